This design comes from an exercise in tuning for small area, a short achievable clock period and few clock cycles per item on the open sky130 flow, not from production work.
Where RTL was checked, it was by simulation tests only, not by an equivalence proof against the original.
The runs stand in the order in which they began. Some may have run side by side, so a run need not build on the results above it, and the first need not be the original design.
Some runs may be left out. An edit can pass the tests and still lose a function that they never use.
No functional check of the RTL was part of runs 2 to 5 and 13.

**flow/design.v**
```verilog
module gimli_non_linear_permutation (
  input  logic [31:0] i_x,
  input  logic [31:0] i_y,
  input  logic [31:0] i_z,
  output logic [31:0] o_x,
  output logic [31:0] o_y,
  output logic [31:0] o_z
);
  logic [31:0] w_x;
  logic [31:0] w_y;
  assign w_x = {i_x[7:0], i_x[31:8]};
  assign w_y = {i_y[22:0], i_y[31:23]};
  assign o_z = w_x ^ (i_z << 1) ^ ((w_y & i_z) << 2);
  assign o_y = w_y ^ w_x ^ ((w_x | i_z) << 1);
  assign o_x = i_z ^ w_y ^ ((w_x & w_y) << 3);
endmodule
module gimli_permutation_core #(
  parameter int NUMBER_OF_ROUNDS = 24
) (
  input  logic         clk,
  input  logic         rst,
  input  logic [383:0] din_state,
  input  logic         din_valid,
  output logic         din_ready,
  output logic [383:0] dout_state,
  output logic         dout_valid,
  input  logic         dout_ready,
  output logic         busy
);
  localparam logic [31:0] RC_BASE = 32'h9e377900;
  typedef enum logic [1:0] {S_IDLE = 2'd0, S_RUN = 2'd1, S_DONE = 2'd2} state_t;
  state_t       r_fsm;
  state_t       w_fsm_next;
  logic [383:0] r_state;
  logic [4:0]   r_round;
  logic [11:0][31:0] w_word;
  logic [11:0][31:0] w_sp_word;
  logic [11:0][31:0] w_next_word;
  logic [383:0] w_next_state;
  logic         w_round_end;
  for (genvar i = 0; i < 12; i++) begin : g_pack
    assign w_word[i]                = r_state[32*i +: 32];
    assign w_next_state[32*i +: 32] = w_next_word[i];
  end
  logic [3:0][31:0] w_sx;
  logic [3:0][31:0] w_sy;
  logic [3:0][31:0] w_sz;
  for (genvar j = 0; j < 4; j++) begin : g_sp
    gimli_non_linear_permutation u_sp (
      .i_x (w_word[j]),
      .i_y (w_word[j+4]),
      .i_z (w_word[j+8]),
      .o_x (w_sx[j]),
      .o_y (w_sy[j]),
      .o_z (w_sz[j])
    );
  end
  always_comb begin
    w_sp_word = w_word;
    for (int j = 0; j < 4; j++) begin
      w_sp_word[j]   = w_sx[j];
      w_sp_word[j+4] = w_sy[j];
      w_sp_word[j+8] = w_sz[j];
    end
  end
  assign w_round_end = 1'b1;
  always_comb begin
    w_next_word = w_sp_word;
    if (w_round_end && (r_round[1:0] == 2'b00)) begin
      w_next_word[0] = w_sp_word[1] ^ RC_BASE ^ {27'd0, r_round};
      w_next_word[1] = w_sp_word[0];
      w_next_word[2] = w_sp_word[3];
      w_next_word[3] = w_sp_word[2];
    end else if (w_round_end && (r_round[1:0] == 2'b10)) begin
      w_next_word[0] = w_sp_word[2];
      w_next_word[1] = w_sp_word[3];
      w_next_word[2] = w_sp_word[0];
      w_next_word[3] = w_sp_word[1];
    end
  end
  always_comb begin
    w_fsm_next = r_fsm;
    case (r_fsm)
      S_IDLE:  if (din_valid) w_fsm_next = S_RUN;
      S_RUN:   if (w_round_end && (r_round == 5'd1)) w_fsm_next = S_DONE;
      S_DONE:  if (dout_ready) w_fsm_next = S_IDLE;
      default: w_fsm_next = S_IDLE;
    endcase
  end
  always_ff @(posedge clk or posedge rst) begin
    if (rst) begin
      r_fsm   <= S_IDLE;
      r_state <= '0;
      r_round <= '0;
    end else begin
      r_fsm <= w_fsm_next;
      if ((r_fsm == S_IDLE) && din_valid) begin
        r_state <= din_state;
        r_round <= 5'(NUMBER_OF_ROUNDS);
      end else if (r_fsm == S_RUN) begin
        r_state <= w_next_state;
        if (w_round_end) r_round <= r_round - 5'd1;
      end
    end
  end
  assign din_ready  = (r_fsm == S_IDLE);
  assign busy       = (r_fsm == S_RUN);
  assign dout_valid = (r_fsm == S_DONE);
  assign dout_state = r_state;
endmodule
```
**flow/run.sh**
```bash
#!/bin/bash
# synth_recipe.tcl (not shown) runs the flow's synth.tcl, then flattens the netlist and writes it again
# the make line also repeats each setting of config.mk as NAME=value (left out here)
make -C /OpenROAD-flow-scripts/flow DESIGN_CONFIG=/design/flow/config.mk WORK_HOME=/design/flow/orfs CLKGATE_MAP_FILE= SYNTH_SCRIPT=/design/flow/synth_recipe.tcl finish
```
**flow/config.mk**
```make
export PLATFORM = sky130hd
export DESIGN_NAME = gimli_permutation_core
export DESIGN_NICKNAME = gimli_permutation_core
export VERILOG_FILES = /design/flow/design.v
export SDC_FILE = /design/flow/constraint.sdc
export NUM_CORES = 4
export LEC_CHECK = 0
export CAP_MARGIN = 20
export CORE_MARGIN = 2
export CORE_UTILIZATION = 40
export PLACE_DENSITY = 0.6
export SLEW_MARGIN = 20
```
**flow/constraint.sdc**
```tcl
create_clock -name core_clock -period 3.5 [get_ports {clk}]
set_input_delay 0.7000 -clock core_clock [delete_from_list [all_inputs] [get_ports {clk}]]
set_output_delay 0.7000 -clock core_clock [all_outputs]
set_load 0.01 [all_outputs]
```
==> results_tabular.tex, run 1 <==
\begin{tabular}{lr}
\hline
Metric & Value \\
\hline
\multicolumn{2}{l}{\textbf{Detailed routing}} \\
DRC errors left & 0 \\
Average wire per standard cell & 31.79 um \\
Total number of vias & 28120 \\
Vias per cell & 5.926 \\
Initial drt markers & 3152 \\
Count of nets left with antenna violations after detail routing & 0 \\
Post-Route WL & 150.8 mm \\
Detailed-router iteration count before antenna repair & 6 \\
\multicolumn{2}{l}{\textbf{Clock network}} \\
TritonCTS buffer count & 50 \\
Post-CTS Setup Repair Bufs & 0 \\
Post-cts repair resize count & 0 \\
Clock H-tree levels & 2 \\
Cts hold-fix bufs & 0 \\
CTS tree & done \\
Clock slew at reported path FFs & 0.06 ns \\
CTS sink cnt & 391 \\
Root buffer cell & sky130\_fd\_sc\_hd\_\_clkbuf\_16 \\
Latest clock arrival within the worst-skew pair & 0.63 ns \\
Maximum buffer depth of the clock tree & 3 \\
\multicolumn{2}{l}{\textbf{STA}} \\
Worst setup slack after layout & 0.3402 ns \\
Worst relative slew slack & 26.29\% \\
Min Clock Period, post-route & 3.160 ns \\
Slew at the pin closest to its max-slew limit & 1.098 ns \\
Clock tree skew after final layout & 0.03114 ns \\
Final count of hold timing violations & 0 \\
Hold Slack & 0.4245 ns \\
\# setup viols final & 0 \\
Highest clock rate & 316.5 MHz \\
Max-slew violation total from the final report & 0 \\
Final cycle utilization of the critical path & 90.28\% \\
RSZ-0062 raised after global routing & no \\
\multicolumn{2}{l}{\textbf{Worst setup path}} \\
Reg-to-reg setup timing slack & 0.83 ns \\
Required arrival time at the worst endpoint & 2.80 ns \\
Worst Path Class, Setup & reg -> out \\
Maximum fanout count along the critical path & 19 \\
Worst Setup End Kind & primary output \\
Cell count of the worst reg-to-reg path & 5 \\
Arrival time reported for the critical path endpoint & 2.46 ns \\
Crit path launch type & flop \\
Critical R2R Capture & r\_state[82] \\
Worst reg2reg startpoint & r\_fsm[0] \\
\multicolumn{2}{l}{\textbf{Logic synthesis}} \\
Most used flip-flop cell after synthesis & sky130\_fd\_sc\_hd\_\_dfrtp\_1 \\
Synth warnings & 1 \\
Top-count cell post-synth & sky130\_fd\_sc\_hd\_\_nand2\_1 \\
Library cell occupying the most area in the post-synthesis netlist & sky130\_fd\_sc\_hd\_\_dfrtp\_1 \\
Number of enable flip-flop cells after synthesis & 0 \\
Count of state elements after synthesis & 391 \\
Largest cells by area after synthesis & sky130\_fd\_sc\_hd\_\_dfrtp\_1 (36\%), sky130\_fd\_sc\_hd\_\_xnor2\_1 (15\%), sky130\_fd\_sc\_hd\_\_ha\_1 (11\%) \\
Fraction of registers with async set or reset after synthesis & 100.0\% \\
Average footprint of a synthesized cell & 8.786 um\^{}2 \\
Synth Net Count & 3712 \\
Gate count after technology mapping & 3084 \\
Number of different library cells in the post-synthesis netlist & 41 \\
Share of the yosys chip area belonging to registers & 36.11\% \\
Top cells by instance count after synthesis & sky130\_fd\_sc\_hd\_\_nand2\_1 (480), sky130\_fd\_sc\_hd\_\_xnor2\_1 (478), sky130\_fd\_sc\_hd\_\_nor2\_1 (408) \\
Post-Synthesis Cell Area & 0.02709 mm\^{}2 \\
Fraction of post-synthesis cell area in the top cell type by area & 36.11\% \\
\multicolumn{2}{l}{\textbf{Run status}} \\
Result of the run & finished clean \\
\multicolumn{2}{l}{\textbf{Layout}} \\
Ratio of cells with drive above 1 in the final layout & 5.385\% \\
Count of nets after finishing & 4434 \\
Synthesis-to-layout area growth & 39.73\% \\
\multicolumn{2}{l}{\textbf{Flow run}} \\
Count of max-cap constraint violations & 0 \\
\multicolumn{2}{l}{\textbf{Place}} \\
Dpl ws & 0.7151 ns \\
Detailed Place HPWL & 119.4 mm \\
Buffers added on ports & 774 \\
Placer Congestion & 0.9907 \\
\multicolumn{2}{l}{\textbf{Global routing}} \\
Number of global-route vias before repair & 27560 \\
Antenna violations before repair & 43 \\
Total track usage & 41.99\% \\
Maximum number of pins on one net before global-route repair & 88 \\
Wire length of the first global-routing pass & 210.4 mm \\
Overflow left after global routing & 0 \\
\multicolumn{2}{l}{\textbf{Die}} \\
Die Span X & 264.3 um \\
Die outline height & 264.3 um \\
IO Pins & 775 \\
Die area & 0.06984 mm\^{}2 \\
Effective utilization at floorplan & 40.34\% \\
Number of placement rows & 95 \\
CORE AREA & 0.06716 mm\^{}2 \\
\multicolumn{2}{l}{\textbf{Min path}} \\
Min-Delay Path Class & in -> async \\
\hline
\end{tabular}
-- layout make-up --
type | count | area (um^2)
Antenna cell | 28 | 70.07
Clock inverter | 19 | 198.9
Clock buffer | 71 | 1471
Multi-Input combinational cell | 2495 | 16470
Inverter | 6 | 26.28
Fill cell | 6138 | 29300
Timing Repair Buffer | 862 | 8746
Tap cell | 873 | 1092
Sequential cell | 391 | 9784
-- flip-flops by register name, indices dropped and copies added, names as in the netlist --
register  flops
r_fsm         2
r_round       5
r_state     384
-- worst max path at each step --
stage / start / cells past startpoint / endpoint / slack [ns]
6_report: r_fsm[0] / 3 / busy / 0.34
5_1_grt: r_fsm[0] / 3 / busy / 0.36
4_1_cts: r_fsm[0] / 3 / busy / 0.39
3_5_place_dp: din_valid / 7 / r_state[257] / 0.72
3_3_place_gp: din_valid / 7 / r_state[257] / 0.69
2_1_floorplan: rst / 1 / r_fsm[0] / -2.46
-- metrics by stage --
step / setup TNS (ns) / util (%) / area (um^2) / instances
floorplan: -961.81 / - / 27100 / 3084
global placement: 0 / 53.78 / 36120 / 4627
detailed placement: 0 / 53.78 / 36120 / 4627
CTS: 0 / 56.27 / 37790 / 4717
global route: 0 / 56.33 / 37830 / 4734
finish: 0 / 56.37 / 37860 / 4745
-- layer usage --
layer | GRT usage (%) | part of all wire, %
met2 | 68.14 | 47
met3 | 10.10 | 9.3
met5 | 0 | 0.15
met1 | 52.55 | 39
met4 | 19.99 | 5.1
-- cells by family after synthesis --
logic type / synth area share [%]
multiplexers: 3.237
AND/OR/NAND/NOR: 13.00
adder cells (fa/ha/maj): 11.08
XOR/XNOR: 16.52
flip-flops: 36.11
buffers and inverters: 3.297
AO/OA/AOI/OAI: 16.75
-- cell usage in the layout (no fill, tap or decap), drive strengths merged, types with 16 or more instances in the layout --
cell           count
xor2              33
a21oi            313
nand2            480
buf               88
a31oi            120
o221ai            26
clkbuf            71
mux2i             73
a22o              26
nor2             410
clkdlybuf4s50    774
o21ai            104
xnor2            478
a221o             46
dfrtp            391
ha               240
o211ai            16
diode             28
a22oi             71
-- critical path, stage by stage (launching register included) --
cell and delay [ns]:
sky130_fd_sc_hd__dfrtp_1 0.59, sky130_fd_sc_hd__nand2b_2 0.43, sky130_fd_sc_hd__inv_2 0.15, sky130_fd_sc_hd__clkdlybuf4s50_1 0.66
Testbench counts, summed over its fixed seeds: cycles 3,328, items 128.
Power of run 1 is not shown: the default activity estimate is doubtful for this run.
==> run 2, diff against run 1 <==
==> flow/design.v (replaced) <==
module gimli_non_linear_permutation (
  input  logic [31:0] i_x,
  input  logic [31:0] i_y,
  input  logic [31:0] i_z,
  output logic [31:0] o_x,
  output logic [31:0] o_y,
  output logic [31:0] o_z
);
  logic [31:0] w_x;
  logic [31:0] w_y;
  assign w_x = {i_x[7:0], i_x[31:8]};
  assign w_y = {i_y[22:0], i_y[31:23]};
  assign o_z = w_x ^ (i_z << 1) ^ ((w_y & i_z) << 2);
  assign o_y = w_y ^ w_x ^ ((w_x | i_z) << 1);
  assign o_x = i_z ^ w_y ^ ((w_x & w_y) << 3);
endmodule
module gimli_round #(
  parameter bit STATIC_PHASE = 1'b0,
  parameter int PHASE        = 0
) (
  input  logic [383:0] i_state,
  input  logic [4:0]   i_round,
  output logic [383:0] o_state
);
  localparam logic [31:0] RC_BASE = 32'h9e377900;
  logic [11:0][31:0] w_in;
  logic [11:0][31:0] w_sp;
  logic [1:0]        w_phase;
  assign w_in    = i_state;
  assign w_phase = STATIC_PHASE ? 2'(PHASE) : i_round[1:0];
  for (genvar j = 0; j < 4; j++) begin : g_sp
    gimli_non_linear_permutation u_sp (
      .i_x (w_in[j]),
      .i_y (w_in[j+4]),
      .i_z (w_in[j+8]),
      .o_x (w_sp[j]),
      .o_y (w_sp[j+4]),
      .o_z (w_sp[j+8])
    );
  end
  always_comb begin
    o_state = w_sp;
    if (w_phase == 2'b00) begin
      o_state[31:0]   = w_sp[1] ^ RC_BASE ^ {27'd0, i_round};
      o_state[63:32]  = w_sp[0];
      o_state[95:64]  = w_sp[3];
      o_state[127:96] = w_sp[2];
    end else if (w_phase == 2'b10) begin
      o_state[31:0]   = w_sp[2];
      o_state[63:32]  = w_sp[3];
      o_state[95:64]  = w_sp[0];
      o_state[127:96] = w_sp[1];
    end
  end
endmodule
module gimli_permutation_core #(
  parameter int NUMBER_OF_ROUNDS = 24
) (
  input  logic         clk,
  input  logic         rst,
  input  logic [383:0] din_state,
  input  logic         din_valid,
  output logic         din_ready,
  output logic [383:0] dout_state,
  output logic         dout_valid,
  input  logic         dout_ready,
  output logic         busy
);
  localparam int K = 4;
  logic         r_run;     
  logic         r_done;    
  logic [4:0]   r_round;   
  logic [383:0] r_state;
  logic         w_take;
  logic         w_last;
  logic [383:0] w_blk_in;
  logic [K:0][383:0] w_blk;
  assign din_ready = !r_run && (!r_done || dout_ready);
  assign w_take    = din_valid && din_ready;
  assign w_last    = (r_round == 5'(K));
  assign w_blk_in = r_run ? r_state : din_state;
  assign w_blk[0] = w_blk_in;
  for (genvar j = 0; j < K; j++) begin : g_rnd
    gimli_round #(
      .STATIC_PHASE (K % 4 == 0),
      .PHASE        ((4 - (j % 4)) % 4)
    ) u_round (
      .i_state (w_blk[j]),
      .i_round (r_round - 5'(j)),
      .o_state (w_blk[j+1])
    );
  end
  always_ff @(posedge clk) begin
    if (r_run || w_take) r_state <= w_blk[K];
  end
  always_ff @(posedge clk or posedge rst) begin
    if (rst) begin
      r_run   <= 1'b0;
      r_done  <= 1'b0;
      r_round <= 5'(NUMBER_OF_ROUNDS);
    end else if (r_run) begin
      if (w_last) begin
        r_run   <= 1'b0;
        r_done  <= 1'b1;
        r_round <= 5'(NUMBER_OF_ROUNDS);
      end else begin
        r_round <= r_round - 5'(K);
      end
    end else if (w_take) begin
      if (NUMBER_OF_ROUNDS == K) begin
        r_done  <= 1'b1;
      end else begin
        r_run   <= 1'b1;
        r_done  <= 1'b0;
        r_round <= r_round - 5'(K);
      end
    end else if (r_done && dout_ready) begin
      r_done <= 1'b0;
    end
  end
  assign busy       = r_run && !rst;
  assign dout_valid = r_done && !rst;
  assign dout_state = r_state;
endmodule
==> results_tabular.tex, run 2 <==
\begin{tabular}{lr}
\hline
Metric & Value \\
\hline
\multicolumn{2}{l}{\textbf{Logic synthesis}} \\
Library cell occupying the most area in the post-synthesis netlist & sky130\_fd\_sc\_hd\_\_edfxtp\_1 (was sky130\_fd\_sc\_hd\_\_dfrtp\_1) \\
Share of the yosys chip area belonging to registers & 21.82\% (was 36.11\%) \\
Most used flip-flop cell after synthesis & sky130\_fd\_sc\_hd\_\_edfxtp\_1 (was sky130\_fd\_sc\_hd\_\_dfrtp\_1) \\
Post-Synthesis Cell Area & 0.05342 mm\^{}2 (was 0.02709 mm\^{}2) \\
Average footprint of a synthesized cell & 10.71 um\^{}2 (was 8.786 um\^{}2) \\
Gate count after technology mapping & 4989 (was 3084) \\
Number of different library cells in the post-synthesis netlist & 55 (was 41) \\
Top cells by instance count after synthesis & sky130\_fd\_sc\_hd\_\_xnor2\_1 (1159), sky130\_fd\_sc\_hd\_\_ha\_1 (863), sky130\_fd\_sc\_hd\_\_xor2\_1 (849) (was sky130\_fd\_sc\_hd\_\_nand2\_1 (480), sky130\_fd\_sc\_hd\_\_xnor2\_1 (478), sky130\_fd\_sc\_hd\_\_nor2\_1 (408)) \\
Synth warnings & 5 (was 1) \\
Largest cells by area after synthesis & sky130\_fd\_sc\_hd\_\_edfxtp\_1 (22\%), sky130\_fd\_sc\_hd\_\_ha\_1 (20\%), sky130\_fd\_sc\_hd\_\_xnor2\_1 (19\%) (was sky130\_fd\_sc\_hd\_\_dfrtp\_1 (36\%), sky130\_fd\_sc\_hd\_\_xnor2\_1 (15\%), sky130\_fd\_sc\_hd\_\_ha\_1 (11\%)) \\
Number of enable flip-flop cells after synthesis & 384 (was 0) \\
Top-count cell post-synth & sky130\_fd\_sc\_hd\_\_xnor2\_1 (was sky130\_fd\_sc\_hd\_\_nand2\_1) \\
Fraction of post-synthesis cell area in the top cell type by area & 21.59\% (was 36.11\%) \\
Synth Net Count & 6240 (was 3712) \\
Fraction of registers with async set or reset after synthesis & 1.285\% (was 100.0\%) \\
Count of state elements after synthesis & 389 (was 391) \\
\multicolumn{2}{l}{\textbf{Clock network}} \\
CTS tree & done (unchanged) \\
Root buffer cell & sky130\_fd\_sc\_hd\_\_clkbuf\_16 (unchanged) \\
Maximum buffer depth of the clock tree & 3 (unchanged) \\
Latest clock arrival within the worst-skew pair & 0.70 ns (was 0.63 ns) \\
Cts hold-fix bufs & 0 (unchanged) \\
CTS sink cnt & 389 (was 391) \\
TritonCTS buffer count & 52 (was 50) \\
Clock slew at reported path FFs & 0.06 ns (about the same) \\
Clock H-tree levels & 2 (unchanged) \\
\multicolumn{2}{l}{\textbf{Worst setup path}} \\
Worst Path Class, Setup & reg -> reg (was reg -> out) \\
Worst reg2reg startpoint & r\_run (was r\_fsm[0]) \\
CP endpoint & r\_state[338] (was busy) \\
Critical Path Most Common Cell & sky130\_fd\_sc\_hd\_\_buf\_4 \\
Slowest Stage Delay on Critical Path & 0.47 ns (was 0.66 ns) \\
Worst Setup End Kind & flop (was primary output) \\
Arrival time reported for the critical path endpoint & 4.89 ns (was 2.46 ns) \\
Maximum fanout count along the critical path & 6 (was 19) \\
Largest delay share family, worst path & buffers and inverters (unchanged) \\
Worst-path cell chain & buf\_12 -> buf\_16 -> buf\_12 -> buf\_4 -> mux2\_2 -> ha\_1 -> xor2\_1 -> buf\_4 -> buf\_4 -> xnor2\_2 -> xnor2\_1 -> buf\_4 -> ha\_1 -> xor2\_1 -> xnor2\_1 -> buf\_4 -> inv\_1 -> ha\_1 -> xnor2\_1 -> xnor2\_1 -> buf\_4 (was nand2b\_2 -> inv\_2 -> clkdlybuf4s50\_1) \\
Crit path launch type & flop (unchanged) \\
Reg-to-reg setup timing slack & -0.94 ns (was 0.83 ns) \\
Cell count of the worst reg-to-reg path & 21 (was 5) \\
Required arrival time at the worst endpoint & 3.95 ns (was 2.80 ns) \\
Critical R2R Capture & r\_state[338] (was r\_state[82]) \\
Cell type of the slowest stage on the worst timing path & sky130\_fd\_sc\_hd\_\_dfrtp\_4 (was sky130\_fd\_sc\_hd\_\_clkdlybuf4s50\_1) \\
Startpoint of the worst setup timing path & r\_run (was r\_fsm[0]) \\
Worst path bufs/invs & 10 (was 2) \\
WP depth & 21 (was 3) \\
\multicolumn{2}{l}{\textbf{Die}} \\
Number of placement rows & 134 (was 95) \\
CORE AREA & 0.1330 mm\^{}2 (was 0.06716 mm\^{}2) \\
Die outline height & 369.5 um (was 264.3 um) \\
IO Pins & 775 (unchanged) \\
Die area & 0.1365 mm\^{}2 (was 0.06984 mm\^{}2) \\
Die Span X & 369.5 um (was 264.3 um) \\
Effective utilization at floorplan & 40.18\% (was 40.34\%) \\
\multicolumn{2}{l}{\textbf{Global routing}} \\
Number of global-route vias before repair & 52390 (was 27560) \\
Overflow left after global routing & 0 (unchanged) \\
Total track usage & 44.40\% (was 41.99\%) \\
Antenna violations before repair & 24 (was 43) \\
Wire length of the first global-routing pass & 414.4 mm (was 210.4 mm) \\
Maximum number of pins on one net before global-route repair & 59 (was 88) \\
\multicolumn{2}{l}{\textbf{Run status}} \\
Checks failing in the layout checks & setup timing \\
Result of the run & failed layout checks (was finished clean) \\
\multicolumn{2}{l}{\textbf{Layout}} \\
Post-Route Utilization & 67.82\% (was 56.37\%) \\
Ratio of cells with drive above 1 in the final layout & 45.37\% (was 5.385\%) \\
Count of nets after finishing & 9427 (was 4434) \\
Commonest non-fill, non-tap cell in the layout & sky130\_fd\_sc\_hd\_\_buf\_4 (was sky130\_fd\_sc\_hd\_\_clkdlybuf4s50\_1) \\
Synthesis-to-layout area growth & 68.80\% (was 39.73\%) \\
Register bank with the most flops & r\_state (unchanged) \\
Number of fillers in the final layout & 10400 (was 6138) \\
Largest register FFs & 384 (unchanged) \\
Leading cell types in the layout, fill and taps excluded & sky130\_fd\_sc\_hd\_\_buf\_4 (2310), sky130\_fd\_sc\_hd\_\_xnor2\_1 (926), sky130\_fd\_sc\_hd\_\_clkdlybuf4s50\_1 (774), sky130\_fd\_sc\_hd\_\_xor2\_1 (716), sky130\_fd\_sc\_hd\_\_ha\_1 (649) (was sky130\_fd\_sc\_hd\_\_clkdlybuf4s50\_1 (774), sky130\_fd\_sc\_hd\_\_nand2\_1 (479), sky130\_fd\_sc\_hd\_\_xnor2\_1 (478), sky130\_fd\_sc\_hd\_\_nor2\_1 (407), sky130\_fd\_sc\_hd\_\_dfrtp\_1 (391)) \\
Largest regs & r\_state (384), r\_round (3) (was r\_state (384), r\_round (5), r\_fsm (2)) \\
\multicolumn{2}{l}{\textbf{Detailed routing}} \\
Met2 wire len & 134.3 mm (was 70.54 mm) \\
Detailed-router iteration count before antenna repair & 5 (was 6) \\
Routed wl met3 & 29.45 mm (was 14.06 mm) \\
M1 wire length & 126.8 mm (was 58.24 mm) \\
Average wire per standard cell & 31.47 um (was 31.79 um) \\
DRC errors left & 0 (unchanged) \\
Initial drt markers & 5510 (was 3152) \\
Top Metal Used & met5 (unchanged) \\
Count of nets left with antenna violations after detail routing & 0 (unchanged) \\
Total number of vias & 52530 (was 28120) \\
Post-Route WL & 314.7 mm (was 150.8 mm) \\
Vias per cell & 5.253 (was 5.926) \\
\multicolumn{2}{l}{\textbf{Place}} \\
Buffers added on ports & 774 (unchanged) \\
Detailed Place HPWL & 272.7 mm (was 119.4 mm) \\
Placer Congestion & 1.086 (was 0.9907) \\
\multicolumn{2}{l}{\textbf{STA}} \\
Worst setup slack after layout & -0.9437 ns (was 0.3402 ns) \\
Final cycle utilization of the critical path & 127.0\% (was 90.28\%) \\
Slew at the pin closest to its max-slew limit & 0.7780 ns (was 1.098 ns) \\
Hold Slack & 0.3218 ns (was 0.4245 ns) \\
Highest clock rate & 225.0 MHz (was 316.5 MHz) \\
Min Clock Period, post-route & 4.444 ns (was 3.160 ns) \\
Max-slew violation total from the final report & 0 (unchanged) \\
\# setup viols final & 385 (was 0) \\
Clock tree skew after final layout & 0.04440 ns (was 0.03114 ns) \\
Worst relative slew slack & 47.76\% (was 26.29\%) \\
RSZ-0062 raised after global routing & yes (was no) \\
Final count of hold timing violations & 0 (unchanged) \\
\multicolumn{2}{l}{\textbf{Min path}} \\
Min-Delay Path Class & in -> async (unchanged) \\
\multicolumn{2}{l}{\textbf{Flow run}} \\
Count of max-cap constraint violations & 0 (unchanged) \\
\hline
\end{tabular}
-- run 2: cell count changes in the layout (fill, tap and decap cells not counted), sizes merged, moves of 342 or more --
cell / delta
buf: +2332
dfrtp: -388
edfxtp: +384
ha: +623
mux2: +342
nand2: -395
xnor2: +810
xor2: +823
-- run 2: area by class of cell --
cell class / instances / area [um^2] / area share, %
clock inverters: 39 / 332.8 / 0.3691
clock buffers: 58 / 1324 / 1.468
flip-flops and latches: 389 / 11660 / 12.93
well taps: 1768 / 2212 / 2.453
repair buffers: 3206 / 27300 / 30.27
multi-input cells: 4394 / 46800 / 51.90
inverters: 133 / 520.5 / 0.5772
diodes: 12 / 30.03 / 0.03330
-- run 2: kinds of logic (layout without fill, tap and decap cells) --
logic type | count (synthesis) | in the layout | synth area share (%)
XOR/XNOR | 2182 | 2182 | 38.69
flip-flops | 389 | 389 | 21.82
buffers and inverters | 206 | 3436 | 1.914
other | 0 | 12 | 0
adder cells (fa/ha/maj) | 863 | 863 | 20.21
multiplexers | 459 | 459 | 9.530
AO/OA/AOI/OAI | 156 | 156 | 1.714
AND/OR/NAND/NOR | 734 | 734 | 6.120
-- run 2: layer usage --
metal	track usage, %	vias to the layer above
met3	8.698	740
met2	68.11	2953
met4	26.76	16
li1	-	23260
met1	57.60	25560
met5	0	-
-- run 2: stage by stage --
step / setup TNS (ns) / worst slack (ns) / instances / cell area (um^2)
after global placement: -368.29 / -1.630 / 9784 / 81630
after floorplan: -343.00 / -0.9249 / 4989 / 54420
after global routing: -304.76 / -1.047 / 9991 / 90160
after detailed placement: -369.76 / -1.529 / 9784 / 81630
after CTS: -271.73 / -0.8670 / 9937 / 86990
final: -279.85 / -0.9437 / 9999 / 90180
-- run 2: what timing repair did --
item,in CTS,in global routing
setup endpoints to repair,385,385
setup buffers,48,55
gates resized for setup,431,407
pin swaps,111,151
gates cloned,9,7
-- run 2: worst min path at each step --
| stage | startpoint | end | slack (ns) |
|---|---|---|---|
| after floorplan | rst | r_done | 0.48 |
| after global placement | r_done | r_done | 0.52 |
| after detailed placement | r_done | r_done | 0.53 |
| after CTS | rst | r_done | 0.29 |
| after global routing | rst | r_done | 0.35 |
| final | rst | r_done | 0.32 |
Power of run 2 is left out: the tool's default activity adds up to more than one toggle a clock period on the data nets, which glitch-free logic cannot reach.
==> run 3, diff against run 2 <==
--- a/flow/design.v
+++ b/flow/design.v
@@ -74,23 +74,25 @@
   logic         w_take;
   logic         w_last;
-  logic [383:0] w_blk_in;
+  logic [4:0]   w_round_base;
   logic [K:0][383:0] w_blk;
   assign din_ready = !r_run && (!r_done || dout_ready);
   assign w_take    = din_valid && din_ready;
   assign w_last    = (r_round == 5'(K));
-  assign w_blk_in = r_run ? r_state : din_state;
-  assign w_blk[0] = w_blk_in;
+  assign w_round_base = (K % 4 == 0) ? {r_round[4:2], 2'b00} :
+                        (K % 2 == 0) ? {r_round[4:1], 1'b0} : r_round;
   for (genvar j = 0; j < K; j++) begin : g_rnd
     gimli_round #(
-      .STATIC_PHASE (K % 4 == 0),
+      .STATIC_PHASE ((K % 4 == 0) || (K % 2 == 0 && j % 2 == 1)),
       .PHASE        ((4 - (j % 4)) % 4)
     ) u_round (
       .i_state (w_blk[j]),
-      .i_round (r_round - 5'(j)),
+      .i_round (w_round_base - 5'(j)),
       .o_state (w_blk[j+1])
     );
   end
+  assign w_blk[0] = r_state;
   always_ff @(posedge clk) begin
-    if (r_run || w_take) r_state <= w_blk[K];
+    if (w_take)     r_state <= din_state;
+    else if (r_run) r_state <= w_blk[K];
   end
   always_ff @(posedge clk or posedge rst) begin
@@ -108,11 +110,6 @@
       end
     end else if (w_take) begin
-      if (NUMBER_OF_ROUNDS == K) begin
-        r_done  <= 1'b1;
-      end else begin
-        r_run   <= 1'b1;
-        r_done  <= 1'b0;
-        r_round <= r_round - 5'(K);
-      end
+      r_run  <= 1'b1;
+      r_done <= 1'b0;
     end else if (r_done && dout_ready) begin
       r_done <= 1'b0;
==> results_tabular.tex, run 3 <==
\begin{tabular}{lr}
\hline
Metric & Value \\
\hline
\multicolumn{2}{l}{\textbf{STA}} \\
Highest clock rate & 264.5 MHz (was 225.0 MHz) \\
Worst relative slew slack & 56.11\% (was 47.76\%) \\
Final cycle utilization of the critical path & 108.0\% (was 127.0\%) \\
Worst setup slack after layout & -0.2810 ns (was -0.9437 ns) \\
RSZ-0062 raised after global routing & yes (unchanged) \\
Max-slew violation total from the final report & 0 (unchanged) \\
Slew at the pin closest to its max-slew limit & 0.6560 ns (was 0.7780 ns) \\
\# setup viols final & 209 (was 385) \\
Setup TNS & -13.23 ns (was -279.85 ns) \\
Min Clock Period, post-route & 3.781 ns (was 4.444 ns) \\
Clock tree skew after final layout & 0.05341 ns (was 0.04440 ns) \\
Final count of hold timing violations & 0 (unchanged) \\
\multicolumn{2}{l}{\textbf{Clock network}} \\
Cts hold-fix bufs & 0 (unchanged) \\
CTS sink cnt & 389 (unchanged) \\
Maximum buffer depth of the clock tree & 3 (unchanged) \\
Root buffer cell & sky130\_fd\_sc\_hd\_\_clkbuf\_16 (unchanged) \\
Latest clock arrival within the worst-skew pair & 0.70 ns (about the same) \\
TritonCTS buffer count & 51 (was 52) \\
Clock H-tree levels & 2 (unchanged) \\
Clock slew at reported path FFs & 0.07 ns (was 0.06 ns) \\
CTS tree & done (unchanged) \\
\multicolumn{2}{l}{\textbf{Worst setup path}} \\
Worst reg2reg startpoint & r\_state[1] (was r\_run) \\
Crit path launch type & flop (unchanged) \\
Worst Path Class, Setup & reg -> reg (unchanged) \\
Startpoint of the worst setup timing path & r\_state[1] (was r\_run) \\
Worst Setup End Kind & flop (unchanged) \\
Required arrival time at the worst endpoint & 3.95 ns (about the same) \\
Maximum fanout count along the critical path & 3 (was 6) \\
Arrival time reported for the critical path endpoint & 4.23 ns (was 4.89 ns) \\
Reg-to-reg setup timing slack & -0.28 ns (was -0.94 ns) \\
\multicolumn{2}{l}{\textbf{Detailed routing}} \\
Detailed-router iteration count before antenna repair & 5 (unchanged) \\
Top Metal Used & met5 (unchanged) \\
Routed wl met3 & 35.57 mm (was 29.45 mm) \\
DRC errors left & 0 (unchanged) \\
M1 wire length & 116.8 mm (was 126.8 mm) \\
Initial drt markers & 6532 (was 5510) \\
Average wire per standard cell & 33.20 um (was 31.47 um) \\
Count of nets left with antenna violations after detail routing & 0 (unchanged) \\
Met2 wire len & 134.0 mm (was 134.3 mm) \\
Post-Route WL & 319.4 mm (was 314.7 mm) \\
Vias per cell & 5.632 (was 5.253) \\
Total number of vias & 54190 (was 52530) \\
\multicolumn{2}{l}{\textbf{Logic synthesis}} \\
Top-count cell post-synth & sky130\_fd\_sc\_hd\_\_xnor2\_1 (unchanged) \\
Number of enable flip-flop cells after synthesis & 384 (unchanged) \\
Post-Synthesis Cell Area & 0.04866 mm\^{}2 (was 0.05342 mm\^{}2) \\
Largest cells by area after synthesis & sky130\_fd\_sc\_hd\_\_edfxtp\_1 (24\%), sky130\_fd\_sc\_hd\_\_ha\_1 (23\%), sky130\_fd\_sc\_hd\_\_xnor2\_1 (20\%) (was sky130\_fd\_sc\_hd\_\_edfxtp\_1 (22\%), sky130\_fd\_sc\_hd\_\_ha\_1 (20\%), sky130\_fd\_sc\_hd\_\_xnor2\_1 (19\%)) \\
Average footprint of a synthesized cell & 10.02 um\^{}2 (was 10.71 um\^{}2) \\
Count of state elements after synthesis & 389 (unchanged) \\
Number of different library cells in the post-synthesis netlist & 38 (was 55) \\
Fraction of post-synthesis cell area in the top cell type by area & 23.70\% (was 21.59\%) \\
Most used flip-flop cell after synthesis & sky130\_fd\_sc\_hd\_\_edfxtp\_1 (unchanged) \\
Fraction of registers with async set or reset after synthesis & 1.285\% (unchanged) \\
Share of the yosys chip area belonging to registers & 23.96\% (was 21.82\%) \\
Synth warnings & 5 (unchanged) \\
Library cell occupying the most area in the post-synthesis netlist & sky130\_fd\_sc\_hd\_\_edfxtp\_1 (unchanged) \\
Synth Net Count & 6148 (was 6240) \\
Top cells by instance count after synthesis & sky130\_fd\_sc\_hd\_\_xnor2\_1 (1093), sky130\_fd\_sc\_hd\_\_ha\_1 (902), sky130\_fd\_sc\_hd\_\_xor2\_1 (681) (was sky130\_fd\_sc\_hd\_\_xnor2\_1 (1159), sky130\_fd\_sc\_hd\_\_ha\_1 (863), sky130\_fd\_sc\_hd\_\_xor2\_1 (849)) \\
Gate count after technology mapping & 4858 (was 4989) \\
\multicolumn{2}{l}{\textbf{Place}} \\
Placer Congestion & 1.128 (was 1.086) \\
Buffers added on ports & 774 (unchanged) \\
Detailed Place HPWL & 255.3 mm (was 272.7 mm) \\
\multicolumn{2}{l}{\textbf{Die}} \\
Die Span X & 352.8 um (was 369.5 um) \\
Effective utilization at floorplan & 40.45\% (was 40.18\%) \\
CORE AREA & 0.1203 mm\^{}2 (was 0.1330 mm\^{}2) \\
Die area & 0.1245 mm\^{}2 (was 0.1365 mm\^{}2) \\
Die outline height & 352.8 um (was 369.5 um) \\
IO Pins & 775 (unchanged) \\
Number of placement rows & 127 (was 134) \\
\multicolumn{2}{l}{\textbf{Global routing}} \\
Number of global-route vias before repair & 52520 (was 52390) \\
Overflow left after global routing & 0 (unchanged) \\
Wire length of the first global-routing pass & 402.5 mm (was 414.4 mm) \\
Total track usage & 46.63\% (was 44.40\%) \\
Maximum number of pins on one net before global-route repair & 86 (was 59) \\
Antenna violations before repair & 17 (was 24) \\
\multicolumn{2}{l}{\textbf{Layout}} \\
Commonest non-fill, non-tap cell in the layout & sky130\_fd\_sc\_hd\_\_buf\_4 (unchanged) \\
Largest regs & r\_state (384), r\_round (3) (unchanged) \\
Ratio of cells with drive above 1 in the final layout & 50.94\% (was 45.37\%) \\
Largest register FFs & 384 (unchanged) \\
Count of nets after finishing & 9255 (was 9427) \\
Register bank with the most flops & r\_state (unchanged) \\
Synthesis-to-layout area growth & 89.74\% (was 68.80\%) \\
Leading cell types in the layout, fill and taps excluded & sky130\_fd\_sc\_hd\_\_buf\_4 (2148), sky130\_fd\_sc\_hd\_\_clkdlybuf4s50\_1 (774), sky130\_fd\_sc\_hd\_\_xnor2\_1 (622), sky130\_fd\_sc\_hd\_\_nor2\_1 (468), sky130\_fd\_sc\_hd\_\_ha\_1 (407) (was sky130\_fd\_sc\_hd\_\_buf\_4 (2310), sky130\_fd\_sc\_hd\_\_xnor2\_1 (926), sky130\_fd\_sc\_hd\_\_clkdlybuf4s50\_1 (774), sky130\_fd\_sc\_hd\_\_xor2\_1 (716), sky130\_fd\_sc\_hd\_\_ha\_1 (649)) \\
\multicolumn{2}{l}{\textbf{Min path}} \\
Min-Delay Path Class & in -> async (unchanged) \\
\multicolumn{2}{l}{\textbf{Run status}} \\
Result of the run & failed layout checks (unchanged) \\
Checks failing in the layout checks & setup timing (unchanged) \\
\multicolumn{2}{l}{\textbf{Flow run}} \\
Count of max-cap constraint violations & 0 (unchanged) \\
\hline
\end{tabular}
run 3: path summary, 6_finish.rpt:
kind	endpoint	cells after the start
max reg2reg	r_state[5]	15
min reg2reg	r_round[3]	2
max in group asynchronous	r_round[4]	2
min in group core_clock	r_round[3]	2
max	r_state[5]	15
min	r_done	2
run 3: area by class of cell:
class                   count  area, um^2
clock inverters            36       244.0
repair buffers           3139       26760
fillers                  7420       27960
multi-input cells        4227       49670
clock buffers              56        1336
well taps                1612        2017
flip-flops and latches    389       11660
inverters                 157       621.8
diodes                      6       15.01
run 3: per-layer routing:
metal / global-route usage (%) / up-vias
li1: - / 22340
met4: 30.96 / 14
met1: 59.41 / 26350
met5: 0 / -
met3: 9.018 / 1279
met2: 71.93 / 4207
run 3: through the flow:
step,setup WS [ns],cells,util [%],area (um^2),hold WS (ns)
4_1_cts,-0.2123,9477,69.21,83250,0.2747
5_1_grt,-0.3263,9617,76.74,92310,0.3538
3_5_place_dp,-1.089,9215,61.57,74070,0.5023
6_report,-0.2810,9622,76.75,92330,0.3280
2_1_floorplan,-0.7778,4858,-,48710,0.4715
3_3_place_gp,-1.167,9215,61.57,74070,0.4821
run 3: timing repair:
| item | CTS | global route |
|---|---|---|
| setup buffers | 197 | 188 |
| resized for setup | 970 | 1232 |
| endpoints found under the setup margin | 341 | 348 |
| pin swaps | 480 | 797 |
run 3: cell families (layout without fill, tap and decap cells):
logic type / after synthesis / in the layout / synth area share [%]
xor gates and xnor gates: 1908 / 1908 / 38.27
and+or+nand+nor: 1007 / 1007 / 8.336
adders and majority gates: 902 / 902 / 23.19
AOI/OAI and AO/OA: 406 / 406 / 4.276
DFF: 389 / 389 / 23.96
buffers and inverters: 242 / 3388 / 1.867
muxes: 4 / 4 / 0.09770
other: 0 / 6 / 0
run 3: worst max-delay path, cell delays in order (launching register included):
cell,delay (ns)
sky130_fd_sc_hd__edfxtp_1,0.49
sky130_fd_sc_hd__buf_4,0.20
sky130_fd_sc_hd__buf_4,0.14
sky130_fd_sc_hd__xor3_1,0.46
sky130_fd_sc_hd__nor2_2,0.41
sky130_fd_sc_hd__xnor2_4,0.21
sky130_fd_sc_hd__buf_4,0.17
sky130_fd_sc_hd__ha_1,0.20
sky130_fd_sc_hd__xnor2_2,0.13
sky130_fd_sc_hd__xnor2_1,0.14
sky130_fd_sc_hd__buf_4,0.16
sky130_fd_sc_hd__inv_1,0.07
sky130_fd_sc_hd__ha_4,0.26
sky130_fd_sc_hd__xnor2_4,0.20
sky130_fd_sc_hd__o21ai_1,0.10
sky130_fd_sc_hd__buf_4,0.18
Power of run 3 is left out for the same reason.
==> run 4, diff against run 3 <==
--- a/flow/design.v
+++ b/flow/design.v
@@ -67,5 +67,5 @@
   output logic         busy
 );
-  localparam int K = 4;
+  localparam int K = 2;
   logic         r_run;     
   logic         r_done;    
@@ -91,8 +91,7 @@
     );
   end
-  assign w_blk[0] = r_state;
+  assign w_blk[0] = r_run ? r_state : din_state;
   always_ff @(posedge clk) begin
-    if (w_take)     r_state <= din_state;
-    else if (r_run) r_state <= w_blk[K];
+    if (r_run || w_take) r_state <= w_blk[K];
   end
   always_ff @(posedge clk or posedge rst) begin
@@ -110,6 +109,11 @@
       end
     end else if (w_take) begin
-      r_run  <= 1'b1;
-      r_done <= 1'b0;
+      if (NUMBER_OF_ROUNDS == K) begin
+        r_done  <= 1'b1;
+      end else begin
+        r_run   <= 1'b1;
+        r_done  <= 1'b0;
+        r_round <= r_round - 5'(K);
+      end
     end else if (r_done && dout_ready) begin
       r_done <= 1'b0;
--- a/flow/config.mk
+++ b/flow/config.mk
@@ -6,7 +6,9 @@
 export NUM_CORES = 4
 export LEC_CHECK = 0
+export ABC_CLOCK_PERIOD_IN_PS = 2000
 export CAP_MARGIN = 20
 export CORE_MARGIN = 2
 export CORE_UTILIZATION = 40
 export PLACE_DENSITY = 0.6
+export SETUP_SLACK_MARGIN = 1.3
 export SLEW_MARGIN = 20
==> results_tabular.tex, run 4 <==
\begin{tabular}{lr}
\hline
Metric & Value \\
\hline
\multicolumn{2}{l}{\textbf{Run status}} \\
Result of the run & finished clean (was failed layout checks) \\
\multicolumn{2}{l}{\textbf{Layout}} \\
Count of nets after finishing & 5645 (was 9255) \\
Number of fillers in the final layout & 6337 (was 7420) \\
Largest register FFs & 384 (unchanged) \\
Leading cell types in the layout, fill and taps excluded & sky130\_fd\_sc\_hd\_\_buf\_4 (589), sky130\_fd\_sc\_hd\_\_xnor2\_1 (397), sky130\_fd\_sc\_hd\_\_clkdlybuf4s50\_1 (386), sky130\_fd\_sc\_hd\_\_dlymetal6s2s\_1 (384), sky130\_fd\_sc\_hd\_\_edfxtp\_1 (384) (was sky130\_fd\_sc\_hd\_\_buf\_4 (2148), sky130\_fd\_sc\_hd\_\_clkdlybuf4s50\_1 (774), sky130\_fd\_sc\_hd\_\_xnor2\_1 (622), sky130\_fd\_sc\_hd\_\_nor2\_1 (468), sky130\_fd\_sc\_hd\_\_ha\_1 (407)) \\
Final standard cell count with taps included and fillers excluded & 6014 (was 9622) \\
Register bank with the most flops & r\_state (unchanged) \\
Design area & 0.06509 mm\^{}2 (was 0.09233 mm\^{}2) \\
Commonest non-fill, non-tap cell in the layout & sky130\_fd\_sc\_hd\_\_buf\_4 (unchanged) \\
Ratio of cells with drive above 1 in the final layout & 45.36\% (was 50.94\%) \\
Synthesis-to-layout area growth & 77.78\% (was 89.74\%) \\
Largest regs & r\_state (384), r\_round (4) (was r\_state (384), r\_round (3)) \\
\multicolumn{2}{l}{\textbf{Detailed routing}} \\
Initial drt markers & 2945 (was 6532) \\
DRC errors left & 0 (unchanged) \\
Top Metal Used & met5 (unchanged) \\
M1 wire length & 69.98 mm (was 116.8 mm) \\
Count of nets left with antenna violations after detail routing & 0 (unchanged) \\
Vias per cell & 5.414 (was 5.632) \\
Total number of vias & 32560 (was 54190) \\
Routed wl met3 & 13.81 mm (was 35.57 mm) \\
Met2 wire len & 94.50 mm (was 134.0 mm) \\
Detailed-router iteration count before antenna repair & 8 (was 5) \\
Post-Route WL & 191.9 mm (was 319.4 mm) \\
Average wire per standard cell & 31.91 um (was 33.20 um) \\
\multicolumn{2}{l}{\textbf{STA}} \\
Max-slew violation total from the final report & 0 (unchanged) \\
Final count of hold timing violations & 0 (unchanged) \\
\# setup viols final & 0 (was 209) \\
Worst relative slew slack & 48.13\% (was 56.11\%) \\
Final cycle utilization of the critical path & 94.61\% (was 108.0\%) \\
RSZ-0062 raised after global routing & yes (unchanged) \\
Slew at the pin closest to its max-slew limit & 0.7780 ns (was 0.6560 ns) \\
Clock tree skew after final layout & 0.01552 ns (was 0.05341 ns) \\
Min Clock Period, post-route & 3.311 ns (was 3.781 ns) \\
Highest clock rate & 302.0 MHz (was 264.5 MHz) \\
Hold Slack & 0.1529 ns (was 0.3280 ns) \\
\multicolumn{2}{l}{\textbf{Place}} \\
Placer Congestion & 0.9763 (was 1.128) \\
Dpl cells & 5397 (was 9215) \\
Buffers added on ports & 774 (unchanged) \\
Post-detailed-placement cell area & 0.04990 mm\^{}2 (was 0.07407 mm\^{}2) \\
Detailed Place HPWL & 150.6 mm (was 255.3 mm) \\
\multicolumn{2}{l}{\textbf{Worst setup path}} \\
Worst Setup End Kind & flop (unchanged) \\
Worst reg2reg startpoint & r\_run (was r\_state[1]) \\
Required arrival time at the worst endpoint & 3.85 ns (was 3.95 ns) \\
Arrival time reported for the critical path endpoint & 3.66 ns (was 4.23 ns) \\
Startpoint of the worst setup timing path & r\_run (was r\_state[1]) \\
Worst Path Class, Setup & reg -> reg (unchanged) \\
Crit path launch type & flop (unchanged) \\
Maximum fanout count along the critical path & 6 (was 3) \\
\multicolumn{2}{l}{\textbf{Clock network}} \\
Maximum buffer depth of the clock tree & 3 (unchanged) \\
TritonCTS buffer count & 50 (was 51) \\
CTS tree & done (unchanged) \\
Clock slew at reported path FFs & 0.06 ns (was 0.07 ns) \\
Latest clock arrival within the worst-skew pair & 0.61 ns (was 0.70 ns) \\
CTS sink cnt & 390 (was 389) \\
Clock H-tree levels & 2 (unchanged) \\
Root buffer cell & sky130\_fd\_sc\_hd\_\_clkbuf\_16 (unchanged) \\
Cts hold-fix bufs & 0 (unchanged) \\
\multicolumn{2}{l}{\textbf{Logic synthesis}} \\
Top cells by instance count after synthesis & sky130\_fd\_sc\_hd\_\_xnor2\_1 (682), sky130\_fd\_sc\_hd\_\_ha\_1 (469), sky130\_fd\_sc\_hd\_\_xor2\_1 (452) (was sky130\_fd\_sc\_hd\_\_xnor2\_1 (1093), sky130\_fd\_sc\_hd\_\_ha\_1 (902), sky130\_fd\_sc\_hd\_\_xor2\_1 (681)) \\
Library cell occupying the most area in the post-synthesis netlist & sky130\_fd\_sc\_hd\_\_edfxtp\_1 (unchanged) \\
Share of the yosys chip area belonging to registers & 31.91\% (was 23.96\%) \\
Top-count cell post-synth & sky130\_fd\_sc\_hd\_\_xnor2\_1 (unchanged) \\
Number of enable flip-flop cells after synthesis & 384 (unchanged) \\
Largest cells by area after synthesis & sky130\_fd\_sc\_hd\_\_edfxtp\_1 (31\%), sky130\_fd\_sc\_hd\_\_xnor2\_1 (16\%), sky130\_fd\_sc\_hd\_\_ha\_1 (16\%) (was sky130\_fd\_sc\_hd\_\_edfxtp\_1 (24\%), sky130\_fd\_sc\_hd\_\_ha\_1 (23\%), sky130\_fd\_sc\_hd\_\_xnor2\_1 (20\%)) \\
Fraction of post-synthesis cell area in the top cell type by area & 31.50\% (was 23.70\%) \\
Most used flip-flop cell after synthesis & sky130\_fd\_sc\_hd\_\_edfxtp\_1 (unchanged) \\
Gate count after technology mapping & 3195 (was 4858) \\
Synth Net Count & 4052 (was 6148) \\
Fraction of registers with async set or reset after synthesis & 1.538\% (was 1.285\%) \\
Count of state elements after synthesis & 390 (was 389) \\
Number of different library cells in the post-synthesis netlist & 40 (was 38) \\
Synth warnings & 3 (was 5) \\
Average footprint of a synthesized cell & 11.46 um\^{}2 (was 10.02 um\^{}2) \\
Post-Synthesis Cell Area & 0.03661 mm\^{}2 (was 0.04866 mm\^{}2) \\
\multicolumn{2}{l}{\textbf{Die}} \\
Die Span X & 306.5 um (was 352.8 um) \\
Number of placement rows & 110 (was 127) \\
Effective utilization at floorplan & 40.49\% (was 40.45\%) \\
IO Pins & 775 (unchanged) \\
Die outline height & 306.5 um (was 352.8 um) \\
CORE AREA & 0.09042 mm\^{}2 (was 0.1203 mm\^{}2) \\
Die area & 0.09396 mm\^{}2 (was 0.1245 mm\^{}2) \\
\multicolumn{2}{l}{\textbf{Global routing}} \\
Maximum number of pins on one net before global-route repair & 61 (was 86) \\
Number of global-route vias before repair & 30190 (was 52520) \\
Total track usage & 36.34\% (was 46.63\%) \\
Antenna violations before repair & 23 (was 17) \\
Wire length of the first global-routing pass & 235.7 mm (was 402.5 mm) \\
Overflow left after global routing & 0 (unchanged) \\
\multicolumn{2}{l}{\textbf{Flow run}} \\
Count of max-cap constraint violations & 0 (unchanged) \\
\multicolumn{2}{l}{\textbf{Min path}} \\
Min-Delay Path Class & in -> async (unchanged) \\
\hline
\end{tabular}
-- run 4: metal layers --
| layer | vias to the layer above | global-route usage (%) |
|---|---|---|
| li1 | 14320 | - |
| met1 | 16200 | 42.47 |
| met5 | - | 0 |
| met2 | 1586 | 65.20 |
| met3 | 442 | 5.679 |
| met4 | 18 | 16.68 |
-- run 4: final cells by class --
class	instances	area [um^2]	area share (%)
antenna	14	35.03	0.05383
clock buffer	63	1321	2.030
clock inverter	25	235.2	0.3614
inverter	5	25.02	0.03845
multi-input combinational	2711	32740	50.30
sequential	390	11690	17.96
tap	1176	1471	2.261
timing repair buffer	1630	17570	27.00
-- run 4: timing repair --
item / 4_1_cts / 5_1_grt
pin swaps: 38 / 273
setup endpoints to repair: 1084 / 1136
cloned: 10 / 56
resized for setup: 129 / 1471
setup buffers: 41 / 408
hold endpoints to repair: 0 / 0
-- run 4: final timing paths --
| path | to | slack [ns] | cells after the start |
|---|---|---|---|
| hold reg to reg | r_round[4] | 0.53 | 2 |
| hold / removal | r_done | 0.15 | 2 |
| min in group core_clock | r_round[4] | 0.53 | 2 |
| setup reg to reg | r_state[203] | 0.19 | 13 |
| setup / recovery | r_state[203] | 0.19 | 13 |
| max in group asynchronous | r_round[3] | 3.03 | 2 |
-- run 4: stage by stage --
stage	TNS (ns)	utilization (%)	setup WS, ns
2_1_floorplan	-1431.07	-	-3.717
3_3_place_gp	-0.6657	55.18	-0.4106
3_5_place_dp	-0.6201	55.18	-0.4094
4_1_cts	0	58.47	0.2301
5_1_grt	0	71.96	0.1916
6_report	0	71.98	0.1886
-- run 4: worst max-delay path, stage by stage, from the launching register on --
cell and delay, ns:
sky130_fd_sc_hd__dfrtp_4 0.56, sky130_fd_sc_hd__buf_12 0.18, sky130_fd_sc_hd__buf_16 0.15, sky130_fd_sc_hd__buf_12 0.13
sky130_fd_sc_hd__buf_16 0.13, sky130_fd_sc_hd__mux2_4 0.33, sky130_fd_sc_hd__ha_4 0.30, sky130_fd_sc_hd__xor2_4 0.22
sky130_fd_sc_hd__buf_6 0.16, sky130_fd_sc_hd__nor2_1 0.05, sky130_fd_sc_hd__a21oi_2 0.23, sky130_fd_sc_hd__ha_1 0.29
sky130_fd_sc_hd__xnor2_1 0.15, sky130_fd_sc_hd__buf_4 0.16
-- run 4: cells by family (layout without fill, tap and decap cells) --
kind of cell	count (synthesis)	after routing	share of synthesized area [%]
xor+xnor	1149	1149	28.01
mux	495	495	14.79
fa+ha+maj	469	469	16.03
simple gates	448	448	4.792
flops	390	390	31.91
compound gates	150	150	2.662
buf+inv	94	1723	1.801
other cells	0	14	0
Power of run 4 is left out for the same reason.
==> run 5, diff against run 4 <==
--- a/flow/design.v
+++ b/flow/design.v
@@ -67,5 +67,5 @@
   output logic         busy
 );
-  localparam int K = 2;
+  localparam int K = 1;
   logic         r_run;     
   logic         r_done;    
--- a/flow/config.mk
+++ b/flow/config.mk
@@ -6,9 +6,9 @@
 export NUM_CORES = 4
 export LEC_CHECK = 0
-export ABC_CLOCK_PERIOD_IN_PS = 2000
+export ABC_CLOCK_PERIOD_IN_PS = 1600
 export CAP_MARGIN = 20
 export CORE_MARGIN = 2
 export CORE_UTILIZATION = 40
 export PLACE_DENSITY = 0.6
-export SETUP_SLACK_MARGIN = 1.3
+export SETUP_SLACK_MARGIN = 1.5
 export SLEW_MARGIN = 20
==> results_tabular.tex, run 5 <==
\begin{tabular}{lr}
\hline
Metric & Value \\
\hline
\multicolumn{2}{l}{\textbf{Logic synthesis}} \\
Post-Synthesis Cell Area & 0.02791 mm\^{}2 (was 0.03661 mm\^{}2) \\
Top-count cell post-synth & sky130\_fd\_sc\_hd\_\_xnor2\_1 (unchanged) \\
Average footprint of a synthesized cell & 11.42 um\^{}2 (was 11.46 um\^{}2) \\
Share of the yosys chip area belonging to registers & 41.95\% (was 31.91\%) \\
Gate count after technology mapping & 2445 (was 3195) \\
Top cells by instance count after synthesis & sky130\_fd\_sc\_hd\_\_xnor2\_1 (386), sky130\_fd\_sc\_hd\_\_edfxtp\_1 (384), sky130\_fd\_sc\_hd\_\_mux2i\_1 (354) (was sky130\_fd\_sc\_hd\_\_xnor2\_1 (682), sky130\_fd\_sc\_hd\_\_ha\_1 (469), sky130\_fd\_sc\_hd\_\_xor2\_1 (452)) \\
Count of state elements after synthesis & 391 (was 390) \\
Synth Net Count & 3072 (was 4052) \\
Most used flip-flop cell after synthesis & sky130\_fd\_sc\_hd\_\_edfxtp\_1 (unchanged) \\
Number of different library cells in the post-synthesis netlist & 35 (was 40) \\
Largest cells by area after synthesis & sky130\_fd\_sc\_hd\_\_edfxtp\_1 (41\%), sky130\_fd\_sc\_hd\_\_mux2i\_1 (13\%), sky130\_fd\_sc\_hd\_\_xnor2\_1 (12\%) (was sky130\_fd\_sc\_hd\_\_edfxtp\_1 (31\%), sky130\_fd\_sc\_hd\_\_xnor2\_1 (16\%), sky130\_fd\_sc\_hd\_\_ha\_1 (16\%)) \\
Fraction of post-synthesis cell area in the top cell type by area & 41.31\% (was 31.50\%) \\
Library cell occupying the most area in the post-synthesis netlist & sky130\_fd\_sc\_hd\_\_edfxtp\_1 (unchanged) \\
Fraction of registers with async set or reset after synthesis & 1.790\% (was 1.538\%) \\
Number of enable flip-flop cells after synthesis & 384 (unchanged) \\
Synth warnings & 2 (was 3) \\
\multicolumn{2}{l}{\textbf{Die}} \\
CORE AREA & 0.06883 mm\^{}2 (was 0.09042 mm\^{}2) \\
IO Pins & 775 (unchanged) \\
Die area & 0.07190 mm\^{}2 (was 0.09396 mm\^{}2) \\
Number of placement rows & 96 (was 110) \\
Effective utilization at floorplan & 40.55\% (was 40.49\%) \\
Die Span X & 268.2 um (was 306.5 um) \\
Die outline height & 268.2 um (was 306.5 um) \\
\multicolumn{2}{l}{\textbf{Worst setup path}} \\
Worst reg2reg startpoint & r\_run (unchanged) \\
Reg-to-reg setup timing slack & 0.76 ns (was 0.19 ns) \\
Arrival time reported for the critical path endpoint & 3.05 ns (was 3.66 ns) \\
Slowest Stage Delay on Critical Path & 0.48 ns (was 0.56 ns) \\
Worst-path cell chain & buf\_12 -> buf\_16 -> bufbuf\_16 -> mux2i\_4 -> inv\_1 -> ha\_4 -> xnor2\_4 -> mux2i\_1 -> nor2\_1 -> a21oi\_1 (was buf\_12 -> buf\_16 -> buf\_12 -> buf\_16 -> mux2\_4 -> ha\_4 -> xor2\_4 -> buf\_6 -> nor2\_1 -> a21oi\_2 -> ha\_1 -> xnor2\_1 -> buf\_4) \\
Worst Path Class, Setup & reg -> reg (unchanged) \\
Required arrival time at the worst endpoint & 3.81 ns (was 3.85 ns) \\
Worst path bufs/invs & 4 (was 6) \\
Maximum fanout count along the critical path & 9 (was 6) \\
Cell count of the worst reg-to-reg path & 10 (was 13) \\
WP depth & 10 (was 13) \\
Worst Setup End Kind & flop (unchanged) \\
Startpoint of the worst setup timing path & r\_run (unchanged) \\
Cell type of the slowest stage on the worst timing path & sky130\_fd\_sc\_hd\_\_dfrtp\_4 (unchanged) \\
Largest delay share family, worst path & buffers and inverters (unchanged) \\
Crit path launch type & flop (unchanged) \\
\multicolumn{2}{l}{\textbf{Clock network}} \\
Clock slew at reported path FFs & 0.06 ns (about the same) \\
CTS tree & done (unchanged) \\
Root buffer cell & sky130\_fd\_sc\_hd\_\_clkbuf\_16 (unchanged) \\
TritonCTS buffer count & 49 (was 50) \\
Latest clock arrival within the worst-skew pair & 0.61 ns (about the same) \\
CTS sink cnt & 391 (was 390) \\
Clock H-tree levels & 2 (unchanged) \\
Cts hold-fix bufs & 0 (unchanged) \\
Maximum buffer depth of the clock tree & 3 (unchanged) \\
\multicolumn{2}{l}{\textbf{Layout}} \\
Largest register FFs & 384 (unchanged) \\
Ratio of cells with drive above 1 in the final layout & 49.23\% (was 45.36\%) \\
Number of fillers in the final layout & 4274 (was 6337) \\
Final standard cell count with taps included and fillers excluded & 4820 (was 6014) \\
Count of nets after finishing & 4464 (was 5645) \\
Leading cell types in the layout, fill and taps excluded & sky130\_fd\_sc\_hd\_\_clkdlybuf4s50\_1 (386), sky130\_fd\_sc\_hd\_\_edfxtp\_1 (384), sky130\_fd\_sc\_hd\_\_buf\_4 (377), sky130\_fd\_sc\_hd\_\_xnor2\_1 (244), sky130\_fd\_sc\_hd\_\_buf\_2 (244) (was sky130\_fd\_sc\_hd\_\_buf\_4 (589), sky130\_fd\_sc\_hd\_\_xnor2\_1 (397), sky130\_fd\_sc\_hd\_\_clkdlybuf4s50\_1 (386), sky130\_fd\_sc\_hd\_\_dlymetal6s2s\_1 (384), sky130\_fd\_sc\_hd\_\_edfxtp\_1 (384)) \\
Register bank with the most flops & r\_state (unchanged) \\
Commonest non-fill, non-tap cell in the layout & sky130\_fd\_sc\_hd\_\_clkdlybuf4s50\_1 (was sky130\_fd\_sc\_hd\_\_buf\_4) \\
Synthesis-to-layout area growth & 90.59\% (was 77.78\%) \\
Largest regs & r\_state (384), r\_round (5) (was r\_state (384), r\_round (4)) \\
Design area & 0.05319 mm\^{}2 (was 0.06509 mm\^{}2) \\
\multicolumn{2}{l}{\textbf{Detailed routing}} \\
Total number of vias & 26440 (was 32560) \\
Initial drt markers & 2825 (was 2945) \\
Post-Route WL & 153.1 mm (was 191.9 mm) \\
Detailed-router iteration count before antenna repair & 8 (unchanged) \\
DRC errors left & 0 (unchanged) \\
Average wire per standard cell & 31.77 um (was 31.91 um) \\
Vias per cell & 5.486 (was 5.414) \\
Count of nets left with antenna violations after detail routing & 0 (unchanged) \\
\multicolumn{2}{l}{\textbf{STA}} \\
Worst relative slew slack & 35.66\% (was 48.13\%) \\
Highest clock rate & 365.0 MHz (was 302.0 MHz) \\
Final cycle utilization of the critical path & 78.28\% (was 94.61\%) \\
Final count of hold timing violations & 0 (unchanged) \\
RSZ-0062 raised after global routing & yes (unchanged) \\
Clock tree skew after final layout & 0.02524 ns (was 0.01552 ns) \\
Slew at the pin closest to its max-slew limit & 0.9651 ns (was 0.7780 ns) \\
Max-slew violation total from the final report & 0 (unchanged) \\
Min Clock Period, post-route & 2.740 ns (was 3.311 ns) \\
\# setup viols final & 0 (unchanged) \\
\multicolumn{2}{l}{\textbf{Place}} \\
Buffers added on ports & 774 (unchanged) \\
Dpl cells & 4116 (was 5397) \\
Placer Congestion & 0.9797 (was 0.9763) \\
Post-detailed-placement cell area & 0.03974 mm\^{}2 (was 0.04990 mm\^{}2) \\
Detailed Place HPWL & 110.5 mm (was 150.6 mm) \\
\multicolumn{2}{l}{\textbf{Global routing}} \\
Total track usage & 40.65\% (was 36.34\%) \\
Maximum number of pins on one net before global-route repair & 121 (was 61) \\
Antenna violations before repair & 28 (was 23) \\
Wire length of the first global-routing pass & 200.8 mm (was 235.7 mm) \\
Overflow left after global routing & 0 (unchanged) \\
Number of global-route vias before repair & 26250 (was 30190) \\
\multicolumn{2}{l}{\textbf{Flow run}} \\
Count of max-cap constraint violations & 0 (unchanged) \\
\multicolumn{2}{l}{\textbf{Min path}} \\
Min-Delay Path Class & in -> async (unchanged) \\
\multicolumn{2}{l}{\textbf{Run status}} \\
Result of the run & finished clean (unchanged) \\
\hline
\end{tabular}
run 5: cell count changes in the layout (fill, tap and decap cells not counted), sizes merged, moves of 223 or more:
cell and change:
xnor2 -300, mux2 -223, dlymetal6s2s -384, inv +233, mux2i +226, xor2 -315, nor2 -250, ha -230
run 5: logic make-up after synthesis:
| family | Yosys count | synth area share [%] |
|---|---|---|
| AOI/OAI and AO/OA | 162 | 3.089 |
| xor gates and xnor gates | 523 | 16.41 |
| adders and majority gates | 239 | 10.71 |
| buffers and inverters | 329 | 4.994 |
| DFF | 391 | 41.95 |
| muxes | 498 | 18.51 |
| and+or+nand+nor | 303 | 4.335 |
run 5: timing repair:
item | in CTS | in global routing
gates resized for setup | 2168 | 355
setup buffers | 329 | 161
endpoints found under the hold margin | 0 | 0
endpoints found under the setup margin | 1142 | 903
gates cloned | 101 | 10
pin swaps | 55 | 83
run 5: metal layers:
layer / part of all wire (%) / GRT usage [%] / up-vias
met5: 0.074 / 0 / -
met4: 6.3 / 20.20 / 16
met3: 9.5 / 9.786 / 402
met2: 47 / 66.67 / 1597
met1: 37 / 50.13 / 13140
li1: - / - / 11290
run 5: worst paths after layout:
path,to
setup / recovery,r_state[41]
hold / removal,r_done
setup reg to reg,r_state[41]
hold reg to reg,r_round[4]
max in group asynchronous,r_round[4]
min in group core_clock,r_round[4]
run 5: final cells by class:
cell class	instances	area (um^2)	share of cell area (%)
Multi-Input combinational cell	1725	22800	42.86
Tap cell	931	1165	2.190
Clock buffer	57	1299	2.441
Clock inverter	29	210.2	0.3952
Antenna cell	17	42.54	0.07997
Sequential cell	391	11710	22.02
Inverter	239	909.6	1.710
Timing Repair Buffer	1431	15060	28.31
run 5: through the flow:
| step | hold slack, ns | util (%) | setup slack [ns] | TNS [ns] |
|---|---|---|---|---|
| after floorplan | 0.5019 | - | -3.767 | -1432.26 |
| after global placement | 0.5860 | 57.74 | 0.5513 | 0 |
| after detailed placement | 0.5928 | 57.74 | 0.5553 | 0 |
| after CTS | 0.2358 | 72.67 | 0.8676 | 0 |
| after global routing | 0.2767 | 77.27 | 0.7371 | 0 |
| final | 0.2729 | 77.29 | 0.7602 | 0 |
run 5: worst register-to-register path: stages, from the launching register on:
cell                        delay (ns)
sky130_fd_sc_hd__dfrtp_4          0.48
sky130_fd_sc_hd__buf_12           0.21
sky130_fd_sc_hd__buf_16           0.18
sky130_fd_sc_hd__bufbuf_16        0.32
sky130_fd_sc_hd__mux2i_4          0.28
sky130_fd_sc_hd__inv_1            0.10
sky130_fd_sc_hd__ha_4             0.27
sky130_fd_sc_hd__xnor2_4          0.25
sky130_fd_sc_hd__mux2i_1          0.13
sky130_fd_sc_hd__nor2_1           0.16
sky130_fd_sc_hd__a21oi_1          0.06
Power of run 5 is left out for the same reason.
==> run 6, diff against run 5 <==
--- a/flow/design.v
+++ b/flow/design.v
@@ -67,5 +67,5 @@
   output logic         busy
 );
-  localparam int K = 1;
+  localparam int K = 2;
   logic         r_run;     
   logic         r_done;    
@@ -91,5 +91,16 @@
     );
   end
-  assign w_blk[0] = r_run ? r_state : din_state;
+  localparam int NSEL = 16;
+  logic [NSEL-1:0] r_sel;
+  always_ff @(posedge clk or posedge rst) begin
+    if (rst) begin
+      r_sel <= '0;
+    end else begin
+      for (int i = 0; i < NSEL; i++) r_sel[i] <= r_sel[i] ? !w_last : w_take;
+    end
+  end
+  for (genvar b = 0; b < 384; b++) begin : g_in
+    assign w_blk[0][b] = r_sel[(b * NSEL) / 384] ? r_state[b] : din_state[b];
+  end
   always_ff @(posedge clk) begin
     if (r_run || w_take) r_state <= w_blk[K];
--- a/flow/config.mk
+++ b/flow/config.mk
@@ -6,9 +6,7 @@
 export NUM_CORES = 4
 export LEC_CHECK = 0
-export ABC_CLOCK_PERIOD_IN_PS = 1600
 export CAP_MARGIN = 20
 export CORE_MARGIN = 2
 export CORE_UTILIZATION = 40
 export PLACE_DENSITY = 0.6
-export SETUP_SLACK_MARGIN = 1.5
 export SLEW_MARGIN = 20
==> results_tabular.tex, run 6 <==
\begin{tabular}{lr}
\hline
Metric & Value \\
\hline
\multicolumn{2}{l}{\textbf{STA}} \\
Final cycle utilization of the critical path & 100.1\% (was 78.28\%) \\
Clock tree skew after final layout & 0.01953 ns (was 0.02524 ns) \\
Final count of hold timing violations & 0 (unchanged) \\
Worst relative slew slack & 31.88\% (was 35.66\%) \\
Slew at the pin closest to its max-slew limit & 1.014 ns (was 0.9651 ns) \\
\# setup viols final & 1 (was 0) \\
Max-slew violation total from the final report & 0 (unchanged) \\
Setup TNS & -0.002981 ns (was 0 ns) \\
Worst setup slack after layout & -0.002981 ns (was 0.7602 ns) \\
Highest clock rate & 285.5 MHz (was 365.0 MHz) \\
Min Clock Period, post-route & 3.503 ns (was 2.740 ns) \\
\multicolumn{2}{l}{\textbf{Worst setup path}} \\
Worst Setup End Kind & flop (unchanged) \\
Maximum fanout count along the critical path & 14 (was 9) \\
Required arrival time at the worst endpoint & 3.98 ns (was 3.81 ns) \\
Arrival time reported for the critical path endpoint & 3.98 ns (was 3.05 ns) \\
Worst Path Class, Setup & reg -> reg (unchanged) \\
Crit path launch type & flop (unchanged) \\
\multicolumn{2}{l}{\textbf{Global routing}} \\
Met2 track demand over resource in global routing & 66.07\% (was 66.67\%) \\
Routing usage on met1 & 44.62\% (was 50.13\%) \\
Wire length of the first global-routing pass & 230.9 mm (was 200.8 mm) \\
Met3 Usage GRT & 5.585\% (was 9.786\%) \\
Overflow left after global routing & 0 (unchanged) \\
Routing layer with the top usage in global route & met2 (unchanged) \\
Total track usage & 36.97\% (was 40.65\%) \\
Maximum number of pins on one net before global-route repair & 112 (was 121) \\
Antenna violations before repair & 4 (was 28) \\
Number of global-route vias before repair & 28910 (was 26250) \\
\multicolumn{2}{l}{\textbf{Run status}} \\
Checks failing in the layout checks & setup timing \\
Result of the run & failed layout checks (was finished clean) \\
\multicolumn{2}{l}{\textbf{Die}} \\
CORE AREA & 0.08837 mm\^{}2 (was 0.06883 mm\^{}2) \\
Number of placement rows & 109 (was 96) \\
Effective utilization at floorplan & 40.36\% (was 40.55\%) \\
Die Span X & 302.6 um (was 268.2 um) \\
IO Pins & 775 (unchanged) \\
Die area & 0.09157 mm\^{}2 (was 0.07190 mm\^{}2) \\
Die outline height & 302.6 um (was 268.2 um) \\
\multicolumn{2}{l}{\textbf{Logic synthesis}} \\
Library cell occupying the most area in the post-synthesis netlist & sky130\_fd\_sc\_hd\_\_edfxtp\_1 (unchanged) \\
Largest cells by area after synthesis & sky130\_fd\_sc\_hd\_\_edfxtp\_1 (32\%), sky130\_fd\_sc\_hd\_\_ha\_1 (16\%), sky130\_fd\_sc\_hd\_\_xnor2\_1 (13\%) (was sky130\_fd\_sc\_hd\_\_edfxtp\_1 (41\%), sky130\_fd\_sc\_hd\_\_mux2i\_1 (13\%), sky130\_fd\_sc\_hd\_\_xnor2\_1 (12\%)) \\
Top cells by instance count after synthesis & sky130\_fd\_sc\_hd\_\_xnor2\_1 (531), sky130\_fd\_sc\_hd\_\_ha\_1 (469), sky130\_fd\_sc\_hd\_\_xor2\_1 (409) (was sky130\_fd\_sc\_hd\_\_xnor2\_1 (386), sky130\_fd\_sc\_hd\_\_edfxtp\_1 (384), sky130\_fd\_sc\_hd\_\_mux2i\_1 (354)) \\
Share of the yosys chip area belonging to registers & 33.88\% (was 41.95\%) \\
Top-count cell post-synth & sky130\_fd\_sc\_hd\_\_xnor2\_1 (unchanged) \\
Count of state elements after synthesis & 406 (was 391) \\
Most used flip-flop cell after synthesis & sky130\_fd\_sc\_hd\_\_edfxtp\_1 (unchanged) \\
Synth Net Count & 4082 (was 3072) \\
Average footprint of a synthesized cell & 11.06 um\^{}2 (was 11.42 um\^{}2) \\
Fraction of registers with async set or reset after synthesis & 5.419\% (was 1.790\%) \\
Number of different library cells in the post-synthesis netlist & 38 (was 35) \\
Post-Synthesis Cell Area & 0.03567 mm\^{}2 (was 0.02791 mm\^{}2) \\
Fraction of post-synthesis cell area in the top cell type by area & 32.33\% (was 41.31\%) \\
Synth warnings & 3 (was 2) \\
Number of enable flip-flop cells after synthesis & 384 (unchanged) \\
Gate count after technology mapping & 3225 (was 2445) \\
\multicolumn{2}{l}{\textbf{Detailed routing}} \\
Vias per cell & 5.130 (was 5.486) \\
DRC errors left & 0 (unchanged) \\
Count of nets left with antenna violations after detail routing & 0 (unchanged) \\
Post-Route WL & 173.9 mm (was 153.1 mm) \\
Total number of vias & 28710 (was 26440) \\
Detailed-router iteration count before antenna repair & 5 (was 8) \\
Initial drt markers & 2328 (was 2825) \\
Average wire per standard cell & 31.07 um (was 31.77 um) \\
\multicolumn{2}{l}{\textbf{Clock network}} \\
TritonCTS buffer count & 52 (was 49) \\
CTS sink cnt & 406 (was 391) \\
Post-CTS Setup Repair Bufs & 0 (was 329) \\
Clock H-tree levels & 2 (unchanged) \\
Latest clock arrival within the worst-skew pair & 0.61 ns (about the same) \\
Cts hold-fix bufs & 0 (unchanged) \\
Maximum buffer depth of the clock tree & 3 (unchanged) \\
CTS tree & done (unchanged) \\
Root buffer cell & sky130\_fd\_sc\_hd\_\_clkbuf\_16 (unchanged) \\
Clock slew at reported path FFs & 0.06 ns (about the same) \\
\multicolumn{2}{l}{\textbf{Place}} \\
Dpl cells & 5496 (was 4116) \\
Detailed Place HPWL & 151.4 mm (was 110.5 mm) \\
Placer Congestion & 1.033 (was 0.9797) \\
Buffers added on ports & 774 (unchanged) \\
\multicolumn{2}{l}{\textbf{Layout}} \\
Largest register FFs & 384 (unchanged) \\
Largest regs & r\_state (384), r\_sel (16), r\_round (4) (was r\_state (384), r\_round (5)) \\
Leading cell types in the layout, fill and taps excluded & sky130\_fd\_sc\_hd\_\_clkdlybuf4s50\_1 (774), sky130\_fd\_sc\_hd\_\_xnor2\_1 (531), sky130\_fd\_sc\_hd\_\_ha\_1 (469), sky130\_fd\_sc\_hd\_\_xor2\_1 (408), sky130\_fd\_sc\_hd\_\_buf\_4 (387) (was sky130\_fd\_sc\_hd\_\_clkdlybuf4s50\_1 (386), sky130\_fd\_sc\_hd\_\_edfxtp\_1 (384), sky130\_fd\_sc\_hd\_\_buf\_4 (377), sky130\_fd\_sc\_hd\_\_xnor2\_1 (244), sky130\_fd\_sc\_hd\_\_buf\_2 (244)) \\
Final standard cell count with taps included and fillers excluded & 5597 (was 4820) \\
Synthesis-to-layout area growth & 39.28\% (was 90.59\%) \\
Commonest non-fill, non-tap cell in the layout & sky130\_fd\_sc\_hd\_\_clkdlybuf4s50\_1 (unchanged) \\
Register bank with the most flops & r\_state (unchanged) \\
Count of nets after finishing & 5242 (was 4464) \\
Ratio of cells with drive above 1 in the final layout & 16.22\% (was 49.23\%) \\
\multicolumn{2}{l}{\textbf{Min path}} \\
Min-Delay Path Class & reg -> reg (was in -> async) \\
\multicolumn{2}{l}{\textbf{Flow run}} \\
Count of max-cap constraint violations & 0 (unchanged) \\
\hline
\end{tabular}
run 6: final cells by class:
class                           instances  area, um^2
Antenna cell                            5       12.51
Clock buffer                           63        1404
Sequential cell                       406       12090
Timing Repair Buffer                 1185       11130
Clock inverter                         33       518.0
Tap cell                             1165        1458
Inverter                              314        1182
Multi-Input combinational cell       2426       21870
Fill cell                            7862       38700
run 6: stage by stage:
step / cell area, um^2 / worst slack (ns) / hold WS, ns / utilization, %
global route: 49670 / -0.02718 / 0.5247 / 56.20
floorplan: 35690 / -3.757 / 0.4549 / -
detailed placement: 47730 / -0.1593 / 0.4817 / 54.01
finish: 49680 / -0.002981 / 0.5006 / 56.21
global placement: 47730 / -0.1755 / 0.4887 / 54.01
CTS: 49650 / 0.03281 / 0.4980 / 56.19
run 6: logic make-up after synthesis:
kind of cell / after synthesis / share of synthesized area (%)
xor+xnor: 1008 / 26.32
simple gates: 420 / 4.553
mux: 398 / 11.94
compound gates: 131 / 1.975
flops: 406 / 33.88
fa+ha+maj: 469 / 16.45
buf+inv: 393 / 4.873
run 6: timing repair:
action	4_1_cts	5_1_grt
resized for setup	1	2
setup endpoints to repair	1	1
gates cloned	0	0
run 6: critical path: stages (launching register included):
cell and delay, ns:
sky130_fd_sc_hd__dfrtp_4 0.65, sky130_fd_sc_hd__buf_4 0.21, sky130_fd_sc_hd__mux2i_1 0.55, sky130_fd_sc_hd__inv_1 0.10, sky130_fd_sc_hd__ha_1 0.23, sky130_fd_sc_hd__xor2_1 0.38, sky130_fd_sc_hd__buf_4 0.20, sky130_fd_sc_hd__nor2_1 0.03
sky130_fd_sc_hd__a21oi_1 0.12, sky130_fd_sc_hd__buf_4 0.18, sky130_fd_sc_hd__ha_1 0.25, sky130_fd_sc_hd__xnor2_1 0.29, sky130_fd_sc_hd__buf_4 0.17
run 6: path summary, 6_finish.rpt:
| kind | startpoint | to | slack, ns | depth (start not counted) |
|---|---|---|---|---|
| setup reg to reg | r_sel[2] | r_state[231] | -0.003 | 12 |
| min in group asynchronous | rst | r_sel[10] | 0.62 | 3 |
| hold / removal | r_round[4] | r_round[4] | 0.50 | 2 |
| hold reg to reg | r_round[4] | r_round[4] | 0.50 | 2 |
| setup / recovery | r_sel[2] | r_state[231] | -0.003 | 12 |
| max in group asynchronous | rst | r_sel[2] | 2.39 | 3 |
run 6: layer usage:
layer / share of wire [%] / routed length, um / up-vias
li1: - / - / 13130
met1: 39 / 67770 / 14120
met2: 50 / 87640 / 1193
met3: 6.3 / 10910 / 262
met4: 4.3 / 7564 / 4
met5: 0.013 / 23 / -
Testbench counts for the RTL of run 6, summed over its fixed seeds: cycles 1,544, items 128.
Power of run 6 is left out for the same reason.
==> run 7, diff against run 6 <==
--- a/flow/config.mk
+++ b/flow/config.mk
@@ -8,5 +8,6 @@
 export CAP_MARGIN = 20
 export CORE_MARGIN = 2
-export CORE_UTILIZATION = 40
-export PLACE_DENSITY = 0.6
+export CORE_UTILIZATION = 60
+export PLACE_DENSITY = 0.75
+export SETUP_SLACK_MARGIN = 0.2
 export SLEW_MARGIN = 20
==> results_tabular.tex, run 7 <==
\begin{tabular}{lr}
\hline
Metric & Value \\
\hline
\multicolumn{2}{l}{\textbf{Detailed routing}} \\
Count of nets left with antenna violations after detail routing & 0 (unchanged) \\
Initial drt markers & 3765 (was 2328) \\
DRC errors left & 0 (unchanged) \\
Detailed-router iteration count before antenna repair & 7 (was 5) \\
Top Metal Used & met4 (was met5) \\
Average wire per standard cell & 30.39 um (was 31.07 um) \\
Total number of vias & 30700 (was 28710) \\
Routed wl met3 & 20.05 mm (was 10.91 mm) \\
Met2 wire len & 68.79 mm (was 87.64 mm) \\
M1 wire length & 51.44 mm (was 67.77 mm) \\
Vias per cell & 5.993 (was 5.130) \\
Post-Route WL & 155.7 mm (was 173.9 mm) \\
\multicolumn{2}{l}{\textbf{STA}} \\
Clock tree skew after final layout & 0.02285 ns (was 0.01953 ns) \\
\# setup viols final & 0 (was 1) \\
Final count of hold timing violations & 0 (unchanged) \\
Highest clock rate & 294.6 MHz (was 285.5 MHz) \\
Max-slew violation total from the final report & 0 (unchanged) \\
Final cycle utilization of the critical path & 97.00\% (was 100.1\%) \\
Slew at the pin closest to its max-slew limit & 0.9955 ns (was 1.014 ns) \\
Min Clock Period, post-route & 3.395 ns (was 3.503 ns) \\
Worst relative slew slack & 32.93\% (was 31.88\%) \\
RSZ-0062 raised after global routing & yes \\
Worst setup slack after layout & 0.1051 ns (was -0.002981 ns) \\
\multicolumn{2}{l}{\textbf{Layout}} \\
Ratio of cells with drive above 1 in the final layout & 14.67\% (was 16.22\%) \\
Largest regs & r\_state (384), r\_sel (16), r\_round (4) (unchanged) \\
Count of nets after finishing & 5169 (was 5242) \\
Leading cell types in the layout, fill and taps excluded & sky130\_fd\_sc\_hd\_\_clkdlybuf4s50\_1 (774), sky130\_fd\_sc\_hd\_\_xnor2\_1 (525), sky130\_fd\_sc\_hd\_\_ha\_1 (469), sky130\_fd\_sc\_hd\_\_xor2\_1 (408), sky130\_fd\_sc\_hd\_\_edfxtp\_1 (384) (was sky130\_fd\_sc\_hd\_\_clkdlybuf4s50\_1 (774), sky130\_fd\_sc\_hd\_\_xnor2\_1 (531), sky130\_fd\_sc\_hd\_\_ha\_1 (469), sky130\_fd\_sc\_hd\_\_xor2\_1 (408), sky130\_fd\_sc\_hd\_\_buf\_4 (387)) \\
Commonest non-fill, non-tap cell in the layout & sky130\_fd\_sc\_hd\_\_clkdlybuf4s50\_1 (unchanged) \\
Register bank with the most flops & r\_state (unchanged) \\
Largest register FFs & 384 (unchanged) \\
Synthesis-to-layout area growth & 35.41\% (was 39.28\%) \\
\multicolumn{2}{l}{\textbf{Logic synthesis}} \\
Synthesized-area fraction occupied by and/or/nand/nor cells & 4.553\% (unchanged) \\
Multiplexer fraction of the synthesized cell area & 11.94\% (unchanged) \\
Library cell occupying the most area in the post-synthesis netlist & sky130\_fd\_sc\_hd\_\_edfxtp\_1 (unchanged) \\
Count of state elements after synthesis & 406 (unchanged) \\
Average footprint of a synthesized cell & 11.06 um\^{}2 (unchanged) \\
Fraction of registers with async set or reset after synthesis & 5.419\% (unchanged) \\
Fraction of the mapped netlist area in adder cells & 16.45\% (unchanged) \\
Share of the yosys chip area belonging to registers & 33.88\% (unchanged) \\
Number of enable flip-flop cells after synthesis & 384 (unchanged) \\
Top-count cell post-synth & sky130\_fd\_sc\_hd\_\_xnor2\_1 (unchanged) \\
Xor and xnor fraction of the mapped netlist area & 26.32\% (unchanged) \\
Compound-cell area share of the yosys netlist & 1.975\% (unchanged) \\
Synth warnings & 3 (unchanged) \\
Synth Net Count & 4082 (unchanged) \\
Gate count after technology mapping & 3225 (unchanged) \\
Top cells by instance count after synthesis & sky130\_fd\_sc\_hd\_\_xnor2\_1 (531), sky130\_fd\_sc\_hd\_\_ha\_1 (469), sky130\_fd\_sc\_hd\_\_xor2\_1 (409) (unchanged) \\
Most used flip-flop cell after synthesis & sky130\_fd\_sc\_hd\_\_edfxtp\_1 (unchanged) \\
Post-Synthesis Cell Area & 0.03567 mm\^{}2 (unchanged) \\
Fraction of post-synthesis cell area in the top cell type by area & 32.33\% (unchanged) \\
Number of different library cells in the post-synthesis netlist & 38 (unchanged) \\
Largest family of logic cells by synthesized area & XOR/XNOR gates (unchanged) \\
Largest cells by area after synthesis & sky130\_fd\_sc\_hd\_\_edfxtp\_1 (32\%), sky130\_fd\_sc\_hd\_\_ha\_1 (16\%), sky130\_fd\_sc\_hd\_\_xnor2\_1 (13\%) (unchanged) \\
\multicolumn{2}{l}{\textbf{Worst setup path}} \\
Worst Setup End Kind & flop (unchanged) \\
Worst Path Class, Setup & reg -> reg (unchanged) \\
Required arrival time at the worst endpoint & 3.85 ns (was 3.98 ns) \\
Crit path launch type & flop (unchanged) \\
Arrival time reported for the critical path endpoint & 3.74 ns (was 3.98 ns) \\
Cell count of the worst reg-to-reg path & 7 (was 12) \\
Cell type of the slowest stage on the worst timing path & sky130\_fd\_sc\_hd\_\_dfrtp\_1 (was sky130\_fd\_sc\_hd\_\_dfrtp\_4) \\
Worst-path cell chain & buf\_12 -> mux2\_2 -> ha\_1 -> xnor2\_1 -> a21oi\_1 -> ha\_1 -> xnor2\_1 (was buf\_4 -> mux2i\_1 -> inv\_1 -> ha\_1 -> xor2\_1 -> buf\_4 -> nor2\_1 -> a21oi\_1 -> buf\_4 -> ha\_1 -> xnor2\_1 -> buf\_4) \\
Worst reg2reg startpoint & r\_sel[9] (was r\_sel[2]) \\
Maximum fanout count along the critical path & 17 (was 14) \\
Slowest Stage Delay on Critical Path & 0.63 ns (was 0.65 ns) \\
Startpoint of the worst setup timing path & r\_sel[9] (was r\_sel[2]) \\
\multicolumn{2}{l}{\textbf{Global routing}} \\
Number of global-route vias before repair & 31150 (was 28910) \\
Total track usage & 49.38\% (was 36.97\%) \\
Maximum number of pins on one net before global-route repair & 112 (unchanged) \\
Wire length of the first global-routing pass & 213.0 mm (was 230.9 mm) \\
Antenna violations before repair & 2 (was 4) \\
Overflow left after global routing & 0 (unchanged) \\
\multicolumn{2}{l}{\textbf{Die}} \\
Die outline height & 247.8 um (was 302.6 um) \\
Die Span X & 247.8 um (was 302.6 um) \\
Number of placement rows & 89 (was 109) \\
Effective utilization at floorplan & 60.55\% (was 40.36\%) \\
CORE AREA & 0.05891 mm\^{}2 (was 0.08837 mm\^{}2) \\
Die area & 0.06141 mm\^{}2 (was 0.09157 mm\^{}2) \\
IO Pins & 775 (unchanged) \\
\multicolumn{2}{l}{\textbf{Clock network}} \\
CTS sink cnt & 406 (unchanged) \\
TritonCTS buffer count & 46 (was 52) \\
Cts hold-fix bufs & 0 (unchanged) \\
CTS tree & done (unchanged) \\
Root buffer cell & sky130\_fd\_sc\_hd\_\_clkbuf\_16 (unchanged) \\
Clock H-tree levels & 2 (unchanged) \\
Post-CTS Setup Repair Bufs & 0 (unchanged) \\
Maximum buffer depth of the clock tree & 3 (unchanged) \\
Latest clock arrival within the worst-skew pair & 0.61 ns (about the same) \\
Clock slew at reported path FFs & 0.07 ns (was 0.06 ns) \\
\multicolumn{2}{l}{\textbf{Min path}} \\
Min-Delay Path Class & reg -> reg (unchanged) \\
Launch instance of the worst min-delay path & r\_round[4] (unchanged) \\
Cell depth of the worst min-delay path & 2 (unchanged) \\
\multicolumn{2}{l}{\textbf{Place}} \\
Buffers added on ports & 774 (unchanged) \\
Detailed Place HPWL & 131.4 mm (was 151.4 mm) \\
Dpl ws & -0.3326 ns (was -0.1593 ns) \\
Placer Congestion & 1.184 (was 1.033) \\
\multicolumn{2}{l}{\textbf{Flow run}} \\
Count of max-cap constraint violations & 0 (unchanged) \\
\multicolumn{2}{l}{\textbf{Run status}} \\
Result of the run & finished clean (was failed layout checks) \\
\hline
\end{tabular}
-- run 7: final timing paths --
path / slack [ns] / endpoint
worst max-delay path: 0.11 / r_state[171]
worst min-delay path: 0.49 / r_round[4]
worst max register to register: 0.11 / r_state[171]
worst min register to register: 0.49 / r_round[4]
max in group asynchronous: 2.17 / r_sel[14]
min in group asynchronous: 0.70 / r_done
-- run 7: worst max-delay path: cells and delay by family (launching register included) --
kind	cells	cell delay, ns
AO/OA/AOI/OAI	1	0.39
XOR/XNOR	2	0.76
adder cells (fa/ha/maj)	2	0.71
buffers and inverters	1	0.23
flip-flops	1	0.63
multiplexers	1	0.40
-- run 7: cell type report --
| class | count | area, um^2 |
|---|---|---|
| diodes | 2 | 5.005 |
| clock buffers | 56 | 1252 |
| clock inverters | 28 | 287.8 |
| fillers | 3474 | 10610 |
| inverters | 314 | 1182 |
| multi-input cells | 2426 | 21950 |
| flip-flops and latches | 406 | 12090 |
| well taps | 773 | 967.2 |
| repair buffers | 1118 | 10560 |
-- run 7: what timing repair did --
action / 4_1_cts / 5_1_grt
gates resized for setup: 4 / 15
endpoints found under the setup margin: 11 / 23
gates cloned: 0 / 0
endpoints found under the hold margin: 0 / 0
-- run 7: per-stage QoR --
step	area [um^2]	setup TNS, ns	std cells	utilization, %	hold slack [ns]
4_1_cts	48220	0	5121	81.86	0.4875
3_3_place_gp	46660	-1.236	5037	79.20	0.4718
3_5_place_dp	46660	-2.031	5037	79.20	0.4788
2_1_floorplan	35690	-1442.76	3225	-	0.4549
5_1_grt	48300	0	5122	81.98	0.5014
6_report	48300	0	5123	81.99	0.4881
-- run 7: kinds of logic (layout without fill, tap and decap cells) --
| logic type | after synthesis | count (layout) |
|---|---|---|
| compound gates | 131 | 131 |
| flops | 406 | 406 |
| simple gates | 420 | 420 |
| xor+xnor | 1008 | 1008 |
| other cells | 0 | 2 |
| mux | 398 | 398 |
| fa+ha+maj | 469 | 469 |
| buf+inv | 393 | 1516 |
-- run 7: routing by layer --
layer / up-vias / track usage (%)
met5: - / 0
met4: 0 / 39.79
met3: 765 / 13.66
met2: 2573 / 77.58
met1: 14410 / 56.56
li1: 12950 / -
Power of run 7 is left out for the same reason.
==> run 8, diff against run 7 <==
==> flow/flow/run.sh (new file) <==
#!/bin/bash
# Own layout flow: the standard layout (standard.sh), with the port
# buffers made as sky130_fd_sc_hd__buf_1 instead of the delay buffer that
# buffer_ports picks by default. Every input and output port still gets its
# own buffer; the resizer may resize them like any other cell.
set -euo pipefail
export BUFFER_PORTS_ARGS="-buffer_cell sky130_fd_sc_hd__buf_1"
bash standard.sh finish > standard_flow.log 2>&1
==> flow/standard.sh (new file) <==
#!/bin/bash
# synth_recipe.tcl (not shown) runs the flow's synth.tcl, then flattens the netlist and writes it again
# the make line also repeats each setting of config.mk as NAME=value (left out here)
make -C /OpenROAD-flow-scripts/flow DESIGN_CONFIG=/design/flow/config.mk WORK_HOME=/design/flow/orfs CLKGATE_MAP_FILE= SYNTH_SCRIPT=/design/flow/synth_recipe.tcl "${@:-finish}"
--- a/flow/config.mk
+++ b/flow/config.mk
@@ -8,6 +8,6 @@
 export CAP_MARGIN = 20
 export CORE_MARGIN = 2
-export CORE_UTILIZATION = 60
-export PLACE_DENSITY = 0.75
+export CORE_UTILIZATION = 40
+export PLACE_DENSITY = 0.6
 export SETUP_SLACK_MARGIN = 0.2
 export SLEW_MARGIN = 20
removed: flow/run.sh
==> results_tabular.tex, run 8 <==
\begin{tabular}{lr}
\hline
Metric & Value \\
\hline
\multicolumn{2}{l}{\textbf{Logic synthesis}} \\
Synth Net Count & 4082 (unchanged) \\
Largest family of logic cells by synthesized area & XOR/XNOR gates (unchanged) \\
Fraction of post-synthesis cell area in the top cell type by area & 32.33\% (unchanged) \\
Synthesized-area fraction occupied by and/or/nand/nor cells & 4.553\% (unchanged) \\
Compound-cell area share of the yosys netlist & 1.975\% (unchanged) \\
Average footprint of a synthesized cell & 11.06 um\^{}2 (unchanged) \\
Post-Synthesis Cell Area & 0.03567 mm\^{}2 (unchanged) \\
Number of enable flip-flop cells after synthesis & 384 (unchanged) \\
Count of state elements after synthesis & 406 (unchanged) \\
Synth warnings & 3 (unchanged) \\
Share of the yosys chip area belonging to registers & 33.88\% (unchanged) \\
Multiplexer fraction of the synthesized cell area & 11.94\% (unchanged) \\
Most used flip-flop cell after synthesis & sky130\_fd\_sc\_hd\_\_edfxtp\_1 (unchanged) \\
Top-count cell post-synth & sky130\_fd\_sc\_hd\_\_xnor2\_1 (unchanged) \\
Library cell occupying the most area in the post-synthesis netlist & sky130\_fd\_sc\_hd\_\_edfxtp\_1 (unchanged) \\
Largest cells by area after synthesis & sky130\_fd\_sc\_hd\_\_edfxtp\_1 (32\%), sky130\_fd\_sc\_hd\_\_ha\_1 (16\%), sky130\_fd\_sc\_hd\_\_xnor2\_1 (13\%) (unchanged) \\
Xor and xnor fraction of the mapped netlist area & 26.32\% (unchanged) \\
Gate count after technology mapping & 3225 (unchanged) \\
Number of different library cells in the post-synthesis netlist & 38 (unchanged) \\
Fraction of registers with async set or reset after synthesis & 5.419\% (unchanged) \\
Fraction of the mapped netlist area in adder cells & 16.45\% (unchanged) \\
Top cells by instance count after synthesis & sky130\_fd\_sc\_hd\_\_xnor2\_1 (531), sky130\_fd\_sc\_hd\_\_ha\_1 (469), sky130\_fd\_sc\_hd\_\_xor2\_1 (409) (unchanged) \\
\multicolumn{2}{l}{\textbf{STA}} \\
Clock tree skew after final layout & 0.03480 ns (was 0.02285 ns) \\
Final cycle utilization of the critical path & 95.39\% (was 97.00\%) \\
Worst relative slew slack & 20.88\% (was 32.93\%) \\
Slew at the pin closest to its max-slew limit & 1.178 ns (was 0.9955 ns) \\
Highest clock rate & 299.5 MHz (was 294.6 MHz) \\
Min Clock Period, post-route & 3.339 ns (was 3.395 ns) \\
Max-slew violation total from the final report & 0 (unchanged) \\
Hold Slack & 0.2144 ns (was 0.4881 ns) \\
\# setup viols final & 0 (unchanged) \\
RSZ-0062 raised after global routing & yes (unchanged) \\
Final count of hold timing violations & 0 (unchanged) \\
\multicolumn{2}{l}{\textbf{Layout}} \\
Commonest non-fill, non-tap cell in the layout & sky130\_fd\_sc\_hd\_\_buf\_1 (was sky130\_fd\_sc\_hd\_\_clkdlybuf4s50\_1) \\
Synthesis-to-layout area growth & 21.16\% (was 35.41\%) \\
Count of nets after finishing & 5039 (was 5169) \\
Largest register FFs & 384 (unchanged) \\
Leading cell types in the layout, fill and taps excluded & sky130\_fd\_sc\_hd\_\_buf\_1 (774), sky130\_fd\_sc\_hd\_\_xnor2\_1 (518), sky130\_fd\_sc\_hd\_\_ha\_1 (469), sky130\_fd\_sc\_hd\_\_xor2\_1 (399), sky130\_fd\_sc\_hd\_\_edfxtp\_1 (384) (was sky130\_fd\_sc\_hd\_\_clkdlybuf4s50\_1 (774), sky130\_fd\_sc\_hd\_\_xnor2\_1 (525), sky130\_fd\_sc\_hd\_\_ha\_1 (469), sky130\_fd\_sc\_hd\_\_xor2\_1 (408), sky130\_fd\_sc\_hd\_\_edfxtp\_1 (384)) \\
Largest regs & r\_state (384), r\_sel (16), r\_round (4) (unchanged) \\
Number of fillers in the final layout & 8457 (was 3474) \\
Register bank with the most flops & r\_state (unchanged) \\
Ratio of cells with drive above 1 in the final layout & 13.09\% (was 14.67\%) \\
\multicolumn{2}{l}{\textbf{Place}} \\
Detailed Place HPWL & 141.8 mm (was 131.4 mm) \\
Placer Congestion & 1.015 (was 1.184) \\
Buffers added on ports & 774 (unchanged) \\
\multicolumn{2}{l}{\textbf{Die}} \\
Die area & 0.09157 mm\^{}2 (was 0.06141 mm\^{}2) \\
Effective utilization at floorplan & 40.36\% (was 60.55\%) \\
Number of placement rows & 109 (was 89) \\
CORE AREA & 0.08837 mm\^{}2 (was 0.05891 mm\^{}2) \\
Die outline height & 302.6 um (was 247.8 um) \\
IO Pins & 775 (unchanged) \\
Die Span X & 302.6 um (was 247.8 um) \\
\multicolumn{2}{l}{\textbf{Worst setup path}} \\
Worst path bufs/invs & 2 (was 1) \\
Worst reg2reg startpoint & r\_sel[12] (was r\_sel[9]) \\
Cell count of the worst reg-to-reg path & 8 (was 7) \\
Slowest Stage Delay on Critical Path & 0.86 ns (was 0.63 ns) \\
Critical R2R Capture & r\_state[253] (was r\_state[171]) \\
Reg-to-reg setup timing slack & 0.16 ns (was 0.11 ns) \\
Worst Path Class, Setup & reg -> reg (unchanged) \\
Critical Path Most Common Cell & sky130\_fd\_sc\_hd\_\_xnor2\_1 \\
Required arrival time at the worst endpoint & 3.90 ns (was 3.85 ns) \\
Crit path launch type & flop (unchanged) \\
Maximum fanout count along the critical path & 24 (was 17) \\
Largest delay share family, worst path & compound AO/OA/AOI/OAI gates (was XOR/XNOR gates) \\
Worst Setup End Kind & flop (unchanged) \\
Worst-path cell chain & buf\_12 -> mux2i\_1 -> inv\_1 -> ha\_1 -> xor2\_1 -> o21ai\_0 -> xnor2\_1 -> xnor2\_1 (was buf\_12 -> mux2\_2 -> ha\_1 -> xnor2\_1 -> a21oi\_1 -> ha\_1 -> xnor2\_1) \\
Arrival time reported for the critical path endpoint & 3.74 ns (about the same) \\
Cell type of the slowest stage on the worst timing path & sky130\_fd\_sc\_hd\_\_o21ai\_0 (was sky130\_fd\_sc\_hd\_\_dfrtp\_1) \\
\multicolumn{2}{l}{\textbf{Global routing}} \\
Number of global-route vias before repair & 27460 (was 31150) \\
Antenna violations before repair & 6 (was 2) \\
Wire length of the first global-routing pass & 215.1 mm (was 213.0 mm) \\
Maximum number of pins on one net before global-route repair & 151 (was 112) \\
Total track usage & 34.43\% (was 49.38\%) \\
Overflow left after global routing & 0 (unchanged) \\
\multicolumn{2}{l}{\textbf{Flow run}} \\
Count of max-cap constraint violations & 0 (unchanged) \\
\multicolumn{2}{l}{\textbf{Clock network}} \\
CTS tree & done (unchanged) \\
Clock slew at reported path FFs & 0.06 ns (was 0.07 ns) \\
CTS sink cnt & 406 (unchanged) \\
Latest clock arrival within the worst-skew pair & 0.62 ns (was 0.61 ns) \\
Clock H-tree levels & 2 (unchanged) \\
Maximum buffer depth of the clock tree & 3 (unchanged) \\
Root buffer cell & sky130\_fd\_sc\_hd\_\_clkbuf\_16 (unchanged) \\
TritonCTS buffer count & 51 (was 46) \\
Post-CTS Setup Repair Bufs & 0 (unchanged) \\
\multicolumn{2}{l}{\textbf{Detailed routing}} \\
Total number of vias & 27930 (was 30700) \\
DRC errors left & 0 (unchanged) \\
Initial drt markers & 2088 (was 3765) \\
Count of nets left with antenna violations after detail routing & 0 (unchanged) \\
Post-Route WL & 162.5 mm (was 155.7 mm) \\
Vias per cell & 5.181 (was 5.993) \\
Detailed-router iteration count before antenna repair & 5 (was 7) \\
Average wire per standard cell & 30.14 um (was 30.39 um) \\
\multicolumn{2}{l}{\textbf{Min path}} \\
Min-Delay Path Class & in -> async (was reg -> reg) \\
\multicolumn{2}{l}{\textbf{Run status}} \\
Result of the run & finished clean (unchanged) \\
\hline
\end{tabular}
==> run 8: changes by cell type in the layout (fill, tap and decap cells not counted), sizes merged <==
| cell | before | now |
|---|---|---|
| clkdlybuf4s50 | 774 | 0 |
| clkinvlp | 5 | 4 |
| clkinv | 18 | 22 |
| buf | 344 | 983 |
| inv | 313 | 318 |
| clkbuf | 56 | 58 |
| diode | 2 | 3 |
==> run 8: kinds of logic after synthesis <==
family / after synthesis
buf+inv: 393
xor+xnor: 1008
fa+ha+maj: 469
flops: 406
compound gates: 131
mux: 398
simple gates: 420
==> run 8: area by class of cell <==
type,count,area (um^2),area share (%)
multi-input cells,2426,22170,51.30
inverters,314,1182,2.736
clock inverters,36,362.8,0.8397
diodes,3,7.507,0.01737
clock buffers,58,1303,3.014
flip-flops and latches,406,12100,27.99
well taps,1165,1458,3.373
repair buffers,983,4637,10.73
==> run 8: per-stage QoR <==
stage / cell area, um^2 / instances / utilization, % / setup TNS (ns) / setup WS, ns
after floorplan: 35690 / 3225 / - / -1442.76 / -3.757
after global placement: 41230 / 5294 / 46.66 / 0 / 0.02719
after detailed placement: 41230 / 5294 / 46.66 / 0 / 0.02523
after CTS: 42990 / 5388 / 48.64 / 0 / 0.1763
after global routing: 43210 / 5389 / 48.89 / 0 / 0.09974
final: 43210 / 5391 / 48.90 / 0 / 0.1612
==> run 8: worst max path at each step <==
stage                    from           end  slack, ns  cells past startpoint
2_1_floorplan      dout_ready    r_state[0]      -3.76                      3
3_3_place_gp   din_state[301]  r_state[133]       0.03                     11
3_5_place_dp   din_state[301]  r_state[133]       0.03                     11
4_1_cts              r_sel[6]  r_state[130]       0.18                      9
5_1_grt             r_sel[13]   r_state[31]        0.1                     13
6_report            r_sel[12]  r_state[253]       0.16                      8
==> run 8: timing repair <==
item                                   CTS  global route
endpoints found under the hold margin    0             0
gates resized for setup                 16            40
hold buffers                             0             0
setup endpoints to repair               25            64
==> run 8: layer usage <==
layer  up-vias  share of wire, %  global-route usage (%)
met5         -            0.0074                       0
met4         2               4.4                   13.22
met3       257               5.9                   4.003
met2      1234                49                   60.38
met1     13740                40                   43.27
li1      12700                 -                       -
Power of run 8 is left out for the same reason.
==> run 9, diff against run 8 <==
--- a/flow/config.mk
+++ b/flow/config.mk
@@ -8,6 +8,6 @@
 export CAP_MARGIN = 20
 export CORE_MARGIN = 2
-export CORE_UTILIZATION = 40
-export PLACE_DENSITY = 0.6
-export SETUP_SLACK_MARGIN = 0.2
+export CORE_UTILIZATION = 60
+export PLACE_DENSITY = 0.75
+export SETUP_SLACK_MARGIN = 0.3
 export SLEW_MARGIN = 20
==> results_tabular.tex, run 9 <==
\begin{tabular}{lr}
\hline
Metric & Value \\
\hline
\multicolumn{2}{l}{\textbf{Die}} \\
IO Pins & 775 (unchanged) \\
Number of placement rows & 89 (was 109) \\
Effective utilization at floorplan & 60.55\% (was 40.36\%) \\
Die Span X & 247.8 um (was 302.6 um) \\
Die area & 0.06141 mm\^{}2 (was 0.09157 mm\^{}2) \\
CORE AREA & 0.05891 mm\^{}2 (was 0.08837 mm\^{}2) \\
Die outline height & 247.8 um (was 302.6 um) \\
\multicolumn{2}{l}{\textbf{Logic synthesis}} \\
Top cells by instance count after synthesis & sky130\_fd\_sc\_hd\_\_xnor2\_1 (531), sky130\_fd\_sc\_hd\_\_ha\_1 (469), sky130\_fd\_sc\_hd\_\_xor2\_1 (409) (unchanged) \\
Post-Synthesis Cell Area & 0.03567 mm\^{}2 (unchanged) \\
Number of different library cells in the post-synthesis netlist & 38 (unchanged) \\
Most used flip-flop cell after synthesis & sky130\_fd\_sc\_hd\_\_edfxtp\_1 (unchanged) \\
Number of enable flip-flop cells after synthesis & 384 (unchanged) \\
Fraction of post-synthesis cell area in the top cell type by area & 32.33\% (unchanged) \\
Library cell occupying the most area in the post-synthesis netlist & sky130\_fd\_sc\_hd\_\_edfxtp\_1 (unchanged) \\
Top-count cell post-synth & sky130\_fd\_sc\_hd\_\_xnor2\_1 (unchanged) \\
Share of the yosys chip area belonging to registers & 33.88\% (unchanged) \\
Largest cells by area after synthesis & sky130\_fd\_sc\_hd\_\_edfxtp\_1 (32\%), sky130\_fd\_sc\_hd\_\_ha\_1 (16\%), sky130\_fd\_sc\_hd\_\_xnor2\_1 (13\%) (unchanged) \\
Average footprint of a synthesized cell & 11.06 um\^{}2 (unchanged) \\
Count of state elements after synthesis & 406 (unchanged) \\
Fraction of registers with async set or reset after synthesis & 5.419\% (unchanged) \\
Synth Net Count & 4082 (unchanged) \\
Synth warnings & 3 (unchanged) \\
Gate count after technology mapping & 3225 (unchanged) \\
\multicolumn{2}{l}{\textbf{Place}} \\
Detailed Place HPWL & 129.1 mm (was 141.8 mm) \\
Placer Congestion & 1.059 (was 1.015) \\
Buffers added on ports & 774 (unchanged) \\
\multicolumn{2}{l}{\textbf{STA}} \\
Setup TNS & 0 ns (unchanged) \\
Final count of hold timing violations & 0 (unchanged) \\
Hold Slack & 0.3729 ns (was 0.2144 ns) \\
Highest clock rate & 305.0 MHz (was 299.5 MHz) \\
Clock tree skew after final layout & 0.02241 ns (was 0.03480 ns) \\
\# setup viols final & 0 (unchanged) \\
Final cycle utilization of the critical path & 93.68\% (was 95.39\%) \\
Slew at the pin closest to its max-slew limit & 1.082 ns (was 1.178 ns) \\
Worst relative slew slack & 27.84\% (was 20.88\%) \\
Min Clock Period, post-route & 3.279 ns (was 3.339 ns) \\
RSZ-0062 raised after global routing & yes (unchanged) \\
Max-slew violation total from the final report & 0 (unchanged) \\
\multicolumn{2}{l}{\textbf{Global routing}} \\
Routing layer with the top usage in global route & met2 (unchanged) \\
Number of global-route vias before repair & 28330 (was 27460) \\
Maximum number of pins on one net before global-route repair & 90 (was 151) \\
Wire length of the first global-routing pass & 203.4 mm (was 215.1 mm) \\
Antenna violations before repair & 4 (was 6) \\
Met2 track demand over resource in global routing & 77.22\% (was 60.38\%) \\
Overflow left after global routing & 0 (unchanged) \\
Routing usage on met1 & 57.59\% (was 43.27\%) \\
Total track usage & 48.18\% (was 34.43\%) \\
Met3 Usage GRT & 12.25\% (was 4.003\%) \\
\multicolumn{2}{l}{\textbf{Detailed routing}} \\
Initial drt markers & 3342 (was 2088) \\
DRC errors left & 0 (unchanged) \\
Post-Route WL & 151.6 mm (was 162.5 mm) \\
Total number of vias & 29240 (was 27930) \\
Count of nets left with antenna violations after detail routing & 0 (unchanged) \\
Vias per cell & 5.871 (was 5.181) \\
Detailed-router iteration count before antenna repair & 6 (was 5) \\
Average wire per standard cell & 30.43 um (was 30.14 um) \\
\multicolumn{2}{l}{\textbf{Worst setup path}} \\
Worst Setup End Kind & flop (unchanged) \\
Arrival time reported for the critical path endpoint & 3.63 ns (was 3.74 ns) \\
Worst reg2reg startpoint & r\_sel[12] (unchanged) \\
Cell count of the worst reg-to-reg path & 10 (was 8) \\
Critical R2R Capture & r\_state[139] (was r\_state[253]) \\
Reg-to-reg setup timing slack & 0.22 ns (was 0.16 ns) \\
Worst Path Class, Setup & reg -> reg (unchanged) \\
Required arrival time at the worst endpoint & 3.85 ns (was 3.90 ns) \\
Maximum fanout count along the critical path & 7 (was 24) \\
Crit path launch type & flop (unchanged) \\
\multicolumn{2}{l}{\textbf{Clock network}} \\
CTS sink cnt & 406 (unchanged) \\
Clock slew at reported path FFs & 0.06 ns (about the same) \\
Latest clock arrival within the worst-skew pair & 0.61 ns (was 0.62 ns) \\
TritonCTS buffer count & 46 (was 51) \\
Clock H-tree levels & 2 (unchanged) \\
Maximum buffer depth of the clock tree & 3 (unchanged) \\
Cts hold-fix bufs & 0 (unchanged) \\
Root buffer cell & sky130\_fd\_sc\_hd\_\_clkbuf\_16 (unchanged) \\
CTS tree & done (unchanged) \\
\multicolumn{2}{l}{\textbf{Flow run}} \\
Count of max-cap constraint violations & 0 (unchanged) \\
\multicolumn{2}{l}{\textbf{Run status}} \\
Result of the run & finished clean (unchanged) \\
\multicolumn{2}{l}{\textbf{Layout}} \\
Synthesis-to-layout area growth & 19.49\% (was 21.16\%) \\
Post-Route Utilization & 72.35\% (was 48.90\%) \\
Largest register FFs & 384 (unchanged) \\
Largest regs & r\_state (384), r\_sel (16), r\_round (4) (unchanged) \\
Count of nets after finishing & 5025 (was 5039) \\
Commonest non-fill, non-tap cell in the layout & sky130\_fd\_sc\_hd\_\_buf\_1 (unchanged) \\
Ratio of cells with drive above 1 in the final layout & 12.68\% (was 13.09\%) \\
Register bank with the most flops & r\_state (unchanged) \\
Leading cell types in the layout, fill and taps excluded & sky130\_fd\_sc\_hd\_\_buf\_1 (774), sky130\_fd\_sc\_hd\_\_xnor2\_1 (523), sky130\_fd\_sc\_hd\_\_ha\_1 (468), sky130\_fd\_sc\_hd\_\_xor2\_1 (405), sky130\_fd\_sc\_hd\_\_edfxtp\_1 (384) (was sky130\_fd\_sc\_hd\_\_buf\_1 (774), sky130\_fd\_sc\_hd\_\_xnor2\_1 (518), sky130\_fd\_sc\_hd\_\_ha\_1 (469), sky130\_fd\_sc\_hd\_\_xor2\_1 (399), sky130\_fd\_sc\_hd\_\_edfxtp\_1 (384)) \\
\multicolumn{2}{l}{\textbf{Min path}} \\
Min-Delay Path Class & in -> async (unchanged) \\
\hline
\end{tabular}
## run 9: kinds of logic after synthesis
| family | share of synthesized area, % |
|---|---|
| xor+xnor | 26.32 |
| fa+ha+maj | 16.45 |
| simple gates | 4.553 |
| flops | 33.88 |
| mux | 11.94 |
| buf+inv | 4.873 |
| compound gates | 1.975 |
## run 9: metrics by stage
stage / setup WS, ns / cells / cell area [um^2]
global placement: -0.06014 / 4891 / 40720
floorplan: -3.757 / 3225 / 35690
detailed placement: -0.05109 / 4891 / 40720
finish: 0.2211 / 4981 / 42620
CTS: 0.2628 / 4975 / 42390
global route: 0.2509 / 4977 / 42610
## run 9: what timing repair did
action                                  CTS  global route
endpoints found under the setup margin   39            55
pin swaps                                 0             1
setup buffers                             0             2
gates resized for setup                  16            41
## run 9: worst max path at each step
stage	start	endpoint
after floorplan	dout_ready	r_state[0]
after global placement	din_state[307]	r_state[235]
after detailed placement	din_state[307]	r_state[235]
after CTS	r_sel[14]	r_state[140]
after global routing	r_sel[13]	r_state[127]
final	r_sel[12]	r_state[139]
## run 9: routing by layer
layer  vias up  routed length [um]
met1     14090               54150
met4         2               11640
li1      12660                   -
met2      2022               68820
met3       469               16950
met5         -                  15
## run 9: critical path, cell delays in order, from the launching register on
cell and delay (ns):
sky130_fd_sc_hd__dfrtp_2 0.51, sky130_fd_sc_hd__buf_4 0.16, sky130_fd_sc_hd__mux2i_1 0.17, sky130_fd_sc_hd__buf_4 0.14, sky130_fd_sc_hd__inv_1 0.04, sky130_fd_sc_hd__ha_1 0.32
sky130_fd_sc_hd__xor2_2 0.48, sky130_fd_sc_hd__nor2_1 0.07, sky130_fd_sc_hd__a21oi_1 0.61, sky130_fd_sc_hd__ha_1 0.36, sky130_fd_sc_hd__xor2_1 0.16
## run 9: area by class of cell
cell class	count	area, um^2
Sequential cell	406	12090
Multi-Input combinational cell	2426	22120
Inverter	314	1182
Clock buffer	68	1348
Clock inverter	16	256.5
Tap cell	773	967.2
Timing Repair Buffer	974	4643
Antenna cell	4	10.01
Fill cell	4588	16290
Power of run 9 is left out for the same reason.
==> run 10, diff against run 9 <==
--- a/flow/design.v
+++ b/flow/design.v
@@ -91,5 +91,5 @@
     );
   end
-  localparam int NSEL = 16;
+  localparam int NSEL = 48;
   logic [NSEL-1:0] r_sel;
   always_ff @(posedge clk or posedge rst) begin
--- a/flow/config.mk
+++ b/flow/config.mk
@@ -8,6 +8,6 @@
 export CAP_MARGIN = 20
 export CORE_MARGIN = 2
-export CORE_UTILIZATION = 60
-export PLACE_DENSITY = 0.75
-export SETUP_SLACK_MARGIN = 0.3
+export CORE_UTILIZATION = 40
+export PLACE_DENSITY = 0.6
+export SETUP_SLACK_MARGIN = 0.2
 export SLEW_MARGIN = 20
==> results_tabular.tex, run 10 <==
\begin{tabular}{lr}
\hline
Metric & Value \\
\hline
\multicolumn{2}{l}{\textbf{Layout}} \\
Largest register FFs & 384 (unchanged) \\
Count of nets after finishing & 5172 (was 5025) \\
Leading cell types in the layout, fill and taps excluded & sky130\_fd\_sc\_hd\_\_buf\_1 (774), sky130\_fd\_sc\_hd\_\_xnor2\_1 (590), sky130\_fd\_sc\_hd\_\_ha\_1 (469), sky130\_fd\_sc\_hd\_\_xor2\_1 (408), sky130\_fd\_sc\_hd\_\_edfxtp\_1 (384) (was sky130\_fd\_sc\_hd\_\_buf\_1 (774), sky130\_fd\_sc\_hd\_\_xnor2\_1 (523), sky130\_fd\_sc\_hd\_\_ha\_1 (468), sky130\_fd\_sc\_hd\_\_xor2\_1 (405), sky130\_fd\_sc\_hd\_\_edfxtp\_1 (384)) \\
Design area & 0.04401 mm\^{}2 (was 0.04262 mm\^{}2) \\
Post-Route Utilization & 49.05\% (was 72.35\%) \\
Synthesis-to-layout area growth & 21.86\% (was 19.49\%) \\
Ratio of cells with drive above 1 in the final layout & 11.51\% (was 12.68\%) \\
Commonest non-fill, non-tap cell in the layout & sky130\_fd\_sc\_hd\_\_buf\_1 (unchanged) \\
Register bank with the most flops & r\_state (unchanged) \\
Largest regs & r\_state (384), r\_sel (48), r\_round (4) (was r\_state (384), r\_sel (16), r\_round (4)) \\
\multicolumn{2}{l}{\textbf{Worst setup path}} \\
Crit path launch type & flop (unchanged) \\
Maximum fanout count along the critical path & 10 (was 7) \\
Worst Setup End Kind & flop (unchanged) \\
Worst-path cell chain & mux2i\_1 -> inv\_1 -> ha\_1 -> xor2\_2 -> nor2\_1 -> nor2\_1 -> ha\_1 -> xnor2\_1 -> buf\_4 (was buf\_4 -> mux2i\_1 -> buf\_4 -> inv\_1 -> ha\_1 -> xor2\_2 -> nor2\_1 -> a21oi\_1 -> ha\_1 -> xor2\_1) \\
Slowest Stage Delay on Critical Path & 0.54 ns (was 0.61 ns) \\
Largest delay share family, worst path & adder cells (unchanged) \\
Critical R2R Capture & r\_state[236] (was r\_state[139]) \\
Required arrival time at the worst endpoint & 3.89 ns (was 3.85 ns) \\
Cell count of the worst reg-to-reg path & 9 (was 10) \\
Worst Path Class, Setup & reg -> reg (unchanged) \\
Worst path bufs/invs & 2 (was 3) \\
Reg-to-reg setup timing slack & 0.21 ns (was 0.22 ns) \\
Worst reg2reg startpoint & r\_sel[42] (was r\_sel[12]) \\
WP depth & 9 (was 10) \\
Cell type of the slowest stage on the worst timing path & sky130\_fd\_sc\_hd\_\_dfrtp\_2 (was sky130\_fd\_sc\_hd\_\_a21oi\_1) \\
Arrival time reported for the critical path endpoint & 3.68 ns (was 3.63 ns) \\
\multicolumn{2}{l}{\textbf{Detailed routing}} \\
Initial drt markers & 3015 (was 3342) \\
Detailed-router iteration count before antenna repair & 5 (was 6) \\
Vias per cell & 5.225 (was 5.871) \\
Average wire per standard cell & 29.89 um (was 30.43 um) \\
DRC errors left & 0 (unchanged) \\
Post-Route WL & 165.8 mm (was 151.6 mm) \\
Total number of vias & 28980 (was 29240) \\
Count of nets left with antenna violations after detail routing & 0 (unchanged) \\
\multicolumn{2}{l}{\textbf{STA}} \\
Highest clock rate & 304.3 MHz (was 305.0 MHz) \\
Worst setup slack after layout & 0.2138 ns (was 0.2211 ns) \\
Clock tree skew after final layout & 0.02517 ns (was 0.02241 ns) \\
Final count of hold timing violations & 0 (unchanged) \\
Final cycle utilization of the critical path & 93.89\% (was 93.68\%) \\
Max-slew violation total from the final report & 0 (unchanged) \\
RSZ-0062 raised after global routing & no (was yes) \\
Slew at the pin closest to its max-slew limit & 1.053 ns (was 1.082 ns) \\
Hold Slack & 0.2254 ns (was 0.3729 ns) \\
\# setup viols final & 0 (unchanged) \\
Min Clock Period, post-route & 3.286 ns (was 3.279 ns) \\
Worst relative slew slack & 29.82\% (was 27.84\%) \\
\multicolumn{2}{l}{\textbf{Min path}} \\
Min-Delay Path Class & in -> async (unchanged) \\
\multicolumn{2}{l}{\textbf{Clock network}} \\
Clock H-tree levels & 2 (unchanged) \\
Clock slew at reported path FFs & 0.07 ns (was 0.06 ns) \\
CTS sink cnt & 438 (was 406) \\
Root buffer cell & sky130\_fd\_sc\_hd\_\_clkbuf\_16 (unchanged) \\
Latest clock arrival within the worst-skew pair & 0.64 ns (was 0.61 ns) \\
CTS tree & done (unchanged) \\
TritonCTS buffer count & 55 (was 46) \\
Maximum buffer depth of the clock tree & 3 (unchanged) \\
Post-CTS Setup Repair Bufs & 0 (unchanged) \\
\multicolumn{2}{l}{\textbf{Flow run}} \\
Count of max-cap constraint violations & 0 (unchanged) \\
\multicolumn{2}{l}{\textbf{Die}} \\
Die area & 0.09271 mm\^{}2 (was 0.06141 mm\^{}2) \\
Die outline height & 304.5 um (was 247.8 um) \\
Effective utilization at floorplan & 40.25\% (was 60.55\%) \\
CORE AREA & 0.08974 mm\^{}2 (was 0.05891 mm\^{}2) \\
Number of placement rows & 110 (was 89) \\
IO Pins & 775 (unchanged) \\
Die Span X & 304.5 um (was 247.8 um) \\
\multicolumn{2}{l}{\textbf{Place}} \\
Detailed Place HPWL & 142.7 mm (was 129.1 mm) \\
Buffers added on ports & 774 (unchanged) \\
Placer Congestion & 0.9874 (was 1.059) \\
Dpl ws & 0.02790 ns (was -0.05109 ns) \\
Post-detailed-placement cell area & 0.04200 mm\^{}2 (was 0.04072 mm\^{}2) \\
\multicolumn{2}{l}{\textbf{Logic synthesis}} \\
Top cells by instance count after synthesis & sky130\_fd\_sc\_hd\_\_xnor2\_1 (590), sky130\_fd\_sc\_hd\_\_ha\_1 (469), sky130\_fd\_sc\_hd\_\_xor2\_1 (409) (was sky130\_fd\_sc\_hd\_\_xnor2\_1 (531), sky130\_fd\_sc\_hd\_\_ha\_1 (469), sky130\_fd\_sc\_hd\_\_xor2\_1 (409)) \\
Synthesized-area fraction occupied by and/or/nand/nor cells & 4.850\% (was 4.553\%) \\
Post-Synthesis Cell Area & 0.03612 mm\^{}2 (was 0.03567 mm\^{}2) \\
Multiplexer fraction of the synthesized cell area & 11.59\% (was 11.94\%) \\
Synth Net Count & 4185 (was 4082) \\
Top-count cell post-synth & sky130\_fd\_sc\_hd\_\_xnor2\_1 (unchanged) \\
Largest cells by area after synthesis & sky130\_fd\_sc\_hd\_\_edfxtp\_1 (32\%), sky130\_fd\_sc\_hd\_\_ha\_1 (16\%), sky130\_fd\_sc\_hd\_\_xnor2\_1 (14\%) (was sky130\_fd\_sc\_hd\_\_edfxtp\_1 (32\%), sky130\_fd\_sc\_hd\_\_ha\_1 (16\%), sky130\_fd\_sc\_hd\_\_xnor2\_1 (13\%)) \\
Count of state elements after synthesis & 438 (was 406) \\
Gate count after technology mapping & 3328 (was 3225) \\
Compound-cell area share of the yosys netlist & 2.418\% (was 1.975\%) \\
Most used flip-flop cell after synthesis & sky130\_fd\_sc\_hd\_\_edfxtp\_1 (unchanged) \\
Synth warnings & 3 (unchanged) \\
Fraction of the mapped netlist area in adder cells & 16.25\% (was 16.45\%) \\
Fraction of registers with async set or reset after synthesis & 12.33\% (was 5.419\%) \\
Average footprint of a synthesized cell & 10.85 um\^{}2 (was 11.06 um\^{}2) \\
Xor and xnor fraction of the mapped netlist area & 24.77\% (was 26.32\%) \\
Fraction of post-synthesis cell area in the top cell type by area & 31.93\% (was 32.33\%) \\
Library cell occupying the most area in the post-synthesis netlist & sky130\_fd\_sc\_hd\_\_edfxtp\_1 (unchanged) \\
Number of enable flip-flop cells after synthesis & 384 (unchanged) \\
Largest family of logic cells by synthesized area & XOR/XNOR gates (unchanged) \\
Share of the yosys chip area belonging to registers & 35.67\% (was 33.88\%) \\
Number of different library cells in the post-synthesis netlist & 39 (was 38) \\
\multicolumn{2}{l}{\textbf{Run status}} \\
Result of the run & finished clean (unchanged) \\
\multicolumn{2}{l}{\textbf{Global routing}} \\
Wire length of the first global-routing pass & 223.6 mm (was 203.4 mm) \\
Overflow left after global routing & 0 (unchanged) \\
Maximum number of pins on one net before global-route repair & 109 (was 90) \\
Antenna violations before repair & 7 (was 4) \\
Number of global-route vias before repair & 28520 (was 28330) \\
Total track usage & 34.68\% (was 48.18\%) \\
\hline
\end{tabular}
run 10: changes by cell type after synthesis, sizes merged:
cell / change
buf: -3
clkbuf: +10
dfrtp: +32
nand2: +32
o21ai: +32
run 10: layout make-up:
type	count	area, um^2
antenna	8	20.02
clock buffer	76	1618
clock inverter	28	316.6
fill	8665	45720
inverter	314	1182
multi-input combinational	2490	21690
sequential	438	12900
tap	1176	1471
timing repair buffer	1016	4810
run 10: how the worst max path moves through the flow:
stage,to,slack [ns],from
after floorplan,r_state[0],-3.76,dout_ready
after CTS,r_state[236],0.20,r_sel[42]
after detailed placement,r_state[236],0.03,din_state[340]
after global placement,r_state[236],0.05,din_state[340]
final,r_state[236],0.21,r_sel[42]
after global routing,r_state[186],0.21,r_sel[44]
run 10: kinds of logic after synthesis:
kind of cell,after synthesis
AND/OR/NAND/NOR,452
AO/OA/AOI/OAI,163
multiplexers,398
XOR/XNOR,1008
buffers and inverters,400
flip-flops,438
adder cells (fa/ha/maj),469
run 10: routing by layer:
layer / part of all wire [%] / global-route usage [%] / vias to the layer above
li1: - / - / 13120
met1: 42 / 44.84 / 14290
met2: 48 / 59.10 / 1313
met3: 6.2 / 4.304 / 259
met4: 4.3 / 13.32 / 0
met5: 0 / 0 / -
run 10: metrics by stage:
step                setup TNS (ns)  std cells
CTS                              0       5538
detailed placement               0       5434
global placement                 0       5434
global route                     0       5544
finish                           0       5546
floorplan                 -1442.76       3328
run 10: what timing repair did:
item                                    CTS  global route
hold buffers                              0             0
endpoints found under the setup margin    7            26
gates resized for setup                   5            18
Testbench counts for the RTL of run 10, summed over its fixed seeds: cycles 1,544, items 128.
Power of run 10 is left out for the same reason.
==> run 11, diff against run 10 <==
==> flow/flow/run.sh (replaced) <==
#!/bin/bash
# Own layout flow: the standard layout (standard.sh) with two changes.
# 1. The port buffers are made as sky130_fd_sc_hd__buf_1 instead of the delay
#    buffer that buffer_ports picks by default. Every input and output port
#    still gets its own buffer; the resizer may resize them like any cell.
# 2. Synthesis maps the logic with flow/abc_speed.script (one dch + nf pass,
#    then ABC's sizing) in place of ORFS's abc_speed.script. The scripts are a
#    copy of ORFS's scripts folder with only that file replaced; the flip-flops
#    and everything else in synthesis are unchanged.
set -euo pipefail
here=$(pwd)
rm -rf "$here/orfs_scripts"
cp -r "$FLOW_HOME/scripts" "$here/orfs_scripts"
cp "$here/flow/abc_speed.script" "$here/orfs_scripts/abc_speed.script"
export SCRIPTS_DIR="$here/orfs_scripts"
export BUFFER_PORTS_ARGS="-buffer_cell sky130_fd_sc_hd__buf_1"
bash standard.sh finish > standard_flow.log 2>&1
==> flow/flow/abc_speed.script (new file) <==
&get -n
&st
&dch
&nf
&put
buffer -c
topo
stime -c
upsize -c
dnsize -c
--- a/flow/config.mk
+++ b/flow/config.mk
@@ -8,6 +8,6 @@
 export CAP_MARGIN = 20
 export CORE_MARGIN = 2
-export CORE_UTILIZATION = 40
-export PLACE_DENSITY = 0.6
-export SETUP_SLACK_MARGIN = 0.2
+export CORE_UTILIZATION = 60
+export PLACE_DENSITY = 0.75
+export SETUP_SLACK_MARGIN = 0.5
 export SLEW_MARGIN = 20
==> results_tabular.tex, run 11 <==
\begin{tabular}{lr}
\hline
Metric & Value \\
\hline
\multicolumn{2}{l}{\textbf{Layout}} \\
Design area & 0.04465 mm\^{}2 (was 0.04401 mm\^{}2) \\
Area of combinational cells with multiple inputs & 0.02262 mm\^{}2 (was 0.02169 mm\^{}2) \\
Largest register FFs & 384 (unchanged) \\
Final standard cell count with taps included and fillers excluded & 5250 (was 5546) \\
Number of fillers in the final layout & 4492 (was 8665) \\
Sequential cell area & 0.01294 mm\^{}2 (was 0.01290 mm\^{}2) \\
Register bank with the most flops & r\_state (unchanged) \\
Commonest non-fill, non-tap cell in the layout & sky130\_fd\_sc\_hd\_\_buf\_1 (unchanged) \\
Synthesis-to-layout area growth & 21.61\% (was 21.86\%) \\
Post-Route Utilization & 73.84\% (was 49.05\%) \\
Count of nets after finishing & 5281 (was 5172) \\
Leading cell types in the layout, fill and taps excluded & sky130\_fd\_sc\_hd\_\_buf\_1 (774), sky130\_fd\_sc\_hd\_\_xor2\_1 (476), sky130\_fd\_sc\_hd\_\_ha\_1 (469), sky130\_fd\_sc\_hd\_\_xnor2\_1 (462), sky130\_fd\_sc\_hd\_\_edfxtp\_1 (384) (was sky130\_fd\_sc\_hd\_\_buf\_1 (774), sky130\_fd\_sc\_hd\_\_xnor2\_1 (590), sky130\_fd\_sc\_hd\_\_ha\_1 (469), sky130\_fd\_sc\_hd\_\_xor2\_1 (408), sky130\_fd\_sc\_hd\_\_edfxtp\_1 (384)) \\
Ratio of cells with drive above 1 in the final layout & 14.26\% (was 11.51\%) \\
Largest regs & r\_state (384), r\_sel (48), r\_round (4) (unchanged) \\
\multicolumn{2}{l}{\textbf{Logic synthesis}} \\
Average footprint of a synthesized cell & 10.70 um\^{}2 (was 10.85 um\^{}2) \\
Count of state elements after synthesis & 438 (unchanged) \\
Fraction of registers with async set or reset after synthesis & 12.33\% (unchanged) \\
Fraction of post-synthesis cell area in the top cell type by area & 31.41\% (was 31.93\%) \\
Number of different library cells in the post-synthesis netlist & 33 (was 39) \\
Post-Synthesis Cell Area & 0.03672 mm\^{}2 (was 0.03612 mm\^{}2) \\
Share of the yosys chip area belonging to registers & 35.09\% (was 35.67\%) \\
Largest cells by area after synthesis & sky130\_fd\_sc\_hd\_\_edfxtp\_1 (31\%), sky130\_fd\_sc\_hd\_\_ha\_1 (16\%), sky130\_fd\_sc\_hd\_\_xor2\_1 (12\%) (was sky130\_fd\_sc\_hd\_\_edfxtp\_1 (32\%), sky130\_fd\_sc\_hd\_\_ha\_1 (16\%), sky130\_fd\_sc\_hd\_\_xnor2\_1 (14\%)) \\
Synth warnings & 3 (unchanged) \\
Library cell occupying the most area in the post-synthesis netlist & sky130\_fd\_sc\_hd\_\_edfxtp\_1 (unchanged) \\
Top-count cell post-synth & sky130\_fd\_sc\_hd\_\_xor2\_1 (was sky130\_fd\_sc\_hd\_\_xnor2\_1) \\
Synth Net Count & 4290 (was 4185) \\
Top cells by instance count after synthesis & sky130\_fd\_sc\_hd\_\_xor2\_1 (501), sky130\_fd\_sc\_hd\_\_xnor2\_1 (473), sky130\_fd\_sc\_hd\_\_ha\_1 (469) (was sky130\_fd\_sc\_hd\_\_xnor2\_1 (590), sky130\_fd\_sc\_hd\_\_ha\_1 (469), sky130\_fd\_sc\_hd\_\_xor2\_1 (409)) \\
Gate count after technology mapping & 3433 (was 3328) \\
Most used flip-flop cell after synthesis & sky130\_fd\_sc\_hd\_\_edfxtp\_1 (unchanged) \\
Number of enable flip-flop cells after synthesis & 384 (unchanged) \\
\multicolumn{2}{l}{\textbf{Place}} \\
Detailed Place HPWL & 133.2 mm (was 142.7 mm) \\
Placer Congestion & 1.069 (was 0.9874) \\
Dpl cells & 5136 (was 5434) \\
Post-detailed-placement cell area & 0.04211 mm\^{}2 (was 0.04200 mm\^{}2) \\
Dpl ws & -0.007290 ns (was 0.02790 ns) \\
Buffers added on ports & 774 (unchanged) \\
\multicolumn{2}{l}{\textbf{Die}} \\
Die Span X & 251.4 um (was 304.5 um) \\
IO Pins & 775 (unchanged) \\
Number of placement rows & 90 (was 110) \\
Effective utilization at floorplan & 60.72\% (was 40.25\%) \\
Die area & 0.06319 mm\^{}2 (was 0.09271 mm\^{}2) \\
Die outline height & 251.4 um (was 304.5 um) \\
CORE AREA & 0.06047 mm\^{}2 (was 0.08974 mm\^{}2) \\
\multicolumn{2}{l}{\textbf{Global routing}} \\
Total track usage & 48.50\% (was 34.68\%) \\
Number of global-route vias before repair & 30060 (was 28520) \\
Wire length of the first global-routing pass & 213.5 mm (was 223.6 mm) \\
Overflow left after global routing & 0 (unchanged) \\
Maximum number of pins on one net before global-route repair & 109 (unchanged) \\
Antenna violations before repair & 2 (was 7) \\
\multicolumn{2}{l}{\textbf{Worst setup path}} \\
Worst Path Class, Setup & reg -> reg (unchanged) \\
Worst Setup End Kind & flop (unchanged) \\
Crit path launch type & flop (unchanged) \\
Arrival time reported for the critical path endpoint & 3.42 ns (was 3.68 ns) \\
Maximum fanout count along the critical path & 10 (unchanged) \\
Required arrival time at the worst endpoint & 3.85 ns (was 3.89 ns) \\
\multicolumn{2}{l}{\textbf{Flow run}} \\
Count of max-cap constraint violations & 0 (unchanged) \\
\multicolumn{2}{l}{\textbf{STA}} \\
Worst relative slew slack & 38.12\% (was 29.82\%) \\
Final cycle utilization of the critical path & 87.92\% (was 93.89\%) \\
Max-slew violation total from the final report & 0 (unchanged) \\
Highest clock rate & 325.0 MHz (was 304.3 MHz) \\
Final count of hold timing violations & 0 (unchanged) \\
\# setup viols final & 0 (unchanged) \\
Worst setup slack after layout & 0.4227 ns (was 0.2138 ns) \\
Min Clock Period, post-route & 3.077 ns (was 3.286 ns) \\
Clock tree skew after final layout & 0.03788 ns (was 0.02517 ns) \\
Slew at the pin closest to its max-slew limit & 0.9282 ns (was 1.053 ns) \\
RSZ-0062 raised after global routing & yes (was no) \\
\multicolumn{2}{l}{\textbf{Detailed routing}} \\
Count of nets left with antenna violations after detail routing & 0 (unchanged) \\
Post-Route WL & 157.0 mm (was 165.8 mm) \\
Initial drt markers & 3812 (was 3015) \\
Vias per cell & 5.925 (was 5.225) \\
Detailed-router iteration count before antenna repair & 5 (unchanged) \\
DRC errors left & 0 (unchanged) \\
Total number of vias & 31110 (was 28980) \\
Average wire per standard cell & 29.90 um (was 29.89 um) \\
\multicolumn{2}{l}{\textbf{Clock network}} \\
CTS sink cnt & 438 (unchanged) \\
Latest clock arrival within the worst-skew pair & 0.63 ns (was 0.64 ns) \\
TritonCTS buffer count & 52 (was 55) \\
Clock slew at reported path FFs & 0.06 ns (was 0.07 ns) \\
Cts hold-fix bufs & 0 (unchanged) \\
Clock H-tree levels & 2 (unchanged) \\
CTS tree & done (unchanged) \\
Root buffer cell & sky130\_fd\_sc\_hd\_\_clkbuf\_16 (unchanged) \\
Maximum buffer depth of the clock tree & 3 (unchanged) \\
\multicolumn{2}{l}{\textbf{Min path}} \\
Min-Delay Path Class & in -> async (unchanged) \\
\multicolumn{2}{l}{\textbf{Run status}} \\
Result of the run & finished clean (unchanged) \\
\hline
\end{tabular}
run 11: changes by cell type after synthesis, sizes merged, moves of 43 or more:
cell	change
inv	+58
o21ai	+43
xor2	+92
a21oi	-61
xnor2	-118
run 11: layout make-up:
class / instances / share of cell area [%]
Multi-Input combinational cell: 2536 / 50.66
Sequential cell: 438 / 28.98
Timing Repair Buffer: 1024 / 11.03
Clock buffer: 75 / 3.475
Inverter: 372 / 3.169
Tap cell: 782 / 2.191
Clock inverter: 21 / 0.4876
Antenna cell: 2 / 0.01121
run 11: repair_timing:
| action | in CTS | in global routing |
|---|---|---|
| resized for setup | 61 | 85 |
| setup buffers | 3 | 13 |
| pin swaps | 0 | 3 |
| endpoints found under the setup margin | 102 | 102 |
run 11: per-stage QoR:
| stage | hold WS (ns) | setup TNS (ns) |
|---|---|---|
| 5_1_grt | 0.2417 | 0 |
| 3_5_place_dp | 0.5274 | -0.01251 |
| 6_report | 0.1897 | 0 |
| 3_3_place_gp | 0.5245 | 0 |
| 4_1_cts | 0.2044 | 0 |
| 2_1_floorplan | 0.4765 | -1422.93 |
run 11: critical path: stages (launching register included):
cell                      delay [ns]
sky130_fd_sc_hd__dfrtp_2        0.57
sky130_fd_sc_hd__mux2i_1        0.47
sky130_fd_sc_hd__inv_1          0.08
sky130_fd_sc_hd__ha_1           0.33
sky130_fd_sc_hd__xnor2_1        0.17
sky130_fd_sc_hd__buf_4          0.18
sky130_fd_sc_hd__o21ai_0        0.50
sky130_fd_sc_hd__ha_1           0.35
sky130_fd_sc_hd__xor2_1         0.17
run 11: cells by family (layout without fill, tap and decap cells):
kind of cell	count (synthesis)	after routing	share of synthesized area [%]
other	0	2	0
multiplexers	404	404	11.82
AO/OA/AOI/OAI	188	188	2.924
flip-flops	438	438	35.09
adder cells (fa/ha/maj)	469	469	15.98
XOR/XNOR	985	985	23.92
AND/OR/NAND/NOR	490	490	5.326
buffers and inverters	459	1492	4.931
run 11: layer usage:
layer | routed length [um] | vias to the layer above | share of wire [%] | track usage, %
met4 | 12970 | 4 | 8.3 | 32.93
met5 | 23 | - | 0.015 | 0
li1 | - | 13420 | - | -
met1 | 55790 | 14910 | 36 | 59.30
met3 | 18500 | 548 | 12 | 11.63
met2 | 69680 | 2218 | 44 | 76.22
run 11: path summary, 6_finish.rpt:
check | start | end | slack [ns] | depth (start not counted)
max | r_sel[38] | r_state[233] | 0.42 | 8
min | rst | r_done | 0.19 | 3
max reg2reg | r_sel[38] | r_state[233] | 0.42 | 8
min reg2reg | r_sel[39] | r_sel[39] | 0.55 | 2
max in group asynchronous | rst | r_sel[46] | 2.88 | 3
min in group core_clock | din_state[40] | r_state[289] | 0.54 | 3
Power of run 11 is left out for the same reason.
==> run 12, diff against run 11 <==
==> flow/flow/run.sh (replaced) <==
#!/bin/bash
# Own layout flow: the standard layout (standard.sh), with the port
# buffers made as sky130_fd_sc_hd__buf_1 instead of the delay buffer that
# buffer_ports picks by default. Every input and output port still gets its
# own buffer; the resizer may resize them like any other cell.
set -euo pipefail
export BUFFER_PORTS_ARGS="-buffer_cell sky130_fd_sc_hd__buf_1"
bash standard.sh finish > standard_flow.log 2>&1
--- a/flow/config.mk
+++ b/flow/config.mk
@@ -10,4 +10,4 @@
 export CORE_UTILIZATION = 60
 export PLACE_DENSITY = 0.75
-export SETUP_SLACK_MARGIN = 0.5
+export SETUP_SLACK_MARGIN = 0.8
 export SLEW_MARGIN = 20
removed: flow/flow/abc_speed.script
==> results_tabular.tex, run 12 <==
\begin{tabular}{lr}
\hline
Metric & Value \\
\hline
\multicolumn{2}{l}{\textbf{Detailed routing}} \\
Initial drt markers & 4101 (was 3812) \\
Post-Route WL & 161.4 mm (was 157.0 mm) \\
Average wire per standard cell & 30.49 um (was 29.90 um) \\
Total number of vias & 31790 (was 31110) \\
Detailed-router iteration count before antenna repair & 6 (was 5) \\
Count of nets left with antenna violations after detail routing & 0 (unchanged) \\
DRC errors left & 0 (unchanged) \\
Vias per cell & 6.008 (was 5.925) \\
\multicolumn{2}{l}{\textbf{Layout}} \\
Largest regs & r\_state (384), r\_sel (48), r\_round (4) (unchanged) \\
Ratio of cells with drive above 1 in the final layout & 23.38\% (was 14.26\%) \\
Leading cell types in the layout, fill and taps excluded & sky130\_fd\_sc\_hd\_\_buf\_1 (774), sky130\_fd\_sc\_hd\_\_xnor2\_1 (537), sky130\_fd\_sc\_hd\_\_ha\_1 (432), sky130\_fd\_sc\_hd\_\_edfxtp\_1 (384), sky130\_fd\_sc\_hd\_\_buf\_4 (357) (was sky130\_fd\_sc\_hd\_\_buf\_1 (774), sky130\_fd\_sc\_hd\_\_xor2\_1 (476), sky130\_fd\_sc\_hd\_\_ha\_1 (469), sky130\_fd\_sc\_hd\_\_xnor2\_1 (462), sky130\_fd\_sc\_hd\_\_edfxtp\_1 (384)) \\
Largest register FFs & 384 (unchanged) \\
Synthesis-to-layout area growth & 31.96\% (was 21.61\%) \\
Commonest non-fill, non-tap cell in the layout & sky130\_fd\_sc\_hd\_\_buf\_1 (unchanged) \\
Number of fillers in the final layout & 3759 (was 4492) \\
Register bank with the most flops & r\_state (unchanged) \\
Count of nets after finishing & 5331 (was 5281) \\
\multicolumn{2}{l}{\textbf{Worst setup path}} \\
Cell type of the slowest stage on the worst timing path & sky130\_fd\_sc\_hd\_\_edfxtp\_1 (was sky130\_fd\_sc\_hd\_\_dfrtp\_2) \\
Crit path launch type & flop (unchanged) \\
Worst Setup End Kind & flop (unchanged) \\
Worst path bufs/invs & 3 (was 2) \\
Worst-path cell chain & mux2i\_2 -> inv\_1 -> ha\_4 -> xor2\_1 -> buf\_4 -> nor2\_4 -> a21oi\_4 -> buf\_6 -> ha\_4 -> xnor2\_2 -> xnor2\_2 -> xnor2\_2 -> xnor2\_1 (was mux2i\_1 -> inv\_1 -> ha\_1 -> xnor2\_1 -> buf\_4 -> o21ai\_0 -> ha\_1 -> xor2\_1) \\
Slowest Stage Delay on Critical Path & 0.48 ns (was 0.57 ns) \\
Required arrival time at the worst endpoint & 3.85 ns (about the same) \\
Arrival time reported for the critical path endpoint & 3.20 ns (was 3.42 ns) \\
Critical Path Most Common Cell & sky130\_fd\_sc\_hd\_\_xnor2\_2 (was sky130\_fd\_sc\_hd\_\_ha\_1) \\
Worst Path Class, Setup & reg -> reg (unchanged) \\
Largest delay share family, worst path & XOR/XNOR gates (was adder cells) \\
Maximum fanout count along the critical path & 3 (was 10) \\
\multicolumn{2}{l}{\textbf{Die}} \\
Effective utilization at floorplan & 60.97\% (was 60.72\%) \\
Die outline height & 249.4 um (was 251.4 um) \\
Die area & 0.06218 mm\^{}2 (was 0.06319 mm\^{}2) \\
CORE AREA & 0.05924 mm\^{}2 (was 0.06047 mm\^{}2) \\
Number of placement rows & 89 (was 90) \\
Die Span X & 249.4 um (was 251.4 um) \\
IO Pins & 775 (unchanged) \\
\multicolumn{2}{l}{\textbf{Clock network}} \\
Maximum buffer depth of the clock tree & 3 (unchanged) \\
CTS tree & done (unchanged) \\
Clock H-tree levels & 2 (unchanged) \\
Latest clock arrival within the worst-skew pair & 0.61 ns (was 0.63 ns) \\
CTS sink cnt & 438 (unchanged) \\
Root buffer cell & sky130\_fd\_sc\_hd\_\_clkbuf\_16 (unchanged) \\
TritonCTS buffer count & 51 (was 52) \\
Clock slew at reported path FFs & 0.07 ns (was 0.06 ns) \\
\multicolumn{2}{l}{\textbf{Flow run}} \\
Count of max-cap constraint violations & 0 (unchanged) \\
\multicolumn{2}{l}{\textbf{Global routing}} \\
Number of global-route vias before repair & 29830 (was 30060) \\
Routing layer with the top usage in global route & met2 (unchanged) \\
Overflow left after global routing & 0 (unchanged) \\
Maximum number of pins on one net before global-route repair & 116 (was 109) \\
Routing usage on met1 & 61.03\% (was 59.30\%) \\
Met3 Usage GRT & 10.53\% (was 11.63\%) \\
Antenna violations before repair & 6 (was 2) \\
Met2 track demand over resource in global routing & 76.19\% (was 76.22\%) \\
Total track usage & 48.64\% (was 48.50\%) \\
Wire length of the first global-routing pass & 212.7 mm (was 213.5 mm) \\
\multicolumn{2}{l}{\textbf{Logic synthesis}} \\
Number of different library cells in the post-synthesis netlist & 39 (was 33) \\
Count of state elements after synthesis & 438 (unchanged) \\
Synth Net Count & 4185 (was 4290) \\
Average footprint of a synthesized cell & 10.85 um\^{}2 (was 10.70 um\^{}2) \\
Top cells by instance count after synthesis & sky130\_fd\_sc\_hd\_\_xnor2\_1 (590), sky130\_fd\_sc\_hd\_\_ha\_1 (469), sky130\_fd\_sc\_hd\_\_xor2\_1 (409) (was sky130\_fd\_sc\_hd\_\_xor2\_1 (501), sky130\_fd\_sc\_hd\_\_xnor2\_1 (473), sky130\_fd\_sc\_hd\_\_ha\_1 (469)) \\
Synth warnings & 3 (unchanged) \\
Fraction of post-synthesis cell area in the top cell type by area & 31.93\% (was 31.41\%) \\
Most used flip-flop cell after synthesis & sky130\_fd\_sc\_hd\_\_edfxtp\_1 (unchanged) \\
Gate count after technology mapping & 3328 (was 3433) \\
Share of the yosys chip area belonging to registers & 35.67\% (was 35.09\%) \\
Number of enable flip-flop cells after synthesis & 384 (unchanged) \\
Post-Synthesis Cell Area & 0.03612 mm\^{}2 (was 0.03672 mm\^{}2) \\
Fraction of registers with async set or reset after synthesis & 12.33\% (unchanged) \\
Top-count cell post-synth & sky130\_fd\_sc\_hd\_\_xnor2\_1 (was sky130\_fd\_sc\_hd\_\_xor2\_1) \\
Largest cells by area after synthesis & sky130\_fd\_sc\_hd\_\_edfxtp\_1 (32\%), sky130\_fd\_sc\_hd\_\_ha\_1 (16\%), sky130\_fd\_sc\_hd\_\_xnor2\_1 (14\%) (was sky130\_fd\_sc\_hd\_\_edfxtp\_1 (31\%), sky130\_fd\_sc\_hd\_\_ha\_1 (16\%), sky130\_fd\_sc\_hd\_\_xor2\_1 (12\%)) \\
Library cell occupying the most area in the post-synthesis netlist & sky130\_fd\_sc\_hd\_\_edfxtp\_1 (unchanged) \\
\multicolumn{2}{l}{\textbf{STA}} \\
RSZ-0062 raised after global routing & yes (unchanged) \\
Hold Slack & 0.3022 ns (was 0.1897 ns) \\
Min Clock Period, post-route & 2.854 ns (was 3.077 ns) \\
Clock tree skew after final layout & 0.02244 ns (was 0.03788 ns) \\
Final cycle utilization of the critical path & 81.53\% (was 87.92\%) \\
Worst relative slew slack & 30.26\% (was 38.12\%) \\
\# setup viols final & 0 (unchanged) \\
Final count of hold timing violations & 0 (unchanged) \\
Highest clock rate & 350.4 MHz (was 325.0 MHz) \\
Max-slew violation total from the final report & 0 (unchanged) \\
Slew at the pin closest to its max-slew limit & 1.046 ns (was 0.9282 ns) \\
\multicolumn{2}{l}{\textbf{Place}} \\
Detailed Place HPWL & 128.9 mm (was 133.2 mm) \\
Buffers added on ports & 774 (unchanged) \\
Placer Congestion & 1.052 (was 1.069) \\
\multicolumn{2}{l}{\textbf{Min path}} \\
Min-Delay Path Class & in -> async (unchanged) \\
\multicolumn{2}{l}{\textbf{Run status}} \\
Result of the run & finished clean (unchanged) \\
\hline
\end{tabular}
-- run 12: cell families (layout without fill, tap and decap cells) --
| group | Yosys count | after routing | synth area share, % |
|---|---|---|---|
| fa+ha+maj | 469 | 469 | 16.25 |
| other cells | 0 | 3 | 0 |
| flops | 438 | 438 | 35.67 |
| xor+xnor | 1008 | 1008 | 24.77 |
| simple gates | 452 | 452 | 4.850 |
| mux | 398 | 398 | 11.59 |
| compound gates | 163 | 163 | 2.418 |
| buf+inv | 400 | 1588 | 4.448 |
-- run 12: final timing paths --
check	start	to	slack, ns	depth (start not counted)
worst min-delay path	rst	r_sel[45]	0.30	3
worst min register to register	r_round[4]	r_round[4]	0.57	2
max in group asynchronous	rst	r_sel[9]	2.78	3
min in group core_clock	dout_ready	r_done	0.40	2
worst max register to register	r_state[324]	r_state[127]	0.65	13
worst max-delay path	r_state[324]	r_state[127]	0.65	13
-- run 12: routing by layer --
metal / vias up / share of wire (%)
li1: 13380 / -
met1: 15180 / 35
met2: 2560 / 44
met3: 681 / 13
met4: 2 / 9.1
met5: - / 0.0081
-- run 12: final cells by class --
type / instances / area, um^2 / share of cell area [%]
inverter: 314 / 1182 / 2.481
clock buffer: 65 / 1411 / 2.961
antenna: 3 / 7.507 / 0.01575
timing repair buffer: 1179 / 6274 / 13.16
sequential: 438 / 12950 / 27.17
multi-input combinational: 2490 / 24530 / 51.47
clock inverter: 30 / 340.3 / 0.7140
tap: 773 / 967.2 / 2.029
-- run 12: through the flow --
stage | utilization, % | worst slack (ns) | cells | setup TNS [ns] | cell area, um^2
final | 80.45 | 0.6463 | 5292 | 0 | 47660
after global routing | 80.45 | 0.5883 | 5291 | 0 | 47660
after global placement | 69.61 | 0.1880 | 4991 | 0 | 41240
after CTS | 75.73 | 0.6216 | 5147 | 0 | 44860
after detailed placement | 69.61 | 0.1408 | 4991 | 0 | 41240
after floorplan | - | -3.757 | 3328 | -1442.76 | 36170
-- run 12: what timing repair did --
action,CTS,global route
gates cloned,0,1
resized for setup,302,267
hold endpoints to repair,0,0
pin swaps,19,65
setup buffers,61,141
setup endpoints to repair,338,226
hold buffers,0,0
-- run 12: worst register-to-register path, stage by stage, from the launching register on --
cell                       delay (ns)
sky130_fd_sc_hd__edfxtp_1        0.48
sky130_fd_sc_hd__mux2i_2         0.26
sky130_fd_sc_hd__inv_1           0.12
sky130_fd_sc_hd__ha_4            0.28
sky130_fd_sc_hd__xor2_1          0.15
sky130_fd_sc_hd__buf_4           0.22
sky130_fd_sc_hd__nor2_4          0.05
sky130_fd_sc_hd__a21oi_4         0.16
sky130_fd_sc_hd__buf_6           0.15
sky130_fd_sc_hd__ha_4            0.15
sky130_fd_sc_hd__xnor2_2         0.09
sky130_fd_sc_hd__xnor2_2         0.15
sky130_fd_sc_hd__xnor2_2         0.22
sky130_fd_sc_hd__xnor2_1         0.11
Power of run 12 is left out for the same reason.
==> run 13, diff against run 12 <==
--- a/flow/design.v
+++ b/flow/design.v
@@ -91,5 +91,5 @@
     );
   end
-  localparam int NSEL = 48;
+  localparam int NSEL = 96;
   logic [NSEL-1:0] r_sel;
   always_ff @(posedge clk or posedge rst) begin
--- a/flow/config.mk
+++ b/flow/config.mk
@@ -10,4 +10,4 @@
 export CORE_UTILIZATION = 60
 export PLACE_DENSITY = 0.75
-export SETUP_SLACK_MARGIN = 0.8
+export SETUP_SLACK_MARGIN = 0.5
 export SLEW_MARGIN = 20
==> results_tabular.tex, run 13 <==
\begin{tabular}{lr}
\hline
Metric & Value \\
\hline
\multicolumn{2}{l}{\textbf{Run status}} \\
Result of the run & finished clean (unchanged) \\
\multicolumn{2}{l}{\textbf{Global routing}} \\
Met3 Usage GRT & 9.021\% (was 10.53\%) \\
Number of global-route vias before repair & 29340 (was 29830) \\
Wire length of the first global-routing pass & 210.3 mm (was 212.7 mm) \\
Met2 track demand over resource in global routing & 73.70\% (was 76.19\%) \\
Routing usage on met1 & 59.40\% (was 61.03\%) \\
Routing layer with the top usage in global route & met2 (unchanged) \\
Total track usage & 47.05\% (was 48.64\%) \\
Antenna violations before repair & 7 (was 6) \\
Overflow left after global routing & 0 (unchanged) \\
Maximum number of pins on one net before global-route repair & 103 (was 116) \\
\multicolumn{2}{l}{\textbf{Detailed routing}} \\
Vias per cell & 5.829 (was 6.008) \\
Initial drt markers & 3568 (was 4101) \\
Average wire per standard cell & 29.67 um (was 30.49 um) \\
DRC errors left & 0 (unchanged) \\
Total number of vias & 30910 (was 31790) \\
Post-Route WL & 157.4 mm (was 161.4 mm) \\
Detailed-router iteration count before antenna repair & 8 (was 6) \\
Count of nets left with antenna violations after detail routing & 0 (unchanged) \\
\multicolumn{2}{l}{\textbf{Logic synthesis}} \\
Top cells by instance count after synthesis & sky130\_fd\_sc\_hd\_\_xnor2\_1 (590), sky130\_fd\_sc\_hd\_\_ha\_1 (469), sky130\_fd\_sc\_hd\_\_xor2\_1 (410) (was sky130\_fd\_sc\_hd\_\_xnor2\_1 (590), sky130\_fd\_sc\_hd\_\_ha\_1 (469), sky130\_fd\_sc\_hd\_\_xor2\_1 (409)) \\
Library cell occupying the most area in the post-synthesis netlist & sky130\_fd\_sc\_hd\_\_edfxtp\_1 (unchanged) \\
Count of state elements after synthesis & 486 (was 438) \\
Compound-cell area share of the yosys netlist & 2.930\% (was 2.418\%) \\
Fraction of post-synthesis cell area in the top cell type by area & 30.45\% (was 31.93\%) \\
Share of the yosys chip area belonging to registers & 37.19\% (was 35.67\%) \\
Post-Synthesis Cell Area & 0.03787 mm\^{}2 (was 0.03612 mm\^{}2) \\
Synthesized-area fraction occupied by and/or/nand/nor cells & 5.071\% (was 4.850\%) \\
Synth Net Count & 4358 (was 4185) \\
Number of enable flip-flop cells after synthesis & 384 (unchanged) \\
Number of different library cells in the post-synthesis netlist & 38 (was 39) \\
Synth warnings & 3 (unchanged) \\
Gate count after technology mapping & 3501 (was 3328) \\
Largest cells by area after synthesis & sky130\_fd\_sc\_hd\_\_edfxtp\_1 (30\%), sky130\_fd\_sc\_hd\_\_ha\_1 (15\%), sky130\_fd\_sc\_hd\_\_xnor2\_1 (14\%) (was sky130\_fd\_sc\_hd\_\_edfxtp\_1 (32\%), sky130\_fd\_sc\_hd\_\_ha\_1 (16\%), sky130\_fd\_sc\_hd\_\_xnor2\_1 (14\%)) \\
Multiplexer fraction of the synthesized cell area & 11.08\% (was 11.59\%) \\
Largest family of logic cells by synthesized area & XOR/XNOR gates (unchanged) \\
Most used flip-flop cell after synthesis & sky130\_fd\_sc\_hd\_\_edfxtp\_1 (unchanged) \\
Average footprint of a synthesized cell & 10.82 um\^{}2 (was 10.85 um\^{}2) \\
Fraction of the mapped netlist area in adder cells & 15.49\% (was 16.25\%) \\
Xor and xnor fraction of the mapped netlist area & 23.65\% (was 24.77\%) \\
Fraction of registers with async set or reset after synthesis & 20.99\% (was 12.33\%) \\
Top-count cell post-synth & sky130\_fd\_sc\_hd\_\_xnor2\_1 (unchanged) \\
\multicolumn{2}{l}{\textbf{Clock network}} \\
Clock H-tree levels & 2 (unchanged) \\
Clock slew at reported path FFs & 0.07 ns (about the same) \\
Maximum buffer depth of the clock tree & 3 (unchanged) \\
CTS tree & done (unchanged) \\
Post-CTS Setup Repair Bufs & 0 (was 61) \\
Latest clock arrival within the worst-skew pair & 0.64 ns (was 0.61 ns) \\
Root buffer cell & sky130\_fd\_sc\_hd\_\_clkbuf\_16 (unchanged) \\
CTS sink cnt & 486 (was 438) \\
TritonCTS buffer count & 55 (was 51) \\
\multicolumn{2}{l}{\textbf{Worst setup path}} \\
Worst reg2reg startpoint & r\_sel[81] (was r\_state[324]) \\
Critical R2R Capture & r\_state[127] (unchanged) \\
Reg-to-reg setup timing slack & 0.48 ns (was 0.65 ns) \\
Maximum fanout count along the critical path & 3 (unchanged) \\
Required arrival time at the worst endpoint & 3.88 ns (was 3.85 ns) \\
Startpoint of the worst setup timing path & r\_sel[81] (was r\_state[324]) \\
CP endpoint & r\_state[127] (unchanged) \\
Crit path launch type & flop (unchanged) \\
Worst Path Class, Setup & reg -> reg (unchanged) \\
Cell count of the worst reg-to-reg path & 11 (was 13) \\
Arrival time reported for the critical path endpoint & 3.41 ns (was 3.20 ns) \\
Worst Setup End Kind & flop (unchanged) \\
\multicolumn{2}{l}{\textbf{Place}} \\
Placer Congestion & 1.054 (was 1.052) \\
Buffers added on ports & 774 (unchanged) \\
Dpl ws & -0.04819 ns (was 0.1408 ns) \\
Dpl cells & 5195 (was 4991) \\
Detailed Place HPWL & 132.4 mm (was 128.9 mm) \\
\multicolumn{2}{l}{\textbf{STA}} \\
Highest clock rate & 330.9 MHz (was 350.4 MHz) \\
Worst setup slack after layout & 0.4779 ns (was 0.6463 ns) \\
Min Clock Period, post-route & 3.022 ns (was 2.854 ns) \\
Worst relative slew slack & 40.91\% (was 30.26\%) \\
Final count of hold timing violations & 0 (unchanged) \\
Clock tree skew after final layout & 0.02669 ns (was 0.02244 ns) \\
RSZ-0062 raised after global routing & yes (unchanged) \\
Final cycle utilization of the critical path & 86.35\% (was 81.53\%) \\
\# setup viols final & 0 (unchanged) \\
Slew at the pin closest to its max-slew limit & 0.8771 ns (was 1.046 ns) \\
Setup TNS & 0 ns (unchanged) \\
Max-slew violation total from the final report & 0 (unchanged) \\
\multicolumn{2}{l}{\textbf{Die}} \\
Die outline height & 255.2 um (was 249.4 um) \\
CORE AREA & 0.06274 mm\^{}2 (was 0.05924 mm\^{}2) \\
Effective utilization at floorplan & 60.37\% (was 60.97\%) \\
Die Span X & 255.2 um (was 249.4 um) \\
Number of placement rows & 92 (was 89) \\
IO Pins & 775 (unchanged) \\
Die area & 0.06514 mm\^{}2 (was 0.06218 mm\^{}2) \\
\multicolumn{2}{l}{\textbf{Min path}} \\
Min-Delay Path Class & in -> async (unchanged) \\
\multicolumn{2}{l}{\textbf{Layout}} \\
Largest register FFs & 384 (unchanged) \\
Commonest non-fill, non-tap cell in the layout & sky130\_fd\_sc\_hd\_\_buf\_1 (unchanged) \\
Largest regs & r\_state (384), r\_sel (96), r\_round (4) (was r\_state (384), r\_sel (48), r\_round (4)) \\
Synthesis-to-layout area growth & 19.12\% (was 31.96\%) \\
Count of nets after finishing & 5263 (was 5331) \\
Ratio of cells with drive above 1 in the final layout & 11.10\% (was 23.38\%) \\
Register bank with the most flops & r\_state (unchanged) \\
Final standard cell count with taps included and fillers excluded & 5303 (was 5292) \\
Leading cell types in the layout, fill and taps excluded & sky130\_fd\_sc\_hd\_\_buf\_1 (774), sky130\_fd\_sc\_hd\_\_xnor2\_1 (587), sky130\_fd\_sc\_hd\_\_ha\_1 (469), sky130\_fd\_sc\_hd\_\_xor2\_1 (395), sky130\_fd\_sc\_hd\_\_edfxtp\_1 (384) (was sky130\_fd\_sc\_hd\_\_buf\_1 (774), sky130\_fd\_sc\_hd\_\_xnor2\_1 (537), sky130\_fd\_sc\_hd\_\_ha\_1 (432), sky130\_fd\_sc\_hd\_\_edfxtp\_1 (384), sky130\_fd\_sc\_hd\_\_buf\_4 (357)) \\
\multicolumn{2}{l}{\textbf{Flow run}} \\
Count of max-cap constraint violations & 0 (unchanged) \\
\hline
\end{tabular}
[run 13: changes by cell type after synthesis, moves of 5 or more]
cell,change
sky130_fd_sc_hd__dfrtp_1,+48
sky130_fd_sc_hd__buf_4,-11
sky130_fd_sc_hd__o21ai_1,+5
sky130_fd_sc_hd__o21ai_0,+44
sky130_fd_sc_hd__buf_2,+41
sky130_fd_sc_hd__nand2_1,+45
[run 13: per-layer routing]
layer  vias to the layer above  routed length [um]  part of all wire (%)
met3                       508               16290                    10
li1                      13480                   -                     -
met4                         6               12730                   8.1
met2                      2055               70050                    45
met5                         -                  35                 0.022
met1                     14860               58250                    37
[run 13: cell type report]
| cell class | count | area (um^2) |
|---|---|---|
| Timing Repair Buffer | 965 | 4427 |
| Clock inverter | 30 | 254.0 |
| Tap cell | 846 | 1059 |
| Clock buffer | 73 | 1685 |
| Multi-Input combinational cell | 2585 | 22400 |
| Fill cell | 4850 | 17620 |
| Antenna cell | 5 | 12.51 |
| Sequential cell | 486 | 14090 |
| Inverter | 313 | 1182 |
[run 13: worst min-delay path by stage]
stage,start,end,slack (ns),cells past startpoint
after floorplan,r_round[4],r_round[4],0.45,2
after detailed placement,r_round[4],r_round[4],0.47,2
after CTS,rst,r_sel[79],0.40,3
after global routing,rst,r_sel[14],0.44,3
after global placement,r_round[4],r_round[4],0.47,2
final,rst,r_sel[79],0.37,3
[run 13: cell families after synthesis]
group	after synthesis
multiplexers	398
buffers and inverters	430
XOR/XNOR	1009
AND/OR/NAND/NOR	498
adder cells (fa/ha/maj)	469
flip-flops	486
AO/OA/AOI/OAI	211
[run 13: critical path, cell delays in order, from the launching register on]
cell,delay [ns]
sky130_fd_sc_hd__dfrtp_1,0.44
sky130_fd_sc_hd__mux2i_2,0.37
sky130_fd_sc_hd__inv_1,0.10
sky130_fd_sc_hd__ha_1,0.34
sky130_fd_sc_hd__xor2_1,0.37
sky130_fd_sc_hd__nor2_1,0.08
sky130_fd_sc_hd__a21oi_1,0.32
sky130_fd_sc_hd__ha_1,0.24
sky130_fd_sc_hd__xnor2_1,0.14
sky130_fd_sc_hd__xnor2_1,0.15
sky130_fd_sc_hd__xnor2_1,0.15
sky130_fd_sc_hd__xnor2_1,0.09
[run 13: metrics by stage]
stage | utilization [%] | instance area [um^2] | hold slack (ns)
6_report | 71.91 | 45110 | 0.3740
5_1_grt | 71.90 | 45110 | 0.4359
4_1_cts | 71.52 | 44870 | 0.4037
3_5_place_dp | 68.27 | 42830 | 0.4702
3_3_place_gp | 68.27 | 42830 | 0.4743
2_1_floorplan | - | 37900 | 0.4549
[run 13: what timing repair did]
item / CTS / global route
resized for setup: 18 / 47
hold buffers: 0 / 0
setup endpoints to repair: 25 / 56
Power of run 13 is left out for the same reason.
==> run 14, diff against run 13 <==
--- a/flow/design.v
+++ b/flow/design.v
@@ -91,18 +91,8 @@
     );
   end
-  localparam int NSEL = 96;
-  logic [NSEL-1:0] r_sel;
-  always_ff @(posedge clk or posedge rst) begin
-    if (rst) begin
-      r_sel <= '0;
-    end else begin
-      for (int i = 0; i < NSEL; i++) r_sel[i] <= r_sel[i] ? !w_last : w_take;
-    end
-  end
-  for (genvar b = 0; b < 384; b++) begin : g_in
-    assign w_blk[0][b] = r_sel[(b * NSEL) / 384] ? r_state[b] : din_state[b];
-  end
+  assign w_blk[0] = r_state;
   always_ff @(posedge clk) begin
-    if (r_run || w_take) r_state <= w_blk[K];
+    if (w_take)     r_state <= din_state;
+    else if (r_run) r_state <= w_blk[K];
   end
   always_ff @(posedge clk or posedge rst) begin
@@ -120,11 +110,6 @@
       end
     end else if (w_take) begin
-      if (NUMBER_OF_ROUNDS == K) begin
-        r_done  <= 1'b1;
-      end else begin
-        r_run   <= 1'b1;
-        r_done  <= 1'b0;
-        r_round <= r_round - 5'(K);
-      end
+      r_run  <= 1'b1;
+      r_done <= 1'b0;
     end else if (r_done && dout_ready) begin
       r_done <= 1'b0;
==> results_tabular.tex, run 14 <==
\begin{tabular}{lr}
\hline
Metric & Value \\
\hline
\multicolumn{2}{l}{\textbf{Logic synthesis}} \\
Compound-cell area share of the yosys netlist & 5.410\% (was 2.930\%) \\
Largest cells by area after synthesis & sky130\_fd\_sc\_hd\_\_edfxtp\_1 (34\%), sky130\_fd\_sc\_hd\_\_xnor2\_1 (20\%), sky130\_fd\_sc\_hd\_\_ha\_1 (18\%) (was sky130\_fd\_sc\_hd\_\_edfxtp\_1 (30\%), sky130\_fd\_sc\_hd\_\_ha\_1 (15\%), sky130\_fd\_sc\_hd\_\_xnor2\_1 (14\%)) \\
Post-Synthesis Cell Area & 0.03365 mm\^{}2 (was 0.03787 mm\^{}2) \\
Top-count cell post-synth & sky130\_fd\_sc\_hd\_\_xnor2\_1 (unchanged) \\
Largest family of logic cells by synthesized area & XOR/XNOR gates (unchanged) \\
Fraction of post-synthesis cell area in the top cell type by area & 34.27\% (was 30.45\%) \\
Number of enable flip-flop cells after synthesis & 384 (unchanged) \\
Most used flip-flop cell after synthesis & sky130\_fd\_sc\_hd\_\_edfxtp\_1 (unchanged) \\
Number of different library cells in the post-synthesis netlist & 33 (was 38) \\
Library cell occupying the most area in the post-synthesis netlist & sky130\_fd\_sc\_hd\_\_edfxtp\_1 (unchanged) \\
Gate count after technology mapping & 3228 (was 3501) \\
Count of state elements after synthesis & 390 (was 486) \\
Multiplexer fraction of the synthesized cell area & 5.265\% (was 11.08\%) \\
Top cells by instance count after synthesis & sky130\_fd\_sc\_hd\_\_xnor2\_1 (766), sky130\_fd\_sc\_hd\_\_ha\_1 (473), sky130\_fd\_sc\_hd\_\_nand2\_1 (412) (was sky130\_fd\_sc\_hd\_\_xnor2\_1 (590), sky130\_fd\_sc\_hd\_\_ha\_1 (469), sky130\_fd\_sc\_hd\_\_xor2\_1 (410)) \\
Fraction of the mapped netlist area in adder cells & 17.59\% (was 15.49\%) \\
Synth Net Count & 4089 (was 4358) \\
Share of the yosys chip area belonging to registers & 34.72\% (was 37.19\%) \\
Synth warnings & 3 (unchanged) \\
Fraction of registers with async set or reset after synthesis & 1.538\% (was 20.99\%) \\
Synthesized-area fraction occupied by and/or/nand/nor cells & 7.805\% (was 5.071\%) \\
Xor and xnor fraction of the mapped netlist area & 27.00\% (was 23.65\%) \\
Average footprint of a synthesized cell & 10.42 um\^{}2 (was 10.82 um\^{}2) \\
\multicolumn{2}{l}{\textbf{Worst setup path}} \\
Worst Setup End Kind & flop (unchanged) \\
Arrival time reported for the critical path endpoint & 3.34 ns (was 3.41 ns) \\
Crit path launch type & flop (unchanged) \\
Required arrival time at the worst endpoint & 3.78 ns (was 3.88 ns) \\
Maximum fanout count along the critical path & 3 (unchanged) \\
Worst Path Class, Setup & reg -> reg (unchanged) \\
\multicolumn{2}{l}{\textbf{Layout}} \\
Sequential cell area & 0.01169 mm\^{}2 (was 0.01409 mm\^{}2) \\
Count of nets after finishing & 4896 (was 5263) \\
Largest regs & r\_state (384), r\_round (4) (was r\_state (384), r\_sel (96), r\_round (4)) \\
Area of combinational cells with multiple inputs & 0.02127 mm\^{}2 (was 0.02240 mm\^{}2) \\
Number of fillers in the final layout & 4498 (was 4850) \\
Leading cell types in the layout, fill and taps excluded & sky130\_fd\_sc\_hd\_\_buf\_1 (774), sky130\_fd\_sc\_hd\_\_xnor2\_1 (765), sky130\_fd\_sc\_hd\_\_ha\_1 (473), sky130\_fd\_sc\_hd\_\_nand2\_1 (410), sky130\_fd\_sc\_hd\_\_edfxtp\_1 (384) (was sky130\_fd\_sc\_hd\_\_buf\_1 (774), sky130\_fd\_sc\_hd\_\_xnor2\_1 (587), sky130\_fd\_sc\_hd\_\_ha\_1 (469), sky130\_fd\_sc\_hd\_\_xor2\_1 (395), sky130\_fd\_sc\_hd\_\_edfxtp\_1 (384)) \\
Register bank with the most flops & r\_state (unchanged) \\
Commonest non-fill, non-tap cell in the layout & sky130\_fd\_sc\_hd\_\_buf\_1 (unchanged) \\
Post-Route Utilization & 71.38\% (was 71.91\%) \\
Synthesis-to-layout area growth & 17.32\% (was 19.12\%) \\
Largest register FFs & 384 (unchanged) \\
Ratio of cells with drive above 1 in the final layout & 5.526\% (was 11.10\%) \\
\multicolumn{2}{l}{\textbf{Clock network}} \\
Post-CTS Setup Repair Bufs & 0 (unchanged) \\
Post-cts repair resize count & 1 (was 18) \\
TritonCTS buffer count & 45 (was 55) \\
CTS tree & done (unchanged) \\
Maximum buffer depth of the clock tree & 3 (unchanged) \\
Root buffer cell & sky130\_fd\_sc\_hd\_\_clkbuf\_16 (unchanged) \\
Latest clock arrival within the worst-skew pair & 0.62 ns (was 0.64 ns) \\
Clock slew at reported path FFs & 0.06 ns (was 0.07 ns) \\
Clock H-tree levels & 2 (unchanged) \\
CTS sink cnt & 390 (was 486) \\
Cts hold-fix bufs & 0 (unchanged) \\
\multicolumn{2}{l}{\textbf{Global routing}} \\
Overflow left after global routing & 0 (unchanged) \\
Number of global-route vias before repair & 28470 (was 29340) \\
Total track usage & 52.67\% (was 47.05\%) \\
Wire length of the first global-routing pass & 209.1 mm (was 210.3 mm) \\
Maximum number of pins on one net before global-route repair & 120 (was 103) \\
Antenna violations before repair & 7 (unchanged) \\
\multicolumn{2}{l}{\textbf{Detailed routing}} \\
Vias per cell & 6.212 (was 5.829) \\
Average wire per standard cell & 32.14 um (was 29.67 um) \\
Count of nets left with antenna violations after detail routing & 0 (unchanged) \\
Total number of vias & 29970 (was 30910) \\
Post-Route WL & 155.1 mm (was 157.4 mm) \\
DRC errors left & 0 (unchanged) \\
Initial drt markers & 4218 (was 3568) \\
Detailed-router iteration count before antenna repair & 6 (was 8) \\
\multicolumn{2}{l}{\textbf{STA}} \\
Clock tree skew after final layout & 0.02151 ns (was 0.02669 ns) \\
Max-slew violation total from the final report & 0 (unchanged) \\
Slew at the pin closest to its max-slew limit & 0.9388 ns (was 0.8771 ns) \\
RSZ-0062 raised after global routing & no (was yes) \\
Highest clock rate & 326.3 MHz (was 330.9 MHz) \\
\# setup viols final & 0 (unchanged) \\
Worst relative slew slack & 35.62\% (was 40.91\%) \\
Final count of hold timing violations & 0 (unchanged) \\
Final cycle utilization of the critical path & 87.55\% (was 86.35\%) \\
Min Clock Period, post-route & 3.064 ns (was 3.022 ns) \\
Setup TNS & 0 ns (unchanged) \\
\multicolumn{2}{l}{\textbf{Die}} \\
Effective utilization at floorplan & 60.84\% (was 60.37\%) \\
Die outline height & 240.8 um (was 255.2 um) \\
IO Pins & 775 (unchanged) \\
Die Span X & 240.8 um (was 255.2 um) \\
Number of placement rows & 86 (was 92) \\
Die area & 0.05799 mm\^{}2 (was 0.06514 mm\^{}2) \\
CORE AREA & 0.05531 mm\^{}2 (was 0.06274 mm\^{}2) \\
\multicolumn{2}{l}{\textbf{Run status}} \\
Result of the run & finished clean (unchanged) \\
\multicolumn{2}{l}{\textbf{Min path}} \\
Min-Delay Path Class & in -> async (unchanged) \\
\multicolumn{2}{l}{\textbf{Place}} \\
Detailed Place HPWL & 131.1 mm (was 132.4 mm) \\
Placer Congestion & 1.117 (was 1.054) \\
Buffers added on ports & 774 (unchanged) \\
\multicolumn{2}{l}{\textbf{Flow run}} \\
Count of max-cap constraint violations & 0 (unchanged) \\
\hline
\end{tabular}
## run 14: final cells by class
class / instances / share of cell area [%]
Antenna cell: 4 / 0.02535
Clock inverter: 30 / 0.9191
Clock buffer: 54 / 3.046
Multi-Input combinational cell: 2677 / 53.87
Timing Repair Buffer: 860 / 9.533
Inverter: 61 / 0.6307
Sequential cell: 390 / 29.61
Tap cell: 748 / 2.371
## run 14: kinds of logic after synthesis
group | Yosys count
flip-flops | 390
multiplexers | 132
buffers and inverters | 161
XOR/XNOR | 1019
AO/OA/AOI/OAI | 363
AND/OR/NAND/NOR | 690
adder cells (fa/ha/maj) | 473
## run 14: final timing paths
check                                to  slack [ns]          from  cells past startpoint
setup / recovery           r_state[234]        0.44  r_state[201]                      6
hold / removal               r_round[2]        0.08           rst                      2
setup reg to reg           r_state[234]        0.44  r_state[201]                      6
hold reg to reg              r_round[3]        0.50    r_round[3]                      2
max in group asynchronous    r_round[3]        3.12           rst                      2
min in group core_clock      r_state[0]        0.36  din_state[0]                      3
## run 14: routing by layer
metal	vias to the layer above	GRT usage (%)	part of all wire [%]
li1	12610	-	-
met1	14040	61.70	34
met2	2592	80.60	43
met3	726	14.10	13
met4	4	44.82	10
met5	-	0	0.022
## run 14: metrics by stage
stage	worst slack, ns	hold WS (ns)	cell area, um^2	cells
after CTS	0.5283	0.06845	39460	4820
after global routing	0.5244	0.1215	39470	4820
after global placement	0.5069	0.4822	37890	4736
final	0.4357	0.07699	39480	4824
after floorplan	0.2496	0.4629	33720	3228
after detailed placement	0.5013	0.4880	37890	4736
## run 14: critical path, stage by stage, from the launching register on
cell and delay (ns):
sky130_fd_sc_hd__edfxtp_1 0.55, sky130_fd_sc_hd__ha_1 0.46, sky130_fd_sc_hd__xnor2_1 0.19, sky130_fd_sc_hd__mux2i_4 0.32, sky130_fd_sc_hd__ha_1 0.31, sky130_fd_sc_hd__xor2_1 0.18, sky130_fd_sc_hd__o21ai_0 0.72
Testbench counts for the RTL of run 14, summed over its fixed seeds: cycles 1,672, items 128.
Power of run 14 is left out for the same reason.
==> run 15, diff against run 14 <==
--- a/flow/design.v
+++ b/flow/design.v
@@ -91,8 +91,18 @@
     );
   end
-  assign w_blk[0] = r_state;
+  localparam int NSEL = 48;
+  logic [NSEL-1:0] r_sel;
+  always_ff @(posedge clk or posedge rst) begin
+    if (rst) begin
+      r_sel <= '0;
+    end else begin
+      for (int i = 0; i < NSEL; i++) r_sel[i] <= r_sel[i] ? !w_last : w_take;
+    end
+  end
+  for (genvar b = 0; b < 384; b++) begin : g_in
+    assign w_blk[0][b] = r_sel[(b * NSEL) / 384] ? r_state[b] : din_state[b];
+  end
   always_ff @(posedge clk) begin
-    if (w_take)     r_state <= din_state;
-    else if (r_run) r_state <= w_blk[K];
+    if (r_run || w_take) r_state <= w_blk[K];
   end
   always_ff @(posedge clk or posedge rst) begin
@@ -110,6 +120,11 @@
       end
     end else if (w_take) begin
-      r_run  <= 1'b1;
-      r_done <= 1'b0;
+      if (NUMBER_OF_ROUNDS == K) begin
+        r_done  <= 1'b1;
+      end else begin
+        r_run   <= 1'b1;
+        r_done  <= 1'b0;
+        r_round <= r_round - 5'(K);
+      end
     end else if (r_done && dout_ready) begin
       r_done <= 1'b0;
==> results_tabular.tex, run 15 <==
\begin{tabular}{lr}
\hline
Metric & Value \\
\hline
\multicolumn{2}{l}{\textbf{Place}} \\
Dpl ws & -0.1807 ns (was 0.5013 ns) \\
Buffers added on ports & 774 (unchanged) \\
Detailed Place HPWL & 130.7 mm (was 131.1 mm) \\
Placer Congestion & 1.055 (was 1.117) \\
\multicolumn{2}{l}{\textbf{STA}} \\
RSZ-0062 raised after global routing & yes (was no) \\
Clock tree skew after final layout & 0.02988 ns (was 0.02151 ns) \\
Worst relative slew slack & 25.71\% (was 35.62\%) \\
Slew at the pin closest to its max-slew limit & 1.114 ns (was 0.9388 ns) \\
Highest clock rate & 323.9 MHz (was 326.3 MHz) \\
Final count of hold timing violations & 0 (unchanged) \\
\# setup viols final & 0 (unchanged) \\
Setup TNS & 0 ns (unchanged) \\
Worst setup slack after layout & 0.4124 ns (was 0.4357 ns) \\
Min Clock Period, post-route & 3.088 ns (was 3.064 ns) \\
Final cycle utilization of the critical path & 88.22\% (was 87.55\%) \\
Max-slew violation total from the final report & 0 (unchanged) \\
\multicolumn{2}{l}{\textbf{Logic synthesis}} \\
Average footprint of a synthesized cell & 10.85 um\^{}2 (was 10.42 um\^{}2) \\
Count of state elements after synthesis & 438 (was 390) \\
Synth Net Count & 4185 (was 4089) \\
Gate count after technology mapping & 3328 (was 3228) \\
Synthesized-area fraction occupied by and/or/nand/nor cells & 4.850\% (was 7.805\%) \\
Largest cells by area after synthesis & sky130\_fd\_sc\_hd\_\_edfxtp\_1 (32\%), sky130\_fd\_sc\_hd\_\_ha\_1 (16\%), sky130\_fd\_sc\_hd\_\_xnor2\_1 (14\%) (was sky130\_fd\_sc\_hd\_\_edfxtp\_1 (34\%), sky130\_fd\_sc\_hd\_\_xnor2\_1 (20\%), sky130\_fd\_sc\_hd\_\_ha\_1 (18\%)) \\
Number of different library cells in the post-synthesis netlist & 39 (was 33) \\
Compound-cell area share of the yosys netlist & 2.418\% (was 5.410\%) \\
Synth warnings & 3 (unchanged) \\
Fraction of post-synthesis cell area in the top cell type by area & 31.93\% (was 34.27\%) \\
Share of the yosys chip area belonging to registers & 35.67\% (was 34.72\%) \\
Top cells by instance count after synthesis & sky130\_fd\_sc\_hd\_\_xnor2\_1 (590), sky130\_fd\_sc\_hd\_\_ha\_1 (469), sky130\_fd\_sc\_hd\_\_xor2\_1 (409) (was sky130\_fd\_sc\_hd\_\_xnor2\_1 (766), sky130\_fd\_sc\_hd\_\_ha\_1 (473), sky130\_fd\_sc\_hd\_\_nand2\_1 (412)) \\
Post-Synthesis Cell Area & 0.03612 mm\^{}2 (was 0.03365 mm\^{}2) \\
Fraction of the mapped netlist area in adder cells & 16.25\% (was 17.59\%) \\
Top-count cell post-synth & sky130\_fd\_sc\_hd\_\_xnor2\_1 (unchanged) \\
Library cell occupying the most area in the post-synthesis netlist & sky130\_fd\_sc\_hd\_\_edfxtp\_1 (unchanged) \\
Most used flip-flop cell after synthesis & sky130\_fd\_sc\_hd\_\_edfxtp\_1 (unchanged) \\
Xor and xnor fraction of the mapped netlist area & 24.77\% (was 27.00\%) \\
Multiplexer fraction of the synthesized cell area & 11.59\% (was 5.265\%) \\
Fraction of registers with async set or reset after synthesis & 12.33\% (was 1.538\%) \\
Number of enable flip-flop cells after synthesis & 384 (unchanged) \\
Largest family of logic cells by synthesized area & XOR/XNOR gates (unchanged) \\
\multicolumn{2}{l}{\textbf{Worst setup path}} \\
Arrival time reported for the critical path endpoint & 3.46 ns (was 3.34 ns) \\
Required arrival time at the worst endpoint & 3.87 ns (was 3.78 ns) \\
Worst Path Class, Setup & reg -> reg (unchanged) \\
Reg-to-reg setup timing slack & 0.41 ns (was 0.44 ns) \\
Maximum fanout count along the critical path & 10 (was 3) \\
Worst Setup End Kind & flop (unchanged) \\
Worst reg2reg startpoint & r\_sel[35] (was r\_state[201]) \\
Cell count of the worst reg-to-reg path & 9 (was 6) \\
Critical R2R Capture & r\_state[304] (was r\_state[234]) \\
Crit path launch type & flop (unchanged) \\
\multicolumn{2}{l}{\textbf{Layout}} \\
Ratio of cells with drive above 1 in the final layout & 13.64\% (was 5.526\%) \\
Sequential cell area & 0.01293 mm\^{}2 (was 0.01169 mm\^{}2) \\
Post-Route Utilization & 74.18\% (was 71.38\%) \\
Area of combinational cells with multiple inputs & 0.02209 mm\^{}2 (was 0.02127 mm\^{}2) \\
Number of fillers in the final layout & 4407 (was 4498) \\
Register bank with the most flops & r\_state (unchanged) \\
Largest register FFs & 384 (unchanged) \\
Count of nets after finishing & 5177 (was 4896) \\
Largest regs & r\_state (384), r\_sel (48), r\_round (4) (was r\_state (384), r\_round (4)) \\
Synthesis-to-layout area growth & 21.68\% (was 17.32\%) \\
Leading cell types in the layout, fill and taps excluded & sky130\_fd\_sc\_hd\_\_buf\_1 (774), sky130\_fd\_sc\_hd\_\_xnor2\_1 (577), sky130\_fd\_sc\_hd\_\_ha\_1 (466), sky130\_fd\_sc\_hd\_\_xor2\_1 (401), sky130\_fd\_sc\_hd\_\_edfxtp\_1 (384) (was sky130\_fd\_sc\_hd\_\_buf\_1 (774), sky130\_fd\_sc\_hd\_\_xnor2\_1 (765), sky130\_fd\_sc\_hd\_\_ha\_1 (473), sky130\_fd\_sc\_hd\_\_nand2\_1 (410), sky130\_fd\_sc\_hd\_\_edfxtp\_1 (384)) \\
Commonest non-fill, non-tap cell in the layout & sky130\_fd\_sc\_hd\_\_buf\_1 (unchanged) \\
\multicolumn{2}{l}{\textbf{Global routing}} \\
Total track usage & 48.24\% (was 52.67\%) \\
Maximum number of pins on one net before global-route repair & 151 (was 120) \\
Overflow left after global routing & 0 (unchanged) \\
Antenna violations before repair & 5 (was 7) \\
Wire length of the first global-routing pass & 210.6 mm (was 209.1 mm) \\
Number of global-route vias before repair & 29400 (was 28470) \\
\multicolumn{2}{l}{\textbf{Clock network}} \\
Root buffer cell & sky130\_fd\_sc\_hd\_\_clkbuf\_16 (unchanged) \\
CTS tree & done (unchanged) \\
Maximum buffer depth of the clock tree & 3 (unchanged) \\
CTS sink cnt & 438 (was 390) \\
Clock slew at reported path FFs & 0.06 ns (about the same) \\
Cts hold-fix bufs & 0 (unchanged) \\
Latest clock arrival within the worst-skew pair & 0.62 ns (about the same) \\
Clock H-tree levels & 2 (unchanged) \\
TritonCTS buffer count & 51 (was 45) \\
\multicolumn{2}{l}{\textbf{Die}} \\
Die area & 0.06218 mm\^{}2 (was 0.05799 mm\^{}2) \\
Die outline height & 249.4 um (was 240.8 um) \\
Die Span X & 249.4 um (was 240.8 um) \\
Effective utilization at floorplan & 60.97\% (was 60.84\%) \\
CORE AREA & 0.05924 mm\^{}2 (was 0.05531 mm\^{}2) \\
IO Pins & 775 (unchanged) \\
Number of placement rows & 89 (was 86) \\
\multicolumn{2}{l}{\textbf{Flow run}} \\
Count of max-cap constraint violations & 0 (unchanged) \\
\multicolumn{2}{l}{\textbf{Detailed routing}} \\
Average wire per standard cell & 30.16 um (was 32.14 um) \\
Detailed-router iteration count before antenna repair & 6 (unchanged) \\
Vias per cell & 5.951 (was 6.212) \\
DRC errors left & 0 (unchanged) \\
Count of nets left with antenna violations after detail routing & 0 (unchanged) \\
Initial drt markers & 3995 (was 4218) \\
Post-Route WL & 155.0 mm (was 155.1 mm) \\
Total number of vias & 30580 (was 29970) \\
\multicolumn{2}{l}{\textbf{Run status}} \\
Result of the run & finished clean (unchanged) \\
\multicolumn{2}{l}{\textbf{Min path}} \\
Min-Delay Path Class & in -> async (unchanged) \\
\hline
\end{tabular}
## run 15: cell types whose count changed in the layout (fill, tap and decap cells not counted), sizes merged, moves of 7 or more
| cell | change |
|---|---|
| xor2 | +167 |
| buf | +165 |
| a21oi | +36 |
| xor3 | -7 |
| o21ai | -245 |
| nand2 | -176 |
| inv | +253 |
| dfrtp | +48 |
| nor2 | -62 |
| nand2b | -7 |
| xnor2 | -175 |
| clkbuf | +11 |
| mux2 | +105 |
| mux2i | +161 |
## run 15: logic make-up after synthesis
| group | after synthesis |
|---|---|
| AO/OA/AOI/OAI | 163 |
| XOR/XNOR | 1008 |
| adder cells (fa/ha/maj) | 469 |
| buffers and inverters | 400 |
| flip-flops | 438 |
| multiplexers | 398 |
| AND/OR/NAND/NOR | 452 |
## run 15: through the flow
step | cell area [um^2] | hold WS [ns] | cells
floorplan | 36140 | 0.4549 | 3328
global placement | 41390 | 0.5115 | 5015
detailed placement | 41390 | 0.5114 | 5015
CTS | 43450 | 0.2652 | 5118
global route | 43940 | 0.3144 | 5136
finish | 43950 | 0.2827 | 5138
## run 15: worst max path at each step
stage	from	end	slack, ns	depth (start not counted)
floorplan	dout_ready	r_state[0]	-3.76	3
global placement	din_state[324]	r_state[127]	-0.15	13
detailed placement	din_state[324]	r_state[127]	-0.18	13
CTS	r_sel[6]	r_state[9]	0.44	11
global route	r_sel[44]	r_state[63]	0.38	11
finish	r_sel[35]	r_state[304]	0.41	9
## run 15: timing repair
action	4_1_cts	5_1_grt
resized for setup	43	79
pin swaps	3	7
setup endpoints to repair	92	110
setup buffers	7	18
## run 15: worst max-delay path, stage by stage (launching register included)
cell and delay [ns]:
sky130_fd_sc_hd__dfrtp_2 0.58, sky130_fd_sc_hd__mux2i_1 0.42, sky130_fd_sc_hd__inv_1 0.11, sky130_fd_sc_hd__ha_1 0.32
sky130_fd_sc_hd__xor2_1 0.46, sky130_fd_sc_hd__nor2_1 0.08, sky130_fd_sc_hd__a21oi_1 0.20, sky130_fd_sc_hd__buf_4 0.20
sky130_fd_sc_hd__xnor2_1 0.09, sky130_fd_sc_hd__xnor2_1 0.38
## run 15: cell type report
cell class / instances / share of cell area, %
diodes: 2 / 0.01139
clock buffers: 65 / 3.163
clock inverters: 31 / 1.076
inverters: 314 / 2.690
multi-input cells: 2490 / 50.27
flip-flops and latches: 438 / 29.43
well taps: 773 / 2.201
repair buffers: 1025 / 11.15
## run 15: layer usage
metal	global-route usage [%]	share of wire, %	up-vias	wire (um)
li1	-	-	13090	-
met1	59.66	36	14600	55230
met2	76.47	45	2318	69080
met3	11.07	12	575	18460
met4	30.36	7.8	2	12160
met5	0	0.032	-	49
Testbench counts for the RTL of run 15, summed over its fixed seeds: cycles 1,544, items 128.
Power of run 15 is left out for the same reason.
==> run 16, diff against run 15 <==
--- a/flow/design.v
+++ b/flow/design.v
@@ -91,18 +91,8 @@
     );
   end
-  localparam int NSEL = 48;
-  logic [NSEL-1:0] r_sel;
-  always_ff @(posedge clk or posedge rst) begin
-    if (rst) begin
-      r_sel <= '0;
-    end else begin
-      for (int i = 0; i < NSEL; i++) r_sel[i] <= r_sel[i] ? !w_last : w_take;
-    end
-  end
-  for (genvar b = 0; b < 384; b++) begin : g_in
-    assign w_blk[0][b] = r_sel[(b * NSEL) / 384] ? r_state[b] : din_state[b];
-  end
+  assign w_blk[0] = r_state;
   always_ff @(posedge clk) begin
-    if (r_run || w_take) r_state <= w_blk[K];
+    if (w_take)     r_state <= din_state;
+    else if (r_run) r_state <= w_blk[K];
   end
   always_ff @(posedge clk or posedge rst) begin
@@ -120,11 +110,6 @@
       end
     end else if (w_take) begin
-      if (NUMBER_OF_ROUNDS == K) begin
-        r_done  <= 1'b1;
-      end else begin
-        r_run   <= 1'b1;
-        r_done  <= 1'b0;
-        r_round <= r_round - 5'(K);
-      end
+      r_run  <= 1'b1;
+      r_done <= 1'b0;
     end else if (r_done && dout_ready) begin
       r_done <= 1'b0;
--- a/flow/config.mk
+++ b/flow/config.mk
@@ -10,4 +10,4 @@
 export CORE_UTILIZATION = 60
 export PLACE_DENSITY = 0.75
-export SETUP_SLACK_MARGIN = 0.5
+export SETUP_SLACK_MARGIN = 0.8
 export SLEW_MARGIN = 20
==> results_tabular.tex, run 16 <==
\begin{tabular}{lr}
\hline
Metric & Value \\
\hline
\multicolumn{2}{l}{\textbf{Detailed routing}} \\
Detailed-router iteration count before antenna repair & 6 (unchanged) \\
Average wire per standard cell & 32.35 um (was 30.16 um) \\
Total number of vias & 30140 (was 30580) \\
Initial drt markers & 3933 (was 3995) \\
Post-Route WL & 156.5 mm (was 155.0 mm) \\
Vias per cell & 6.231 (was 5.951) \\
DRC errors left & 0 (unchanged) \\
Count of nets left with antenna violations after detail routing & 0 (unchanged) \\
\multicolumn{2}{l}{\textbf{Clock network}} \\
TritonCTS buffer count & 45 (was 51) \\
Clock slew at reported path FFs & 0.06 ns (about the same) \\
CTS tree & done (unchanged) \\
Latest clock arrival within the worst-skew pair & 0.62 ns (about the same) \\
CTS sink cnt & 390 (was 438) \\
Clock H-tree levels & 2 (unchanged) \\
Root buffer cell & sky130\_fd\_sc\_hd\_\_clkbuf\_16 (unchanged) \\
Maximum buffer depth of the clock tree & 3 (unchanged) \\
\multicolumn{2}{l}{\textbf{STA}} \\
RSZ-0062 raised after global routing & yes (unchanged) \\
Final cycle utilization of the critical path & 81.26\% (was 88.22\%) \\
Final count of hold timing violations & 0 (unchanged) \\
Highest clock rate & 351.6 MHz (was 323.9 MHz) \\
Setup TNS & 0 ns (unchanged) \\
Min Clock Period, post-route & 2.844 ns (was 3.088 ns) \\
Slew at the pin closest to its max-slew limit & 0.8773 ns (was 1.114 ns) \\
Worst relative slew slack & 39.84\% (was 25.71\%) \\
\# setup viols final & 0 (unchanged) \\
Max-slew violation total from the final report & 0 (unchanged) \\
Clock tree skew after final layout & 0.01898 ns (was 0.02988 ns) \\
\multicolumn{2}{l}{\textbf{Layout}} \\
Leading cell types in the layout, fill and taps excluded & sky130\_fd\_sc\_hd\_\_buf\_1 (774), sky130\_fd\_sc\_hd\_\_xnor2\_1 (736), sky130\_fd\_sc\_hd\_\_ha\_1 (469), sky130\_fd\_sc\_hd\_\_nand2\_1 (410), sky130\_fd\_sc\_hd\_\_edfxtp\_1 (384) (was sky130\_fd\_sc\_hd\_\_buf\_1 (774), sky130\_fd\_sc\_hd\_\_xnor2\_1 (577), sky130\_fd\_sc\_hd\_\_ha\_1 (466), sky130\_fd\_sc\_hd\_\_xor2\_1 (401), sky130\_fd\_sc\_hd\_\_edfxtp\_1 (384)) \\
Largest register FFs & 384 (unchanged) \\
Number of fillers in the final layout & 4417 (was 4407) \\
Synthesis-to-layout area growth & 18.85\% (was 21.68\%) \\
Largest regs & r\_state (384), r\_round (4) (was r\_state (384), r\_sel (48), r\_round (4)) \\
Count of nets after finishing & 4907 (was 5177) \\
Ratio of cells with drive above 1 in the final layout & 7.127\% (was 13.64\%) \\
Register bank with the most flops & r\_state (unchanged) \\
Commonest non-fill, non-tap cell in the layout & sky130\_fd\_sc\_hd\_\_buf\_1 (unchanged) \\
\multicolumn{2}{l}{\textbf{Die}} \\
CORE AREA & 0.05531 mm\^{}2 (was 0.05924 mm\^{}2) \\
IO Pins & 775 (unchanged) \\
Die outline height & 240.8 um (was 249.4 um) \\
Effective utilization at floorplan & 60.84\% (was 60.97\%) \\
Number of placement rows & 86 (was 89) \\
Die Span X & 240.8 um (was 249.4 um) \\
Die area & 0.05799 mm\^{}2 (was 0.06218 mm\^{}2) \\
\multicolumn{2}{l}{\textbf{Global routing}} \\
Number of global-route vias before repair & 28480 (was 29400) \\
Maximum number of pins on one net before global-route repair & 120 (was 151) \\
Antenna violations before repair & 7 (was 5) \\
Total track usage & 52.91\% (was 48.24\%) \\
Overflow left after global routing & 0 (unchanged) \\
Wire length of the first global-routing pass & 210.1 mm (was 210.6 mm) \\
\multicolumn{2}{l}{\textbf{Logic synthesis}} \\
Average footprint of a synthesized cell & 10.42 um\^{}2 (was 10.85 um\^{}2) \\
Fraction of post-synthesis cell area in the top cell type by area & 34.27\% (was 31.93\%) \\
Post-Synthesis Cell Area & 0.03365 mm\^{}2 (was 0.03612 mm\^{}2) \\
Number of enable flip-flop cells after synthesis & 384 (unchanged) \\
Most used flip-flop cell after synthesis & sky130\_fd\_sc\_hd\_\_edfxtp\_1 (unchanged) \\
Largest cells by area after synthesis & sky130\_fd\_sc\_hd\_\_edfxtp\_1 (34\%), sky130\_fd\_sc\_hd\_\_xnor2\_1 (20\%), sky130\_fd\_sc\_hd\_\_ha\_1 (18\%) (was sky130\_fd\_sc\_hd\_\_edfxtp\_1 (32\%), sky130\_fd\_sc\_hd\_\_ha\_1 (16\%), sky130\_fd\_sc\_hd\_\_xnor2\_1 (14\%)) \\
Gate count after technology mapping & 3228 (was 3328) \\
Count of state elements after synthesis & 390 (was 438) \\
Top-count cell post-synth & sky130\_fd\_sc\_hd\_\_xnor2\_1 (unchanged) \\
Top cells by instance count after synthesis & sky130\_fd\_sc\_hd\_\_xnor2\_1 (766), sky130\_fd\_sc\_hd\_\_ha\_1 (473), sky130\_fd\_sc\_hd\_\_nand2\_1 (412) (was sky130\_fd\_sc\_hd\_\_xnor2\_1 (590), sky130\_fd\_sc\_hd\_\_ha\_1 (469), sky130\_fd\_sc\_hd\_\_xor2\_1 (409)) \\
Fraction of registers with async set or reset after synthesis & 1.538\% (was 12.33\%) \\
Number of different library cells in the post-synthesis netlist & 33 (was 39) \\
Library cell occupying the most area in the post-synthesis netlist & sky130\_fd\_sc\_hd\_\_edfxtp\_1 (unchanged) \\
Synth warnings & 3 (unchanged) \\
Synth Net Count & 4089 (was 4185) \\
Share of the yosys chip area belonging to registers & 34.72\% (was 35.67\%) \\
\multicolumn{2}{l}{\textbf{Worst setup path}} \\
Maximum fanout count along the critical path & 4 (was 10) \\
Worst Setup End Kind & flop (unchanged) \\
Arrival time reported for the critical path endpoint & 3.20 ns (was 3.46 ns) \\
Crit path launch type & flop (unchanged) \\
Cell count of the worst reg-to-reg path & 6 (was 9) \\
Worst Path Class, Setup & reg -> reg (unchanged) \\
Required arrival time at the worst endpoint & 3.85 ns (was 3.87 ns) \\
\multicolumn{2}{l}{\textbf{Run status}} \\
Result of the run & finished clean (unchanged) \\
\multicolumn{2}{l}{\textbf{Min path}} \\
Min-Delay Path Class & in -> async (unchanged) \\
\multicolumn{2}{l}{\textbf{Place}} \\
Buffers added on ports & 774 (unchanged) \\
Detailed Place HPWL & 131.1 mm (was 130.7 mm) \\
Placer Congestion & 1.117 (was 1.055) \\
\multicolumn{2}{l}{\textbf{Flow run}} \\
Count of max-cap constraint violations & 0 (unchanged) \\
\hline
\end{tabular}
-- run 16: cell count changes in the layout (fill, tap and decap cells not counted), moves of 19 or more --
cell | previous run | this run
sky130_fd_sc_hd__xnor2_1 | 577 | 736
sky130_fd_sc_hd__mux2i_1 | 239 | 53
sky130_fd_sc_hd__inv_1 | 311 | 59
sky130_fd_sc_hd__o21ai_0 | 64 | 260
sky130_fd_sc_hd__nand2_1 | 235 | 410
sky130_fd_sc_hd__a21oi_1 | 65 | 46
sky130_fd_sc_hd__mux2_2 | 118 | 15
sky130_fd_sc_hd__nor2_1 | 196 | 261
sky130_fd_sc_hd__mux2i_4 | 8 | 36
sky130_fd_sc_hd__dfrtp_2 | 33 | 0
sky130_fd_sc_hd__buf_4 | 242 | 79
sky130_fd_sc_hd__xor2_1 | 401 | 241
sky130_fd_sc_hd__o21ai_1 | 2 | 54
-- run 16: timing repair --
| action | 4_1_cts | 5_1_grt |
|---|---|---|
| gates resized for setup | 24 | 50 |
| setup buffers | 0 | 10 |
| cloned | 0 | 1 |
| endpoints found under the setup margin | 27 | 61 |
| hold buffers | 0 | 0 |
| pin swaps | 0 | 3 |
-- run 16: per-layer routing --
metal | global-route usage (%) | vias up | wire length [um]
met2 | 81.41 | 2633 | 68400
met5 | 0 | - | 41
met1 | 62.12 | 14150 | 51880
met3 | 14.56 | 720 | 20480
met4 | 43.14 | 6 | 15670
li1 | - | 12640 | -
-- run 16: layout make-up --
| cell class | count | area [um^2] | share of cell area [%] |
|---|---|---|---|
| multi-input combinational | 2677 | 21660 | 54.17 |
| clock buffer | 54 | 1202 | 3.007 |
| inverter | 61 | 254.0 | 0.6352 |
| timing repair buffer | 871 | 3871 | 9.681 |
| tap | 748 | 935.9 | 2.340 |
| antenna | 6 | 15.01 | 0.03755 |
| sequential | 390 | 11690 | 29.23 |
| clock inverter | 30 | 362.8 | 0.9074 |
-- run 16: path summary, 6_finish.rpt --
kind / from / end / slack (ns)
min: rst / r_round[2] / 0.08
max reg2reg: r_state[302] / r_state[230] / 0.66
min in group core_clock: din_state[75] / r_state[75] / 0.36
max in group asynchronous: rst / r_round[4] / 3.11
min reg2reg: r_round[3] / r_round[3] / 0.50
max: r_state[302] / r_state[230] / 0.66
-- run 16: cells by family after synthesis --
logic type | count (synthesis) | share of synthesized area [%]
xor+xnor | 1019 | 27.00
simple gates | 690 | 7.805
fa+ha+maj | 473 | 17.59
flops | 390 | 34.72
compound gates | 363 | 5.410
buf+inv | 161 | 2.209
mux | 132 | 5.265
-- run 16: metrics by stage --
stage	cells	hold WS (ns)	setup slack, ns	utilization, %	area, um^2
after global placement	4736	0.4822	0.5069	68.51	37890
after CTS	4820	0.06845	0.7194	71.50	39550
final	4837	0.07615	0.6560	72.30	39990
after floorplan	3228	0.4629	0.2496	-	33720
after detailed placement	4736	0.4880	0.5013	68.51	37890
after global routing	4831	0.1215	0.7453	72.28	39970
-- run 16: critical path, cell delays in order (launching register included) --
cell and delay (ns):
sky130_fd_sc_hd__edfxtp_1 0.54, sky130_fd_sc_hd__ha_1 0.38, sky130_fd_sc_hd__xnor2_1 0.51, sky130_fd_sc_hd__mux2i_4 0.23
sky130_fd_sc_hd__ha_1 0.37, sky130_fd_sc_hd__xor2_1 0.17, sky130_fd_sc_hd__o21ai_1 0.38
Testbench counts for the RTL of run 16, summed over its fixed seeds: cycles 1,672, items 128.
Power of run 16 is left out for the same reason.
==> run 17, diff against run 16 <==
--- a/flow/config.mk
+++ b/flow/config.mk
@@ -10,4 +10,4 @@
 export CORE_UTILIZATION = 60
 export PLACE_DENSITY = 0.75
-export SETUP_SLACK_MARGIN = 0.8
+export SETUP_SLACK_MARGIN = 1.5
 export SLEW_MARGIN = 20
==> results_tabular.tex, run 17 <==
\begin{tabular}{lr}
\hline
Metric & Value \\
\hline
\multicolumn{2}{l}{\textbf{Run status}} \\
Result of the run & aborted with a tool error (was finished clean) \\
Last flow stage reached & clock tree synthesis \\
Tool Error & [ERROR DPL-0038] Utilization greater than 100\%, impossible to legalize \\
\multicolumn{2}{l}{\textbf{Logic synthesis}} \\
Largest cells by area after synthesis & sky130\_fd\_sc\_hd\_\_edfxtp\_1 (34\%), sky130\_fd\_sc\_hd\_\_xnor2\_1 (20\%), sky130\_fd\_sc\_hd\_\_ha\_1 (18\%) (unchanged) \\
Most used flip-flop cell after synthesis & sky130\_fd\_sc\_hd\_\_edfxtp\_1 (unchanged) \\
Xor and xnor fraction of the mapped netlist area & 27.00\% (unchanged) \\
Gate count after technology mapping & 3228 (unchanged) \\
Library cell occupying the most area in the post-synthesis netlist & sky130\_fd\_sc\_hd\_\_edfxtp\_1 (unchanged) \\
Largest family of logic cells by synthesized area & XOR/XNOR gates (unchanged) \\
Average footprint of a synthesized cell & 10.42 um\^{}2 (unchanged) \\
Count of state elements after synthesis & 390 (unchanged) \\
Top cells by instance count after synthesis & sky130\_fd\_sc\_hd\_\_xnor2\_1 (766), sky130\_fd\_sc\_hd\_\_ha\_1 (473), sky130\_fd\_sc\_hd\_\_nand2\_1 (412) (unchanged) \\
Synthesized-area fraction occupied by and/or/nand/nor cells & 7.805\% (unchanged) \\
Fraction of the mapped netlist area in adder cells & 17.59\% (unchanged) \\
Synth warnings & 3 (unchanged) \\
Fraction of registers with async set or reset after synthesis & 1.538\% (unchanged) \\
Share of the yosys chip area belonging to registers & 34.72\% (unchanged) \\
Number of enable flip-flop cells after synthesis & 384 (unchanged) \\
Synth Net Count & 4089 (unchanged) \\
Multiplexer fraction of the synthesized cell area & 5.265\% (unchanged) \\
Compound-cell area share of the yosys netlist & 5.410\% (unchanged) \\
Post-Synthesis Cell Area & 0.03365 mm\^{}2 (unchanged) \\
Number of different library cells in the post-synthesis netlist & 33 (unchanged) \\
Fraction of post-synthesis cell area in the top cell type by area & 34.27\% (unchanged) \\
Top-count cell post-synth & sky130\_fd\_sc\_hd\_\_xnor2\_1 (unchanged) \\
\multicolumn{2}{l}{\textbf{Clock network}} \\
TritonCTS buffer count & 46 (was 45) \\
Cts hold-fix bufs & 0 (unchanged) \\
Root buffer cell & sky130\_fd\_sc\_hd\_\_clkbuf\_16 (unchanged) \\
Maximum buffer depth of the clock tree & 3 (unchanged) \\
Clock H-tree levels & 2 (unchanged) \\
CTS sink cnt & 390 (unchanged) \\
Post-cts repair resize count & 2132 (was 24) \\
Post-CTS Setup Repair Bufs & 695 (was 0) \\
\multicolumn{2}{l}{\textbf{Place}} \\
Buffers added on ports & 774 (unchanged) \\
Placer Congestion & 1.094 (was 1.117) \\
Detailed Place HPWL & 129.5 mm (was 131.1 mm) \\
Dpl cells & 4714 (was 4736) \\
Post-detailed-placement cell area & 0.03830 mm\^{}2 (was 0.03789 mm\^{}2) \\
\multicolumn{2}{l}{\textbf{Die}} \\
Number of placement rows & 86 (unchanged) \\
Die outline height & 240.8 um (unchanged) \\
Die Span X & 240.8 um (unchanged) \\
Effective utilization at floorplan & 60.84\% (unchanged) \\
IO Pins & 775 (unchanged) \\
\hline
\end{tabular}
## run 17: cell counts after synthesis
No cell type changed its count.
## run 17: through the flow
step | hold WS, ns | setup WS [ns]
floorplan | 0.4629 | 0.2496
detailed placement | 0.4885 | 0.6362
global placement | 0.4845 | 0.6801
## run 17: worst max-delay path by stage
stage / from / end / depth (start not counted)
global placement: r_state[306] / r_state[138] / 7
floorplan: dout_ready / r_state[0] / 6
detailed placement: r_state[306] / r_state[138] / 7
## run 17: kinds of logic after synthesis
kind of cell             Yosys count
AO/OA/AOI/OAI                    363
AND/OR/NAND/NOR                  690
multiplexers                     132
XOR/XNOR                        1019
adder cells (fa/ha/maj)          473
flip-flops                       390
buffers and inverters            161
==> run 18, diff against run 17 <==
--- a/flow/config.mk
+++ b/flow/config.mk
@@ -10,4 +10,4 @@
 export CORE_UTILIZATION = 60
 export PLACE_DENSITY = 0.75
-export SETUP_SLACK_MARGIN = 1.5
+export SETUP_SLACK_MARGIN = 1.9
 export SLEW_MARGIN = 20
==> results_tabular.tex, run 18 <==
\begin{tabular}{lr}
\hline
Metric & Value \\
\hline
\multicolumn{2}{l}{\textbf{Logic synthesis}} \\
Number of enable flip-flop cells after synthesis & 384 (unchanged) \\
Average footprint of a synthesized cell & 10.42 um\^{}2 (unchanged) \\
Synth Net Count & 4089 (unchanged) \\
Top-count cell post-synth & sky130\_fd\_sc\_hd\_\_xnor2\_1 (unchanged) \\
Synth warnings & 3 (unchanged) \\
Number of different library cells in the post-synthesis netlist & 33 (unchanged) \\
Top cells by instance count after synthesis & sky130\_fd\_sc\_hd\_\_xnor2\_1 (766), sky130\_fd\_sc\_hd\_\_ha\_1 (473), sky130\_fd\_sc\_hd\_\_nand2\_1 (412) (unchanged) \\
Post-Synthesis Cell Area & 0.03365 mm\^{}2 (unchanged) \\
Count of state elements after synthesis & 390 (unchanged) \\
Library cell occupying the most area in the post-synthesis netlist & sky130\_fd\_sc\_hd\_\_edfxtp\_1 (unchanged) \\
Most used flip-flop cell after synthesis & sky130\_fd\_sc\_hd\_\_edfxtp\_1 (unchanged) \\
Fraction of post-synthesis cell area in the top cell type by area & 34.27\% (unchanged) \\
Gate count after technology mapping & 3228 (unchanged) \\
Share of the yosys chip area belonging to registers & 34.72\% (unchanged) \\
Largest cells by area after synthesis & sky130\_fd\_sc\_hd\_\_edfxtp\_1 (34\%), sky130\_fd\_sc\_hd\_\_xnor2\_1 (20\%), sky130\_fd\_sc\_hd\_\_ha\_1 (18\%) (unchanged) \\
Fraction of registers with async set or reset after synthesis & 1.538\% (unchanged) \\
\multicolumn{2}{l}{\textbf{Place}} \\
Detailed Place HPWL & 131.5 mm (was 129.5 mm) \\
Placer Congestion & 1.127 (was 1.094) \\
Buffers added on ports & 774 (unchanged) \\
\multicolumn{2}{l}{\textbf{Run status}} \\
Tool Error & [ERROR DPL-0038] Utilization greater than 100\%, impossible to legalize (unchanged) \\
Result of the run & aborted with a tool error (unchanged) \\
Last flow stage reached & clock tree synthesis (unchanged) \\
\multicolumn{2}{l}{\textbf{Clock network}} \\
Root buffer cell & sky130\_fd\_sc\_hd\_\_clkbuf\_16 (unchanged) \\
Post-cts repair resize count & 2886 (was 2132) \\
TritonCTS buffer count & 46 (unchanged) \\
Cts hold-fix bufs & 0 (unchanged) \\
Post-CTS Setup Repair Bufs & 896 (was 695) \\
CTS sink cnt & 390 (unchanged) \\
Maximum buffer depth of the clock tree & 3 (unchanged) \\
Clock H-tree levels & 2 (unchanged) \\
\multicolumn{2}{l}{\textbf{Die}} \\
Die outline height & 240.8 um (unchanged) \\
Die Span X & 240.8 um (unchanged) \\
Number of placement rows & 86 (unchanged) \\
IO Pins & 775 (unchanged) \\
Effective utilization at floorplan & 60.84\% (unchanged) \\
\hline
\end{tabular}
==> run 18: through the flow <==
step	util [%]	setup slack (ns)	hold slack (ns)	cell area, um^2	std cells
after detailed placement	69.40	0.4575	0.5112	38390	4727
after global placement	69.40	0.4558	0.4875	38390	4727
after floorplan	-	0.2496	0.4629	34430	3228
==> run 18: worst max-delay path by stage <==
stage                   endpoint        from  slack (ns)  cells past startpoint
floorplan             r_state[0]  dout_ready        0.25                      6
global placement    r_state[220]  r_round[1]        0.46                      6
detailed placement  r_state[220]  r_round[1]        0.46                      6
==> run 18: kinds of logic after synthesis <==
kind of cell	count (synthesis)	synth area share (%)
simple gates	690	7.805
compound gates	363	5.410
flops	390	34.72
xor+xnor	1019	27.00
mux	132	5.265
fa+ha+maj	473	17.59
buf+inv	161	2.209
==> run 19, diff against run 18 <==
--- a/flow/config.mk
+++ b/flow/config.mk
@@ -8,6 +8,6 @@
 export CAP_MARGIN = 20
 export CORE_MARGIN = 2
-export CORE_UTILIZATION = 60
-export PLACE_DENSITY = 0.75
-export SETUP_SLACK_MARGIN = 1.9
+export CORE_UTILIZATION = 55
+export PLACE_DENSITY = 0.7
+export SETUP_SLACK_MARGIN = 1.25
 export SLEW_MARGIN = 20
==> results_tabular.tex, run 19 <==
\begin{tabular}{lr}
\hline
Metric & Value \\
\hline
\multicolumn{2}{l}{\textbf{Run status}} \\
Result of the run & finished clean (was aborted with a tool error) \\
\multicolumn{2}{l}{\textbf{Die}} \\
IO Pins & 775 (unchanged) \\
Die area & 0.06317 mm\^{}2 \\
Die Span X & 251.3 um (was 240.8 um) \\
Die outline height & 251.3 um (was 240.8 um) \\
Number of placement rows & 90 (was 86) \\
CORE AREA & 0.06047 mm\^{}2 \\
Effective utilization at floorplan & 55.64\% (was 60.84\%) \\
\multicolumn{2}{l}{\textbf{Detailed routing}} \\
Count of nets left with antenna violations after detail routing & 0 \\
Top Metal Used & met5 \\
Average wire per standard cell & 33.50 um \\
Initial drt markers & 5114 \\
Vias per cell & 6.390 \\
M1 wire length & 56.12 mm \\
Total number of vias & 33770 \\
Detailed-router iteration count before antenna repair & 6 \\
Post-Route WL & 177.0 mm \\
Routed wl met3 & 23.36 mm \\
Met2 wire len & 75.44 mm \\
DRC errors left & 0 \\
\multicolumn{2}{l}{\textbf{Clock network}} \\
Cts hold-fix bufs & 0 (unchanged) \\
Clock H-tree levels & 2 (unchanged) \\
Maximum buffer depth of the clock tree & 3 (unchanged) \\
Latest clock arrival within the worst-skew pair & 0.62 ns \\
CTS sink cnt & 390 (unchanged) \\
TritonCTS buffer count & 46 (unchanged) \\
Root buffer cell & sky130\_fd\_sc\_hd\_\_clkbuf\_16 (unchanged) \\
CTS tree & done \\
Clock slew at reported path FFs & 0.07 ns \\
\multicolumn{2}{l}{\textbf{STA}} \\
Highest clock rate & 388.4 MHz \\
Final cycle utilization of the critical path & 73.55\% \\
Clock tree skew after final layout & 0.01925 ns \\
RSZ-0062 raised after global routing & yes \\
Worst relative slew slack & 48.42\% \\
Max-slew violation total from the final report & 0 \\
\# setup viols final & 0 \\
Final count of hold timing violations & 0 \\
Min Clock Period, post-route & 2.574 ns \\
Setup TNS & 0 ns \\
Slew at the pin closest to its max-slew limit & 0.7681 ns \\
\multicolumn{2}{l}{\textbf{Global routing}} \\
Antenna violations before repair & 6 \\
Overflow left after global routing & 0 \\
Number of global-route vias before repair & 30450 \\
Maximum number of pins on one net before global-route repair & 131 \\
Total track usage & 50.77\% \\
Wire length of the first global-routing pass & 223.0 mm \\
\multicolumn{2}{l}{\textbf{Logic synthesis}} \\
Library cell occupying the most area in the post-synthesis netlist & sky130\_fd\_sc\_hd\_\_edfxtp\_1 (unchanged) \\
Count of state elements after synthesis & 390 (unchanged) \\
Synth Net Count & 4089 (unchanged) \\
Number of different library cells in the post-synthesis netlist & 33 (unchanged) \\
Top cells by instance count after synthesis & sky130\_fd\_sc\_hd\_\_xnor2\_1 (766), sky130\_fd\_sc\_hd\_\_ha\_1 (473), sky130\_fd\_sc\_hd\_\_nand2\_1 (412) (unchanged) \\
Post-Synthesis Cell Area & 0.03365 mm\^{}2 (unchanged) \\
Fraction of post-synthesis cell area in the top cell type by area & 34.27\% (unchanged) \\
Average footprint of a synthesized cell & 10.42 um\^{}2 (unchanged) \\
Synth warnings & 3 (unchanged) \\
Fraction of registers with async set or reset after synthesis & 1.538\% (unchanged) \\
Top-count cell post-synth & sky130\_fd\_sc\_hd\_\_xnor2\_1 (unchanged) \\
Largest cells by area after synthesis & sky130\_fd\_sc\_hd\_\_edfxtp\_1 (34\%), sky130\_fd\_sc\_hd\_\_xnor2\_1 (20\%), sky130\_fd\_sc\_hd\_\_ha\_1 (18\%) (unchanged) \\
Share of the yosys chip area belonging to registers & 34.72\% (unchanged) \\
Number of enable flip-flop cells after synthesis & 384 (unchanged) \\
Gate count after technology mapping & 3228 (unchanged) \\
Most used flip-flop cell after synthesis & sky130\_fd\_sc\_hd\_\_edfxtp\_1 (unchanged) \\
\multicolumn{2}{l}{\textbf{Worst setup path}} \\
Worst-path cell chain & buf\_6 -> ha\_4 -> xnor2\_4 -> mux2i\_4 -> xor2\_1 -> xnor2\_2 -> o21ai\_0 \\
Reg-to-reg setup timing slack & 0.93 ns \\
Slowest Stage Delay on Critical Path & 0.52 ns \\
Critical R2R Capture & r\_state[265] \\
Worst reg2reg startpoint & r\_state[168] \\
Worst Path Class, Setup & reg -> reg \\
Cell count of the worst reg-to-reg path & 7 \\
Worst Setup End Kind & flop \\
Crit path launch type & flop \\
Cell type of the slowest stage on the worst timing path & sky130\_fd\_sc\_hd\_\_edfxtp\_1 \\
Maximum fanout count along the critical path & 3 \\
Largest delay share family, worst path & XOR/XNOR gates \\
Worst path bufs/invs & 1 \\
WP depth & 7 \\
Required arrival time at the worst endpoint & 3.83 ns \\
Arrival time reported for the critical path endpoint & 2.91 ns \\
\multicolumn{2}{l}{\textbf{Layout}} \\
Largest regs & r\_state (384), r\_round (4) \\
Post-Route Utilization & 82.45\% \\
Register bank with the most flops & r\_state \\
Count of nets after finishing & 5325 \\
Ratio of cells with drive above 1 in the final layout & 30.38\% \\
Commonest non-fill, non-tap cell in the layout & sky130\_fd\_sc\_hd\_\_buf\_1 \\
Leading cell types in the layout, fill and taps excluded & sky130\_fd\_sc\_hd\_\_buf\_1 (766), sky130\_fd\_sc\_hd\_\_xnor2\_1 (431), sky130\_fd\_sc\_hd\_\_buf\_4 (428), sky130\_fd\_sc\_hd\_\_nand2\_1 (401), sky130\_fd\_sc\_hd\_\_edfxtp\_1 (384) \\
Largest register FFs & 384 \\
Synthesis-to-layout area growth & 48.17\% \\
\multicolumn{2}{l}{\textbf{Place}} \\
Placer Congestion & 1.100 (was 1.127) \\
Detailed Place HPWL & 130.2 mm (was 131.5 mm) \\
Buffers added on ports & 774 (unchanged) \\
\multicolumn{2}{l}{\textbf{Min path}} \\
Min-Delay Path Class & in -> async \\
\multicolumn{2}{l}{\textbf{Flow run}} \\
Count of max-cap constraint violations & 0 \\
\hline
\end{tabular}
-- run 19: cell counts after synthesis --
No cell type changed its count.
-- run 19: repair_timing --
item,CTS,global route
endpoints found under the hold margin,0,0
setup buffers,220,220
resized for setup,587,434
gates cloned,4,4
pin swaps,103,169
endpoints found under the setup margin,414,332
-- run 19: metal layers --
layer	up-vias	global-route usage [%]
met5	-	0
met1	15840	59.47
li1	13440	-
met2	3297	78.35
met4	8	44.05
met3	1182	12.27
-- run 19: worst max-delay path by stage --
stage | endpoint | slack (ns) | from
6_report | r_state[265] | 0.93 | r_state[168]
5_1_grt | r_state[265] | 0.97 | r_state[168]
3_5_place_dp | r_state[158] | 0.44 | r_state[326]
3_3_place_gp | r_state[158] | 0.43 | r_state[294]
2_1_floorplan | r_state[0] | 0.25 | dout_ready
4_1_cts | r_state[145] | 1.14 | r_round[1]
-- run 19: logic make-up after synthesis --
family                     synth area share [%]
AOI/OAI and AO/OA                         5.410
xor gates and xnor gates                  27.00
adders and majority gates                 17.59
buffers and inverters                     2.209
DFF                                       34.72
muxes                                     5.265
and+or+nand+nor                           7.805
-- run 19: final cells by class --
type                    count  area [um^2]
clock buffers              53         1241
flip-flops and latches    390        11690
diodes                      2        5.005
fillers                  3410        10610
repair inverters            2        28.78
well taps                 782        978.4
clock inverters            31        294.0
multi-input cells        2678        27870
repair buffers           1285         7495
inverters                  61        261.5
-- run 19: metrics by stage --
stage	setup slack, ns	instance area [um^2]	cells	hold WS, ns
after floorplan	0.2496	33740	3228	0.4629
after global placement	0.4257	37770	4750	0.4885
after detailed placement	0.4406	37770	4750	0.4986
after CTS	1.140	45200	5058	0.1130
after global routing	0.9664	49850	5282	0.1520
final	0.9256	49860	5284	0.1271
Power of run 19 is left out for the same reason.
==> run 20, diff against run 19 <==
--- a/flow/config.mk
+++ b/flow/config.mk
@@ -6,8 +6,8 @@
 export NUM_CORES = 4
 export LEC_CHECK = 0
-export CAP_MARGIN = 20
+export CAP_MARGIN = 5
 export CORE_MARGIN = 2
-export CORE_UTILIZATION = 55
-export PLACE_DENSITY = 0.7
-export SETUP_SLACK_MARGIN = 1.25
-export SLEW_MARGIN = 20
+export CORE_UTILIZATION = 60
+export PLACE_DENSITY = 0.75
+export SETUP_SLACK_MARGIN = 1.1
+export SLEW_MARGIN = 5
==> results_tabular.tex, run 20 <==
\begin{tabular}{lr}
\hline
Metric & Value \\
\hline
\multicolumn{2}{l}{\textbf{STA}} \\
Slew at the pin closest to its max-slew limit & 0.7632 ns (was 0.7681 ns) \\
\# setup viols final & 0 (unchanged) \\
Worst relative slew slack & 48.75\% (was 48.42\%) \\
Max-slew violation total from the final report & 0 (unchanged) \\
Clock tree skew after final layout & 0.01478 ns (was 0.01925 ns) \\
Final count of hold timing violations & 0 (unchanged) \\
Setup TNS & 0 ns (unchanged) \\
Min Clock Period, post-route & 2.582 ns (was 2.574 ns) \\
Highest clock rate & 387.4 MHz (was 388.4 MHz) \\
Final cycle utilization of the critical path & 73.76\% (was 73.55\%) \\
RSZ-0062 raised after global routing & yes (unchanged) \\
\multicolumn{2}{l}{\textbf{Detailed routing}} \\
Detailed-router iteration count before antenna repair & 6 (unchanged) \\
DRC errors left & 0 (unchanged) \\
Count of nets left with antenna violations after detail routing & 0 (unchanged) \\
Total number of vias & 31760 (was 33770) \\
Average wire per standard cell & 32.52 um (was 33.50 um) \\
Initial drt markers & 4574 (was 5114) \\
Post-Route WL & 163.6 mm (was 177.0 mm) \\
Vias per cell & 6.313 (was 6.390) \\
\multicolumn{2}{l}{\textbf{Worst setup path}} \\
Worst-path cell chain & ha\_1 -> xnor2\_1 -> ha\_1 -> xnor2\_1 -> o21ai\_0 (was buf\_6 -> ha\_4 -> xnor2\_4 -> mux2i\_4 -> xor2\_1 -> xnor2\_2 -> o21ai\_0) \\
Cell count of the worst reg-to-reg path & 5 (was 7) \\
Cell type of the slowest stage on the worst timing path & sky130\_fd\_sc\_hd\_\_xnor2\_1 (was sky130\_fd\_sc\_hd\_\_edfxtp\_1) \\
Crit path launch type & flop (unchanged) \\
Worst Setup End Kind & flop (unchanged) \\
Critical R2R Capture & r\_state[4] (was r\_state[265]) \\
Required arrival time at the worst endpoint & 3.83 ns (about the same) \\
Reg-to-reg setup timing slack & 0.92 ns (was 0.93 ns) \\
Worst Path Class, Setup & reg -> reg (unchanged) \\
Arrival time reported for the critical path endpoint & 2.91 ns (about the same) \\
Maximum fanout count along the critical path & 3 (unchanged) \\
Slowest Stage Delay on Critical Path & 0.62 ns (was 0.52 ns) \\
Worst reg2reg startpoint & r\_state[3] (was r\_state[168]) \\
\multicolumn{2}{l}{\textbf{Clock network}} \\
Clock H-tree levels & 2 (unchanged) \\
Root buffer cell & sky130\_fd\_sc\_hd\_\_clkbuf\_16 (unchanged) \\
CTS sink cnt & 390 (unchanged) \\
Latest clock arrival within the worst-skew pair & 0.62 ns (about the same) \\
CTS tree & done (unchanged) \\
Cts hold-fix bufs & 0 (unchanged) \\
Clock slew at reported path FFs & 0.06 ns (was 0.07 ns) \\
Maximum buffer depth of the clock tree & 3 (unchanged) \\
TritonCTS buffer count & 45 (was 46) \\
\multicolumn{2}{l}{\textbf{Logic synthesis}} \\
Top-count cell post-synth & sky130\_fd\_sc\_hd\_\_xnor2\_1 (unchanged) \\
Number of different library cells in the post-synthesis netlist & 33 (unchanged) \\
Xor and xnor fraction of the mapped netlist area & 27.00\% (unchanged) \\
Largest cells by area after synthesis & sky130\_fd\_sc\_hd\_\_edfxtp\_1 (34\%), sky130\_fd\_sc\_hd\_\_xnor2\_1 (20\%), sky130\_fd\_sc\_hd\_\_ha\_1 (18\%) (unchanged) \\
Synthesized-area fraction occupied by and/or/nand/nor cells & 7.805\% (unchanged) \\
Synth Net Count & 4089 (unchanged) \\
Average footprint of a synthesized cell & 10.42 um\^{}2 (unchanged) \\
Fraction of the mapped netlist area in adder cells & 17.59\% (unchanged) \\
Gate count after technology mapping & 3228 (unchanged) \\
Most used flip-flop cell after synthesis & sky130\_fd\_sc\_hd\_\_edfxtp\_1 (unchanged) \\
Compound-cell area share of the yosys netlist & 5.410\% (unchanged) \\
Post-Synthesis Cell Area & 0.03365 mm\^{}2 (unchanged) \\
Largest family of logic cells by synthesized area & XOR/XNOR gates (unchanged) \\
Multiplexer fraction of the synthesized cell area & 5.265\% (unchanged) \\
Library cell occupying the most area in the post-synthesis netlist & sky130\_fd\_sc\_hd\_\_edfxtp\_1 (unchanged) \\
Synth warnings & 3 (unchanged) \\
Top cells by instance count after synthesis & sky130\_fd\_sc\_hd\_\_xnor2\_1 (766), sky130\_fd\_sc\_hd\_\_ha\_1 (473), sky130\_fd\_sc\_hd\_\_nand2\_1 (412) (unchanged) \\
Count of state elements after synthesis & 390 (unchanged) \\
Number of enable flip-flop cells after synthesis & 384 (unchanged) \\
Fraction of registers with async set or reset after synthesis & 1.538\% (unchanged) \\
Fraction of post-synthesis cell area in the top cell type by area & 34.27\% (unchanged) \\
Share of the yosys chip area belonging to registers & 34.72\% (unchanged) \\
\multicolumn{2}{l}{\textbf{Layout}} \\
Largest regs & r\_state (384), r\_round (4) (unchanged) \\
Count of nets after finishing & 5102 (was 5325) \\
Leading cell types in the layout, fill and taps excluded & sky130\_fd\_sc\_hd\_\_buf\_1 (774), sky130\_fd\_sc\_hd\_\_xnor2\_1 (594), sky130\_fd\_sc\_hd\_\_ha\_1 (439), sky130\_fd\_sc\_hd\_\_nand2\_1 (407), sky130\_fd\_sc\_hd\_\_edfxtp\_1 (384) (was sky130\_fd\_sc\_hd\_\_buf\_1 (766), sky130\_fd\_sc\_hd\_\_xnor2\_1 (431), sky130\_fd\_sc\_hd\_\_buf\_4 (428), sky130\_fd\_sc\_hd\_\_nand2\_1 (401), sky130\_fd\_sc\_hd\_\_edfxtp\_1 (384)) \\
Ratio of cells with drive above 1 in the final layout & 16.95\% (was 30.38\%) \\
Synthesis-to-layout area growth & 30.78\% (was 48.17\%) \\
Register bank with the most flops & r\_state (unchanged) \\
Largest register FFs & 384 (unchanged) \\
Commonest non-fill, non-tap cell in the layout & sky130\_fd\_sc\_hd\_\_buf\_1 (unchanged) \\
\multicolumn{2}{l}{\textbf{Global routing}} \\
Number of global-route vias before repair & 29030 (was 30450) \\
Wire length of the first global-routing pass & 214.6 mm (was 223.0 mm) \\
Total track usage & 54.27\% (was 50.77\%) \\
Antenna violations before repair & 9 (was 6) \\
Maximum number of pins on one net before global-route repair & 120 (was 131) \\
Overflow left after global routing & 0 (unchanged) \\
\multicolumn{2}{l}{\textbf{Die}} \\
CORE AREA & 0.05531 mm\^{}2 (was 0.06047 mm\^{}2) \\
Die Span X & 240.8 um (was 251.3 um) \\
Effective utilization at floorplan & 60.84\% (was 55.64\%) \\
Die area & 0.05799 mm\^{}2 (was 0.06317 mm\^{}2) \\
Die outline height & 240.8 um (was 251.3 um) \\
IO Pins & 775 (unchanged) \\
Number of placement rows & 86 (was 90) \\
\multicolumn{2}{l}{\textbf{Place}} \\
Buffers added on ports & 774 (unchanged) \\
Placer Congestion & 1.117 (was 1.100) \\
Detailed Place HPWL & 131.1 mm (was 130.2 mm) \\
\multicolumn{2}{l}{\textbf{Run status}} \\
Result of the run & finished clean (unchanged) \\
\multicolumn{2}{l}{\textbf{Flow run}} \\
Count of max-cap constraint violations & 0 (unchanged) \\
\multicolumn{2}{l}{\textbf{Min path}} \\
Min-Delay Path Class & in -> async (unchanged) \\
\hline
\end{tabular}
run 20: cell counts after synthesis:
No cell type changed its count.
run 20: cells by family (layout without fill, tap and decap cells):
| family | Yosys count | count (layout) |
|---|---|---|
| mux | 132 | 132 |
| xor+xnor | 1019 | 1019 |
| flops | 390 | 390 |
| buf+inv | 161 | 1210 |
| simple gates | 690 | 691 |
| fa+ha+maj | 473 | 473 |
| other cells | 0 | 4 |
| compound gates | 363 | 363 |
run 20: through the flow:
step	cells	util (%)	hold slack (ns)	instance area (um^2)	setup WS, ns
floorplan	3228	-	0.4629	33720	0.2496
global placement	4736	68.51	0.4822	37890	0.5069
detailed placement	4736	68.51	0.4880	37890	0.5013
CTS	4878	74.95	0.06838	41460	0.9553
global route	5026	79.54	0.1290	43990	0.9468
finish	5030	79.56	0.07633	44000	0.9184
run 20: how the worst max path moves through the flow:
stage | slack (ns) | cells after the start | from | end
2_1_floorplan | 0.25 | 6 | dout_ready | r_state[0]
3_3_place_gp | 0.51 | 6 | r_round[1] | r_state[202]
3_5_place_dp | 0.50 | 6 | r_round[1] | r_state[202]
4_1_cts | 0.96 | 6 | r_round[1] | r_state[202]
5_1_grt | 0.95 | 6 | r_state[381] | r_state[56]
6_report | 0.92 | 5 | r_state[3] | r_state[4]
run 20: what timing repair did:
action,in CTS,in global routing
resized for setup,234,177
setup buffers,56,145
endpoints found under the setup margin,259,201
gates cloned,2,3
pin swaps,17,27
run 20: routing by layer:
layer / global-route usage, % / routed length (um)
met5: 0 / 28
met4: 45.96 / 19500
met3: 15.61 / 23140
met2: 82.62 / 69150
met1: 63.40 / 51750
run 20: layout make-up:
cell class	instances	area (um^2)
diodes	4	10.01
multi-input cells	2678	24040
repair inverters	1	30.03
clock buffers	54	1202
well taps	748	935.9
repair buffers	1064	5460
clock inverters	30	362.8
inverters	61	271.5
flip-flops and latches	390	11690
fillers	3751	11300
run 20: critical path: cells and delay by family, from the launching register on:
family,cells,cell delay [ns]
compound gates,1,0.20
flops,1,0.47
xor+xnor,2,0.87
fa+ha+maj,2,0.75
Power of run 20 is left out for the same reason.
==> run 21, diff against run 20 <==
--- a/flow/config.mk
+++ b/flow/config.mk
@@ -6,8 +6,8 @@
 export NUM_CORES = 4
 export LEC_CHECK = 0
-export CAP_MARGIN = 5
+export CAP_MARGIN = 20
 export CORE_MARGIN = 2
 export CORE_UTILIZATION = 60
 export PLACE_DENSITY = 0.75
 export SETUP_SLACK_MARGIN = 1.1
-export SLEW_MARGIN = 5
+export SLEW_MARGIN = 20
==> results_tabular.tex, run 21 <==
\begin{tabular}{lr}
\hline
Metric & Value \\
\hline
\multicolumn{2}{l}{\textbf{Run status}} \\
Result of the run & finished clean (unchanged) \\
\multicolumn{2}{l}{\textbf{Layout}} \\
Largest register FFs & 384 (unchanged) \\
Commonest non-fill, non-tap cell in the layout & sky130\_fd\_sc\_hd\_\_buf\_1 (unchanged) \\
Count of nets after finishing & 5100 (was 5102) \\
Synthesis-to-layout area growth & 30.53\% (was 30.78\%) \\
Ratio of cells with drive above 1 in the final layout & 16.91\% (was 16.95\%) \\
Leading cell types in the layout, fill and taps excluded & sky130\_fd\_sc\_hd\_\_buf\_1 (774), sky130\_fd\_sc\_hd\_\_xnor2\_1 (593), sky130\_fd\_sc\_hd\_\_ha\_1 (440), sky130\_fd\_sc\_hd\_\_nand2\_1 (407), sky130\_fd\_sc\_hd\_\_edfxtp\_1 (384) (was sky130\_fd\_sc\_hd\_\_buf\_1 (774), sky130\_fd\_sc\_hd\_\_xnor2\_1 (594), sky130\_fd\_sc\_hd\_\_ha\_1 (439), sky130\_fd\_sc\_hd\_\_nand2\_1 (407), sky130\_fd\_sc\_hd\_\_edfxtp\_1 (384)) \\
Largest regs & r\_state (384), r\_round (4) (unchanged) \\
Register bank with the most flops & r\_state (unchanged) \\
\multicolumn{2}{l}{\textbf{Detailed routing}} \\
Vias per cell & 6.290 (was 6.313) \\
Average wire per standard cell & 32.48 um (was 32.52 um) \\
Total number of vias & 31630 (was 31760) \\
Post-Route WL & 163.3 mm (was 163.6 mm) \\
Count of nets left with antenna violations after detail routing & 0 (unchanged) \\
Initial drt markers & 4908 (was 4574) \\
Detailed-router iteration count before antenna repair & 6 (unchanged) \\
DRC errors left & 0 (unchanged) \\
\multicolumn{2}{l}{\textbf{Die}} \\
Die area & 0.05799 mm\^{}2 (unchanged) \\
Die outline height & 240.8 um (unchanged) \\
IO Pins & 775 (unchanged) \\
Die Span X & 240.8 um (unchanged) \\
CORE AREA & 0.05531 mm\^{}2 (unchanged) \\
Effective utilization at floorplan & 60.84\% (unchanged) \\
Number of placement rows & 86 (unchanged) \\
\multicolumn{2}{l}{\textbf{Worst setup path}} \\
Required arrival time at the worst endpoint & 3.83 ns (about the same) \\
Reg-to-reg setup timing slack & 0.95 ns (was 0.92 ns) \\
Crit path launch type & flop (unchanged) \\
Arrival time reported for the critical path endpoint & 2.87 ns (was 2.91 ns) \\
Worst-path cell chain & ha\_1 -> xnor2\_1 -> ha\_1 -> xnor2\_1 -> o21ai\_0 (unchanged) \\
Worst Setup End Kind & flop (unchanged) \\
Worst reg2reg startpoint & r\_state[3] (unchanged) \\
Maximum fanout count along the critical path & 3 (unchanged) \\
Startpoint of the worst setup timing path & r\_state[3] (unchanged) \\
Slowest Stage Delay on Critical Path & 0.61 ns (was 0.62 ns) \\
Cell type of the slowest stage on the worst timing path & sky130\_fd\_sc\_hd\_\_xnor2\_1 (unchanged) \\
Worst Path Class, Setup & reg -> reg (unchanged) \\
\multicolumn{2}{l}{\textbf{Clock network}} \\
CTS tree & done (unchanged) \\
TritonCTS buffer count & 45 (unchanged) \\
Latest clock arrival within the worst-skew pair & 0.63 ns (was 0.62 ns) \\
Clock slew at reported path FFs & 0.06 ns (about the same) \\
CTS sink cnt & 390 (unchanged) \\
Clock H-tree levels & 2 (unchanged) \\
Maximum buffer depth of the clock tree & 3 (unchanged) \\
Root buffer cell & sky130\_fd\_sc\_hd\_\_clkbuf\_16 (unchanged) \\
\multicolumn{2}{l}{\textbf{Logic synthesis}} \\
Top-count cell post-synth & sky130\_fd\_sc\_hd\_\_xnor2\_1 (unchanged) \\
Library cell occupying the most area in the post-synthesis netlist & sky130\_fd\_sc\_hd\_\_edfxtp\_1 (unchanged) \\
Share of the yosys chip area belonging to registers & 34.72\% (unchanged) \\
Synth Net Count & 4089 (unchanged) \\
Post-Synthesis Cell Area & 0.03365 mm\^{}2 (unchanged) \\
Number of enable flip-flop cells after synthesis & 384 (unchanged) \\
Gate count after technology mapping & 3228 (unchanged) \\
Average footprint of a synthesized cell & 10.42 um\^{}2 (unchanged) \\
Number of different library cells in the post-synthesis netlist & 33 (unchanged) \\
Top cells by instance count after synthesis & sky130\_fd\_sc\_hd\_\_xnor2\_1 (766), sky130\_fd\_sc\_hd\_\_ha\_1 (473), sky130\_fd\_sc\_hd\_\_nand2\_1 (412) (unchanged) \\
Most used flip-flop cell after synthesis & sky130\_fd\_sc\_hd\_\_edfxtp\_1 (unchanged) \\
Fraction of post-synthesis cell area in the top cell type by area & 34.27\% (unchanged) \\
Fraction of registers with async set or reset after synthesis & 1.538\% (unchanged) \\
Largest cells by area after synthesis & sky130\_fd\_sc\_hd\_\_edfxtp\_1 (34\%), sky130\_fd\_sc\_hd\_\_xnor2\_1 (20\%), sky130\_fd\_sc\_hd\_\_ha\_1 (18\%) (unchanged) \\
Synth warnings & 3 (unchanged) \\
Count of state elements after synthesis & 390 (unchanged) \\
\multicolumn{2}{l}{\textbf{Global routing}} \\
Antenna violations before repair & 7 (was 9) \\
Total track usage & 54.27\% (unchanged) \\
Number of global-route vias before repair & 29030 (unchanged) \\
Maximum number of pins on one net before global-route repair & 120 (unchanged) \\
Wire length of the first global-routing pass & 214.6 mm (unchanged) \\
Overflow left after global routing & 0 (unchanged) \\
\multicolumn{2}{l}{\textbf{STA}} \\
Setup TNS & 0 ns (unchanged) \\
Final cycle utilization of the critical path & 72.77\% (was 73.76\%) \\
Max-slew violation total from the final report & 0 (unchanged) \\
\# setup viols final & 0 (unchanged) \\
Highest clock rate & 392.6 MHz (was 387.4 MHz) \\
Clock tree skew after final layout & 0.01510 ns (was 0.01478 ns) \\
RSZ-0062 raised after global routing & yes (unchanged) \\
Slew at the pin closest to its max-slew limit & 0.7637 ns (was 0.7632 ns) \\
Worst relative slew slack & 48.72\% (was 48.75\%) \\
Min Clock Period, post-route & 2.547 ns (was 2.582 ns) \\
Final count of hold timing violations & 0 (unchanged) \\
\multicolumn{2}{l}{\textbf{Flow run}} \\
Count of max-cap constraint violations & 0 (unchanged) \\
\multicolumn{2}{l}{\textbf{Min path}} \\
Min-Delay Path Class & in -> async (unchanged) \\
\multicolumn{2}{l}{\textbf{Place}} \\
Placer Congestion & 1.117 (unchanged) \\
Detailed Place HPWL & 131.1 mm (unchanged) \\
Buffers added on ports & 774 (unchanged) \\
\hline
\end{tabular}
run 21: layer usage:
layer / part of all wire, % / global-route usage [%]
met2: 43 / 82.62
met3: 14 / 15.61
met4: 12 / 45.96
met5: 0.032 / 0
met1: 32 / 63.40
run 21: worst paths after layout:
check                              to  cells past startpoint
hold reg to reg            r_round[3]                      2
hold / removal             r_round[2]                      2
setup reg to reg           r_state[4]                      5
setup / recovery           r_state[4]                      5
max in group asynchronous  r_round[1]                      2
min in group core_clock    r_state[0]                      3
run 21: cell families (layout without fill, tap and decap cells):
logic type | count (synthesis) | count (layout) | synth area share [%]
compound gates | 363 | 363 | 5.410
xor+xnor | 1019 | 1019 | 27.00
fa+ha+maj | 473 | 473 | 17.59
buf+inv | 161 | 1208 | 2.209
flops | 390 | 390 | 34.72
mux | 132 | 132 | 5.265
other cells | 0 | 4 | 0
simple gates | 690 | 691 | 7.805
run 21: critical path, delay by kind of cell (launching register included):
kind / cells / cell delay, ns
flip-flops: 1 / 0.47
AO/OA/AOI/OAI: 1 / 0.20
XOR/XNOR: 2 / 0.85
adder cells (fa/ha/maj): 2 / 0.74
run 21: repair_timing:
item                                    in CTS  in global routing
setup buffers                               56                144
hold endpoints to repair                     0                  0
hold buffers                                 0                  0
pin swaps                                   17                 26
endpoints found under the setup margin     259                201
gates cloned                                 2                  2
gates resized for setup                    234                175
run 21: area by class of cell:
cell class              count  area, um^2
diodes                      4       10.01
clock buffers              54        1202
clock inverters            30       362.8
fillers                  3771       11390
inverters                  61       271.5
multi-input cells        2678       24030
flip-flops and latches    390       11690
well taps                 748       935.9
repair buffers           1062        5390
repair inverters            1       30.03
run 21: through the flow:
step,std cells,setup slack [ns],hold slack [ns],util (%),cell area [um^2]
after floorplan,3228,0.2496,0.4629,-,33720
after global placement,4736,0.5069,0.4822,68.51,37890
after detailed placement,4736,0.5013,0.4880,68.51,37890
after CTS,4878,0.9553,0.06838,74.95,41460
after global routing,5024,0.9348,0.1279,79.39,43910
final,5028,0.9530,0.08481,79.41,43920
Power of run 21 is left out for the same reason.
==> run 22, diff against run 21 <==
--- a/flow/config.mk
+++ b/flow/config.mk
@@ -8,6 +8,6 @@
 export CAP_MARGIN = 20
 export CORE_MARGIN = 2
-export CORE_UTILIZATION = 60
-export PLACE_DENSITY = 0.75
+export CORE_UTILIZATION = 66
+export PLACE_DENSITY = 0.8
 export SETUP_SLACK_MARGIN = 1.1
 export SLEW_MARGIN = 20
==> results_tabular.tex, run 22 <==
\begin{tabular}{lr}
\hline
Metric & Value \\
\hline
\multicolumn{2}{l}{\textbf{Global routing}} \\
Overflow left after global routing & 0 (unchanged) \\
Wire length of the first global-routing pass & 212.4 mm (was 214.6 mm) \\
Total track usage & 57.38\% (was 54.27\%) \\
Number of global-route vias before repair & 30040 (was 29030) \\
Maximum number of pins on one net before global-route repair & 84 (was 120) \\
Antenna violations before repair & 17 (was 7) \\
\multicolumn{2}{l}{\textbf{Logic synthesis}} \\
Share of the yosys chip area belonging to registers & 34.72\% (unchanged) \\
Xor and xnor fraction of the mapped netlist area & 27.00\% (unchanged) \\
Multiplexer fraction of the synthesized cell area & 5.265\% (unchanged) \\
Number of enable flip-flop cells after synthesis & 384 (unchanged) \\
Top-count cell post-synth & sky130\_fd\_sc\_hd\_\_xnor2\_1 (unchanged) \\
Fraction of post-synthesis cell area in the top cell type by area & 34.27\% (unchanged) \\
Fraction of registers with async set or reset after synthesis & 1.538\% (unchanged) \\
Most used flip-flop cell after synthesis & sky130\_fd\_sc\_hd\_\_edfxtp\_1 (unchanged) \\
Compound-cell area share of the yosys netlist & 5.410\% (unchanged) \\
Top cells by instance count after synthesis & sky130\_fd\_sc\_hd\_\_xnor2\_1 (766), sky130\_fd\_sc\_hd\_\_ha\_1 (473), sky130\_fd\_sc\_hd\_\_nand2\_1 (412) (unchanged) \\
Average footprint of a synthesized cell & 10.42 um\^{}2 (unchanged) \\
Fraction of the mapped netlist area in adder cells & 17.59\% (unchanged) \\
Largest family of logic cells by synthesized area & XOR/XNOR gates (unchanged) \\
Gate count after technology mapping & 3228 (unchanged) \\
Count of state elements after synthesis & 390 (unchanged) \\
Synthesized-area fraction occupied by and/or/nand/nor cells & 7.805\% (unchanged) \\
Largest cells by area after synthesis & sky130\_fd\_sc\_hd\_\_edfxtp\_1 (34\%), sky130\_fd\_sc\_hd\_\_xnor2\_1 (20\%), sky130\_fd\_sc\_hd\_\_ha\_1 (18\%) (unchanged) \\
Post-Synthesis Cell Area & 0.03365 mm\^{}2 (unchanged) \\
Synth warnings & 3 (unchanged) \\
Number of different library cells in the post-synthesis netlist & 33 (unchanged) \\
Synth Net Count & 4089 (unchanged) \\
Library cell occupying the most area in the post-synthesis netlist & sky130\_fd\_sc\_hd\_\_edfxtp\_1 (unchanged) \\
\multicolumn{2}{l}{\textbf{Worst setup path}} \\
Crit path launch type & flop (unchanged) \\
Worst path bufs/invs & 2 (was 0) \\
Required arrival time at the worst endpoint & 3.83 ns (about the same) \\
Worst Setup End Kind & flop (unchanged) \\
Slowest Stage Delay on Critical Path & 0.60 ns (was 0.61 ns) \\
Worst-path cell chain & buf\_4 -> ha\_1 -> xor2\_1 -> buf\_4 -> mux2i\_2 -> xor2\_1 -> xnor2\_1 -> o21ai\_0 (was ha\_1 -> xnor2\_1 -> ha\_1 -> xnor2\_1 -> o21ai\_0) \\
Largest delay share family, worst path & compound AO/OA/AOI/OAI gates (was XOR/XNOR gates) \\
Maximum fanout count along the critical path & 3 (unchanged) \\
Arrival time reported for the critical path endpoint & 3.17 ns (was 2.87 ns) \\
Cell type of the slowest stage on the worst timing path & sky130\_fd\_sc\_hd\_\_o21ai\_0 (was sky130\_fd\_sc\_hd\_\_xnor2\_1) \\
Worst Path Class, Setup & reg -> reg (unchanged) \\
\multicolumn{2}{l}{\textbf{Clock network}} \\
Maximum buffer depth of the clock tree & 3 (unchanged) \\
Latest clock arrival within the worst-skew pair & 0.63 ns (about the same) \\
Cts hold-fix bufs & 0 (unchanged) \\
Root buffer cell & sky130\_fd\_sc\_hd\_\_clkbuf\_16 (unchanged) \\
TritonCTS buffer count & 45 (unchanged) \\
Clock H-tree levels & 2 (unchanged) \\
CTS sink cnt & 390 (unchanged) \\
CTS tree & done (unchanged) \\
Clock slew at reported path FFs & 0.07 ns (was 0.06 ns) \\
\multicolumn{2}{l}{\textbf{Detailed routing}} \\
Initial drt markers & 5848 (was 4908) \\
M1 wire length & 48.00 mm (was 52.14 mm) \\
Count of nets left with antenna violations after detail routing & 0 (unchanged) \\
Detailed-router iteration count before antenna repair & 8 (was 6) \\
Top Metal Used & met5 (unchanged) \\
DRC errors left & 0 (unchanged) \\
Vias per cell & 6.713 (was 6.290) \\
Average wire per standard cell & 33.50 um (was 32.48 um) \\
Total number of vias & 32750 (was 31630) \\
Routed wl met3 & 27.98 mm (was 22.60 mm) \\
Post-Route WL & 163.4 mm (was 163.3 mm) \\
Met2 wire len & 66.08 mm (was 69.45 mm) \\
\multicolumn{2}{l}{\textbf{STA}} \\
Slew at the pin closest to its max-slew limit & 0.9233 ns (was 0.7637 ns) \\
RSZ-0062 raised after global routing & yes (unchanged) \\
Hold Slack & 0.01193 ns (was 0.08481 ns) \\
Worst relative slew slack & 38.00\% (was 48.72\%) \\
Highest clock rate & 351.1 MHz (was 392.6 MHz) \\
Clock tree skew after final layout & 0.02729 ns (was 0.01510 ns) \\
Setup TNS & 0 ns (unchanged) \\
Max-slew violation total from the final report & 0 (unchanged) \\
Min Clock Period, post-route & 2.848 ns (was 2.547 ns) \\
Final count of hold timing violations & 0 (unchanged) \\
Final cycle utilization of the critical path & 81.37\% (was 72.77\%) \\
\# setup viols final & 0 (unchanged) \\
\multicolumn{2}{l}{\textbf{Place}} \\
Dpl cells & 4639 (was 4736) \\
Detailed Place HPWL & 125.4 mm (was 131.1 mm) \\
Buffers added on ports & 774 (unchanged) \\
Placer Congestion & 1.116 (was 1.117) \\
\multicolumn{2}{l}{\textbf{Layout}} \\
Largest regs & r\_state (384), r\_round (4) (unchanged) \\
Final standard cell count with taps included and fillers excluded & 4878 (was 5028) \\
Register bank with the most flops & r\_state (unchanged) \\
Post-Route Utilization & 85.82\% (was 79.41\%) \\
Area of combinational cells with multiple inputs & 0.02374 mm\^{}2 (was 0.02403 mm\^{}2) \\
Count of nets after finishing & 5022 (was 5100) \\
Ratio of cells with drive above 1 in the final layout & 14.94\% (was 16.91\%) \\
Number of fillers in the final layout & 2741 (was 3771) \\
Leading cell types in the layout, fill and taps excluded & sky130\_fd\_sc\_hd\_\_buf\_1 (774), sky130\_fd\_sc\_hd\_\_xnor2\_1 (614), sky130\_fd\_sc\_hd\_\_ha\_1 (449), sky130\_fd\_sc\_hd\_\_nand2\_1 (409), sky130\_fd\_sc\_hd\_\_edfxtp\_1 (384) (was sky130\_fd\_sc\_hd\_\_buf\_1 (774), sky130\_fd\_sc\_hd\_\_xnor2\_1 (593), sky130\_fd\_sc\_hd\_\_ha\_1 (440), sky130\_fd\_sc\_hd\_\_nand2\_1 (407), sky130\_fd\_sc\_hd\_\_edfxtp\_1 (384)) \\
Largest register FFs & 384 (unchanged) \\
Commonest non-fill, non-tap cell in the layout & sky130\_fd\_sc\_hd\_\_buf\_1 (unchanged) \\
Synthesis-to-layout area growth & 28.23\% (was 30.53\%) \\
Sequential cell area & 0.01169 mm\^{}2 (about the same) \\
\multicolumn{2}{l}{\textbf{Flow run}} \\
Count of max-cap constraint violations & 0 (unchanged) \\
\multicolumn{2}{l}{\textbf{Die}} \\
Number of placement rows & 82 (was 86) \\
Effective utilization at floorplan & 66.93\% (was 60.84\%) \\
CORE AREA & 0.05027 mm\^{}2 (was 0.05531 mm\^{}2) \\
Die Span X & 229.8 um (was 240.8 um) \\
Die area & 0.05281 mm\^{}2 (was 0.05799 mm\^{}2) \\
Die outline height & 229.8 um (was 240.8 um) \\
IO Pins & 775 (unchanged) \\
\multicolumn{2}{l}{\textbf{Min path}} \\
Min-Delay Path Class & in -> async (unchanged) \\
\multicolumn{2}{l}{\textbf{Run status}} \\
Result of the run & finished clean (unchanged) \\
\hline
\end{tabular}
-- run 22: cell counts after synthesis --
No cell type changed its count.
-- run 22: area by class of cell --
class | instances | share of cell area, %
antenna | 8 | 0.04640
tap | 672 | 1.949
sequential | 390 | 27.09
inverter | 61 | 0.5974
timing repair inverter | 1 | 0.02030
timing repair buffer | 985 | 11.46
multi-input combinational | 2677 | 55.03
clock inverter | 33 | 1.053
clock buffer | 51 | 2.761
-- run 22: final timing paths --
path	from	end	slack [ns]	cells past startpoint
hold / removal	rst	r_done	0.01	2
max in group asynchronous	rst	r_round[4]	3.22	2
setup / recovery	r_state[218]	r_state[158]	0.65	8
setup reg to reg	r_state[218]	r_state[158]	0.65	8
min in group core_clock	din_state[270]	r_state[270]	0.34	3
hold reg to reg	r_round[3]	r_round[3]	0.52	2
-- run 22: what timing repair did --
item,CTS,global route
setup buffers,48,95
pin swaps,7,30
setup endpoints to repair,258,198
cloned,3,1
endpoints found under the hold margin,0,0
gates resized for setup,205,165
-- run 22: through the flow --
step           worst slack, ns  area (um^2)
3_3_place_gp            0.4379        37670
6_report                0.6520        43150
3_5_place_dp            0.4277        37670
5_1_grt                 0.6839        43130
2_1_floorplan           0.2496        33720
4_1_cts                  1.022        41120
-- run 22: kinds of logic after synthesis --
logic type | count (synthesis)
adders and majority gates | 473
DFF | 390
and+or+nand+nor | 690
AOI/OAI and AO/OA | 363
buffers and inverters | 161
xor gates and xnor gates | 1019
muxes | 132
-- run 22: per-layer routing --
metal,vias to the layer above,track usage [%]
met5,-,0
met4,18,54.44
met3,1288,18.60
met2,3716,83.92
met1,14880,66.24
li1,12850,-
Power of run 22 is left out for the same reason.
==> run 23, diff against run 22 <==
--- a/flow/config.mk
+++ b/flow/config.mk
@@ -8,6 +8,7 @@
 export CAP_MARGIN = 20
 export CORE_MARGIN = 2
-export CORE_UTILIZATION = 66
-export PLACE_DENSITY = 0.8
+export CORE_UTILIZATION = 60
+export CTS_BUF_LIST = sky130_fd_sc_hd__clkbuf_8
+export PLACE_DENSITY = 0.75
 export SETUP_SLACK_MARGIN = 1.1
 export SLEW_MARGIN = 20
==> results_tabular.tex, run 23 <==
\begin{tabular}{lr}
\hline
Metric & Value \\
\hline
\multicolumn{2}{l}{\textbf{Detailed routing}} \\
Detailed-router iteration count before antenna repair & 8 (unchanged) \\
Count of nets left with antenna violations after detail routing & 0 (unchanged) \\
Initial drt markers & 4141 (was 5848) \\
Average wire per standard cell & 32.39 um (was 33.50 um) \\
Post-Route WL & 163.7 mm (was 163.4 mm) \\
DRC errors left & 0 (unchanged) \\
Total number of vias & 31660 (was 32750) \\
Vias per cell & 6.265 (was 6.713) \\
\multicolumn{2}{l}{\textbf{Global routing}} \\
Maximum number of pins on one net before global-route repair & 120 (was 84) \\
Wire length of the first global-routing pass & 214.8 mm (was 212.4 mm) \\
Antenna violations before repair & 12 (was 17) \\
Overflow left after global routing & 0 (unchanged) \\
Met2 track demand over resource in global routing & 81.99\% (was 83.92\%) \\
Total track usage & 54.21\% (was 57.38\%) \\
Routing layer with the top usage in global route & met2 (unchanged) \\
Number of global-route vias before repair & 29200 (was 30040) \\
Met3 Usage GRT & 17.98\% (was 18.60\%) \\
Routing usage on met1 & 61.98\% (was 66.24\%) \\
\multicolumn{2}{l}{\textbf{Logic synthesis}} \\
Largest cells by area after synthesis & sky130\_fd\_sc\_hd\_\_edfxtp\_1 (34\%), sky130\_fd\_sc\_hd\_\_xnor2\_1 (20\%), sky130\_fd\_sc\_hd\_\_ha\_1 (18\%) (unchanged) \\
Top-count cell post-synth & sky130\_fd\_sc\_hd\_\_xnor2\_1 (unchanged) \\
Synth Net Count & 4089 (unchanged) \\
Most used flip-flop cell after synthesis & sky130\_fd\_sc\_hd\_\_edfxtp\_1 (unchanged) \\
Fraction of post-synthesis cell area in the top cell type by area & 34.27\% (unchanged) \\
Gate count after technology mapping & 3228 (unchanged) \\
Top cells by instance count after synthesis & sky130\_fd\_sc\_hd\_\_xnor2\_1 (766), sky130\_fd\_sc\_hd\_\_ha\_1 (473), sky130\_fd\_sc\_hd\_\_nand2\_1 (412) (unchanged) \\
Number of enable flip-flop cells after synthesis & 384 (unchanged) \\
Number of different library cells in the post-synthesis netlist & 33 (unchanged) \\
Library cell occupying the most area in the post-synthesis netlist & sky130\_fd\_sc\_hd\_\_edfxtp\_1 (unchanged) \\
Synth warnings & 3 (unchanged) \\
Post-Synthesis Cell Area & 0.03365 mm\^{}2 (unchanged) \\
Count of state elements after synthesis & 390 (unchanged) \\
Fraction of registers with async set or reset after synthesis & 1.538\% (unchanged) \\
Average footprint of a synthesized cell & 10.42 um\^{}2 (unchanged) \\
Share of the yosys chip area belonging to registers & 34.72\% (unchanged) \\
\multicolumn{2}{l}{\textbf{STA}} \\
Max-slew violation total from the final report & 0 (unchanged) \\
Final cycle utilization of the critical path & 76.87\% (was 81.37\%) \\
RSZ-0062 raised after global routing & yes (unchanged) \\
Hold Slack & 0.2444 ns (was 0.01193 ns) \\
Worst setup slack after layout & 0.8096 ns (was 0.6520 ns) \\
Slew at the pin closest to its max-slew limit & 0.7532 ns (was 0.9233 ns) \\
Highest clock rate & 371.7 MHz (was 351.1 MHz) \\
Final count of hold timing violations & 0 (unchanged) \\
Setup TNS & 0 ns (unchanged) \\
\# setup viols final & 0 (unchanged) \\
Min Clock Period, post-route & 2.690 ns (was 2.848 ns) \\
Worst relative slew slack & 49.43\% (was 38.00\%) \\
Clock tree skew after final layout & 0.03365 ns (was 0.02729 ns) \\
\multicolumn{2}{l}{\textbf{Flow run}} \\
Count of max-cap constraint violations & 0 (unchanged) \\
\multicolumn{2}{l}{\textbf{Layout}} \\
Count of nets after finishing & 5100 (was 5022) \\
Commonest non-fill, non-tap cell in the layout & sky130\_fd\_sc\_hd\_\_buf\_1 (unchanged) \\
Largest regs & r\_state (384), r\_round (4) (unchanged) \\
Design area & 0.04365 mm\^{}2 (was 0.04315 mm\^{}2) \\
Number of fillers in the final layout & 3809 (was 2741) \\
Ratio of cells with drive above 1 in the final layout & 16.99\% (was 14.94\%) \\
Largest register FFs & 384 (unchanged) \\
Synthesis-to-layout area growth & 29.73\% (was 28.23\%) \\
Leading cell types in the layout, fill and taps excluded & sky130\_fd\_sc\_hd\_\_buf\_1 (773), sky130\_fd\_sc\_hd\_\_xnor2\_1 (594), sky130\_fd\_sc\_hd\_\_ha\_1 (442), sky130\_fd\_sc\_hd\_\_nand2\_1 (409), sky130\_fd\_sc\_hd\_\_edfxtp\_1 (384) (was sky130\_fd\_sc\_hd\_\_buf\_1 (774), sky130\_fd\_sc\_hd\_\_xnor2\_1 (614), sky130\_fd\_sc\_hd\_\_ha\_1 (449), sky130\_fd\_sc\_hd\_\_nand2\_1 (409), sky130\_fd\_sc\_hd\_\_edfxtp\_1 (384)) \\
Register bank with the most flops & r\_state (unchanged) \\
\multicolumn{2}{l}{\textbf{Clock network}} \\
TritonCTS buffer count & 72 (was 45) \\
Clock H-tree levels & 3 (was 2) \\
Latest clock arrival within the worst-skew pair & 0.73 ns (was 0.63 ns) \\
CTS tree & done (unchanged) \\
Root buffer cell & sky130\_fd\_sc\_hd\_\_clkbuf\_8 (was sky130\_fd\_sc\_hd\_\_clkbuf\_16) \\
Clock slew at reported path FFs & 0.07 ns (about the same) \\
Maximum buffer depth of the clock tree & 3 (unchanged) \\
CTS sink cnt & 390 (unchanged) \\
\multicolumn{2}{l}{\textbf{Place}} \\
Post-detailed-placement cell area & 0.03789 mm\^{}2 (was 0.03767 mm\^{}2) \\
Dpl ws & 0.5013 ns (was 0.4277 ns) \\
Placer Congestion & 1.117 (was 1.116) \\
Buffers added on ports & 774 (unchanged) \\
Detailed Place HPWL & 131.1 mm (was 125.4 mm) \\
\multicolumn{2}{l}{\textbf{Worst setup path}} \\
Cell type of the slowest stage on the worst timing path & sky130\_fd\_sc\_hd\_\_edfxtp\_1 (was sky130\_fd\_sc\_hd\_\_o21ai\_0) \\
Worst Setup End Kind & flop (unchanged) \\
Arrival time reported for the critical path endpoint & 3.14 ns (was 3.17 ns) \\
Maximum fanout count along the critical path & 4 (was 3) \\
Worst-path cell chain & ha\_1 -> xor2\_1 -> mux2i\_1 -> xnor2\_1 -> xnor2\_2 -> o21ai\_0 (was buf\_4 -> ha\_1 -> xor2\_1 -> buf\_4 -> mux2i\_2 -> xor2\_1 -> xnor2\_1 -> o21ai\_0) \\
Slowest Stage Delay on Critical Path & 0.59 ns (was 0.60 ns) \\
Worst Path Class, Setup & reg -> reg (unchanged) \\
Worst path bufs/invs & 0 (was 2) \\
Required arrival time at the worst endpoint & 3.95 ns (was 3.83 ns) \\
Largest delay share family, worst path & XOR/XNOR gates (was compound AO/OA/AOI/OAI gates) \\
Crit path launch type & flop (unchanged) \\
\multicolumn{2}{l}{\textbf{Run status}} \\
Result of the run & finished clean (unchanged) \\
\multicolumn{2}{l}{\textbf{Die}} \\
Die Span X & 240.8 um (was 229.8 um) \\
Die outline height & 240.8 um (was 229.8 um) \\
Effective utilization at floorplan & 60.84\% (was 66.93\%) \\
IO Pins & 775 (unchanged) \\
CORE AREA & 0.05531 mm\^{}2 (was 0.05027 mm\^{}2) \\
Die area & 0.05799 mm\^{}2 (was 0.05281 mm\^{}2) \\
Number of placement rows & 86 (was 82) \\
\multicolumn{2}{l}{\textbf{Min path}} \\
Min-Delay Path Class & in -> reg (was in -> async) \\
\hline
\end{tabular}
run 23: cell type report:
type	instances	area (um^2)	share of cell area (%)
Antenna cell	10	25.02	0.05733
Clock inverter	56	473.0	1.083
Clock buffer	75	1032	2.365
Inverter	61	271.5	0.6220
Multi-Input combinational cell	2678	24010	54.99
Timing Repair inverter	1	16.27	0.03726
Timing Repair Buffer	1035	5204	11.92
Sequential cell	390	11690	26.78
Tap cell	748	935.9	2.144
run 23: layer usage:
metal / share of wire [%] / wire length [um]
met1: 32 / 51920
met2: 42 / 69030
met3: 14 / 23500
met4: 12 / 19030
met5: 0.13 / 220
run 23: timing repair:
action,4_1_cts,5_1_grt
endpoints found under the setup margin,258,202
cloned,1,3
setup buffers,49,123
gates resized for setup,218,195
hold endpoints to repair,4,0
pin swaps,14,37
hold buffers,1,0
run 23: logic make-up (layout without fill, tap and decap cells):
logic type / after synthesis / in the layout / share of synthesized area (%)
muxes: 132 / 132 / 5.265
AOI/OAI and AO/OA: 363 / 363 / 5.410
DFF: 390 / 390 / 34.72
adders and majority gates: 473 / 473 / 17.59
and+or+nand+nor: 690 / 691 / 7.805
buffers and inverters: 161 / 1228 / 2.209
other: 0 / 10 / 0
xor gates and xnor gates: 1019 / 1019 / 27.00
run 23: final timing paths:
check,start,to,slack (ns),cells past startpoint
max,r_state[11],r_state[318],0.81,6
min,din_state[0],r_state[0],0.24,3
max reg2reg,r_state[11],r_state[318],0.81,6
min reg2reg,r_round[3],r_round[3],0.51,2
max in group asynchronous,rst,r_round[1],2.67,3
min in group asynchronous,rst,r_round[2],0.51,3
run 23: metrics by stage:
stage | util [%] | std cells
6_report | 78.93 | 5054
5_1_grt | 78.89 | 5046
2_1_floorplan | - | 3228
3_3_place_gp | 68.51 | 4736
3_5_place_dp | 68.51 | 4736
4_1_cts | 74.56 | 4918
run 23: worst reg2reg max path, stage by stage, from the launching register on:
cell	delay [ns]
sky130_fd_sc_hd__edfxtp_1	0.59
sky130_fd_sc_hd__ha_1	0.32
sky130_fd_sc_hd__xor2_1	0.45
sky130_fd_sc_hd__mux2i_1	0.34
sky130_fd_sc_hd__xnor2_1	0.24
sky130_fd_sc_hd__xnor2_2	0.35
sky130_fd_sc_hd__o21ai_0	0.14
Power of run 23 is left out for the same reason.
==> run 24, diff against run 23 <==
--- a/flow/config.mk
+++ b/flow/config.mk
@@ -9,6 +9,5 @@
 export CORE_MARGIN = 2
 export CORE_UTILIZATION = 60
-export CTS_BUF_LIST = sky130_fd_sc_hd__clkbuf_8
 export PLACE_DENSITY = 0.75
-export SETUP_SLACK_MARGIN = 1.1
+export SETUP_SLACK_MARGIN = 1.0
 export SLEW_MARGIN = 20
==> results_tabular.tex, run 24 <==
\begin{tabular}{lr}
\hline
Metric & Value \\
\hline
\multicolumn{2}{l}{\textbf{Run status}} \\
Result of the run & finished clean (unchanged) \\
\multicolumn{2}{l}{\textbf{Worst setup path}} \\
Arrival time reported for the critical path endpoint & 2.99 ns (was 3.14 ns) \\
Critical Path Most Common Cell & sky130\_fd\_sc\_hd\_\_ha\_1 \\
Worst Path Class, Setup & reg -> reg (unchanged) \\
Cell count of the worst reg-to-reg path & 6 (unchanged) \\
Worst-path cell chain & ha\_1 -> xnor3\_1 -> mux2i\_4 -> ha\_1 -> xnor2\_1 -> o21ai\_0 (was ha\_1 -> xor2\_1 -> mux2i\_1 -> xnor2\_1 -> xnor2\_2 -> o21ai\_0) \\
Required arrival time at the worst endpoint & 3.83 ns (was 3.95 ns) \\
Cell type of the slowest stage on the worst timing path & sky130\_fd\_sc\_hd\_\_xnor3\_1 (was sky130\_fd\_sc\_hd\_\_edfxtp\_1) \\
Worst Setup End Kind & flop (unchanged) \\
Maximum fanout count along the critical path & 4 (unchanged) \\
Crit path launch type & flop (unchanged) \\
Slowest Stage Delay on Critical Path & 0.56 ns (was 0.59 ns) \\
\multicolumn{2}{l}{\textbf{Logic synthesis}} \\
Number of enable flip-flop cells after synthesis & 384 (unchanged) \\
Xor and xnor fraction of the mapped netlist area & 27.00\% (unchanged) \\
Share of the yosys chip area belonging to registers & 34.72\% (unchanged) \\
Count of state elements after synthesis & 390 (unchanged) \\
Largest family of logic cells by synthesized area & XOR/XNOR gates (unchanged) \\
Average footprint of a synthesized cell & 10.42 um\^{}2 (unchanged) \\
Compound-cell area share of the yosys netlist & 5.410\% (unchanged) \\
Fraction of the mapped netlist area in adder cells & 17.59\% (unchanged) \\
Top-count cell post-synth & sky130\_fd\_sc\_hd\_\_xnor2\_1 (unchanged) \\
Synthesized-area fraction occupied by and/or/nand/nor cells & 7.805\% (unchanged) \\
Synth warnings & 3 (unchanged) \\
Number of different library cells in the post-synthesis netlist & 33 (unchanged) \\
Fraction of post-synthesis cell area in the top cell type by area & 34.27\% (unchanged) \\
Top cells by instance count after synthesis & sky130\_fd\_sc\_hd\_\_xnor2\_1 (766), sky130\_fd\_sc\_hd\_\_ha\_1 (473), sky130\_fd\_sc\_hd\_\_nand2\_1 (412) (unchanged) \\
Synth Net Count & 4089 (unchanged) \\
Gate count after technology mapping & 3228 (unchanged) \\
Fraction of registers with async set or reset after synthesis & 1.538\% (unchanged) \\
Most used flip-flop cell after synthesis & sky130\_fd\_sc\_hd\_\_edfxtp\_1 (unchanged) \\
Library cell occupying the most area in the post-synthesis netlist & sky130\_fd\_sc\_hd\_\_edfxtp\_1 (unchanged) \\
Largest cells by area after synthesis & sky130\_fd\_sc\_hd\_\_edfxtp\_1 (34\%), sky130\_fd\_sc\_hd\_\_xnor2\_1 (20\%), sky130\_fd\_sc\_hd\_\_ha\_1 (18\%) (unchanged) \\
Post-Synthesis Cell Area & 0.03365 mm\^{}2 (unchanged) \\
Multiplexer fraction of the synthesized cell area & 5.265\% (unchanged) \\
\multicolumn{2}{l}{\textbf{Layout}} \\
Commonest non-fill, non-tap cell in the layout & sky130\_fd\_sc\_hd\_\_buf\_1 (unchanged) \\
Ratio of cells with drive above 1 in the final layout & 11.61\% (was 16.99\%) \\
Largest register FFs & 384 (unchanged) \\
Count of nets after finishing & 4958 (was 5100) \\
Design area & 0.04161 mm\^{}2 (was 0.04365 mm\^{}2) \\
Largest regs & r\_state (384), r\_round (4) (unchanged) \\
Leading cell types in the layout, fill and taps excluded & sky130\_fd\_sc\_hd\_\_buf\_1 (774), sky130\_fd\_sc\_hd\_\_xnor2\_1 (650), sky130\_fd\_sc\_hd\_\_ha\_1 (457), sky130\_fd\_sc\_hd\_\_nand2\_1 (409), sky130\_fd\_sc\_hd\_\_edfxtp\_1 (384) (was sky130\_fd\_sc\_hd\_\_buf\_1 (773), sky130\_fd\_sc\_hd\_\_xnor2\_1 (594), sky130\_fd\_sc\_hd\_\_ha\_1 (442), sky130\_fd\_sc\_hd\_\_nand2\_1 (409), sky130\_fd\_sc\_hd\_\_edfxtp\_1 (384)) \\
Register bank with the most flops & r\_state (unchanged) \\
Synthesis-to-layout area growth & 23.67\% (was 29.73\%) \\
\multicolumn{2}{l}{\textbf{STA}} \\
Worst relative slew slack & 47.32\% (was 49.43\%) \\
Min Clock Period, post-route & 2.662 ns (was 2.690 ns) \\
Highest clock rate & 375.6 MHz (was 371.7 MHz) \\
\# setup viols final & 0 (unchanged) \\
Worst setup slack after layout & 0.8376 ns (was 0.8096 ns) \\
Clock tree skew after final layout & 0.02176 ns (was 0.03365 ns) \\
RSZ-0062 raised after global routing & yes (unchanged) \\
Final cycle utilization of the critical path & 76.07\% (was 76.87\%) \\
Setup TNS & 0 ns (unchanged) \\
Slew at the pin closest to its max-slew limit & 0.7845 ns (was 0.7532 ns) \\
Max-slew violation total from the final report & 0 (unchanged) \\
Final count of hold timing violations & 0 (unchanged) \\
\multicolumn{2}{l}{\textbf{Place}} \\
Detailed Place HPWL & 131.1 mm (unchanged) \\
Post-detailed-placement cell area & 0.03789 mm\^{}2 (unchanged) \\
Dpl ws & 0.5013 ns (unchanged) \\
Buffers added on ports & 774 (unchanged) \\
Placer Congestion & 1.117 (unchanged) \\
\multicolumn{2}{l}{\textbf{Clock network}} \\
Latest clock arrival within the worst-skew pair & 0.62 ns (was 0.73 ns) \\
CTS sink cnt & 390 (unchanged) \\
Clock slew at reported path FFs & 0.06 ns (was 0.07 ns) \\
Cts hold-fix bufs & 0 (was 1) \\
Maximum buffer depth of the clock tree & 3 (unchanged) \\
TritonCTS buffer count & 45 (was 72) \\
Clock H-tree levels & 2 (was 3) \\
CTS tree & done (unchanged) \\
Root buffer cell & sky130\_fd\_sc\_hd\_\_clkbuf\_16 (was sky130\_fd\_sc\_hd\_\_clkbuf\_8) \\
\multicolumn{2}{l}{\textbf{Detailed routing}} \\
Average wire per standard cell & 32.57 um (was 32.39 um) \\
Total number of vias & 30810 (was 31660) \\
Post-Route WL & 159.1 mm (was 163.7 mm) \\
Top Metal Used & met5 (unchanged) \\
Count of nets left with antenna violations after detail routing & 0 (unchanged) \\
Routed wl met3 & 21.32 mm (was 23.50 mm) \\
Vias per cell & 6.306 (was 6.265) \\
DRC errors left & 0 (unchanged) \\
Initial drt markers & 4483 (was 4141) \\
Detailed-router iteration count before antenna repair & 7 (was 8) \\
Met2 wire len & 68.68 mm (was 69.03 mm) \\
M1 wire length & 51.98 mm (was 51.92 mm) \\
\multicolumn{2}{l}{\textbf{Die}} \\
Die outline height & 240.8 um (unchanged) \\
Die Span X & 240.8 um (unchanged) \\
Number of placement rows & 86 (unchanged) \\
Die area & 0.05799 mm\^{}2 (unchanged) \\
CORE AREA & 0.05531 mm\^{}2 (unchanged) \\
IO Pins & 775 (unchanged) \\
Effective utilization at floorplan & 60.84\% (unchanged) \\
\multicolumn{2}{l}{\textbf{Min path}} \\
Min-Delay Path Class & in -> async (was in -> reg) \\
\multicolumn{2}{l}{\textbf{Global routing}} \\
Total track usage & 53.44\% (was 54.21\%) \\
Wire length of the first global-routing pass & 212.1 mm (was 214.8 mm) \\
Maximum number of pins on one net before global-route repair & 120 (unchanged) \\
Number of global-route vias before repair & 28650 (was 29200) \\
Antenna violations before repair & 9 (was 12) \\
Overflow left after global routing & 0 (unchanged) \\
\multicolumn{2}{l}{\textbf{Flow run}} \\
Count of max-cap constraint violations & 0 (unchanged) \\
\hline
\end{tabular}
-- run 24: cell counts after synthesis --
No cell type changed its count.
-- run 24: final timing paths --
check | startpoint | slack, ns | to
worst max-delay path | r_state[68] | 0.84 | r_state[26]
worst min-delay path | rst | 0.09 | r_round[2]
worst max register to register | r_state[68] | 0.84 | r_state[26]
worst min register to register | r_round[3] | 0.50 | r_round[3]
max in group asynchronous | rst | 3.09 | r_round[1]
min in group core_clock | din_state[0] | 0.35 | r_state[0]
-- run 24: critical path, delay by kind of cell, from the launching register on --
kind / cells / cell delay (ns)
mux: 1 / 0.24
fa+ha+maj: 2 / 0.56
flops: 1 / 0.47
compound gates: 1 / 0.16
xor+xnor: 2 / 0.94
-- run 24: cell type report --
| class | instances | area, um^2 |
|---|---|---|
| Clock inverter | 30 | 362.8 |
| Antenna cell | 3 | 7.507 |
| Fill cell | 4154 | 13700 |
| Inverter | 61 | 267.8 |
| Clock buffer | 54 | 1202 |
| Tap cell | 748 | 935.9 |
| Sequential cell | 390 | 11690 |
| Multi-Input combinational cell | 2678 | 22860 |
| Timing Repair inverter | 1 | 11.26 |
| Timing Repair Buffer | 920 | 4277 |
-- run 24: cell families (layout without fill, tap and decap cells) --
group / count (synthesis) / in the layout
buffers and inverters: 161 / 1066
adders and majority gates: 473 / 473
AOI/OAI and AO/OA: 363 / 363
xor gates and xnor gates: 1019 / 1019
DFF: 390 / 390
muxes: 132 / 132
other: 0 / 3
and+or+nand+nor: 690 / 691
-- run 24: routing by layer --
metal	up-vias	global-route usage (%)
met5	-	0
met1	14400	63.23
li1	12740	-
met3	812	14.49
met2	2847	81.93
met4	6	43.38
-- run 24: per-stage QoR --
stage	utilization, %	hold WS (ns)	cells
after detailed placement	68.51	0.4880	4736
final	75.24	0.09002	4885
after CTS	73.09	0.06838	4834
after global placement	68.51	0.4822	4736
after global routing	75.22	0.1343	4882
after floorplan	-	0.4629	3228
-- run 24: repair_timing --
| item | 4_1_cts | 5_1_grt |
|---|---|---|
| cloned | 0 | 4 |
| setup buffers | 14 | 44 |
| endpoints found under the setup margin | 179 | 134 |
| resized for setup | 133 | 120 |
| pin swaps | 2 | 12 |
Power of run 24 is left out for the same reason.
==> run 25, diff against run 24 <==
--- a/flow/config.mk
+++ b/flow/config.mk
@@ -10,4 +10,4 @@
 export CORE_UTILIZATION = 60
 export PLACE_DENSITY = 0.75
-export SETUP_SLACK_MARGIN = 1.0
+export SETUP_SLACK_MARGIN = 1.2
 export SLEW_MARGIN = 20
==> results_tabular.tex, run 25 <==
\begin{tabular}{lr}
\hline
Metric & Value \\
\hline
\multicolumn{2}{l}{\textbf{Run status}} \\
Result of the run & finished clean (unchanged) \\
\multicolumn{2}{l}{\textbf{Worst setup path}} \\
Cell count of the worst reg-to-reg path & 7 (was 6) \\
Reg-to-reg setup timing slack & 0.75 ns (was 0.84 ns) \\
Critical R2R Capture & r\_state[220] (was r\_state[26]) \\
Maximum fanout count along the critical path & 2 (was 4) \\
Crit path launch type & flop (unchanged) \\
Arrival time reported for the critical path endpoint & 3.13 ns (was 2.99 ns) \\
Required arrival time at the worst endpoint & 3.88 ns (was 3.83 ns) \\
Worst Path Class, Setup & reg -> reg (unchanged) \\
Worst reg2reg startpoint & r\_state[247] (was r\_state[68]) \\
Worst Setup End Kind & flop (unchanged) \\
\multicolumn{2}{l}{\textbf{Global routing}} \\
Number of global-route vias before repair & 30100 (was 28650) \\
Overflow left after global routing & 0 (unchanged) \\
Maximum number of pins on one net before global-route repair & 83 (was 120) \\
Antenna violations before repair & 18 (was 9) \\
Total track usage & 56.02\% (was 53.44\%) \\
Wire length of the first global-routing pass & 221.8 mm (was 212.1 mm) \\
\multicolumn{2}{l}{\textbf{STA}} \\
Final count of hold timing violations & 0 (unchanged) \\
Worst relative slew slack & 25.06\% (was 47.32\%) \\
Max-slew violation total from the final report & 0 (unchanged) \\
\# setup viols final & 0 (unchanged) \\
RSZ-0062 raised after global routing & yes (unchanged) \\
Highest clock rate & 364.2 MHz (was 375.6 MHz) \\
Setup TNS & 0 ns (unchanged) \\
Clock tree skew after final layout & 0.02614 ns (was 0.02176 ns) \\
Slew at the pin closest to its max-slew limit & 1.120 ns (was 0.7845 ns) \\
Final cycle utilization of the critical path & 78.46\% (was 76.07\%) \\
Min Clock Period, post-route & 2.746 ns (was 2.662 ns) \\
\multicolumn{2}{l}{\textbf{Detailed routing}} \\
Initial drt markers & 5734 (was 4483) \\
Vias per cell & 6.676 (was 6.306) \\
Post-Route WL & 184.9 mm (was 159.1 mm) \\
Total number of vias & 34610 (was 30810) \\
DRC errors left & 0 (unchanged) \\
Average wire per standard cell & 35.67 um (was 32.57 um) \\
Detailed-router iteration count before antenna repair & 9 (was 7) \\
Count of nets left with antenna violations after detail routing & 0 (unchanged) \\
\multicolumn{2}{l}{\textbf{Logic synthesis}} \\
Largest cells by area after synthesis & sky130\_fd\_sc\_hd\_\_edfxtp\_1 (34\%), sky130\_fd\_sc\_hd\_\_xnor2\_1 (20\%), sky130\_fd\_sc\_hd\_\_ha\_1 (18\%) (unchanged) \\
Number of different library cells in the post-synthesis netlist & 33 (unchanged) \\
Top cells by instance count after synthesis & sky130\_fd\_sc\_hd\_\_xnor2\_1 (766), sky130\_fd\_sc\_hd\_\_ha\_1 (473), sky130\_fd\_sc\_hd\_\_nand2\_1 (412) (unchanged) \\
Fraction of registers with async set or reset after synthesis & 1.538\% (unchanged) \\
Count of state elements after synthesis & 390 (unchanged) \\
Top-count cell post-synth & sky130\_fd\_sc\_hd\_\_xnor2\_1 (unchanged) \\
Most used flip-flop cell after synthesis & sky130\_fd\_sc\_hd\_\_edfxtp\_1 (unchanged) \\
Synth warnings & 3 (unchanged) \\
Average footprint of a synthesized cell & 10.42 um\^{}2 (unchanged) \\
Number of enable flip-flop cells after synthesis & 384 (unchanged) \\
Fraction of post-synthesis cell area in the top cell type by area & 34.27\% (unchanged) \\
Synth Net Count & 4089 (unchanged) \\
Gate count after technology mapping & 3228 (unchanged) \\
Share of the yosys chip area belonging to registers & 34.72\% (unchanged) \\
Library cell occupying the most area in the post-synthesis netlist & sky130\_fd\_sc\_hd\_\_edfxtp\_1 (unchanged) \\
Post-Synthesis Cell Area & 0.03365 mm\^{}2 (unchanged) \\
\multicolumn{2}{l}{\textbf{Die}} \\
IO Pins & 775 (unchanged) \\
Die outline height & 240.8 um (unchanged) \\
Number of placement rows & 86 (unchanged) \\
Die area & 0.05799 mm\^{}2 (unchanged) \\
CORE AREA & 0.05531 mm\^{}2 (unchanged) \\
Die Span X & 240.8 um (unchanged) \\
Effective utilization at floorplan & 60.84\% (unchanged) \\
\multicolumn{2}{l}{\textbf{Layout}} \\
Sequential cell area & 0.01169 mm\^{}2 (unchanged) \\
Largest regs & r\_state (384), r\_round (4) (unchanged) \\
Leading cell types in the layout, fill and taps excluded & sky130\_fd\_sc\_hd\_\_buf\_1 (772), sky130\_fd\_sc\_hd\_\_xnor2\_1 (508), sky130\_fd\_sc\_hd\_\_nand2\_1 (404), sky130\_fd\_sc\_hd\_\_edfxtp\_1 (384), sky130\_fd\_sc\_hd\_\_buf\_4 (370) (was sky130\_fd\_sc\_hd\_\_buf\_1 (774), sky130\_fd\_sc\_hd\_\_xnor2\_1 (650), sky130\_fd\_sc\_hd\_\_ha\_1 (457), sky130\_fd\_sc\_hd\_\_nand2\_1 (409), sky130\_fd\_sc\_hd\_\_edfxtp\_1 (384)) \\
Area of combinational cells with multiple inputs & 0.02675 mm\^{}2 (was 0.02286 mm\^{}2) \\
Register bank with the most flops & r\_state (unchanged) \\
Ratio of cells with drive above 1 in the final layout & 25.47\% (was 11.61\%) \\
Largest register FFs & 384 (unchanged) \\
Post-Route Utilization & 87.01\% (was 75.24\%) \\
Final standard cell count with taps included and fillers excluded & 5184 (was 4885) \\
Commonest non-fill, non-tap cell in the layout & sky130\_fd\_sc\_hd\_\_buf\_1 (unchanged) \\
Synthesis-to-layout area growth & 43.01\% (was 23.67\%) \\
Number of fillers in the final layout & 2737 (was 4154) \\
Count of nets after finishing & 5248 (was 4958) \\
\multicolumn{2}{l}{\textbf{Place}} \\
Buffers added on ports & 774 (unchanged) \\
Placer Congestion & 1.087 (was 1.117) \\
Detailed Place HPWL & 129.2 mm (was 131.1 mm) \\
Dpl cells & 4730 (was 4736) \\
\multicolumn{2}{l}{\textbf{Clock network}} \\
Cts hold-fix bufs & 0 (unchanged) \\
Clock H-tree levels & 2 (unchanged) \\
TritonCTS buffer count & 47 (was 45) \\
Root buffer cell & sky130\_fd\_sc\_hd\_\_clkbuf\_16 (unchanged) \\
Maximum buffer depth of the clock tree & 3 (unchanged) \\
Clock slew at reported path FFs & 0.06 ns (about the same) \\
CTS tree & done (unchanged) \\
Latest clock arrival within the worst-skew pair & 0.64 ns (was 0.62 ns) \\
CTS sink cnt & 390 (unchanged) \\
\multicolumn{2}{l}{\textbf{Min path}} \\
Min-Delay Path Class & in -> async (unchanged) \\
\multicolumn{2}{l}{\textbf{Flow run}} \\
Count of max-cap constraint violations & 0 (unchanged) \\
\hline
\end{tabular}
run 25: cell counts after synthesis:
No cell type changed its count.
run 25: worst max-delay path by stage:
| stage | start | end | slack (ns) |
|---|---|---|---|
| floorplan | dout_ready | r_state[0] | 0.25 |
| global placement | r_state[221] | r_state[158] | 0.36 |
| detailed placement | r_state[221] | r_state[158] | 0.36 |
| CTS | r_state[187] | r_state[31] | 1.11 |
| global route | r_state[171] | r_state[312] | 0.38 |
| finish | r_state[247] | r_state[220] | 0.75 |
run 25: metrics by stage:
stage	hold WS, ns	cell area, um^2	setup WS [ns]
6_report	0.09713	48120	0.7540
4_1_cts	0.08381	43600	1.105
3_3_place_gp	0.4919	37850	0.3558
3_5_place_dp	0.5047	37850	0.3641
5_1_grt	0.1349	48090	0.3810
2_1_floorplan	0.4629	33740	0.2496
run 25: routing by layer:
metal | wire [um] | share of wire (%) | vias up | global-route usage [%]
met5 | 338 | 0.18 | - | 0
met4 | 25090 | 14 | 26 | 52.79
met3 | 31360 | 17 | 1493 | 19.90
met2 | 74070 | 40 | 3965 | 82.82
met1 | 54060 | 29 | 15820 | 62.94
li1 | - | - | 13300 | -
run 25: area by class of cell:
type / instances / area share (%)
clock inverter: 37 / 0.9282
tap: 748 / 1.945
timing repair buffer: 1207 / 14.09
clock buffer: 49 / 2.460
sequential: 390 / 24.29
multi-input combinational: 2678 / 55.59
inverter: 61 / 0.5642
antenna: 12 / 0.06240
timing repair inverter: 2 / 0.06760
run 25: critical path, stage by stage (launching register included):
cell and delay, ns:
sky130_fd_sc_hd__edfxtp_1 0.73, sky130_fd_sc_hd__ha_2 0.40, sky130_fd_sc_hd__xnor2_4 0.14, sky130_fd_sc_hd__mux2i_4 0.41
sky130_fd_sc_hd__buf_4 0.21, sky130_fd_sc_hd__nor2_1 0.05, sky130_fd_sc_hd__xor2_1 0.16, sky130_fd_sc_hd__o21ai_2 0.36
run 25: kinds of logic (layout without fill, tap and decap cells):
group | count (synthesis) | count (layout) | synth area share [%]
XOR/XNOR | 1019 | 1019 | 27.00
AND/OR/NAND/NOR | 690 | 691 | 7.805
adder cells (fa/ha/maj) | 473 | 473 | 17.59
buffers and inverters | 161 | 1356 | 2.209
multiplexers | 132 | 132 | 5.265
AO/OA/AOI/OAI | 363 | 363 | 5.410
other | 0 | 12 | 0
flip-flops | 390 | 390 | 34.72
run 25: what timing repair did:
action,CTS,global route
resized for setup,420,393
gates cloned,5,1
setup endpoints to repair,321,246
setup buffers,143,207
pin swaps,55,138
hold endpoints to repair,0,0
Power of run 25 is left out for the same reason.

separate check: timing with driven ports:
The results above use ideal ports. As a check the final layouts listed here were re-extracted and re-timed, cells and wires unchanged.
Step 1 (the two cells are an assumption about what drives the block):
set clk [get_ports {clk}]
set_driving_cell -lib_cell sky130_fd_sc_hd__clkbuf_16 $clk
set_driving_cell -lib_cell sky130_fd_sc_hd__buf_2 [delete_from_list [all_inputs] $clk]
Step 2 adds t to the input delays and takes it off the output delays; t is the mean of the earliest and latest rising clock arrival at the registers after step 1. Input paths then give back, and output paths get back, about the clock's delay inside the block.
a / b / c = ideal ports / drivers / drivers and shift; a / b = the first two.
run	t (ns)	setup slack, ns	hold WS [ns]	worst setup path after step 2	worst data-port slew with drivers (ns)	cell pins on the clock port's net
run 1	0.683	0.340 / 0.270 / 0.598	0.425 / 0.385 / 0.574	input to register	0.25	1
run 2	0.750	-0.944 / -0.944 / -1.146	0.322 / 0.277 / 0.538	input to register	0.19	1
run 3	0.748	-0.281 / -0.281 / -0.281	0.328 / 0.276 / 0.553	register to register	0.08	1
run 4	0.675	0.189 / 0.189 / -0.152	0.153 / 0.097 / 0.534	input to register	0.15	1
run 5	0.671	0.760 / 0.760 / 0.665	0.273 / 0.226 / 0.618	input to register	0.19	1
run 6	0.674	-0.003 / -0.003 / -0.241	0.501 / 0.501 / 0.501	input to register	0.10	1
run 7	0.659	0.105 / 0.105 / -0.260	0.488 / 0.488 / 0.488	input to register	0.09	1
run 8	0.672	0.161 / 0.161 / 0.155	0.214 / 0.165 / 0.511	input to register	0.12	1
run 9	0.669	0.221 / 0.221 / 0.120	0.373 / 0.357 / 0.492	input to register	0.07	1
run 10	0.704	0.214 / 0.214 / 0.080	0.225 / 0.173 / 0.487	input to register	0.13	1
run 11	0.676	0.423 / 0.423 / 0.217	0.190 / 0.143 / 0.546	input to register	0.07	1
run 12	0.669	0.646 / 0.646 / 0.345	0.302 / 0.262 / 0.569	input to register	0.17	1
run 13	0.694	0.478 / 0.478 / 0.201	0.374 / 0.328 / 0.480	input to register	0.13	1
run 14	0.676	0.436 / 0.436 / 0.436	0.077 / 0.028 / 0.505	register to register	0.07	1
run 15	0.679	0.412 / 0.412 / 0.231	0.283 / 0.235 / 0.527	input to register	0.06	1
run 16	0.675	0.656 / 0.656 / 0.579	0.076 / 0.028 / 0.501	input to register	0.07	1
run 19	0.673	0.926 / 0.926 / 0.707	0.127 / 0.081 / 0.551	input to register	0.06	1
run 20	0.683	0.918 / 0.918 / 0.526	0.076 / 0.029 / 0.509	input to register	0.07	1
run 21	0.690	0.953 / 0.953 / 0.503	0.085 / 0.035 / 0.506	input to register	0.07	1
run 22	0.683	0.652 / 0.652 / 0.599	0.012 / -0.036 / 0.525	input to register	0.06	1
run 23	0.777	0.810 / 0.810 / 0.527	0.244 / 0.203 / 0.511	input to register	0.07	1
run 24	0.677	0.838 / 0.838 / 0.432	0.090 / 0.044 / 0.500	input to register	0.06	1
run 25	0.702	0.754 / 0.754 / 0.313	0.097 / 0.047 / 0.530	input to register	0.14	1
Met with ideal ports but missed after step 2: setup timing in run 4 and run 7. For run 21, which loses most, drivers alone change the setup slack by 0.000 ns; drivers and shift together by -0.450 ns.
